What follows belongs to an exercise in optimizing a design on an open flow for small area; a production flow would make more cautious choices. RTL that was checked went through simulation tests only; none was proved equivalent to the original. The runs stand in the order in which they began. Some may have run side by side, so a run need not build on the results above it, and the first need not be the original design. Some runs may be left out. An edit can pass the tests and still lose a function that they never use. Only the layout flow was run in runs 2 to 7; the RTL was not checked for function there. Power and IR drop assume default switching activity.

--- design/flow/run.sh ---
#!/bin/bash
# synth_recipe.tcl (not shown) runs the flow's synth.tcl, then flattens the netlist and writes it again
# the make line also repeats each setting of config.mk as NAME=value (left out here)
make -C /OpenROAD-flow-scripts/flow DESIGN_CONFIG=/design/flow/config.mk WORK_HOME=/design/flow/orfs CLKGATE_MAP_FILE= SYNTH_SCRIPT=/design/flow/synth_recipe.tcl finish
--- design/flow/config.mk ---
export PLATFORM = sky130hd
export DESIGN_NAME = pmp_unit
export DESIGN_NICKNAME = pmp_unit
export VERILOG_FILES = /design/flow/design.v
export SDC_FILE = /design/flow/constraint.sdc
export NUM_CORES = 4
export LEC_CHECK = 0
export CAP_MARGIN = 20
export CORE_MARGIN = 2
export CORE_UTILIZATION = 40
export SLEW_MARGIN = 20
--- design/flow/constraint.sdc ---
create_clock -name core_clock -period 4.0 [get_ports {clk}]
set_input_delay 0.8000 -clock core_clock [delete_from_list [all_inputs] [get_ports {clk}]]
set_output_delay 0.8000 -clock core_clock [all_outputs]
set_load 0.01 [all_outputs]
--- design/flow/design.v ---
`default_nettype none
package pmp_pkg;
  typedef enum logic [1:0] {
    CSR_RW = 2'd0,
    CSR_RS = 2'd1,
    CSR_RC = 2'd2
  } csr_op_t;
  typedef enum logic [1:0] {
    OFF   = 2'd0,
    TOR   = 2'd1,
    NA4   = 2'd2,
    NAPOT = 2'd3
  } pmp_mode_t;
  typedef struct packed {
    logic      lock;
    logic [1:0] rsvd;
    pmp_mode_t mode;
    logic      x;
    logic      w;
    logic      r;
  } pmp_cfg_t;
  typedef logic [32-1:0] pmpcfg_word_t;
endpackage
`default_nettype wire
`timescale 1ns/1ps
`default_nettype none
module csr_regfile (
  input  logic                   clk,
  input  logic                   rst_n,
  input  logic                   csr_req,
  input  logic [12-1:0] csr_addr,
  input  pmp_pkg::csr_op_t       csr_op,
  input  logic [32-1:0]       csr_wdata,
  output logic                   csr_ack,
  output logic [32-1:0]       csr_rdata,
  output logic                   csr_invalid,
  output logic [8*8-1:0]     entry_cfg,
  output logic [32*8-1:0] entry_addr
);
  localparam int CFG_WORDS = 8 / 4;
  localparam int CFG_IDX_W = (CFG_WORDS > 1) ? $clog2(CFG_WORDS) : 1;
  logic [32-1:0]       mscratch;
  pmp_pkg::pmpcfg_word_t           pmpcfg [CFG_WORDS];
  logic [32-1:0]       pmpaddr [8];
  logic [12-1:0] cfg_off;
  logic [12-1:0] addr_off;
  logic                   is_misa;
  logic                   is_mscratch;
  logic                   is_cfg;
  logic                   is_addr;
  logic [CFG_IDX_W-1:0]   cfg_sel;
  logic [3-1:0]  addr_sel;
  logic                   op_ok;
  logic                   access_bad;
  logic                   start;
  logic [32-1:0]       old_val;
  logic [32-1:0]       new_val;
  assign start = csr_req && !csr_ack;
  always_comb begin
    cfg_off     = csr_addr - 12'h3A0;
    addr_off    = csr_addr - 12'h3B0;
    is_misa     = (csr_addr == 12'h301);
    is_mscratch = (csr_addr == 12'h340);
    is_cfg      = (cfg_off < CFG_WORDS);
    is_addr     = (addr_off < 8);
    cfg_sel     = cfg_off[CFG_IDX_W-1:0];
    addr_sel    = addr_off[3-1:0];
  end
  assign op_ok      = (csr_op == pmp_pkg::CSR_RW) || (csr_op == pmp_pkg::CSR_RS) || (csr_op == pmp_pkg::CSR_RC);
  assign access_bad = !op_ok || !(is_misa || is_mscratch || is_cfg || is_addr);
  always_comb begin
    old_val = '0;
    if (is_misa)
      old_val = 32'h4014_1100;
    else if (is_mscratch)
      old_val = mscratch;
    else if (is_cfg)
      old_val = pmpcfg[cfg_sel];
    else if (is_addr)
      old_val = pmpaddr[addr_sel];
  end
  always_comb begin
    case (csr_op)
      pmp_pkg::CSR_RW:  new_val = csr_wdata;
      pmp_pkg::CSR_RS:  new_val = old_val | csr_wdata;
      pmp_pkg::CSR_RC:  new_val = old_val & ~csr_wdata;
      default: new_val = old_val;
    endcase
  end
  always_ff @(posedge clk or negedge rst_n) begin
    if (!rst_n) begin
      csr_ack     <= 1'b0;
      csr_rdata   <= '0;
      csr_invalid <= 1'b0;
    end else if (start) begin
      csr_ack     <= 1'b1;
      csr_rdata   <= access_bad ? '0 : old_val;
      csr_invalid <= access_bad;
    end else if (!csr_req) begin
      csr_ack     <= 1'b0;
    end
  end
  always_ff @(posedge clk or negedge rst_n) begin
    if (!rst_n) begin
      mscratch <= '0;
      for (int i = 0; i < CFG_WORDS; i++) begin
        pmpcfg[i] <= '0;
      end
      for (int i = 0; i < 8; i++) begin
        pmpaddr[i] <= '0;
      end
    end else if (start && !access_bad) begin
      if (is_mscratch)
        mscratch <= new_val;
      if (is_cfg)
        pmpcfg[cfg_sel] <= new_val;
      if (is_addr)
        pmpaddr[addr_sel] <= new_val;
    end
  end
  always_comb begin
    for (int i = 0; i < 8; i++) begin
      entry_cfg[8*i +: 8]       = pmpcfg[i / 4][8 * (i % 4) +: 8];
      entry_addr[32*i +: 32] = pmpaddr[i];
    end
  end
endmodule
`default_nettype wire
`timescale 1ns/1ps
`default_nettype none
module pmp_entry (
  input  logic                 clk,
  input  logic                 rst_n,
  input  logic [34-1:0] lookup_addr,
  input  pmp_pkg::pmp_cfg_t             cfg,
  input  logic [32-1:0]     addr,
  input  logic [32-1:0]     prev_addr,
  output logic                 match,
  output logic [2:0]           perm
);
  logic [32-1:0] word_addr;
  logic [32-1:0] napot_ignore;
  logic             hit;
  assign word_addr = lookup_addr[34-1:2];
  assign napot_ignore = addr ^ (addr + 1'b1);
  always_comb begin
    case (cfg.mode)
      pmp_pkg::TOR:     hit = (word_addr >= prev_addr) && (word_addr < addr);
      pmp_pkg::NA4:     hit = (word_addr == addr);
      pmp_pkg::NAPOT:   hit = ((word_addr ^ addr) & ~napot_ignore) == '0;
      default: hit = 1'b0;
    endcase
  end
  always_ff @(posedge clk or negedge rst_n) begin
    if (!rst_n) begin
      match <= 1'b0;
      perm  <= '0;
    end else begin
      match <= hit;
      perm  <= {cfg.x, cfg.w, cfg.r};
    end
  end
endmodule
`default_nettype wire
`timescale 1ns/1ps
`default_nettype none
module pmp_match_select (
  input  logic                  clk,
  input  logic                  rst_n,
  input  logic                  lookup_valid,
  input  logic [8-1:0] entry_match,
  input  logic [3*8-1:0] entry_perm,
  output logic                  result_valid,
  output logic                  result_match,
  output logic [3-1:0] result_index,
  output logic [2:0]            result_perm
);
  logic                  valid_s1;
  logic                  any_hit;
  logic                  sel_hit;
  logic [3-1:0] hit_idx;
  always_comb begin
    any_hit = 1'b0;
    hit_idx = '0;
    for (int i = 8 - 1; i >= 0; i--) begin
      if (entry_match[i]) begin
        any_hit = 1'b1;
        hit_idx = 3'(i);
      end
    end
  end
  assign sel_hit = valid_s1 && any_hit;
  always_ff @(posedge clk or negedge rst_n) begin
    if (!rst_n) begin
      valid_s1 <= 1'b0;
    end else begin
      valid_s1 <= lookup_valid;
    end
  end
  always_ff @(posedge clk or negedge rst_n) begin
    if (!rst_n) begin
      result_valid <= 1'b0;
      result_match <= 1'b0;
      result_index <= '0;
      result_perm  <= '0;
    end else begin
      result_valid <= valid_s1;
      result_match <= sel_hit;
      result_index <= sel_hit ? hit_idx : '0;
      result_perm  <= sel_hit ? entry_perm[3*hit_idx +: 3] : '0;
    end
  end
endmodule
`default_nettype wire
`timescale 1ns/1ps
`default_nettype none
module pmp_unit (
  input  logic                   clk,
  input  logic                   rst_n,
  input  logic                   csr_req,
  input  logic [12-1:0] csr_addr,
  input  pmp_pkg::csr_op_t         csr_op,
  input  logic [32-1:0]       csr_wdata,
  output logic                   csr_ack,
  output logic [32-1:0]       csr_rdata,
  output logic                   csr_invalid,
  input  logic                   lookup_valid,
  input  logic [34-1:0]   lookup_addr,
  output logic                   result_valid,
  output logic                   result_match,
  output logic [3-1:0]  result_index,
  output logic [2:0]             result_perm
);
  logic [8*8-1:0]     entry_cfg;
  logic [32*8-1:0] entry_addr;
  logic [32*8-1:0] prev_bound;
  logic [8-1:0]       entry_match;
  logic [3*8-1:0]     entry_perm;
  csr_regfile u_regfile (
    .clk         (clk),
    .rst_n       (rst_n),
    .csr_req     (csr_req),
    .csr_addr    (csr_addr),
    .csr_op      (csr_op),
    .csr_wdata   (csr_wdata),
    .csr_ack     (csr_ack),
    .csr_rdata   (csr_rdata),
    .csr_invalid (csr_invalid),
    .entry_cfg   (entry_cfg),
    .entry_addr  (entry_addr)
  );
  for (genvar i = 0; i < 8; i++) begin : g_entry
    if (i == 0) begin : g_first
      assign prev_bound[32*i +: 32] = '0;
    end else begin : g_rest
      assign prev_bound[32*i +: 32] = entry_addr[32*(i-1) +: 32];
    end
    pmp_entry u_entry (
      .clk         (clk),
      .rst_n       (rst_n),
      .lookup_addr (lookup_addr),
      .cfg         (entry_cfg[8*i +: 8]),
      .addr        (entry_addr[32*i +: 32]),
      .prev_addr   (prev_bound[32*i +: 32]),
      .match       (entry_match[i]),
      .perm        (entry_perm[3*i +: 3])
    );
  end
  pmp_match_select u_select (
    .clk          (clk),
    .rst_n        (rst_n),
    .lookup_valid (lookup_valid),
    .entry_match  (entry_match),
    .entry_perm   (entry_perm),
    .result_valid (result_valid),
    .result_match (result_match),
    .result_index (result_index),
    .result_perm  (result_perm)
  );
endmodule
`default_nettype wire
==> results by group, run 1 <==
Clock network
  • Num CTS Buffers: 50
  • CTS tree: done
  • Clk buf depth: 3
  • Clock sinks: between 400 and 500
  • CTS H-tree lvls: 2
  • Setup bufs post-CTS: 0
  • Clock latency (worst-skew pair): about 630 ps
  • Clock edge transition at the registers on the reported setup and hold paths: 60 ps
  • Root Driver: clkbuf_16
  • CTS Hold Bufs: 0
  • Post_cts resized: 0

STA
  • Clk_skew: approximately 30 ps
  • Unrepaired setup endpoints after global routing: false
  • Fin crit share: 0.877
  • Setup TNS: 0 ps
  • Min Tclk post-route: between 3000 and 4000 ps
  • PnR worst setup slack: between 400 and 500 ps
  • Final hold vios: 0
  • Final setup fails: 0
  • Final-report max-slew violation count: 0
  • Max Freq: 285 MHz
  • Least-Margin Pin Slew: slightly above 800 ps
  • Hold_ws: ~160 ps
  • Slew Limit Headroom: 0.433

Route
  • WL final: approximately 120 mm
  • Drt wl/cell: around 26 um
  • Antenna Nets Post-Route: 0
  • Vias: 27.9k
  • Pre-Repair DR Iteration Count: 5
  • Vias/cell: between 6 and 7
  • Violation count after the first detailed-route iteration: approximately 3.2k
  • DR DRC count: 0

Synth
  • Synth Flop Type: dfrtp_1
  • EDFF count, synth: 0
  • Number of synthesized register bits: 427
  • Synthesized area: 29000 um^2
  • Seq/Total Area, Yosys: 0.369
  • Syn Area/Cell: 8.53 um^2
  • YS warnings: 5
  • Cell variety after synth: 86
  • Syn Nets: 3746
  • Asr flop ratio synth: 1.00
  • Synth Instances: around 3.4k

Pwr
  • Pwr per Cell Area: 307 nW/um^2
  • Power, Total: 10.6 mW
  • Peak VDD IR: ~0.29 mV
  • Leakage power: between 10 and 15 nW

Setup path
  • Worst Path Max Fanout: 7
  • Crit end category: flip-flop
  • Critical path arrival: between 4000 and 5000 ps
  • Worst Path Class, Setup: flip-flop to flip-flop
  • Element type at the critical path start: flip-flop
  • WP data required: 4540 ps
  • CP Launch Point: u_regfile.pmpaddr[7][1]$_DFFE_PN0P_
  • FF-to-FF Start: u_regfile.pmpaddr[7][1]$_DFFE_PN0P_

Final layout
  • Final Non-Filler Cells: ~4.6k
  • Layout area overhead: 19.4%
  • Layout cell share with drive strength beyond 1: 0.111
  • Nets: about 4.0k
  • Commonest non-fill, non-tap cells in the layout: dfrtp_1, nand2_1, o21ai_0
  • Commonest non-fill, non-tap cell in the layout: dfrtp_1

Floorplanning
  • Ports: 126
  • Row cnt: slightly below 100
  • Die Ht: 273 um
  • Die area: 74600 um^2
  • Initial Util: 0.405
  • DIE WIDTH: ~270 um
  • Core area: about 72000 um^2

Place
  • Placed Instances: about 4.5k
  • DP Wirelength: roughly 96 mm
  • Buffers on Ports: 123
  • Global placer's final weighted congestion: just over 1
  • Place WS: about 98 ps

Run
  • Max-Cap Viols: 0

Global route
  • GRT overflow: 0
  • Global-route wire length before repair: about 180 mm
  • Total GRT Usage: 0.320
  • Routing usage on met3: 0.0828
  • GRT met2 Usage: 0.457
  • Largest net degree at the start of global routing: between 80 and 90
  • Initial antenna violation count: 1
  • Number of global-route vias before repair: between 20k and 30k
  • Met1 GRT Util: 0.469
  • Layer with the highest usage: met1

Hold path
  • Worst hold path class: input pin to asynchronous set/reset pin

Status
  • Status: no timing/DRC/antenna violations
[cell families after synthesis]
group | synth area share
AOI/OAI and AO/OA | 0.225
xor gates and xnor gates | 0.00121
adders and majority gates | 0.115
buffers and inverters | 0.0657
DFF | 0.369
muxes | 0.0476
and+or+nand+nor | 0.177
[critical path: stages (launching register included)]
cell and delay, ps:
dfrtp_1 510, ha_1 260, nand4_1 320, nor4_4 650
o211ai_2 180, a2bb2o_4 300, or4_1 620, o311ai_1 300
o211a_1 270
[state kept, by name, summed over array words and instances, names as in the netlist]
register and cells:
u_regfile.csr_invalid 1, u_regfile.pmpaddr 256, u_select.valid_s1 1, u_regfile.csr_rdata 32, u_select.result_perm 3, u_select.result_match 1
u_select.result_index 3, u_regfile.mscratch 32, u_select.result_valid 1, u_regfile.csr_ack 1, g_entry.u_entry.match 8, g_entry.u_entry.perm 24
u_regfile.pmpcfg 64
[metal layers]
layer / wire length (um) / vias up / part of all wire
met5: 0 / - / 0
met4: 4250 / 0 / 0.035
met3: 11400 / 169 / 0.095
met2: 49800 / 1222 / 0.41
met1: 55100 / 13600 / 0.46
li1: - / 12900 / -
[cells in the mapped netlist (9+ instances only)]
cell type	count	area share
mux4_2	18	0.014
a2111oi_0	12	0.0036
clkbuf_1	110	0.014
inv_1	293	0.038
o2111ai_1	10	0.0030
a21o_1	35	0.0091
mux2i_1	74	0.026
a211oi_1	40	0.010
or3_1	12	0.0026
and3_1	26	0.0056
o221ai_1	15	0.0045
nand2_1	388	0.050
buf_4	10	0.0026
mux2_2	16	0.0062
a2bb2oi_1	21	0.0063
nand2b_1	22	0.0048
o21ai_0	324	0.056
o211ai_1	17	0.0044
a41oi_1	15	0.0045
o21ai_1	28	0.0048
dfrtp_1	427	0.37
ha_1	266	0.11
and4_1	30	0.0091
nand3_1	97	0.017
nor4_1	44	0.0095
nor3_1	70	0.012
a22oi_1	19	0.0049
o21bai_1	12	0.0031
nand4_1	72	0.016
buf_2	54	0.0093
o31ai_1	11	0.0029
a31oi_1	49	0.011
o2bb2ai_1	9	0.0027
nor2_1	222	0.029
o22ai_1	25	0.0054
a221oi_1	35	0.011
and2_1	17	0.0037
a21oi_1	292	0.050
o21a_1	9	0.0023
or4_1	9	0.0023
[layout make-up]
cell class / instances / area (um^2)
tap: 950 / 1190
antenna: 4 / 10.0
sequential: 427 / 10700
timing repair buffer: 372 / 3420
fill: 6958 / 37000
clock inverter: 15 / 205
multi-input combinational: 2494 / 16400
clock buffer: 77 / 1560
inverter: 294 / 1100
[where the power goes]
part	internal [mW]	switching, mW
registers	4.33	0.0114
clock network	2.99	1.96
logic	0.507	0.832
total	7.82	2.80
[worst paths after layout]
| check | cells after the start | endpoint | slack, ps |
|---|---|---|---|
| min in group core_clock | 0 | g_entry[7].u_entry.perm[1]$_DFF_PN0_ | 400 |
| setup / recovery | 8 | g_entry[7].u_entry.match$_DFF_PN0_ | 490 |
| max in group asynchronous | 2 | u_regfile.pmpcfg[1][13]$_DFFE_PN0P_ | 2880 |
| hold reg to reg | 0 | g_entry[7].u_entry.perm[1]$_DFF_PN0_ | 400 |
| setup reg to reg | 8 | g_entry[7].u_entry.match$_DFF_PN0_ | 490 |
| hold / removal | 1 | u_regfile.pmpaddr[6][5]$_DFFE_PN0P_ | 160 |
[through the flow]
stage	instance area, um^2	utilization
after floorplan	29000	-
after global placement	32800	0.458
after detailed placement	32800	0.458
after CTS	34600	0.483
after global routing	34600	0.483
final	34600	0.483
==> run 2, diff against run 1 <==
==> design/flow/design.v (replaced) <==
`default_nettype none
package pmp_pkg;
  typedef enum logic [1:0] {
    CSR_RW = 2'd0,
    CSR_RS = 2'd1,
    CSR_RC = 2'd2
  } csr_op_t;
  typedef enum logic [1:0] {
    OFF   = 2'd0,
    TOR   = 2'd1,
    NA4   = 2'd2,
    NAPOT = 2'd3
  } pmp_mode_t;
  typedef struct packed {
    logic      lock;
    logic [1:0] rsvd;
    pmp_mode_t mode;
    logic      x;
    logic      w;
    logic      r;
  } pmp_cfg_t;
  typedef logic [32-1:0] pmpcfg_word_t;
endpackage
`default_nettype wire
`timescale 1ns/1ps
`default_nettype none
module pmp_unit (
  input  logic                   clk,
  input  logic                   rst_n,
  input  logic                   csr_req,
  input  logic [12-1:0] csr_addr,
  input  pmp_pkg::csr_op_t       csr_op,
  input  logic [32-1:0]       csr_wdata,
  output logic                   csr_ack,
  output logic [32-1:0]       csr_rdata,
  output logic                   csr_invalid,
  input  logic                   lookup_valid,
  input  logic [34-1:0]   lookup_addr,
  output logic                   result_valid,
  output logic                   result_match,
  output logic [3-1:0]  result_index,
  output logic [2:0]             result_perm
);
  logic [31:0]     mscratch_q;
  logic [63:0]     cfg_q;           
  logic [255:0]    addr_q;          
  logic            ms_v;
  logic [1:0]      cfg_v;
  logic [7:0]      addr_v;
  logic [1:0] op;
  assign op = csr_op;
  logic start, op_ok, hi_ok, is_misa, is_ms, is_cfg, is_addr, bad;
  logic [1:0] sel_cfg;
  logic [7:0] sel_addr;
  assign start   = csr_req & ~csr_ack;
  assign op_ok   = ~(op[1] & op[0]);
  assign hi_ok   = (csr_addr[11:8] == 4'h3);
  assign is_misa = hi_ok & (csr_addr[7:0] == 8'h01);
  assign is_ms   = hi_ok & (csr_addr[7:0] == 8'h40);
  assign is_cfg  = hi_ok & (csr_addr[7:1] == 7'b1010_000);
  assign is_addr = hi_ok & (csr_addr[7:3] == 5'b1011_0);
  assign bad     = ~op_ok | ~(is_misa | is_ms | is_cfg | is_addr);
  always_comb begin
    for (int j = 0; j < 2; j++) sel_cfg[j] = is_cfg & (csr_addr[0] == j[0]);
    for (int i = 0; i < 8; i++) sel_addr[i] = is_addr & (csr_addr[2:0] == i[2:0]);
  end
  logic [31:0] old_val, new_val;
  always_comb begin
    old_val = {32{is_misa & op_ok}} & 32'h4014_1100;
    old_val = old_val | ({32{is_ms & ms_v & op_ok}} & mscratch_q);
    for (int j = 0; j < 2; j++)
      old_val = old_val | ({32{sel_cfg[j] & cfg_v[j] & op_ok}} & cfg_q[32*j +: 32]);
    for (int i = 0; i < 8; i++)
      old_val = old_val | ({32{sel_addr[i] & addr_v[i] & op_ok}} & addr_q[32*i +: 32]);
  end
  always_comb begin
    if (op[1]) new_val = old_val & ~csr_wdata;
    else if (op[0]) new_val = old_val | csr_wdata;
    else new_val = csr_wdata;
  end
  logic wr;
  assign wr = start & op_ok;
  always_ff @(posedge clk) begin
    if (wr & is_ms) mscratch_q <= new_val;
    for (int j = 0; j < 2; j++)
      if (wr & sel_cfg[j]) cfg_q[32*j +: 32] <= new_val;
    for (int i = 0; i < 8; i++)
      if (wr & sel_addr[i]) addr_q[32*i +: 32] <= new_val;
  end
  always_ff @(posedge clk or negedge rst_n) begin
    if (!rst_n) begin
      ms_v   <= 1'b0;
      cfg_v  <= '0;
      addr_v <= '0;
    end else begin
      if (wr & is_ms) ms_v <= 1'b1;
      for (int j = 0; j < 2; j++)
        if (wr & sel_cfg[j]) cfg_v[j] <= 1'b1;
      for (int i = 0; i < 8; i++)
        if (wr & sel_addr[i]) addr_v[i] <= 1'b1;
    end
  end
  always_ff @(posedge clk or negedge rst_n) begin
    if (!rst_n) csr_ack <= 1'b0;
    else        csr_ack <= csr_req;
  end
  always_ff @(posedge clk) begin
    if (!csr_ack) begin
      csr_rdata   <= old_val;
      csr_invalid <= bad;
    end
  end
  logic [31:0] w;
  assign w = lookup_addr[33:2];
  logic z1, z0;
  assign z1 = ~|w[31:1];
  assign z0 = z1 & ~w[0];
  logic [7:0] lt, eqm, hit;
  logic [23:0] perm;
  for (genvar i = 0; i < 8; i++) begin : g_ent
    logic [31:0] a;
    logic [7:0]  c;
    logic        cv, napot;
    assign a     = addr_q[32*i +: 32];
    assign c     = cfg_q[8*i +: 8];
    assign cv    = cfg_v[i/4];
    assign napot = c[4] & c[3];
    assign perm[3*i +: 3] = c[2:0];
    logic [31:0] g0, e0;
    logic [15:0] g1, e1;
    logic [7:0]  g2, e2;
    logic [3:0]  g3, e3;
    logic [1:0]  g4, e4;
    logic        g5;
    assign g0 = a & ~w;
    assign e0 = ~(a ^ w);
    for (genvar k = 0; k < 16; k++) begin : l1
      assign g1[k] = g0[2*k+1] | (e0[2*k+1] & g0[2*k]);
      assign e1[k] = e0[2*k+1] & e0[2*k];
    end
    for (genvar k = 0; k < 8; k++) begin : l2
      assign g2[k] = g1[2*k+1] | (e1[2*k+1] & g1[2*k]);
      assign e2[k] = e1[2*k+1] & e1[2*k];
    end
    for (genvar k = 0; k < 4; k++) begin : l3
      assign g3[k] = g2[2*k+1] | (e2[2*k+1] & g2[2*k]);
      assign e3[k] = e2[2*k+1] & e2[2*k];
    end
    for (genvar k = 0; k < 2; k++) begin : l4
      assign g4[k] = g3[2*k+1] | (e3[2*k+1] & g3[2*k]);
      assign e4[k] = e3[2*k+1] & e3[2*k];
    end
    assign g5 = g4[1] | (e4[1] & g4[0]);
    assign lt[i] = addr_v[i] & g5;
    logic [16:0] bp;
    logic [15:0] tm;
    assign bp[0] = napot;
    for (genvar k = 0; k < 16; k++) begin : pf
      assign bp[k+1] = bp[k] & a[2*k] & a[2*k+1];
      assign tm[k] = e1[k] | (bp[k] & (e0[2*k+1] | a[2*k]));
    end
    assign eqm[i] = addr_v[i] ? &tm : (c[3] ? z1 : z0);
    logic tor;
    if (i == 0) begin : g_t0
      assign tor = lt[0];
    end else begin : g_tn
      assign tor = lt[i] & ~lt[i-1];
    end
    always_comb begin
      case (c[4:3])
        2'd1:    hit[i] = cv & tor;
        2'd2,
        2'd3:    hit[i] = cv & eqm[i];
        default: hit[i] = 1'b0;
      endcase
    end
  end
  logic       any_hit;
  logic [2:0] hit_idx;
  logic [2:0] hit_perm;
  always_comb begin
    any_hit  = 1'b0;
    hit_idx  = '0;
    hit_perm = '0;
    for (int i = 7; i >= 0; i--) begin
      if (hit[i]) begin
        any_hit  = 1'b1;
        hit_idx  = i[2:0];
        hit_perm = perm[3*i +: 3];
      end
    end
  end
  logic       s1_valid, s1_match;
  logic [2:0] s1_idx, s1_perm;
  always_ff @(posedge clk or negedge rst_n) begin
    if (!rst_n) begin
      s1_valid     <= 1'b0;
      result_valid <= 1'b0;
    end else begin
      s1_valid     <= lookup_valid;
      result_valid <= s1_valid;
    end
  end
  always_ff @(posedge clk) begin
    s1_match     <= any_hit;
    s1_idx       <= hit_idx;
    s1_perm      <= hit_perm;
    result_match <= s1_match;
    result_index <= s1_idx;
    result_perm  <= s1_perm;
  end
endmodule
`default_nettype wire
--- a/design/flow/config.mk
+++ b/design/flow/config.mk
@@ -7,5 +7,5 @@
 export LEC_CHECK = 0
 export CAP_MARGIN = 20
 export CORE_MARGIN = 2
-export CORE_UTILIZATION = 40
+export CORE_UTILIZATION = 60
 export SLEW_MARGIN = 20
==> run 2 against run 1 <==
Net effect: now fails the layout checks on setup timing; clock power is 13% lower; synthesized area down 19%; cell area shrank 12%; fmax fell by 13%; critical path depth grew 6; critical path type is now input pin to flip-flop; critical endpoint is now s1_perm[0]$_DFF_P_; highest routed layer is now met5.
==> results by group, run 2 <==
Global route
  • Initial antenna violation count: 3 (was 1)
  • Global-route wire length before repair: 149 mm (was 176 mm)
  • Total GRT Usage: 0.508 (was 0.320)
  • GRT overflow: 0 (unchanged)
  • Number of global-route vias before repair: 23.3k (was 25.7k)
  • Largest net degree at the start of global routing: 34 (was 84)

Floorplanning
  • DIE WIDTH: 202 um (was 273 um)
  • Core area: 38600 um^2 (was 71600 um^2)
  • Row cnt: 72 (was 98)
  • Ports: 126 (unchanged)
  • Die area: 40800 um^2 (was 74600 um^2)
  • Die Ht: 202 um (was 273 um)
  • Initial Util: 0.609 (was 0.405)

Final layout
  • Finished Cell Area: 30300 um^2 (was 34600 um^2)
  • Commonest non-fill, non-tap cells in the layout: edfxtp_1, buf_4, ha_1 (was dfrtp_1, nand2_1, o21ai_0)
  • Final Non-Filler Cells: 3102 (was 4633)
  • Commonest non-fill, non-tap cell in the layout: edfxtp_1 (was dfrtp_1)
  • Final core utilization: 0.785 (was 0.483)
  • Largest register by flop count: addr_q (was u_regfile.pmpaddr)
  • Nets: 2890 (was 3989)
  • Layout cell share with drive strength beyond 1: 0.210 (was 0.111)
  • Regs by FF count: addr_q x256, cfg_q x64 (was u_regfile.pmpaddr x256, u_regfile.pmpcfg x64)
  • Layout area overhead: 28.9% (was 19.4%)
  • Max reg flops: 256 (unchanged)

STA
  • Clk_skew: 25.6 ps (was 29.7 ps)
  • Final hold vios: 0 (unchanged)
  • PnR worst setup slack: -20.3 ps (was 494 ps)
  • Final-report max-slew violation count: 0 (unchanged)
  • Max Freq: 249 MHz (was 285 MHz)
  • Slew Limit Headroom: 0.251 (was 0.433)
  • Setup TNS: -75.7 ps (was 0 ps)
  • Fin crit share: 1.01 (was 0.877)
  • Min Tclk post-route: 4020 ps (was 3510 ps)
  • Least-Margin Pin Slew: 1120 ps (was 829 ps)
  • Final setup fails: 11 (was 0)
  • Unrepaired setup endpoints after global routing: true (was false)

Route
  • Pre-Repair DR Iteration Count: 14 (was 5)
  • Antenna Nets Post-Route: 0 (unchanged)
  • Vias: 23.6k (was 27.9k)
  • Vias/cell: 7.60 (was 6.02)
  • WL final: 105 mm (was 121 mm)
  • Drt wl/cell: 34.0 um (was 26.0 um)
  • DR DRC count: 0 (unchanged)
  • Violation count after the first detailed-route iteration: 4972 (was 3217)

Synth
  • Compound-Gate Fraction of Synth Area: 0.197 (was 0.225)
  • Count leader, synth: edfxtp_1 (was dfrtp_1)
  • Syn Area/Cell: 11.5 um^2 (was 8.53 um^2)
  • Post-synthesis xor/xnor area fraction: 0.000372 (was 0.00121)
  • Seq/Total Area, Yosys: 0.518 (was 0.369)
  • Synth Flop Type: edfxtp_1 (was dfrtp_1)
  • Area leader, netlist: edfxtp_1 (was dfrtp_1)
  • Fraction of the mapped netlist area in simple logic gates: 0.129 (was 0.177)
  • Synthesized area: 23500 um^2 (was 29000 um^2)
  • Cell variety after synth: 85 (was 86)
  • Commonest cells in the netlist: edfxtp_1, ha_1, nand2_1, a21oi_1, nand4_1 (was dfrtp_1, nand2_1, o21ai_0, inv_1, a21oi_1)
  • Dominant cells by area after synthesis: edfxtp_1, ha_1, a21oi_1, nand2_1, nand4_1 (was dfrtp_1, ha_1, o21ai_0, a21oi_1, nand2_1)
  • Largest family of logic cells by synthesized area: compound AO/OA/AOI/OAI gates (unchanged)
  • EDFF count, synth: 385 (was 0)
  • Mux contribution to synthesized area: 0 (was 0.0476)
  • Number of synthesized register bits: 413 (was 427)
  • Post-synth top area share: 0.491 (was 0.369)
  • Asr flop ratio synth: 0.0339 (was 1.00)
  • Syn Nets: 2380 (was 3746)
  • YS warnings: 1 (was 5)
  • Adder and majority cell fraction of the synthesized area: 0.136 (was 0.115)
  • Synth Instances: 2040 (was 3396)

Pwr
  • Leakage power: 11.6 nW (was 14.4 nW)
  • Pwr per Cell Area: 334 nW/um^2 (was 307 nW/um^2)
  • Peak VDD IR: 0.356 mV (was 0.287 mV)

Setup path
  • Worst Path Class, Setup: input pin to flip-flop (was flip-flop to flip-flop)
  • WP data required: 4470 ps (was 4540 ps)
  • Critical path arrival: 4490 ps (was 4040 ps)
  • Crit end category: flip-flop (unchanged)
  • Worst Path Max Fanout: 6 (was 7)
  • Element type at the critical path start: input pin (was flip-flop)

Clock network
  • Clock sinks: 413 (was 427)
  • Num CTS Buffers: 43 (was 50)
  • Clk buf depth: 3 (unchanged)
  • CTS Hold Bufs: 0 (unchanged)
  • CTS tree: done (unchanged)
  • Clock edge transition at the registers on the reported setup and hold paths: 70 ps (was 60 ps)
  • Clock latency (worst-skew pair): 600 ps (was 630 ps)
  • Root Driver: clkbuf_16 (unchanged)
  • CTS H-tree lvls: 2 (unchanged)

Status
  • Status: complete, but fails checks (was no timing/DRC/antenna violations)
  • Fail Reasons: setup timing

Place
  • Placed Instances: 3016 (was 4537)
  • DP Area: 28600 um^2 (was 32800 um^2)
  • Global placer's final weighted congestion: 1.09 (was 1.03)
  • Buffers on Ports: 123 (unchanged)
  • DP Wirelength: 78.6 mm (was 96.1 mm)
  • Place WS: -563 ps (was 97.9 ps)

Hold path
  • Worst hold path class: flip-flop to flip-flop (was input pin to asynchronous set/reset pin)

Run
  • Max-Cap Viols: 0 (unchanged)
-- run 2: changes by cell type in the layout (fill, tap and decap cells not counted), moves of 158 or more --
cell and delta:
dfrtp_1 -413, o21ai_0 -243, edfxtp_1 +385, inv_1 -227
nor2_1 -158, nand2_1 -189
-- run 2: layout make-up --
type	instances	area (um^2)
sequential	413	12200
multi-input combinational	1513	11200
fill	2255	8330
timing repair buffer	510	4600
clock buffer	57	1200
tap	518	648
inverter	69	267
clock inverter	20	256
antenna	2	5.00
-- run 2: worst max-delay path: stages --
cell and delay, ps:
clkdlybuf4s50_1 500, inv_1 240, buf_12 230, ha_1 370, a21oi_1 210, o21ai_0 180
a221oi_1 380, o21ai_0 170, o31a_1 350, a21o_1 270, buf_4 200, a21oi_1 170
o31ai_1 110, a221oi_1 320
-- run 2: cells by family (layout without fill, tap and decap cells) --
group,count (synthesis),count (layout)
adders and majority gates,256,256
buffers and inverters,114,656
AOI/OAI and AO/OA,660,660
other,0,2
xor gates and xnor gates,1,1
DFF,413,413
and+or+nand+nor,596,596
-- run 2: power by group --
group | leakage [nW] | total, mW | switching [mW] | internal [mW]
Combinational | 7.05 | 1.08 | 0.629 | 0.451
Clock | 0.695 | 4.29 | 1.84 | 2.45
Sequential | 3.84 | 4.76 | 0.00743 | 4.75
Total | 11.6 | 10.1 | 2.48 | 7.66
-- run 2: path summary, 6_finish.rpt --
kind                                     start                     to  slack (ps)  cells past startpoint
setup / recovery               lookup_addr[13]     s1_perm[0]$_DFF_P_         -20                     14
hold / removal             s1_match$_SDFF_PP1_   result_match$_DFF_P_         330                      0
setup reg to reg           cfg_q[20]$_DFFE_PP_     s1_perm[0]$_DFF_P_         180                     11
hold reg to reg            s1_match$_SDFF_PP1_   result_match$_DFF_P_         330                      0
max in group asynchronous                rst_n  addr_v[7]$_DFFE_PN0P_        2680                      1
min in group asynchronous                rst_n      csr_ack$_DFF_PN0_         730                      1
-- run 2: repair_timing --
| action | CTS | global route |
|---|---|---|
| hold endpoints to repair | 0 | 0 |
| setup endpoints to repair | 0 | 117 |
| gates resized for setup | 0 | 38 |
| setup buffers | 0 | 6 |
-- run 2: metal layers --
metal  part of all wire  global-route usage  vias up
li1                   -                   -     9487
met2               0.43               0.771     2364
met3               0.16               0.181      694
met1               0.31               0.594    11000
met4              0.098               0.382        6
met5            0.00028                   0        -
-- run 2: metrics by stage --
step                      hold slack (ps)  power (mW)
after floorplan                       310        5.25
after global placement                310        5.80
after detailed placement              320        5.84
after CTS                             331        9.99
after global routing                  353        10.3
final                                 328        10.1
==> run 3, diff against run 2 <==
--- a/design/flow/config.mk
+++ b/design/flow/config.mk
@@ -8,4 +8,5 @@
 export CAP_MARGIN = 20
 export CORE_MARGIN = 2
 export CORE_UTILIZATION = 60
+export GPL_TIMING_DRIVEN = 0
 export SLEW_MARGIN = 20
==> run 3 against run 2 <==
Net effect: the layout still fails its checks (setup timing); cell count down 7.2%; count of clock-buffer cells in the layout up 1; critical path type unchanged; synthesized cell count unchanged.
==> results by group, run 3 <==
Route
  • WL final: 107 mm (was 105 mm)
  • Pre-Repair DR Iteration Count: 11 (was 14)
  • Vias: 22.8k (was 23.6k)
  • Vias/cell: 7.92 (was 7.60)
  • Violation count after the first detailed-route iteration: 4398 (was 4972)
  • Antenna Nets Post-Route: 0 (unchanged)
  • DR DRC count: 0 (unchanged)
  • Drt wl/cell: 37.1 um (was 34.0 um)

Clock network
  • Num CTS Buffers: 43 (unchanged)
  • Clock edge transition at the registers on the reported setup and hold paths: 60 ps (was 70 ps)
  • Clock latency (worst-skew pair): 610 ps (was 600 ps)
  • CTS H-tree lvls: 2 (unchanged)
  • CTS tree: done (unchanged)
  • Clk buf depth: 3 (unchanged)
  • Clock sinks: 413 (unchanged)
  • Root Driver: clkbuf_16 (unchanged)
  • CTS Hold Bufs: 0 (unchanged)

Setup path
  • WP depth: 15 (was 14)
  • Critical path arrival: 5050 ps (was 4490 ps)
  • Worst Path Class, Setup: input pin to flip-flop (unchanged)
  • Family with the most delay on the worst path: compound AO/OA/AOI/OAI gates (unchanged)
  • Worst Path Max Fanout: 9 (was 6)
  • WP data required: 4450 ps (was 4470 ps)
  • CP peak stage delay: 920 ps (was 500 ps)
  • Worst R2R Path Depth: 10 (was 11)
  • Crit end category: flip-flop (unchanged)
  • Most used cell, CP: buf_4
  • Crit path buffers/inverters: 5 (was 4)
  • Slowest cell on the critical path: o21ai_0 (was clkdlybuf4s50_1)
  • Critical path, cell by cell: clkdlybuf4s50_1 > clkinvlp_4 > buf_4 > buf_4 > ha_1 > nand2_1 > nor3_1 > o21ai_0 > a21oi_2 > nor4_2 > a21o_1 > buf_6 > nor4b_4 > a221oi_2 > o221ai_2 (was clkdlybuf4s50_1 > inv_1 > buf_12 > ha_1 > a21oi_1 > o21ai_0 > a221oi_1 > o21ai_0 > o31a_1 > a21o_1 > buf_4 > a21oi_1 > o31ai_1 > a221oi_1)
  • Element type at the critical path start: input pin (unchanged)

Global route
  • Global-route wire length before repair: 146 mm (was 149 mm)
  • Initial antenna violation count: 1 (was 3)
  • GRT overflow: 0 (unchanged)
  • Largest net degree at the start of global routing: 28 (was 34)
  • Number of global-route vias before repair: 21.9k (was 23.3k)
  • Total GRT Usage: 0.504 (was 0.508)

Pwr
  • Leakage power: 10.6 nW (was 11.6 nW)
  • Pwr per Cell Area: 341 nW/um^2 (was 334 nW/um^2)
  • Power, Total: 10.0 mW (was 10.1 mW)
  • Peak VDD IR: 0.340 mV (was 0.356 mV)

Floorplanning
  • Die area: 40800 um^2 (unchanged)
  • Initial Util: 0.609 (unchanged)
  • Ports: 126 (unchanged)
  • DIE WIDTH: 202 um (unchanged)
  • Row cnt: 72 (unchanged)
  • Die Ht: 202 um (unchanged)
  • Core area: 38600 um^2 (unchanged)

Final layout
  • Final Non-Filler Cells: 2880 (was 3102)
  • Layout cell share with drive strength beyond 1: 0.164 (was 0.210)
  • Commonest non-fill, non-tap cell in the layout: edfxtp_1 (unchanged)
  • Regs by FF count: addr_q x256, cfg_q x64 (unchanged)
  • Commonest non-fill, non-tap cells in the layout: edfxtp_1, ha_1, nand2_1 (was edfxtp_1, buf_4, ha_1)
  • Register Area: 12200 um^2 (unchanged)
  • Largest register by flop count: addr_q (unchanged)
  • Max reg flops: 256 (unchanged)
  • Nets: 2667 (was 2890)
  • Layout area overhead: 25.1% (was 28.9%)
  • Fill count: 2395 (was 2255)
  • Multi-input gate area: 11800 um^2 (was 11200 um^2)

Status
  • Fail Reasons: setup timing (unchanged)
  • Status: complete, but fails checks (unchanged)

Synth
  • Syn Area/Cell: 11.5 um^2 (unchanged)
  • Syn Nets: 2380 (unchanged)
  • Adder and majority cell fraction of the synthesized area: 0.136 (unchanged)
  • EDFF count, synth: 385 (unchanged)
  • Synth Instances: 2040 (unchanged)
  • Mux contribution to synthesized area: 0 (unchanged)
  • Post-synth top area share: 0.491 (unchanged)
  • YS warnings: 1 (unchanged)
  • Seq/Total Area, Yosys: 0.518 (unchanged)
  • Synthesized area: 23500 um^2 (unchanged)
  • Post-synthesis xor/xnor area fraction: 0.000372 (unchanged)
  • Fraction of the mapped netlist area in simple logic gates: 0.129 (unchanged)
  • Asr flop ratio synth: 0.0339 (unchanged)
  • Largest family of logic cells by synthesized area: compound AO/OA/AOI/OAI gates (unchanged)
  • Count leader, synth: edfxtp_1 (unchanged)
  • Synth Flop Type: edfxtp_1 (unchanged)
  • Number of synthesized register bits: 413 (unchanged)
  • Compound-Gate Fraction of Synth Area: 0.197 (unchanged)
  • Cell variety after synth: 85 (unchanged)
  • Dominant cells by area after synthesis: edfxtp_1, ha_1, a21oi_1, nand2_1, nand4_1 (unchanged)
  • Commonest cells in the netlist: edfxtp_1, ha_1, nand2_1, a21oi_1, nand4_1 (unchanged)
  • Area leader, netlist: edfxtp_1 (unchanged)

STA
  • Final-report max-slew violation count: 0 (unchanged)
  • Final hold vios: 0 (unchanged)
  • Clk_skew: 37.0 ps (was 25.6 ps)
  • PnR worst setup slack: -606 ps (was -20.3 ps)
  • Final setup fails: 326 (was 11)
  • Max Freq: 217 MHz (was 249 MHz)
  • Least-Margin Pin Slew: 1190 ps (was 1120 ps)
  • Min Tclk post-route: 4610 ps (was 4020 ps)
  • Slew Limit Headroom: 0.200 (was 0.251)
  • Fin crit share: 1.15 (was 1.01)

Place
  • Global placer's final weighted congestion: 1.11 (was 1.09)
  • Buffers on Ports: 122 (was 123)
  • DP Wirelength: 76.4 mm (was 78.6 mm)
  • Placed Instances: 2698 (was 3016)

Hold path
  • Worst hold path class: flip-flop to flip-flop (unchanged)
  • WHS Path Cells: 0 (unchanged)

Run
  • Max-Cap Viols: 0 (unchanged)
## run 3: cell counts after synthesis
Identical to the previous run, type by type.
## run 3: final timing paths
check | start | to | slack (ps)
hold / removal | s1_perm[2]$_DFF_P_ | result_perm[2]$_DFF_P_ | 330
min in group asynchronous | rst_n | s1_valid$_DFF_PN0_ | 670
setup reg to reg | cfg_q[43]$_DFFE_PP_ | s1_perm[2]$_DFF_P_ | -30
max in group asynchronous | rst_n | addr_v[5]$_DFFE_PN0P_ | 2780
setup / recovery | lookup_addr[24] | s1_perm[1]$_DFF_P_ | -610
hold reg to reg | s1_perm[2]$_DFF_P_ | result_perm[2]$_DFF_P_ | 330
## run 3: cells by family (layout without fill, tap and decap cells)
| logic type | after synthesis | in the layout |
|---|---|---|
| other | 0 | 1 |
| AOI/OAI and AO/OA | 660 | 660 |
| buffers and inverters | 114 | 435 |
| adders and majority gates | 256 | 256 |
| DFF | 413 | 413 |
| and+or+nand+nor | 596 | 596 |
| xor gates and xnor gates | 1 | 1 |
## run 3: metrics by stage
step	area (um^2)	util	TNS (ps)	setup WS, ps	hold WS (ps)
final	29400	0.761	-43870	-606	330
after global routing	29400	0.761	-36380	-670	335
after CTS	28600	0.741	0	7.59	330
after detailed placement	25900	0.670	-586720	-1970	316
after global placement	25400	0.657	-1044610	-2260	312
after floorplan	23500	-	0	213	310
## run 3: metal layers
layer	global-route usage	vias up	part of all wire
li1	-	9050	-
met3	0.154	715	0.16
met2	0.771	2306	0.43
met5	0	-	0.00012
met4	0.427	2	0.11
met1	0.580	10700	0.30
## run 3: layout make-up
| cell class | instances | area share |
|---|---|---|
| Antenna cell | 1 | 0.0000850 |
| Buffer | 45 | 0.00778 |
| Clock buffer | 58 | 0.0402 |
| Clock inverter | 21 | 0.00808 |
| Inverter | 69 | 0.0117 |
| Multi-Input combinational cell | 1513 | 0.400 |
| Sequential cell | 413 | 0.414 |
| Tap cell | 518 | 0.0220 |
| Timing Repair Buffer | 242 | 0.0954 |
## run 3: power breakdown
group          internal, mW  total, mW  switching [mW]
Sequential             4.75       4.76         0.00810
Clock                  2.35       4.16            1.81
Combinational         0.426       1.10           0.671
## run 3: timing repair
action / CTS / global route
resized for setup: 143 / 82
setup endpoints to repair: 373 / 357
endpoints found under the hold margin: 0 / 0
pin swaps: 5 / 19
setup buffers: 57 / 44
==> run 4, diff against run 3 <==
==> design/flow/flow/run.sh (new file) <==
#!/bin/bash
set -euo pipefail
export BUFFER_PORTS_ARGS="-buffer_cell sky130_fd_sc_hd__buf_2"
export CTS_ARGS="-sink_clustering_enable -repair_clock_nets -dont_use_dummy_load"
bash standard.sh > make_finish.log 2>&1
==> design/flow/standard.sh (new file) <==
#!/bin/bash
# synth_recipe.tcl (not shown) runs the flow's synth.tcl, then flattens the netlist and writes it again
# the make line also repeats each setting of config.mk as NAME=value (left out here)
make -C /OpenROAD-flow-scripts/flow DESIGN_CONFIG=/design/flow/config.mk WORK_HOME=/design/flow/orfs CLKGATE_MAP_FILE= SYNTH_SCRIPT=/design/flow/synth_recipe.tcl "${@:-finish}"
removed: design/flow/run.sh
==> run 4 against run 3 <==
Net effect: the layout still fails its checks (setup timing); clock power decreased by 14%; global-route usage is essentially flat; worst setup slack gained 220 ps; first-iteration DRC count down 3.3%; non-clock buffer count is 70 lower; worst hold slack got worse by 190 ps.
==> results by group, run 4 <==
Status
  • Status: complete, but fails checks (unchanged)
  • Fail Reasons: setup timing (unchanged)

Final layout
  • Regs by FF count: addr_q x256, cfg_q x64 (unchanged)
  • Commonest non-fill, non-tap cell in the layout: edfxtp_1 (unchanged)
  • Layout area overhead: 16.4% (was 25.1%)
  • Largest register by flop count: addr_q (unchanged)
  • Layout cell share with drive strength beyond 1: 0.164 (about the same)
  • Final core utilization: 0.709 (was 0.761)
  • Max reg flops: 256 (unchanged)
  • Nets: 2598 (was 2667)
  • Commonest non-fill, non-tap cells in the layout: edfxtp_1, ha_1, nand2_1 (unchanged)
  • Fill count: 2604 (was 2395)

Global route
  • Total GRT Usage: 0.504 (about the same)
  • GRT overflow: 0 (unchanged)
  • Global-route wire length before repair: 145 mm (was 146 mm)
  • Initial antenna violation count: 3 (was 1)
  • Largest net degree at the start of global routing: 29 (was 28)
  • Number of global-route vias before repair: 21.2k (was 21.9k)

Floorplanning
  • Die area: 40800 um^2 (unchanged)
  • Initial Util: 0.609 (unchanged)
  • Core area: 38600 um^2 (unchanged)
  • Die Ht: 202 um (unchanged)
  • Ports: 126 (unchanged)
  • Row cnt: 72 (unchanged)
  • DIE WIDTH: 202 um (unchanged)

STA
  • Least-Margin Pin Slew: 1270 ps (was 1190 ps)
  • Final-report max-slew violation count: 0 (unchanged)
  • Clk_skew: 61.9 ps (was 37.0 ps)
  • Hold_ws: 139 ps (was 330 ps)
  • Final setup fails: 290 (was 326)
  • Setup TNS: -48690 ps (was -43870 ps)
  • Slew Limit Headroom: 0.153 (was 0.200)
  • Min Tclk post-route: 4390 ps (was 4610 ps)
  • PnR worst setup slack: -386 ps (was -606 ps)
  • Final hold vios: 0 (unchanged)
  • Max Freq: 228 MHz (was 217 MHz)
  • Unrepaired setup endpoints after global routing: true
  • Fin crit share: 1.10 (was 1.15)

Synth
  • Synth Flop Type: edfxtp_1 (unchanged)
  • Synth Instances: 2040 (unchanged)
  • Seq/Total Area, Yosys: 0.518 (unchanged)
  • Number of synthesized register bits: 413 (unchanged)
  • Syn Nets: 2380 (unchanged)
  • YS warnings: 1 (unchanged)
  • Asr flop ratio synth: 0.0339 (unchanged)
  • Commonest cells in the netlist: edfxtp_1, ha_1, nand2_1, a21oi_1, nand4_1 (unchanged)
  • EDFF count, synth: 385 (unchanged)
  • Dominant cells by area after synthesis: edfxtp_1, ha_1, a21oi_1, nand2_1, nand4_1 (unchanged)
  • Synthesized area: 23500 um^2 (unchanged)
  • Syn Area/Cell: 11.5 um^2 (unchanged)
  • Post-synth top area share: 0.491 (unchanged)
  • Area leader, netlist: edfxtp_1 (unchanged)
  • Cell variety after synth: 85 (unchanged)
  • Count leader, synth: edfxtp_1 (unchanged)

Clock network
  • Clock sinks: 413 (unchanged)
  • Clock latency (worst-skew pair): 620 ps (was 610 ps)
  • Root Driver: clkbuf_16 (unchanged)
  • Num CTS Buffers: 44 (was 43)
  • Clk buf depth: 3 (unchanged)
  • Clock edge transition at the registers on the reported setup and hold paths: 70 ps (was 60 ps)
  • CTS H-tree lvls: 2 (unchanged)
  • CTS Hold Bufs: 0 (unchanged)
  • CTS tree: done (unchanged)

Route
  • WL final: 107 mm (about the same)
  • Antenna Nets Post-Route: 0 (unchanged)
  • Vias: 22.4k (was 22.8k)
  • DR DRC count: 0 (unchanged)
  • Pre-Repair DR Iteration Count: 13 (was 11)
  • Violation count after the first detailed-route iteration: 4254 (was 4398)
  • Drt wl/cell: 38.5 um (was 37.1 um)
  • Vias/cell: 8.07 (was 7.92)

Pwr
  • Power, Total: 9.30 mW (was 10.0 mW)
  • Leakage power: 9.95 nW (was 10.6 nW)
  • Peak VDD IR: 0.403 mV (was 0.340 mV)
  • Pwr per Cell Area: 340 nW/um^2 (was 341 nW/um^2)

Setup path
  • Crit end category: flip-flop (unchanged)
  • WP data required: 4320 ps (was 4450 ps)
  • Worst Path Max Fanout: 11 (was 9)
  • Critical path arrival: 4710 ps (was 5050 ps)
  • Element type at the critical path start: input pin (unchanged)
  • Worst Path Class, Setup: input pin to flip-flop (unchanged)

Place
  • DP Wirelength: 77.2 mm (was 76.4 mm)
  • Place WS: -1920 ps (was -1970 ps)
  • Buffers on Ports: 122 (unchanged)
  • Global placer's final weighted congestion: 1.08 (was 1.11)

Hold path
  • Worst hold path class: input pin to asynchronous set/reset pin (was flip-flop to flip-flop)

Run
  • Max-Cap Viols: 0 (unchanged)
==> run 4: layout make-up <==
cell class              instances  area [um^2]  share of cell area
plain buffers                  44          218             0.00795
diodes                          4         10.0            0.000366
inverters                      69          300              0.0110
well taps                     518          648              0.0237
multi-input cells            1513        11500               0.420
flip-flops and latches        413        12200               0.445
clock buffers                  44         1100              0.0402
repair buffers                173         1420              0.0518
==> run 4: worst paths after layout <==
path | to | from | slack (ps) | cells after the start
max in group asynchronous | addr_v[6]$_DFFE_PN0P_ | rst_n | 3510 | 1
min in group core_clock | s1_valid$_DFF_PN0_ | lookup_valid | 300 | 1
worst max register to register | s1_perm[2]$_DFF_P_ | cfg_q[43]$_DFFE_PP_ | -110 | 10
worst max-delay path | addr_q[65]$_DFFE_PP_ | csr_op[1] | -390 | 11
worst min-delay path | addr_v[3]$_DFFE_PN0P_ | rst_n | 140 | 1
worst min register to register | result_index[0]$_DFF_P_ | s1_idx[0]$_SDFF_PP0_ | 330 | 0
==> run 4: report_power, final <==
| group | switching (mW) | total [mW] | internal [mW] |
|---|---|---|---|
| sequential | 0.00743 | 4.76 | 4.75 |
| combinational | 0.646 | 0.947 | 0.301 |
| clock | 1.66 | 3.59 | 1.92 |
==> run 4: what timing repair did <==
| item | in CTS | in global routing |
|---|---|---|
| setup endpoints to repair | 368 | 305 |
| setup buffers | 12 | 27 |
| resized for setup | 67 | 61 |
| hold endpoints to repair | 0 | 0 |
| gates cloned | 0 | 0 |
| pin swaps | 1 | 2 |
==> run 4: logic make-up after synthesis <==
logic type,Yosys count,synth area share
DFF,413,0.518
AOI/OAI and AO/OA,660,0.197
buffers and inverters,114,0.0188
and+or+nand+nor,596,0.129
xor gates and xnor gates,1,0.000372
adders and majority gates,256,0.136
==> run 4: critical path, stage by stage <==
cell      delay, ps
clkbuf_2        500
a21oi_2         350
nand2_1         220
nor2_4          100
clkbuf_2        330
clkbuf_2        320
a222oi_1        780
nand4_1         590
a21oi_1         430
a21oi_4          60
buf_12          220
==> run 4: metrics by stage <==
stage	std cells	cell area, um^2
floorplan	2040	23500
global placement	2680	24800
detailed placement	2692	25200
CTS	2747	26800
global route	2774	27400
finish	2778	27400
==> run 4: metal layers <==
metal | track usage | vias to the layer above | wire length [um]
met4 | 0.414 | 4 | 11400
li1 | - | 8878 | -
met3 | 0.179 | 717 | 17200
met1 | 0.574 | 10500 | 32700
met2 | 0.765 | 2334 | 45500
met5 | 0 | - | 74
==> run 5, diff against run 4 <==
--- a/design/flow/design.v
+++ b/design/flow/design.v
@@ -73,11 +73,10 @@
     for (int i = 0; i < 8; i++)
       old_val = old_val | ({32{sel_addr[i] & addr_v[i] & op_ok}} & addr_q[32*i +: 32]);
   end
-  always_comb begin
-    if (op[1]) new_val = old_val & ~csr_wdata;
-    else if (op[0]) new_val = old_val | csr_wdata;
-    else new_val = csr_wdata;
-  end
+  logic [31:0] keep, set;
+  assign keep = op[1] ? ~csr_wdata : {32{op[0]}};
+  assign set  = op[1] ? 32'h0 : csr_wdata;
+  assign new_val = (old_val & keep) | set;
   logic wr;
   assign wr = start & op_ok;
   always_ff @(posedge clk) begin
==> design/flow/flow/run.sh (replaced) <==
#!/bin/bash
# The standard layout with these changes:
#  - synthesis maps logic with an area-oriented ABC script (flow/area.abc) instead of
#    ORFS's speed script; everything else in synthesis is the standard flow's own script
#  - ports are buffered with buf_2 rather than the default buffer cell
#  - CTS inserts no dummy loads
set -euo pipefail
here=$(pwd)
export BUFFER_PORTS_ARGS="-buffer_cell sky130_fd_sc_hd__buf_2"
export CTS_ARGS="-sink_clustering_enable -repair_clock_nets -dont_use_dummy_load"
export AREA_ABC_SCRIPT="$here/flow/area.abc"
# The standard flow's synthesis script with abc's script swapped
{ echo "proc abc {args} { set i [lsearch -exact \$args -script]; if {\$i >= 0} { lset args [expr {\$i + 1}] \$::env(AREA_ABC_SCRIPT) }; yosys abc {*}\$args }"; cat synth_recipe.tcl; } > synth_area.tcl
sed "s#SYNTH_SCRIPT=[^ ]*#SYNTH_SCRIPT=$here/synth_area.tcl#" standard.sh > standard_area.sh
grep -q "SYNTH_SCRIPT=$here/synth_area.tcl" standard_area.sh
bash standard_area.sh > make_finish.log 2>&1
==> design/flow/flow/area.abc (new file) <==
&get -n
&st
&dch -f
&nf -R 1000
&st
&dch -f
&nf -R 1000
&put
topo
stime -c
--- a/design/flow/config.mk
+++ b/design/flow/config.mk
@@ -7,6 +7,6 @@
 export LEC_CHECK = 0
 export CAP_MARGIN = 20
 export CORE_MARGIN = 2
-export CORE_UTILIZATION = 60
-export GPL_TIMING_DRIVEN = 0
+export CORE_UTILIZATION = 55
+export SETUP_SLACK_MARGIN = 0.1
 export SLEW_MARGIN = 20
==> run 5 against run 4 <==
Net effect: still fails the layout checks on setup timing; critical endpoint is now s1_perm[1]$_DFF_P_; critical path depth increased by 12; cell count is 18% higher; register-to-register slack worse by 570 ps; largest cell class unchanged; critical path type is now flip-flop to flip-flop.
==> results by group, run 5 <==
Synth
  • Fraction of the mapped netlist area in simple logic gates: 0.120 (was 0.129)
  • Cell variety after synth: 53 (was 85)
  • Number of synthesized register bits: 413 (unchanged)
  • Compound-Gate Fraction of Synth Area: 0.192 (was 0.197)
  • Adder and majority cell fraction of the synthesized area: 0.142 (was 0.136)
  • Post-synth top area share: 0.511 (was 0.491)
  • Dominant cells by area after synthesis: edfxtp_1, ha_1, a21oi_1, a22oi_1, nand2_1 (was edfxtp_1, ha_1, a21oi_1, nand2_1, nand4_1)
  • Commonest cells in the netlist: edfxtp_1, ha_1, a21oi_1, nand2_1, a22oi_1 (was edfxtp_1, ha_1, nand2_1, a21oi_1, nand4_1)
  • YS warnings: 1 (unchanged)
  • Syn Area/Cell: 11.9 um^2 (was 11.5 um^2)
  • Count leader, synth: edfxtp_1 (unchanged)
  • Seq/Total Area, Yosys: 0.539 (was 0.518)
  • Synth Instances: 1909 (was 2040)
  • Synthesized area: 22600 um^2 (was 23500 um^2)
  • Syn Nets: 2249 (was 2380)
  • Area leader, netlist: edfxtp_1 (unchanged)
  • Post-synthesis xor/xnor area fraction: 0 (was 0.000372)
  • Mux contribution to synthesized area: 0 (unchanged)
  • Asr flop ratio synth: 0.0339 (unchanged)
  • Largest family of logic cells by synthesized area: compound AO/OA/AOI/OAI gates (unchanged)
  • Synth Flop Type: edfxtp_1 (unchanged)
  • EDFF count, synth: 385 (unchanged)

Clock network
  • Num CTS Buffers: 46 (was 44)
  • Clock sinks: 413 (unchanged)
  • CTS H-tree lvls: 2 (unchanged)
  • Root Driver: clkbuf_16 (unchanged)
  • CTS tree: done (unchanged)
  • Clk buf depth: 3 (unchanged)
  • CTS Hold Bufs: 0 (unchanged)
  • Clock edge transition at the registers on the reported setup and hold paths: 60 ps (was 70 ps)
  • Clock latency (worst-skew pair): 630 ps (was 620 ps)

STA
  • Fin crit share: 1.17 (was 1.10)
  • Max Freq: 214 MHz (was 228 MHz)
  • Hold_ws: 105 ps (was 139 ps)
  • Slew Limit Headroom: 0.256 (was 0.153)
  • Unrepaired setup endpoints after global routing: true (unchanged)
  • Setup TNS: -3230 ps (was -48690 ps)
  • Clk_skew: 73.8 ps (was 61.9 ps)
  • Least-Margin Pin Slew: 1120 ps (was 1270 ps)
  • Final-report max-slew violation count: 0 (unchanged)
  • Final setup fails: 7 (was 290)
  • Final hold vios: 0 (unchanged)
  • Min Tclk post-route: 4680 ps (was 4390 ps)
  • PnR worst setup slack: -676 ps (was -386 ps)

Route
  • Pre-Repair DR Iteration Count: 9 (was 13)
  • Vias: 23.8k (was 22.4k)
  • WL final: 112 mm (was 107 mm)
  • DR DRC count: 0 (unchanged)
  • Antenna Nets Post-Route: 0 (unchanged)
  • Drt wl/cell: 34.1 um (was 38.5 um)
  • Vias/cell: 7.25 (was 8.07)
  • Violation count after the first detailed-route iteration: 3694 (was 4254)

Floorplanning
  • DIE WIDTH: 207 um (was 202 um)
  • Core area: 40700 um^2 (was 38600 um^2)
  • Die Ht: 207 um (was 202 um)
  • Ports: 126 (unchanged)
  • Die area: 42800 um^2 (was 40800 um^2)
  • Row cnt: 74 (was 72)
  • Initial Util: 0.556 (was 0.609)

Global route
  • Number of global-route vias before repair: 23.1k (was 21.2k)
  • Largest net degree at the start of global routing: 34 (was 29)
  • Total GRT Usage: 0.517 (was 0.504)
  • Initial antenna violation count: 12 (was 3)
  • GRT overflow: 0 (unchanged)
  • Global-route wire length before repair: 155 mm (was 145 mm)

Place
  • Buffers on Ports: 123 (was 122)
  • Global placer's final weighted congestion: 1.09 (was 1.08)
  • DP Wirelength: 81.4 mm (was 77.2 mm)
  • DP Area: 29400 um^2 (was 25200 um^2)

Setup path
  • Critical path arrival: 5250 ps (was 4710 ps)
  • Crit end category: flip-flop (unchanged)
  • Worst R2R Path Depth: 23 (was 10)
  • FF-to-FF setup slack: -680 ps (was -110 ps)
  • Reg-to-reg endpoint: s1_perm[1]$_DFF_P_ (was s1_perm[2]$_DFF_P_)
  • Worst Path Class, Setup: flip-flop to flip-flop (was input pin to flip-flop)
  • Worst Path Max Fanout: 4 (was 11)
  • FF-to-FF Start: addr_q[225]$_DFFE_PP_ (was cfg_q[43]$_DFFE_PP_)
  • WP data required: 4570 ps (was 4320 ps)
  • Element type at the critical path start: flip-flop (was input pin)

Pwr
  • Peak VDD IR: 0.392 mV (was 0.403 mV)
  • Power, Total: 9.49 mW (was 9.30 mW)
  • Leakage power: 13.1 nW (was 9.95 nW)
  • Pwr per Cell Area: 295 nW/um^2 (was 340 nW/um^2)

Final layout
  • Commonest non-fill, non-tap cells in the layout: buf_4, edfxtp_1, ha_1 (was edfxtp_1, ha_1, nand2_1)
  • Max reg flops: 256 (unchanged)
  • Finished Cell Area: 32100 um^2 (was 27400 um^2)
  • Commonest non-fill, non-tap cell in the layout: buf_4 (was edfxtp_1)
  • Regs by FF count: addr_q x256, cfg_q x64 (unchanged)
  • Layout area overhead: 41.9% (was 16.4%)
  • Nets: 3090 (was 2598)
  • Largest register by flop count: addr_q (unchanged)
  • Fill count: 2420 (was 2604)
  • Layout cell share with drive strength beyond 1: 0.386 (was 0.164)
  • Final core utilization: 0.789 (was 0.709)

Run
  • Max-Cap Viols: 0 (unchanged)

Hold path
  • Worst hold path class: input pin to asynchronous set/reset pin (unchanged)

Status
  • Fail Reasons: setup timing (unchanged)
  • Status: complete, but fails checks (unchanged)
-- run 5: routing by layer --
metal,part of all wire,global-route usage,vias up
li1,-,-,9610
met1,0.33,0.618,11300
met2,0.42,0.754,2262
met3,0.15,0.196,660
met4,0.097,0.397,8
met5,0.00051,0,-
-- run 5: worst max path at each step --
stage / from / endpoint / slack [ps] / depth (start not counted)
floorplan: csr_addr[11] / addr_q[100]$_DFFE_PP_ / -570 / 4
global placement: lookup_addr[2] / s1_perm[0]$_DFF_P_ / -1820 / 29
detailed placement: lookup_addr[2] / s1_perm[0]$_DFF_P_ / -2000 / 29
CTS: addr_q[161]$_DFFE_PP_ / s1_perm[1]$_DFF_P_ / -610 / 27
global route: addr_q[225]$_DFFE_PP_ / s1_perm[1]$_DFF_P_ / -730 / 23
finish: addr_q[225]$_DFFE_PP_ / s1_perm[1]$_DFF_P_ / -680 / 23
-- run 5: what timing repair did --
item,CTS,global route
setup buffers,19,20
gates resized for setup,129,150
pin swaps,74,82
setup endpoints to repair,7,7
-- run 5: power by group --
part	internal [mW]	total (mW)	leakage, nW	switching [mW]
clock network	2.01	3.69	0.567	1.69
logic	0.429	1.06	8.46	0.634
registers	4.73	4.74	4.09	0.00442
-- run 5: area by class of cell --
class                           instances  area, um^2  share of cell area
Timing Repair Buffer                  793        5880               0.183
Clock buffer                           46        1150              0.0358
Sequential cell                       413       12200               0.379
Multi-Input combinational cell       1447       11900               0.372
Antenna cell                            7        17.5            0.000545
Tap cell                              532         666              0.0207
Inverter                               49         273             0.00849
-- run 5: logic make-up after synthesis --
logic type | Yosys count
AO/OA/AOI/OAI | 644
adder cells (fa/ha/maj) | 256
buffers and inverters | 49
flip-flops | 413
AND/OR/NAND/NOR | 547
-- run 5: per-stage QoR --
| step | setup slack (ps) | cells |
|---|---|---|
| after floorplan | -568 | 1909 |
| after global placement | -1820 | 3198 |
| after detailed placement | -2000 | 3198 |
| after CTS | -611 | 3263 |
| after global routing | -733 | 3281 |
| final | -676 | 3287 |
-- run 5: worst max-delay path: stages, from the launching register on --
cell	delay, ps
edfxtp_1	390
nand4_1	210
nor2_2	210
and3_4	220
and3_1	190
and3_4	210
and3_4	210
and3_4	200
and3_4	190
and3_4	190
and3_4	190
and3_4	200
and3_4	220
nand3_4	110
a2111oi_4	390
nand2_2	170
o311ai_4	120
and3_4	270
a21oi_2	70
o221ai_1	210
o211ai_1	130
o211ai_1	100
o211ai_1	130
nand2_1	100
==> run 6, diff against run 5 <==
==> design/flow/flow/area.abc (replaced) <==
&get -n
&st
&dch
&nf
&st
&syn2
&if -g -K 6
&synch2
&nf
&st
&syn2
&if -g -K 6
&synch2
&nf
&st
&dch -f
&nf -R 30
&put
topo
stime -c
--- a/design/flow/config.mk
+++ b/design/flow/config.mk
@@ -7,6 +7,6 @@
 export LEC_CHECK = 0
 export CAP_MARGIN = 20
 export CORE_MARGIN = 2
-export CORE_UTILIZATION = 55
+export CORE_UTILIZATION = 50
 export SETUP_SLACK_MARGIN = 0.1
 export SLEW_MARGIN = 20
==> run 6 against run 5 <==
Net effect: still fails the layout checks on setup timing; worst setup slack gained 580 ps; sequential share of layout area up 1.8 points; die area rose by 11%; clock skew decreased by 34 ps; power up 0.20%; clock power barely moved; combinational power about the same; synthesized cell count increased by 2.3%; critical path type is now input pin to flip-flop; critical endpoint is now addr_q[18]$_DFFE_PP_; highest routed layer unchanged.
==> results by group, run 6 <==
STA
  • Min Tclk post-route: 4100 ps (was 4680 ps)
  • Slew Limit Headroom: 0.0842 (was 0.256)
  • PnR worst setup slack: -95.9 ps (was -676 ps)
  • Final setup fails: 21 (was 7)
  • Unrepaired setup endpoints after global routing: false (was true)
  • Hold_ws: 158 ps (was 105 ps)
  • Clk_skew: 39.7 ps (was 73.8 ps)
  • Final hold vios: 0 (unchanged)
  • Setup TNS: -1110 ps (was -3230 ps)
  • Max Freq: 244 MHz (was 214 MHz)
  • Final-report max-slew violation count: 0 (unchanged)
  • Fin crit share: 1.02 (was 1.17)
  • Least-Margin Pin Slew: 1370 ps (was 1120 ps)

Pwr
  • Peak VDD IR: 0.352 mV (was 0.392 mV)
  • Clock power frac: 0.387 (was 0.389)
  • Pwr per Cell Area: 310 nW/um^2 (was 295 nW/um^2)
  • Leakage power: 12.2 nW (was 13.1 nW)
  • P_sw: 2.39 mW (was 2.32 mW)
  • P_int: 7.12 mW (was 7.17 mW)
  • Combinational fraction of design power: 0.114 (was 0.112)
  • Power, Total: 9.51 mW (was 9.49 mW)
  • Flop pwr share: 0.499 (about the same)
  • Sw frac: 0.251 (was 0.245)

Synth
  • Synth Instances: 1952 (was 1909)
  • Count leader, synth: edfxtp_1 (unchanged)
  • EDFF count, synth: 385 (unchanged)
  • Syn Nets: 2292 (was 2249)
  • Post-synth top area share: 0.504 (was 0.511)
  • Syn Area/Cell: 11.7 um^2 (was 11.9 um^2)
  • Cell variety after synth: 59 (was 53)
  • Asr flop ratio synth: 0.0339 (unchanged)
  • Number of synthesized register bits: 413 (unchanged)
  • Synthesized area: 22900 um^2 (was 22600 um^2)
  • YS warnings: 1 (unchanged)
  • Dominant cells by area after synthesis: edfxtp_1, ha_1, a21oi_1, nand2_1, a222oi_1 (was edfxtp_1, ha_1, a21oi_1, a22oi_1, nand2_1)
  • Area leader, netlist: edfxtp_1 (unchanged)
  • Synth Flop Type: edfxtp_1 (unchanged)
  • Seq/Total Area, Yosys: 0.532 (was 0.539)
  • Commonest cells in the netlist: edfxtp_1, ha_1, a21oi_1, nand2_1, nor2_1 (was edfxtp_1, ha_1, a21oi_1, nand2_1, a22oi_1)

Clock network
  • CTS H-tree lvls: 2 (unchanged)
  • Num CTS Buffers: 45 (was 46)
  • Clock sinks: 413 (unchanged)
  • Clock latency (worst-skew pair): 610 ps (was 630 ps)
  • CTS tree: done (unchanged)
  • Root Driver: clkbuf_16 (unchanged)
  • CTS Hold Bufs: 0 (unchanged)
  • Clock edge transition at the registers on the reported setup and hold paths: 60 ps (about the same)
  • Clk buf depth: 3 (unchanged)

Route
  • Drt wl/cell: 39.7 um (was 34.1 um)
  • Antenna Nets Post-Route: 0 (unchanged)
  • Vias: 24.4k (was 23.8k)
  • Vias/cell: 7.48 (was 7.25)
  • Violation count after the first detailed-route iteration: 5178 (was 3694)
  • Pre-Repair DR Iteration Count: 9 (unchanged)
  • WL final: 129 mm (was 112 mm)
  • DR DRC count: 0 (unchanged)

Floorplanning
  • Die area: 47600 um^2 (was 42800 um^2)
  • Ports: 126 (unchanged)
  • Core area: 45300 um^2 (was 40700 um^2)
  • DIE WIDTH: 218 um (was 207 um)
  • Row cnt: 78 (was 74)
  • Initial Util: 0.506 (was 0.556)
  • Die Ht: 218 um (was 207 um)

Final layout
  • Regs by FF count: addr_q x256, cfg_q x64 (unchanged)
  • Fill count: 3375 (was 2420)
  • Max reg flops: 256 (unchanged)
  • Commonest non-fill, non-tap cell in the layout: buf_4 (unchanged)
  • Nets: 2995 (was 3090)
  • Commonest non-fill, non-tap cells in the layout: buf_4, edfxtp_1, ha_1 (unchanged)
  • Largest register by flop count: addr_q (unchanged)
  • Layout cell share with drive strength beyond 1: 0.316 (was 0.386)
  • Layout area overhead: 33.9% (was 41.9%)
  • Final core utilization: 0.678 (was 0.789)

Global route
  • Met1 GRT Util: 0.663 (was 0.618)
  • Total GRT Usage: 0.536 (was 0.517)
  • Number of global-route vias before repair: 22.3k (was 23.1k)
  • Largest net degree at the start of global routing: 34 (unchanged)
  • GRT met2 Usage: 0.727 (was 0.754)
  • Global-route wire length before repair: 173 mm (was 155 mm)
  • Routing usage on met3: 0.262 (was 0.196)
  • Layer with the highest usage: met2 (unchanged)
  • GRT overflow: 0 (unchanged)
  • Initial antenna violation count: 6 (was 12)

Place
  • Buffers on Ports: 123 (unchanged)
  • Place WS: -894 ps (was -2000 ps)
  • DP Wirelength: 98.4 mm (was 81.4 mm)
  • Global placer's final weighted congestion: 1.24 (was 1.09)

Setup path
  • Element type at the critical path start: input pin (was flip-flop)
  • Critical path arrival: 4330 ps (was 5250 ps)
  • Worst Path Max Fanout: 12 (was 4)
  • WP data required: 4240 ps (was 4570 ps)
  • Crit end category: flip-flop (unchanged)
  • Worst Path Class, Setup: input pin to flip-flop (was flip-flop to flip-flop)

Status
  • Status: complete, but fails checks (unchanged)
  • Fail Reasons: setup timing (unchanged)

Hold path
  • Worst hold path class: input pin to asynchronous set/reset pin (unchanged)

Run
  • Max-Cap Viols: 0 (unchanged)
-- run 6: cell types whose count changed after synthesis, moves of 14 or more --
| cell | delta |
|---|---|
| nand4_1 | +30 |
| a21oi_1 | -20 |
| a22o_1 | -14 |
| o21ai_0 | +20 |
| a21boi_0 | +27 |
| and3_1 | -36 |
| a222oi_1 | +32 |
| nor2_1 | +27 |
| a22oi_1 | -34 |
-- run 6: what timing repair did --
item                       CTS  global route
hold endpoints to repair     0             0
setup buffers                5            15
setup endpoints to repair    7             7
pin swaps                   15            59
gates resized for setup     53           137
-- run 6: cell families (layout without fill, tap and decap cells) --
| kind of cell | Yosys count | after routing | share of synthesized area |
|---|---|---|---|
| AO/OA/AOI/OAI | 641 | 641 | 0.191 |
| AND/OR/NAND/NOR | 587 | 587 | 0.128 |
| flip-flops | 413 | 413 | 0.532 |
| adder cells (fa/ha/maj) | 256 | 256 | 0.140 |
| multiplexers | 3 | 3 | 0.00142 |
| other | 0 | 5 | 0 |
| buffers and inverters | 52 | 753 | 0.00851 |
-- run 6: area by class of cell --
| type | count | area [um^2] | share of cell area |
|---|---|---|---|
| well taps | 600 | 751 | 0.0245 |
| inverters | 52 | 234 | 0.00762 |
| diodes | 5 | 12.5 | 0.000408 |
| clock buffers | 45 | 1130 | 0.0367 |
| flip-flops and latches | 413 | 12200 | 0.397 |
| multi-input cells | 1487 | 11400 | 0.371 |
| repair buffers | 656 | 4980 | 0.162 |
-- run 6: power by group through the flow --
stage / registers (mW) / clock network (mW) / logic (mW)
floorplan: 4.84 / 0 / 0.359
global placement: 4.83 / 0 / 0.937
detailed placement: 4.83 / 0 / 0.957
CTS: 4.74 / 3.62 / 0.977
global route: 4.74 / 3.76 / 1.11
finish: 4.74 / 3.68 / 1.08
-- run 6: routing by layer --
| layer | routed length [um] | vias up | share of wire |
|---|---|---|---|
| met3 | 23300 | 673 | 0.18 |
| met5 | 13 | - | 0.00010 |
| met2 | 49800 | 2524 | 0.39 |
| met4 | 12600 | 2 | 0.098 |
| li1 | - | 9532 | - |
| met1 | 43600 | 11600 | 0.34 |
-- run 6: critical path, cell delays in order --
cell and delay [ps]:
buf_2 100, nor3_1 180, nand3_1 140, nor4_1 530, and3_2 730, buf_4 430
a221o_1 270, a21oi_1 60, nand4_1 210, a22o_1 850
-- run 6: worst paths after layout --
path,start,endpoint,slack [ps],cells past startpoint
setup / recovery,csr_addr[3],addr_q[18]$_DFFE_PP_,-100,10
min in group core_clock,lookup_valid,s1_valid$_DFF_PN0_,320,1
max in group asynchronous,rst_n,ms_v$_DFFE_PN0P_,3480,1
hold / removal,rst_n,cfg_v[0]$_DFFE_PN0P_,160,1
setup reg to reg,addr_q[187]$_DFFE_PP_,s1_perm[1]$_DFF_P_,110,17
hold reg to reg,s1_idx[0]$_SDFF_PP0_,result_index[0]$_DFF_P_,330,0
-- run 6: stage by stage --
step | instances | cell area (um^2)
2_1_floorplan | 1952 | 23000
6_report | 3258 | 30700
3_5_place_dp | 3188 | 28600
3_3_place_gp | 3188 | 28600
5_1_grt | 3253 | 30700
4_1_cts | 3238 | 30000
==> run 7, diff against run 6 <==
--- a/design/flow/config.mk
+++ b/design/flow/config.mk
@@ -8,5 +8,6 @@
 export CAP_MARGIN = 20
 export CORE_MARGIN = 2
 export CORE_UTILIZATION = 50
+export GPL_TIMING_DRIVEN = 0
 export SETUP_SLACK_MARGIN = 0.1
 export SLEW_MARGIN = 20
==> run 7 against run 6 <==
Net effect: still fails the layout checks on setup timing; wire length fell by 13%; fmax up 0.10%; clock skew fell by 10 ps; first-iteration DRC count down 25%; critical path type is now flip-flop to flip-flop; largest power group unchanged.
==> results by group, run 7 <==
Final layout
  • Multi-input gate area: 11400 um^2 (about the same)
  • Fill count: 3623 (was 3375)
  • Antenna diodes: 0 (was 5)
  • Final Non-Filler Cells: 2796 (was 3258)
  • Register Area: 12200 um^2 (unchanged)
  • Finished Cell Area: 27500 um^2 (was 30700 um^2)
  • Layout cell share with drive strength beyond 1: 0.179 (was 0.316)
  • Regs by FF count: addr_q x256, cfg_q x64 (unchanged)
  • Commonest non-fill, non-tap cells in the layout: edfxtp_1, ha_1, a21oi_1 (was buf_4, edfxtp_1, ha_1)
  • Largest register by flop count: addr_q (unchanged)
  • Commonest non-fill, non-tap cell in the layout: edfxtp_1 (was buf_4)
  • Nets: 2538 (was 2995)
  • Layout area overhead: 19.9% (was 33.9%)
  • Max reg flops: 256 (unchanged)

STA
  • Least-Margin Pin Slew: 1160 ps (was 1370 ps)
  • PnR worst setup slack: -91.7 ps (was -95.9 ps)
  • Unrepaired setup endpoints after global routing: true (was false)
  • Min Tclk post-route: 4090 ps (was 4100 ps)
  • Final hold vios: 0 (unchanged)
  • Max Freq: 244 MHz (about the same)
  • Clk_skew: 29.4 ps (was 39.7 ps)
  • Setup TNS: -210 ps (was -1110 ps)
  • Final-report max-slew violation count: 0 (unchanged)
  • Final setup fails: 3 (was 21)
  • Slew Limit Headroom: 0.229 (was 0.0842)
  • Fin crit share: 1.02 (about the same)

Synth
  • Number of synthesized register bits: 413 (unchanged)
  • Seq/Total Area, Yosys: 0.532 (unchanged)
  • Cell variety after synth: 59 (unchanged)
  • YS warnings: 1 (unchanged)
  • Synth Flop Type: edfxtp_1 (unchanged)
  • Synthesized area: 22900 um^2 (unchanged)
  • Count leader, synth: edfxtp_1 (unchanged)
  • Syn Area/Cell: 11.7 um^2 (unchanged)
  • Asr flop ratio synth: 0.0339 (unchanged)
  • Dominant cells by area after synthesis: edfxtp_1, ha_1, a21oi_1, nand2_1, a222oi_1 (unchanged)
  • Commonest cells in the netlist: edfxtp_1, ha_1, a21oi_1, nand2_1, nor2_1 (unchanged)
  • Syn Nets: 2292 (unchanged)
  • Synth Instances: 1952 (unchanged)
  • Post-synth top area share: 0.504 (unchanged)
  • EDFF count, synth: 385 (unchanged)
  • Area leader, netlist: edfxtp_1 (unchanged)

Run
  • Max-Cap Viols: 0 (unchanged)

Global route
  • GRT overflow: 0 (unchanged)
  • Largest net degree at the start of global routing: 33 (was 34)
  • Number of global-route vias before repair: 20.2k (was 22.3k)
  • Total GRT Usage: 0.471 (was 0.536)
  • Initial antenna violation count: 6 (unchanged)
  • Global-route wire length before repair: 153 mm (was 173 mm)

Route
  • DR DRC count: 0 (unchanged)
  • Vias/cell: 7.68 (was 7.48)
  • Vias: 21.5k (was 24.4k)
  • WL final: 113 mm (was 129 mm)
  • Antenna Nets Post-Route: 0 (unchanged)
  • Violation count after the first detailed-route iteration: 3883 (was 5178)
  • Drt wl/cell: 40.5 um (was 39.7 um)
  • Pre-Repair DR Iteration Count: 8 (was 9)

Place
  • Placed Instances: 2707 (was 3188)
  • Place WS: -2400 ps (was -894 ps)
  • DP Wirelength: 84.6 mm (was 98.4 mm)
  • Buffers on Ports: 123 (unchanged)
  • DP Area: 25100 um^2 (was 28600 um^2)
  • Global placer's final weighted congestion: 1.06 (was 1.24)

Floorplanning
  • Row cnt: 78 (unchanged)
  • Die Ht: 218 um (unchanged)
  • Die area: 47600 um^2 (unchanged)
  • Ports: 126 (unchanged)
  • Core area: 45300 um^2 (unchanged)
  • DIE WIDTH: 218 um (unchanged)
  • Initial Util: 0.506 (unchanged)

Pwr
  • Clock power frac: 0.391 (was 0.387)
  • Sw frac: 0.236 (was 0.251)
  • P_sw: 2.14 mW (was 2.39 mW)
  • Pwr per Cell Area: 329 nW/um^2 (was 310 nW/um^2)
  • Leakage power: 10.0 nW (was 12.2 nW)
  • Flop pwr share: 0.525 (was 0.499)
  • P_int: 6.90 mW (was 7.12 mW)
  • Combinational fraction of design power: 0.084 (was 0.114)
  • Peak VDD IR: 0.297 mV (was 0.352 mV)

Setup path
  • Critical path arrival: 4560 ps (was 4330 ps)
  • Worst Path Class, Setup: flip-flop to flip-flop (was input pin to flip-flop)
  • WP data required: 4470 ps (was 4240 ps)
  • Crit end category: flip-flop (unchanged)
  • Critical path, cell by cell: nand4_1 > or2_0 > or4_4 > o21ai_1 > o2111ai_1 > nor4_2 > o2111ai_2 > o211ai_1 > nand3_2 > o21ai_0 > nor3_1 > o32a_1 (was buf_2 > nor3_1 > nand3_1 > nor4_1 > and3_2 > buf_4 > a221o_1 > a21oi_1 > nand4_1 > a22o_1)
  • Element type at the critical path start: flip-flop (was input pin)
  • Slowest cell on the critical path: or4_4 (was a22o_1)
  • Worst Path Max Fanout: 6 (was 12)
  • CP peak stage delay: 620 ps (was 850 ps)

Status
  • Status: complete, but fails checks (unchanged)
  • Fail Reasons: setup timing (unchanged)

Clock network
  • Num CTS Buffers: 44 (was 45)
  • CTS tree: done (unchanged)
  • Clock latency (worst-skew pair): 590 ps (was 610 ps)
  • Clock sinks: 413 (unchanged)
  • CTS Hold Bufs: 0 (unchanged)
  • CTS H-tree lvls: 2 (unchanged)
  • Root Driver: clkbuf_16 (unchanged)
  • Clock edge transition at the registers on the reported setup and hold paths: 50 ps (was 60 ps)
  • Clk buf depth: 3 (unchanged)

Hold path
  • Worst hold path class: input pin to asynchronous set/reset pin (unchanged)
-- run 7: cell counts after synthesis --
No cell type changed its count.
-- run 7: metal layers --
metal | part of all wire | track usage
met3 | 0.16 | 0.157
met4 | 0.084 | 0.324
met2 | 0.41 | 0.663
met5 | 0.00048 | 0
met1 | 0.35 | 0.612
-- run 7: logic make-up after synthesis --
kind of cell / share of synthesized area
buffers and inverters: 0.00851
adder cells (fa/ha/maj): 0.140
multiplexers: 0.00142
AO/OA/AOI/OAI: 0.191
AND/OR/NAND/NOR: 0.128
flip-flops: 0.532
-- run 7: worst max-delay path, delay by kind of cell (launching register included) --
| family | cells | cell delay [ps] |
|---|---|---|
| and+or+nand+nor | 6 | 1860 |
| AOI/OAI and AO/OA | 6 | 1630 |
| DFF | 1 | 480 |
-- run 7: path summary, 6_finish.rpt --
path                                  startpoint                       to  slack [ps]  depth (start not counted)
min in group core_clock             lookup_valid       s1_valid$_DFF_PN0_         330                          1
max                        addr_q[140]$_DFFE_PP_       s1_perm[1]$_DFF_P_         -90                         12
max in group asynchronous                  rst_n    addr_v[5]$_DFFE_PN0P_        3650                          1
max reg2reg                addr_q[140]$_DFFE_PP_       s1_perm[1]$_DFF_P_         -90                         12
min                                        rst_n       s1_valid$_DFF_PN0_         110                          1
min reg2reg                 s1_idx[0]$_SDFF_PP0_  result_index[0]$_DFF_P_         330                          0
-- run 7: area by class of cell --
class	count	area share
Inverter	52	0.0127
Sequential cell	413	0.444
Timing Repair Buffer	200	0.0608
Multi-Input combinational cell	1487	0.416
Clock buffer	44	0.0401
Tap cell	600	0.0273
-- run 7: timing repair --
action / 4_1_cts / 5_1_grt
setup buffers: 29 / 16
setup endpoints to repair: 31 / 40
pin swaps: 23 / 27
resized for setup: 136 / 61
-- run 7: stage by stage --
stage / utilization / hold WS (ps) / total power, mW
3_3_place_gp: 0.537 / 318 / 5.48
4_1_cts: 0.597 / 119 / 8.95
3_5_place_dp: 0.555 / 313 / 5.50
5_1_grt: 0.607 / 154 / 9.20
6_report: 0.607 / 108 / 9.04
2_1_floorplan: - / 310 / 5.20
-- run 7: power groups by stage --
stage | sequential (mW) | clock, mW | combinational [mW]
5_1_grt | 4.74 | 3.65 | 0.802
3_5_place_dp | 4.83 | 0 | 0.669
2_1_floorplan | 4.84 | 0 | 0.359
4_1_cts | 4.74 | 3.50 | 0.708
6_report | 4.74 | 3.54 | 0.758
3_3_place_gp | 4.83 | 0 | 0.646
==> run 8, diff against run 7 <==
--- a/design/flow/design.v
+++ b/design/flow/design.v
@@ -151,14 +151,29 @@
     end
     assign g5 = g4[1] | (e4[1] & g4[0]);
     assign lt[i] = addr_v[i] & g5;
-    logic [16:0] bp;
-    logic [15:0] tm;
-    assign bp[0] = napot;
-    for (genvar k = 0; k < 16; k++) begin : pf
-      assign bp[k+1] = bp[k] & a[2*k] & a[2*k+1];
-      assign tm[k] = e1[k] | (bp[k] & (e0[2*k+1] | a[2*k]));
-    end
-    assign eqm[i] = addr_v[i] ? &tm : (c[3] ? z1 : z0);
+    logic [15:0] ap1, f1;
+    logic [7:0]  ap2, f2;
+    logic [3:0]  ap3, f3;
+    logic [1:0]  ap4, f4;
+    logic        f5;
+    for (genvar k = 0; k < 16; k++) begin : n1
+      assign ap1[k] = a[2*k] & a[2*k+1];
+      assign f1[k]  = e0[2*k+1] | a[2*k];
+    end
+    for (genvar k = 0; k < 8; k++) begin : n2
+      assign ap2[k] = ap1[2*k] & ap1[2*k+1];
+      assign f2[k]  = f1[2*k] & (e1[2*k+1] | (ap1[2*k] & f1[2*k+1]));
+    end
+    for (genvar k = 0; k < 4; k++) begin : n3
+      assign ap3[k] = ap2[2*k] & ap2[2*k+1];
+      assign f3[k]  = f2[2*k] & (e2[2*k+1] | (ap2[2*k] & f2[2*k+1]));
+    end
+    for (genvar k = 0; k < 2; k++) begin : n4
+      assign ap4[k] = ap3[2*k] & ap3[2*k+1];
+      assign f4[k]  = f3[2*k] & (e3[2*k+1] | (ap3[2*k] & f3[2*k+1]));
+    end
+    assign f5 = f4[0] & (e4[1] | (ap4[0] & f4[1]));
+    assign eqm[i] = addr_v[i] ? (napot ? f5 : (e4[1] & e4[0])) : (c[3] ? z1 : z0);
     logic tor;
     if (i == 0) begin : g_t0
       assign tor = lt[0];
--- a/design/flow/config.mk
+++ b/design/flow/config.mk
@@ -8,6 +8,7 @@
 export CAP_MARGIN = 20
 export CORE_MARGIN = 2
 export CORE_UTILIZATION = 50
+export CTS_BUF_LIST = sky130_fd_sc_hd__clkbuf_4 sky130_fd_sc_hd__clkbuf_8
 export GPL_TIMING_DRIVEN = 0
-export SETUP_SLACK_MARGIN = 0.1
+export SETUP_SLACK_MARGIN = 0.15
 export SLEW_MARGIN = 20
==> run 8 against run 7 <==
Net effect: the run now finishes clean; clock skew increased by 27 ps; non-clock buffer count fell by 32; global-route usage is 7.8 points lower; flip-flop and latch count is the same; power is 0.29% lower; wire length fell by 18%; critical path depth shrank 1; sequential share of layout area increased by 1.5 points; synthesized area fell by 1.1%; sequential power about the same; highest routed layer is now met4.
==> results by group, run 8 <==
Status
  • Status: no timing/DRC/antenna violations (was complete, but fails checks)

Floorplanning
  • Initial Util: 0.503 (was 0.506)
  • Die Ht: 217 um (was 218 um)
  • Row cnt: 78 (unchanged)
  • Die area: 47100 um^2 (was 47600 um^2)
  • Ports: 126 (unchanged)
  • Core area: 45100 um^2 (was 45300 um^2)
  • DIE WIDTH: 217 um (was 218 um)

Synth
  • Fraction of the mapped netlist area in simple logic gates: 0.126 (was 0.128)
  • EDFF count, synth: 385 (unchanged)
  • Post-synthesis xor/xnor area fraction: 0 (unchanged)
  • Syn Nets: 2236 (was 2292)
  • Largest family of logic cells by synthesized area: compound AO/OA/AOI/OAI gates (unchanged)
  • Commonest cells in the netlist: edfxtp_1, ha_1, a21oi_1, nand2_1, nand4_1 (was edfxtp_1, ha_1, a21oi_1, nand2_1, nor2_1)
  • Cell variety after synth: 55 (was 59)
  • Synth Instances: 1896 (was 1952)
  • Seq/Total Area, Yosys: 0.538 (was 0.532)
  • Asr flop ratio synth: 0.0339 (unchanged)
  • Count leader, synth: edfxtp_1 (unchanged)
  • Mux contribution to synthesized area: 0 (was 0.00142)
  • Number of synthesized register bits: 413 (unchanged)
  • Adder and majority cell fraction of the synthesized area: 0.141 (was 0.140)
  • Synthesized area: 22700 um^2 (was 22900 um^2)
  • Compound-Gate Fraction of Synth Area: 0.187 (was 0.191)
  • Syn Area/Cell: 12.0 um^2 (was 11.7 um^2)
  • Post-synth top area share: 0.510 (was 0.504)
  • Dominant cells by area after synthesis: edfxtp_1, ha_1, a21oi_1, nand4_1, a222oi_1 (was edfxtp_1, ha_1, a21oi_1, nand2_1, a222oi_1)
  • YS warnings: 1 (unchanged)
  • Synth Flop Type: edfxtp_1 (unchanged)
  • Area leader, netlist: edfxtp_1 (unchanged)

Place
  • DP Area: 25000 um^2 (was 25100 um^2)
  • DP Wirelength: 70.1 mm (was 84.6 mm)
  • Global placer's final weighted congestion: 1.01 (was 1.06)
  • Buffers on Ports: 123 (unchanged)

STA
  • Hold_ws: 157 ps (was 108 ps)
  • Fin crit share: 0.982 (was 1.02)
  • Slew Limit Headroom: 0.206 (was 0.229)
  • Min Tclk post-route: 3930 ps (was 4090 ps)
  • Final hold vios: 0 (unchanged)
  • Least-Margin Pin Slew: 1180 ps (was 1160 ps)
  • Final-report max-slew violation count: 0 (unchanged)
  • Clk_skew: 56.7 ps (was 29.4 ps)
  • Final setup fails: 0 (was 3)
  • Unrepaired setup endpoints after global routing: true (unchanged)
  • Max Freq: 255 MHz (was 244 MHz)

Route
  • Vias: 19.8k (was 21.5k)
  • Violation count after the first detailed-route iteration: 3105 (was 3883)
  • WL final: 93.1 mm (was 113 mm)
  • Antenna Nets Post-Route: 0 (unchanged)
  • Drt wl/cell: 34.3 um (was 40.5 um)
  • DR DRC count: 0 (unchanged)
  • Vias/cell: 7.30 (was 7.68)
  • Pre-Repair DR Iteration Count: 8 (unchanged)

Final layout
  • Commonest non-fill, non-tap cell in the layout: edfxtp_1 (unchanged)
  • Commonest non-fill, non-tap cells in the layout: edfxtp_1, ha_1, a21oi_1 (unchanged)
  • Fill count: 3702 (was 3623)
  • Max reg flops: 256 (unchanged)
  • Nets: 2452 (was 2538)
  • Regs by FF count: addr_q x256, cfg_q x64 (unchanged)
  • Layout area overhead: 17.1% (was 19.9%)
  • Layout cell share with drive strength beyond 1: 0.145 (was 0.179)
  • Finished Cell Area: 26600 um^2 (was 27500 um^2)
  • Largest register by flop count: addr_q (unchanged)

Setup path
  • CP Launch Point: csr_addr[0] (was addr_q[140]$_DFFE_PP_)
  • Crit end category: flip-flop (unchanged)
  • CP peak stage delay: 760 ps (was 620 ps)
  • Critical path, cell by cell: buf_2 > nor2_1 > nand3_1 > nor4_1 > and3_4 > buf_16 > a22oi_1 > o21ai_0 > a21oi_1 > nand4_1 > a22o_1 (was nand4_1 > or2_0 > or4_4 > o21ai_1 > o2111ai_1 > nor4_2 > o2111ai_2 > o211ai_1 > nand3_2 > o21ai_0 > nor3_1 > o32a_1)
  • WP data required: 4300 ps (was 4470 ps)
  • Element type at the critical path start: input pin (was flip-flop)
  • Worst Path Max Fanout: 17 (was 6)
  • Slowest cell on the critical path: nor4_1 (was or4_4)
  • Worst Path Class, Setup: input pin to flip-flop (was flip-flop to flip-flop)
  • FF-to-FF Start: addr_q[159]$_DFFE_PP_ (was addr_q[140]$_DFFE_PP_)
  • Critical path arrival: 4230 ps (was 4560 ps)

Clock network
  • Clock sinks: 413 (unchanged)
  • Clock latency (worst-skew pair): 600 ps (was 590 ps)
  • Root Driver: clkbuf_16 (unchanged)
  • Num CTS Buffers: 46 (was 44)
  • CTS Hold Bufs: 0 (unchanged)
  • Clock edge transition at the registers on the reported setup and hold paths: 60 ps (was 50 ps)
  • Clk buf depth: 3 (unchanged)
  • CTS tree: done (unchanged)
  • CTS H-tree lvls: 2 (unchanged)

Pwr
  • Leakage power: 9.92 nW (was 10.0 nW)
  • Peak VDD IR: 0.369 mV (was 0.297 mV)
  • Pwr per Cell Area: 339 nW/um^2 (was 329 nW/um^2)

Hold path
  • Worst hold path class: input pin to asynchronous set/reset pin (unchanged)

Global route
  • Initial antenna violation count: 2 (was 6)
  • Largest net degree at the start of global routing: 22 (was 33)
  • Global-route wire length before repair: 131 mm (was 153 mm)
  • Number of global-route vias before repair: 18.7k (was 20.2k)
  • Total GRT Usage: 0.393 (was 0.471)
  • GRT overflow: 0 (unchanged)

Run
  • Max-Cap Viols: 0 (unchanged)
[run 8: cell count changes in the layout (fill, tap and decap cells not counted), moves of 15 or more]
cell	change
a22oi_1	-44
buf_4	-36
a221oi_1	+26
a22o_1	+26
a21boi_0	-24
o22ai_1	-21
nand4_1	+20
clkinv_4	-16
ha_1	+16
ha_4	-15
[run 8: path summary, 6_finish.rpt]
kind,depth (start not counted),slack (ps),to
min,1,160,result_valid$_DFF_PN0_
max reg2reg,15,200,s1_perm[2]$_DFF_P_
min reg2reg,0,330,result_match$_DFF_P_
min in group core_clock,1,310,s1_valid$_DFF_PN0_
max,11,70,addr_q[68]$_DFFE_PP_
max in group asynchronous,1,3500,addr_v[7]$_DFFE_PN0P_
[run 8: layout make-up]
type,instances,area [um^2],share of cell area
flip-flops and latches,413,12200,0.459
multi-input cells,1434,10700,0.403
repair buffers,168,1530,0.0575
clock buffers,46,1150,0.0433
well taps,600,751,0.0283
inverters,49,244,0.00918
diodes,2,5.00,0.000188
[run 8: report_power, final]
| group | switching, mW | internal [mW] |
|---|---|---|
| combinational | 0.431 | 0.209 |
| sequential | 0.00370 | 4.73 |
| clock | 1.63 | 2.01 |
[run 8: layer usage]
metal | vias up | wire length, um | GRT usage
li1 | 8367 | - | -
met1 | 9804 | 37000 | 0.551
met2 | 1389 | 39700 | 0.579
met3 | 248 | 11900 | 0.0967
met4 | 0 | 4670 | 0.171
met5 | - | 0 | 0
[run 8: worst max-delay path, delay by kind of cell]
kind                   cells  cell delay [ps]
AOI/OAI and AO/OA          4              930
and+or+nand+nor            5             1990
buffers and inverters      2              460
[run 8: per-stage QoR]
step           power (mW)  setup WS (ps)   TNS, ps  std cells  utilization
2_1_floorplan        5.17            176         0       1896            -
3_3_place_gp         5.39          -2920  -1753460       2619        0.534
3_5_place_dp         5.42          -1500   -131320       2658        0.555
4_1_cts              9.00            133         0       2707        0.585
5_1_grt              9.26            105         0       2710        0.589
6_report             9.01           72.0         0       2712        0.589
[run 8: logic make-up (layout without fill, tap and decap cells)]
logic type	after synthesis	in the layout
AO/OA/AOI/OAI	614	614
AND/OR/NAND/NOR	564	564
flip-flops	413	413
adder cells (fa/ha/maj)	256	256
buffers and inverters	49	263
other	0	2
[run 8: what timing repair did]
| item | CTS | global route |
|---|---|---|
| endpoints found under the setup margin | 60 | 17 |
| pin swaps | 2 | 6 |
| gates resized for setup | 64 | 36 |
| setup buffers | 3 | 3 |
==> run 9, diff against run 8 <==
--- a/design/flow/config.mk
+++ b/design/flow/config.mk
@@ -8,7 +8,6 @@
 export CAP_MARGIN = 20
 export CORE_MARGIN = 2
 export CORE_UTILIZATION = 50
-export CTS_BUF_LIST = sky130_fd_sc_hd__clkbuf_4 sky130_fd_sc_hd__clkbuf_8
 export GPL_TIMING_DRIVEN = 0
 export SETUP_SLACK_MARGIN = 0.15
 export SLEW_MARGIN = 20
==> run 9 against run 8 <==
Net effect: cell count is the same; clock skew is the same; die area stayed put; sequential power barely moved; non-clock buffer count is the same; cell area unchanged; fmax did not move; largest power group unchanged; worst hold slack unchanged; synthesized area unchanged; flip-flop and latch count stayed put; count of clock-buffer cells in the layout unchanged.
==> results by group, run 9 <==
STA
  • Clk_skew: 56.7 ps (unchanged)
  • Final-report max-slew violation count: 0 (unchanged)
  • Least-Margin Pin Slew: 1180 ps (unchanged)
  • Final setup fails: 0 (unchanged)
  • Final hold vios: 0 (unchanged)
  • Unrepaired setup endpoints after global routing: true (unchanged)
  • Fin crit share: 0.982 (unchanged)
  • Min Tclk post-route: 3930 ps (unchanged)
  • Max Freq: 255 MHz (unchanged)
  • Slew Limit Headroom: 0.206 (unchanged)

Pwr
  • Leakage power: 9.92 nW (unchanged)
  • P_int: 6.95 mW (unchanged)
  • Power, Total: 9.01 mW (unchanged)
  • Clock power frac: 0.404 (about the same)
  • Flop pwr share: 0.525 (about the same)
  • P_sw: 2.07 mW (unchanged)
  • Peak VDD IR: 0.369 mV (unchanged)
  • Combinational fraction of design power: 0.071 (about the same)
  • Sw frac: 0.229 (unchanged)
  • Pwr per Cell Area: 339 nW/um^2 (unchanged)

Route
  • Vias/cell: 7.30 (unchanged)
  • DR DRC count: 0 (unchanged)
  • Drt wl/cell: 34.3 um (unchanged)
  • Pre-Repair DR Iteration Count: 8 (unchanged)
  • WL final: 93.1 mm (unchanged)
  • Antenna Nets Post-Route: 0 (unchanged)
  • Vias: 19.8k (unchanged)
  • Violation count after the first detailed-route iteration: 3105 (unchanged)

Synth
  • YS warnings: 1 (unchanged)
  • Largest family of logic cells by synthesized area: compound AO/OA/AOI/OAI gates (unchanged)
  • Compound-Gate Fraction of Synth Area: 0.187 (unchanged)
  • Synthesized area: 22700 um^2 (unchanged)
  • Seq/Total Area, Yosys: 0.538 (unchanged)
  • Syn Area/Cell: 12.0 um^2 (unchanged)
  • Cell variety after synth: 55 (unchanged)
  • Area leader, netlist: edfxtp_1 (unchanged)
  • Fraction of the mapped netlist area in simple logic gates: 0.126 (unchanged)
  • Dominant cells by area after synthesis: edfxtp_1, ha_1, a21oi_1, nand4_1, a222oi_1 (unchanged)
  • Synth Instances: 1896 (unchanged)
  • Post-synthesis xor/xnor area fraction: 0 (unchanged)
  • Mux contribution to synthesized area: 0 (unchanged)
  • Asr flop ratio synth: 0.0339 (unchanged)
  • Post-synth top area share: 0.510 (unchanged)
  • Synth Flop Type: edfxtp_1 (unchanged)
  • Commonest cells in the netlist: edfxtp_1, ha_1, a21oi_1, nand2_1, nand4_1 (unchanged)
  • EDFF count, synth: 385 (unchanged)
  • Number of synthesized register bits: 413 (unchanged)
  • Adder and majority cell fraction of the synthesized area: 0.141 (unchanged)
  • Syn Nets: 2236 (unchanged)
  • Count leader, synth: edfxtp_1 (unchanged)

Setup path
  • CP peak stage delay: 760 ps (about the same)
  • Worst R2R Path Depth: 15 (unchanged)
  • Element type at the critical path start: input pin (unchanged)
  • Crit end category: flip-flop (unchanged)
  • Critical path arrival: 4230 ps (about the same)
  • Slowest cell on the critical path: nor4_1 (unchanged)
  • Worst Path Class, Setup: input pin to flip-flop (unchanged)
  • Critical path, cell by cell: buf_2 > nor2_1 > nand3_1 > nor4_1 > and3_4 > buf_16 > a22oi_1 > o21ai_0 > a21oi_1 > nand4_1 > a22o_1 (unchanged)
  • Worst Path Max Fanout: 17 (unchanged)
  • WP data required: 4300 ps (about the same)

Hold path
  • Worst hold path class: input pin to asynchronous set/reset pin (unchanged)

Floorplanning
  • DIE WIDTH: 217 um (unchanged)
  • Die area: 47100 um^2 (unchanged)
  • Ports: 126 (unchanged)
  • Row cnt: 78 (unchanged)
  • Core area: 45100 um^2 (unchanged)
  • Initial Util: 0.503 (unchanged)
  • Die Ht: 217 um (unchanged)

Global route
  • Total GRT Usage: 0.393 (unchanged)
  • Routing usage on met3: 0.0967 (unchanged)
  • Layer with the highest usage: met2 (unchanged)
  • Initial antenna violation count: 2 (unchanged)
  • Largest net degree at the start of global routing: 22 (unchanged)
  • Number of global-route vias before repair: 18.7k (unchanged)
  • Met1 GRT Util: 0.551 (unchanged)
  • GRT met2 Usage: 0.579 (unchanged)
  • Global-route wire length before repair: 131 mm (unchanged)
  • GRT overflow: 0 (unchanged)

Final layout
  • Regs by FF count: addr_q x256, cfg_q x64 (unchanged)
  • Largest register by flop count: addr_q (unchanged)
  • Max reg flops: 256 (unchanged)
  • Finished Cell Area: 26600 um^2 (unchanged)
  • Nets: 2452 (unchanged)
  • Layout area overhead: 17.1% (unchanged)
  • Commonest non-fill, non-tap cells in the layout: edfxtp_1, ha_1, a21oi_1 (unchanged)
  • Commonest non-fill, non-tap cell in the layout: edfxtp_1 (unchanged)
  • Layout cell share with drive strength beyond 1: 0.145 (unchanged)

Clock network
  • Clock sinks: 413 (unchanged)
  • Clock latency (worst-skew pair): 600 ps (about the same)
  • Clock edge transition at the registers on the reported setup and hold paths: 60 ps (about the same)
  • Num CTS Buffers: 46 (unchanged)
  • Clk buf depth: 3 (unchanged)
  • CTS H-tree lvls: 2 (unchanged)
  • Root Driver: clkbuf_16 (unchanged)
  • CTS tree: done (unchanged)
  • CTS Hold Bufs: 0 (unchanged)

Place
  • DP Area: 25000 um^2 (unchanged)
  • Buffers on Ports: 123 (unchanged)
  • Global placer's final weighted congestion: 1.01 (unchanged)
  • DP Wirelength: 70.1 mm (unchanged)

Run
  • Max-Cap Viols: 0 (unchanged)

Status
  • Status: no timing/DRC/antenna violations (unchanged)
## run 9: cell counts in the layout (fill, tap and decap cells not counted)
Identical to the previous run, type by type.
## run 9: timing repair
item | 4_1_cts | 5_1_grt
endpoints found under the setup margin | 60 | 17
pin swaps | 2 | 6
setup buffers | 3 | 3
gates resized for setup | 64 | 36
## run 9: power by group through the flow
stage / logic, mW / registers (mW) / clock network, mW
after floorplan: 0.342 / 4.83 / 0
after global placement: 0.570 / 4.82 / 0
after detailed placement: 0.601 / 4.82 / 0
after CTS: 0.615 / 4.73 / 3.65
after global routing: 0.696 / 4.73 / 3.83
final: 0.640 / 4.73 / 3.64
## run 9: final timing paths
path	to	slack, ps	from
max in group asynchronous	addr_v[7]$_DFFE_PN0P_	3500	rst_n
hold reg to reg	result_match$_DFF_P_	330	s1_match$_SDFF_PP1_
setup reg to reg	s1_perm[2]$_DFF_P_	200	addr_q[159]$_DFFE_PP_
setup / recovery	addr_q[68]$_DFFE_PP_	70	csr_addr[0]
min in group core_clock	s1_valid$_DFF_PN0_	310	lookup_valid
hold / removal	result_valid$_DFF_PN0_	160	rst_n
## run 9: layout make-up
| type | count | area, um^2 |
|---|---|---|
| Multi-Input combinational cell | 1434 | 10700 |
| Inverter | 49 | 244 |
| Fill cell | 3702 | 18500 |
| Sequential cell | 413 | 12200 |
| Antenna cell | 2 | 5.00 |
| Timing Repair Buffer | 168 | 1530 |
| Tap cell | 600 | 751 |
| Clock buffer | 46 | 1150 |
## run 9: logic make-up after synthesis
kind of cell | Yosys count
compound gates | 614
fa+ha+maj | 256
buf+inv | 49
flops | 413
simple gates | 564
## run 9: layer usage
layer | vias to the layer above | wire, um
met5 | - | 0
li1 | 8367 | -
met4 | 0 | 4670
met2 | 1389 | 39700
met3 | 248 | 11900
met1 | 9804 | 37000
## run 9: per-stage QoR
stage / hold WS (ps) / setup TNS [ps] / utilization / instances / worst slack [ps]
floorplan: 310 / 0 / - / 1896 / 176
global placement: 314 / -1753460 / 0.534 / 2619 / -2920
detailed placement: 312 / -131320 / 0.555 / 2658 / -1500
CTS: 149 / 0 / 0.585 / 2707 / 133
global route: 169 / 0 / 0.589 / 2710 / 105
finish: 157 / 0 / 0.589 / 2712 / 72.0
## run 9: critical path, delay by kind of cell
| kind | cells | cell delay [ps] |
|---|---|---|
| buffers and inverters | 2 | 460 |
| and+or+nand+nor | 5 | 1990 |
| AOI/OAI and AO/OA | 4 | 930 |
==> run 10, diff against run 9 <==
--- a/design/flow/flow/run.sh
+++ b/design/flow/flow/run.sh
@@ -7,7 +7,7 @@
 set -euo pipefail
 here=$(pwd)
 export BUFFER_PORTS_ARGS="-buffer_cell sky130_fd_sc_hd__buf_2"
-export CTS_ARGS="-sink_clustering_enable -repair_clock_nets -dont_use_dummy_load"
+export CTS_ARGS="-sink_clustering_enable -repair_clock_nets -dont_use_dummy_load -buf_list sky130_fd_sc_hd__clkbuf_8 -sink_clustering_size 20"
 export AREA_ABC_SCRIPT="$here/flow/area.abc"
 # The standard flow's synthesis script with abc's script swapped
 { echo "proc abc {args} { set i [lsearch -exact \$args -script]; if {\$i >= 0} { lset args [expr {\$i + 1}] \$::env(AREA_ABC_SCRIPT) }; yosys abc {*}\$args }"; cat synth_recipe.tcl; } > synth_area.tcl
--- a/design/flow/config.mk
+++ b/design/flow/config.mk
@@ -9,5 +9,5 @@
 export CORE_MARGIN = 2
 export CORE_UTILIZATION = 50
 export GPL_TIMING_DRIVEN = 0
-export SETUP_SLACK_MARGIN = 0.15
+export SETUP_SLACK_MARGIN = 0.25
 export SLEW_MARGIN = 20
==> run 10 against run 9 <==
Net effect: register-to-register slack improved by 50 ps; still clean; non-clock buffer count rose by 3; critical path depth fell by 1; clock skew fell by 1.9 ps; critical endpoint is now addr_q[132]$_DFFE_PP_; worst setup slack improved by 120 ps; largest cell class unchanged.
==> results by group, run 10 <==
Status
  • Status: no timing/DRC/antenna violations (unchanged)

Pwr
  • Power, Total: 8.58 mW (was 9.01 mW)
  • Pwr per Cell Area: 324 nW/um^2 (was 339 nW/um^2)
  • Leakage power: 9.91 nW (was 9.92 nW)
  • Peak VDD IR: 0.274 mV (was 0.369 mV)

Synth
  • Syn Nets: 2236 (unchanged)
  • YS warnings: 1 (unchanged)
  • Count leader, synth: edfxtp_1 (unchanged)
  • EDFF count, synth: 385 (unchanged)
  • Synthesized area: 22700 um^2 (unchanged)
  • Synth Flop Type: edfxtp_1 (unchanged)
  • Synth Instances: 1896 (unchanged)
  • Area leader, netlist: edfxtp_1 (unchanged)
  • Dominant cells by area after synthesis: edfxtp_1, ha_1, a21oi_1, nand4_1, a222oi_1 (unchanged)
  • Commonest cells in the netlist: edfxtp_1, ha_1, a21oi_1, nand2_1, nand4_1 (unchanged)
  • Syn Area/Cell: 12.0 um^2 (unchanged)
  • Post-synth top area share: 0.510 (unchanged)
  • Number of synthesized register bits: 413 (unchanged)
  • Asr flop ratio synth: 0.0339 (unchanged)
  • Seq/Total Area, Yosys: 0.538 (unchanged)
  • Cell variety after synth: 55 (unchanged)

STA
  • Final hold vios: 0 (unchanged)
  • Max Freq: 263 MHz (was 255 MHz)
  • Hold_ws: 79.4 ps (was 157 ps)
  • Unrepaired setup endpoints after global routing: true (unchanged)
  • Final setup fails: 0 (unchanged)
  • Least-Margin Pin Slew: 1160 ps (was 1180 ps)
  • Fin crit share: 0.952 (was 0.982)
  • Final-report max-slew violation count: 0 (unchanged)
  • Clk_skew: 54.7 ps (was 56.7 ps)
  • Min Tclk post-route: 3810 ps (was 3930 ps)
  • Slew Limit Headroom: 0.223 (was 0.206)

Setup path
  • CP Launch Point: csr_addr[0] (unchanged)
  • FF-to-FF Start: addr_q[71]$_DFFE_PP_ (was addr_q[159]$_DFFE_PP_)
  • End of the critical path: addr_q[132]$_DFFE_PP_ (was addr_q[68]$_DFFE_PP_)
  • Worst Path Class, Setup: input pin to flip-flop (unchanged)
  • Reg-to-reg endpoint: s1_perm[1]$_DFF_P_ (was s1_perm[2]$_DFF_P_)
  • Crit path buffers/inverters: 1 (was 2)
  • CP peak stage delay: 660 ps (was 760 ps)
  • Crit end category: flip-flop (unchanged)
  • Worst R2R Path Depth: 14 (was 15)
  • WP data required: 4340 ps (was 4300 ps)
  • FF-to-FF setup slack: 250 ps (was 200 ps)
  • Slowest cell on the critical path: and3_4 (was nor4_1)
  • WP depth: 10 (was 11)
  • Critical path arrival: 4150 ps (was 4230 ps)
  • Family with the most delay on the worst path: simple AND/OR/NAND/NOR gates (unchanged)
  • Critical path, cell by cell: buf_2 > nor2_1 > nand3_1 > nor4_4 > and3_4 > a22oi_1 > o21ai_0 > a21oi_1 > nand4_1 > a22o_1 (was buf_2 > nor2_1 > nand3_1 > nor4_1 > and3_4 > buf_16 > a22oi_1 > o21ai_0 > a21oi_1 > nand4_1 > a22o_1)
  • Element type at the critical path start: input pin (unchanged)
  • Worst Path Max Fanout: 16 (was 17)

Floorplanning
  • DIE WIDTH: 217 um (unchanged)
  • Die Ht: 217 um (unchanged)
  • Core area: 45100 um^2 (unchanged)
  • Die area: 47100 um^2 (unchanged)
  • Initial Util: 0.503 (unchanged)
  • Ports: 126 (unchanged)
  • Row cnt: 78 (unchanged)

Place
  • Buffers on Ports: 123 (unchanged)
  • Placed Instances: 2654 (was 2658)
  • DP Wirelength: 71.2 mm (was 70.1 mm)
  • Global placer's final weighted congestion: 1.04 (was 1.01)
  • DP Area: 25000 um^2 (about the same)

Clock network
  • Clk buf depth: 3 (unchanged)
  • CTS H-tree lvls: 3 (was 2)
  • Clock sinks: 413 (unchanged)
  • Clock latency (worst-skew pair): 670 ps (was 600 ps)
  • Root Driver: clkbuf_8 (was clkbuf_16)
  • Num CTS Buffers: 71 (was 46)
  • CTS Hold Bufs: 0 (unchanged)
  • Clock edge transition at the registers on the reported setup and hold paths: 60 ps (about the same)
  • CTS tree: done (unchanged)

Final layout
  • Multi-input gate area: 10800 um^2 (was 10700 um^2)
  • Final Non-Filler Cells: 2741 (was 2712)
  • Commonest non-fill, non-tap cell in the layout: edfxtp_1 (unchanged)
  • Final core utilization: 0.588 (was 0.589)
  • Nets: 2481 (was 2452)
  • Fill count: 3676 (was 3702)
  • Regs by FF count: addr_q x256, cfg_q x64 (unchanged)
  • Max reg flops: 256 (unchanged)
  • Finished Cell Area: 26500 um^2 (was 26600 um^2)
  • Register Area: 12200 um^2 (unchanged)
  • Layout area overhead: 16.9% (was 17.1%)
  • Largest register by flop count: addr_q (unchanged)
  • Layout cell share with drive strength beyond 1: 0.163 (was 0.145)
  • Commonest non-fill, non-tap cells in the layout: edfxtp_1, ha_1, a21oi_1 (unchanged)

Route
  • Drt wl/cell: 35.6 um (was 34.3 um)
  • Vias: 20.3k (was 19.8k)
  • Pre-Repair DR Iteration Count: 8 (unchanged)
  • Violation count after the first detailed-route iteration: 3102 (was 3105)
  • WL final: 97.6 mm (was 93.1 mm)
  • DR DRC count: 0 (unchanged)
  • Vias/cell: 7.42 (was 7.30)
  • Antenna Nets Post-Route: 0 (unchanged)

Global route
  • Global-route wire length before repair: 136 mm (was 131 mm)
  • Largest net degree at the start of global routing: 33 (was 22)
  • GRT overflow: 0 (unchanged)
  • Total GRT Usage: 0.411 (was 0.393)
  • Initial antenna violation count: 3 (was 2)
  • Number of global-route vias before repair: 19.1k (was 18.7k)

Run
  • Max-Cap Viols: 0 (unchanged)

Hold path
  • Worst hold path class: input pin to asynchronous set/reset pin (unchanged)
==> run 10: repair_timing <==
| item | in CTS | in global routing |
|---|---|---|
| gates cloned | 1 | 0 |
| setup buffers | 5 | 8 |
| setup endpoints to repair | 180 | 53 |
| resized for setup | 77 | 41 |
| pin swaps | 5 | 12 |
==> run 10: logic make-up (layout without fill, tap and decap cells) <==
logic type / count (synthesis) / after routing / synth area share
adders and majority gates: 256 / 256 / 0.141
other: 0 / 2 / 0
and+or+nand+nor: 564 / 565 / 0.126
DFF: 413 / 413 / 0.538
buffers and inverters: 49 / 291 / 0.00811
AOI/OAI and AO/OA: 614 / 614 / 0.187
==> run 10: per-stage QoR <==
stage	TNS [ps]	setup WS (ps)
3_3_place_gp	-1817110	-3200
3_5_place_dp	-170620	-2150
6_report	0	192
5_1_grt	0	154
4_1_cts	0	262
2_1_floorplan	0	283
==> run 10: worst min-delay path by stage <==
stage | endpoint | slack, ps | from
floorplan | result_index[0]$_DFF_P_ | 310 | s1_idx[0]$_SDFF_PP0_
global placement | result_perm[2]$_DFF_P_ | 320 | s1_perm[2]$_DFF_P_
detailed placement | result_index[2]$_DFF_P_ | 320 | s1_idx[2]$_SDFF_PP0_
CTS | csr_ack$_DFF_PN0_ | 60 | rst_n
global route | ms_v$_DFFE_PN0P_ | 70 | rst_n
finish | csr_ack$_DFF_PN0_ | 80 | rst_n
==> run 10: final cells by class <==
cell class / count / area share
inverter: 49 / 0.00925
tap: 600 / 0.0283
clock buffer: 71 / 0.0369
sequential: 413 / 0.460
antenna: 2 / 0.000189
multi-input combinational: 1435 / 0.409
timing repair buffer: 171 / 0.0566
==> run 10: worst reg2reg max path, stage by stage (launching register included) <==
cell and delay [ps]:
edfxtp_1 440, ha_1 350, a21oi_1 150, o21ai_0 130
a31oi_2 370, o21ai_0 160, o21ai_2 300, o2111ai_1 220
o21ai_2 230, clkinv_1 80, a31oi_1 270, a21oi_4 110
or3_1 370, a221oi_1 370, a211oi_1 90
==> run 10: power by group <==
part	total, mW	switching (mW)	leakage [nW]	internal (mW)
clock network	3.19	1.63	0.510	1.56
registers	4.74	0.00387	4.09	4.73
logic	0.658	0.444	5.31	0.214
total	8.58	2.07	9.91	6.51
==> run 10: metal layers <==
| layer | vias to the layer above | share of wire | GRT usage | routed length (um) |
|---|---|---|---|---|
| li1 | 8411 | - | - | - |
| met1 | 10000 | 0.39 | 0.568 | 37900 |
| met2 | 1579 | 0.42 | 0.594 | 41400 |
| met3 | 320 | 0.13 | 0.113 | 12800 |
| met4 | 2 | 0.057 | 0.206 | 5560 |
| met5 | - | 0.00012 | 0 | 12 |
==> run 11, diff against run 10 <==
--- a/design/flow/design.v
+++ b/design/flow/design.v
@@ -189,20 +189,29 @@
       endcase
     end
   end
+  logic [3:0] h1;
+  logic [3:0] i1;
+  logic [11:0] p1;
+  logic [1:0] h2;
+  logic [3:0] i2;
+  logic [5:0] p2;
   logic       any_hit;
   logic [2:0] hit_idx;
   logic [2:0] hit_perm;
   always_comb begin
-    any_hit  = 1'b0;
-    hit_idx  = '0;
-    hit_perm = '0;
-    for (int i = 7; i >= 0; i--) begin
-      if (hit[i]) begin
-        any_hit  = 1'b1;
-        hit_idx  = i[2:0];
-        hit_perm = perm[3*i +: 3];
-      end
-    end
+    for (int k = 0; k < 4; k++) begin
+      h1[k] = hit[2*k] | hit[2*k+1];
+      i1[k] = ~hit[2*k] & hit[2*k+1];
+      p1[3*k +: 3] = hit[2*k] ? perm[6*k +: 3] : (hit[2*k+1] ? perm[6*k+3 +: 3] : 3'b0);
+    end
+    for (int k = 0; k < 2; k++) begin
+      h2[k] = h1[2*k] | h1[2*k+1];
+      i2[2*k +: 2] = h1[2*k] ? {1'b0, i1[2*k]} : {h1[2*k+1], i1[2*k+1]};
+      p2[3*k +: 3] = h1[2*k] ? p1[6*k +: 3] : p1[6*k+3 +: 3];
+    end
+    any_hit  = h2[0] | h2[1];
+    hit_idx  = h2[0] ? {1'b0, i2[1:0]} : {h2[1], i2[3:2]};
+    hit_perm = h2[0] ? p2[2:0] : p2[5:3];
   end
   logic       s1_valid, s1_match;
   logic [2:0] s1_idx, s1_perm;
--- a/design/flow/flow/run.sh
+++ b/design/flow/flow/run.sh
@@ -6,7 +6,7 @@
 #  - CTS inserts no dummy loads
 set -euo pipefail
 here=$(pwd)
-export BUFFER_PORTS_ARGS="-buffer_cell sky130_fd_sc_hd__buf_2"
+export BUFFER_PORTS_ARGS="-buffer_cell sky130_fd_sc_hd__buf_1"
 export CTS_ARGS="-sink_clustering_enable -repair_clock_nets -dont_use_dummy_load -buf_list sky130_fd_sc_hd__clkbuf_8 -sink_clustering_size 20"
 export AREA_ABC_SCRIPT="$here/flow/area.abc"
 # The standard flow's synthesis script with abc's script swapped
--- a/design/flow/config.mk
+++ b/design/flow/config.mk
@@ -7,7 +7,7 @@
 export LEC_CHECK = 0
 export CAP_MARGIN = 20
 export CORE_MARGIN = 2
-export CORE_UTILIZATION = 50
+export CORE_UTILIZATION = 65
 export GPL_TIMING_DRIVEN = 0
 export SETUP_SLACK_MARGIN = 0.25
 export SLEW_MARGIN = 20
==> run 11 against run 10 <==
Net effect: critical path depth up 4; largest power group unchanged; worst hold slack improved by 230 ps; fmax decreased by 0.45%; critical endpoint is now s1_perm[2]$_DFF_P_; worst setup slack got worse by 17 ps; cell count is 4.9% lower; critical path type unchanged.
==> results by group, run 11 <==
Pwr
  • Flop pwr share: 0.555 (was 0.552)
  • P_sw: 2.08 mW (was 2.07 mW)
  • Pwr per Cell Area: 323 nW/um^2 (was 324 nW/um^2)
  • Sw frac: 0.244 (was 0.242)
  • Clock power frac: 0.364 (was 0.372)
  • P_int: 6.47 mW (was 6.51 mW)
  • Power, Total: 8.56 mW (was 8.58 mW)
  • Leakage power: 9.62 nW (was 9.91 nW)
  • Combinational fraction of design power: 0.081 (was 0.077)
  • Peak VDD IR: 0.371 mV (was 0.274 mV)

Hold path
  • Worst hold path class: input pin to flip-flop (was input pin to asynchronous set/reset pin)
  • WHS Path Cells: 1
  • Critical hold path startpoint: csr_req
  • Worst hold path endpoint: csr_ack$_DFF_PN0_

Global route
  • Number of global-route vias before repair: 19.3k (was 19.1k)
  • Total GRT Usage: 0.480 (was 0.411)
  • Initial antenna violation count: 6 (was 3)
  • Global-route wire length before repair: 124 mm (was 136 mm)
  • Routing usage on met3: 0.186 (was 0.113)
  • Layer with the highest usage: met2 (unchanged)
  • Largest net degree at the start of global routing: 33 (unchanged)
  • Met1 GRT Util: 0.621 (was 0.568)
  • GRT met2 Usage: 0.702 (was 0.594)
  • GRT overflow: 0 (unchanged)

STA
  • Final hold vios: 0 (unchanged)
  • Final-report max-slew violation count: 0 (unchanged)
  • Hold_ws: 309 ps (was 79.4 ps)
  • Slew Limit Headroom: 0.131 (was 0.223)
  • PnR worst setup slack: 174 ps (was 192 ps)
  • Clk_skew: 49.4 ps (was 54.7 ps)
  • Unrepaired setup endpoints after global routing: true (unchanged)
  • Min Tclk post-route: 3830 ps (was 3810 ps)
  • Setup TNS: 0 ps (unchanged)
  • Fin crit share: 0.956 (was 0.952)
  • Max Freq: 261 MHz (was 263 MHz)
  • Final setup fails: 0 (unchanged)
  • Least-Margin Pin Slew: 1270 ps (was 1160 ps)

Setup path
  • Most used cell, CP: nor2_1
  • Crit end category: flip-flop (unchanged)
  • Element type at the critical path start: input pin (unchanged)
  • Critical path, cell by cell: buf_1 > clkinv_2 > ha_1 > o21ai_0 > or3_1 > a2111oi_1 > a21oi_1 > nor3_2 > nor2_1 > o21ai_4 > mux2_1 > o221a_1 > nor2_1 > a31oi_2 (was buf_2 > nor2_1 > nand3_1 > nor4_4 > and3_4 > a22oi_1 > o21ai_0 > a21oi_1 > nand4_1 > a22o_1)
  • FF-to-FF Start: cfg_q[19]$_DFFE_PP_ (was addr_q[71]$_DFFE_PP_)
  • Worst Path Class, Setup: input pin to flip-flop (unchanged)
  • FF-to-FF setup slack: 200 ps (was 250 ps)
  • Slowest cell on the critical path: a2111oi_1 (was and3_4)
  • Reg-to-reg endpoint: s1_perm[2]$_DFF_P_ (was s1_perm[1]$_DFF_P_)
  • WP data required: 4450 ps (was 4340 ps)
  • Worst R2R Path Depth: 11 (was 14)
  • CP peak stage delay: 450 ps (was 660 ps)
  • Worst Path Max Fanout: 8 (was 16)
  • Critical path arrival: 4270 ps (was 4150 ps)

Synth
  • Number of synthesized register bits: 413 (unchanged)
  • Commonest cells in the netlist: edfxtp_1, ha_1, a21oi_1, nor2_1, nand2_1 (was edfxtp_1, ha_1, a21oi_1, nand2_1, nand4_1)
  • Seq/Total Area, Yosys: 0.538 (about the same)
  • Cell variety after synth: 60 (was 55)
  • Syn Nets: 2223 (was 2236)
  • Synth Instances: 1883 (was 1896)
  • Asr flop ratio synth: 0.0339 (unchanged)
  • Synth Flop Type: edfxtp_1 (unchanged)
  • Syn Area/Cell: 12.0 um^2 (about the same)
  • Count leader, synth: edfxtp_1 (unchanged)
  • EDFF count, synth: 385 (unchanged)
  • Post-synth top area share: 0.510 (about the same)
  • Area leader, netlist: edfxtp_1 (unchanged)
  • Synthesized area: 22700 um^2 (about the same)
  • Dominant cells by area after synthesis: edfxtp_1, ha_1, a21oi_1, nand4_1, a22oi_1 (was edfxtp_1, ha_1, a21oi_1, nand4_1, a222oi_1)
  • YS warnings: 1 (unchanged)

Route
  • WL final: 88.2 mm (was 97.6 mm)
  • Violation count after the first detailed-route iteration: 3371 (was 3102)
  • Drt wl/cell: 33.8 um (was 35.6 um)
  • Pre-Repair DR Iteration Count: 9 (was 8)
  • Antenna Nets Post-Route: 0 (unchanged)
  • Vias/cell: 7.83 (was 7.42)
  • Vias: 20.4k (was 20.3k)
  • DR DRC count: 0 (unchanged)

Place
  • Place WS: -1490 ps (was -2150 ps)
  • Placed Instances: 2490 (was 2654)
  • Buffers on Ports: 123 (unchanged)
  • DP Area: 24700 um^2 (was 25000 um^2)
  • Global placer's final weighted congestion: 1.04 (about the same)
  • DP Wirelength: 63.5 mm (was 71.2 mm)

Clock network
  • Clock latency (worst-skew pair): 640 ps (was 670 ps)
  • Num CTS Buffers: 68 (was 71)
  • CTS tree: done (unchanged)
  • Root Driver: clkbuf_8 (unchanged)
  • Clk buf depth: 3 (unchanged)
  • Clock sinks: 413 (unchanged)
  • CTS Hold Bufs: 0 (unchanged)
  • Clock edge transition at the registers on the reported setup and hold paths: 60 ps (about the same)
  • CTS H-tree lvls: 3 (unchanged)

Final layout
  • Fill count: 2166 (was 3676)
  • Finished Cell Area: 26500 um^2 (about the same)
  • Regs by FF count: addr_q x256, cfg_q x64 (unchanged)
  • Layout area overhead: 16.8% (was 16.9%)
  • Commonest non-fill, non-tap cell in the layout: edfxtp_1 (unchanged)
  • Register Area: 12200 um^2 (unchanged)
  • Final core utilization: 0.769 (was 0.588)
  • Final Non-Filler Cells: 2607 (was 2741)
  • Largest register by flop count: addr_q (unchanged)
  • Layout cell share with drive strength beyond 1: 0.127 (was 0.163)
  • Max reg flops: 256 (unchanged)
  • Multi-input gate area: 11000 um^2 (was 10800 um^2)
  • Nets: 2491 (was 2481)
  • Commonest non-fill, non-tap cells in the layout: edfxtp_1, ha_1, a21oi_1 (unchanged)

Run
  • Max-Cap Viols: 0 (unchanged)

Floorplanning
  • Initial Util: 0.658 (was 0.503)
  • Die Ht: 191 um (was 217 um)
  • Ports: 126 (unchanged)
  • DIE WIDTH: 191 um (was 217 um)
  • Die area: 36400 um^2 (was 47100 um^2)
  • Row cnt: 68 (was 78)
  • Core area: 34500 um^2 (was 45100 um^2)

Status
  • Status: no timing/DRC/antenna violations (unchanged)
==> run 11: cell types whose count changed after synthesis, moves of 13 or more <==
cell,previous run,this run
a21oi_1,164,150
nor2_1,103,133
nand2_1,154,112
a22oi_1,21,80
a222oi_1,58,36
and3_1,30,17
nand3_1,41,54
a21o_1,21,34
==> run 11: final cells by class <==
cell class	instances	area share
Antenna cell	3	0.000283
Clock buffer	68	0.0353
Inverter	41	0.00968
Multi-Input combinational cell	1429	0.414
Sequential cell	413	0.460
Tap cell	455	0.0215
Timing Repair Buffer	198	0.0587
==> run 11: what timing repair did <==
item                                    CTS  global route
pin swaps                                10            13
gates resized for setup                  83            59
endpoints found under the setup margin    7            62
setup buffers                            23            23
==> run 11: power groups by stage <==
stage               logic, mW  registers [mW]  clock network, mW
finish                  0.696            4.75               3.12
global route            0.741            4.74               3.22
CTS                     0.637            4.75               3.06
detailed placement      0.600            4.83                  0
global placement        0.559            4.83                  0
floorplan               0.350            4.84                  0
==> run 11: logic make-up after synthesis <==
| group | synth area share |
|---|---|
| AO/OA/AOI/OAI | 0.198 |
| XOR/XNOR | 0.000386 |
| adder cells (fa/ha/maj) | 0.141 |
| buffers and inverters | 0.00679 |
| flip-flops | 0.538 |
| multiplexers | 0.00232 |
| AND/OR/NAND/NOR | 0.114 |
==> run 11: layer usage <==
| layer | wire length, um | up-vias |
|---|---|---|
| li1 | - | 8432 |
| met1 | 29700 | 9586 |
| met2 | 37300 | 1954 |
| met3 | 15600 | 433 |
| met4 | 5540 | 6 |
| met5 | 37 | - |
==> run 11: worst max-delay path, delay by kind of cell <==
kind	cells	cell delay, ps
AO/OA/AOI/OAI	6	1230
AND/OR/NAND/NOR	4	1060
buffers and inverters	2	400
adder cells (fa/ha/maj)	1	390
multiplexers	1	380
==> run 11: how the worst max path moves through the flow <==
stage                    start                  end  cells past startpoint
2_1_floorplan  lookup_addr[33]   s1_perm[1]$_DFF_P_                     13
3_3_place_gp      csr_addr[11]  cfg_q[59]$_DFFE_PP_                      9
3_5_place_dp   lookup_addr[18]   s1_perm[2]$_DFF_P_                     16
4_1_cts        lookup_addr[29]   s1_perm[2]$_DFF_P_                     14
5_1_grt         lookup_addr[3]   s1_perm[2]$_DFF_P_                     14
6_report        lookup_addr[3]   s1_perm[2]$_DFF_P_                     14
==> run 12, diff against run 11 <==
--- a/design/flow/flow/run.sh
+++ b/design/flow/flow/run.sh
@@ -6,7 +6,7 @@
 #  - CTS inserts no dummy loads
 set -euo pipefail
 here=$(pwd)
-export BUFFER_PORTS_ARGS="-buffer_cell sky130_fd_sc_hd__buf_1"
+export BUFFER_PORTS_ARGS="-buffer_cell sky130_fd_sc_hd__buf_2"
 export CTS_ARGS="-sink_clustering_enable -repair_clock_nets -dont_use_dummy_load -buf_list sky130_fd_sc_hd__clkbuf_8 -sink_clustering_size 20"
 export AREA_ABC_SCRIPT="$here/flow/area.abc"
 # The standard flow's synthesis script with abc's script swapped
--- a/design/flow/flow/area.abc
+++ b/design/flow/flow/area.abc
@@ -16,5 +16,7 @@
 &dch -f
 &nf -R 30
 &put
+buffer -c
 topo
 stime -c
+dnsize -c
--- a/design/flow/config.mk
+++ b/design/flow/config.mk
@@ -7,7 +7,7 @@
 export LEC_CHECK = 0
 export CAP_MARGIN = 20
 export CORE_MARGIN = 2
-export CORE_UTILIZATION = 65
+export CORE_UTILIZATION = 50
 export GPL_TIMING_DRIVEN = 0
 export SETUP_SLACK_MARGIN = 0.25
 export SLEW_MARGIN = 20
==> run 12 against run 11 <==
Net effect: synthesized cell count is 2.4% higher; clock skew grew 9.8 ps; combinational power grew 11%; cell area increased by 3.7%; still clean on timing, DRC and antenna; worst hold slack worse by 270 ps; flip-flop and latch count unchanged; sequential share of layout area is 1.6 points lower; wire length rose by 18%; via count up 2.6%; core utilization down 16 points; highest routed layer unchanged.
==> results by group, run 12 <==
Status
  • Status: no timing/DRC/antenna violations (unchanged)

Pwr
  • Pwr per Cell Area: 321 nW/um^2 (was 323 nW/um^2)
  • Peak VDD IR: 0.314 mV (was 0.371 mV)
  • Flop pwr share: 0.539 (was 0.555)
  • P_sw: 2.18 mW (was 2.08 mW)
  • Power, Total: 8.81 mW (was 8.56 mW)
  • Clock power frac: 0.373 (was 0.364)
  • Leakage power: 10.4 nW (was 9.62 nW)
  • Combinational fraction of design power: 0.088 (was 0.081)
  • P_int: 6.63 mW (was 6.47 mW)
  • Sw frac: 0.247 (was 0.244)

Setup path
  • Element type at the critical path start: input pin (unchanged)
  • Slowest cell on the critical path: nor4_4 (was a2111oi_1)
  • Worst Path Max Fanout: 7 (was 8)
  • Critical path arrival: 4420 ps (was 4270 ps)
  • CP peak stage delay: 500 ps (was 450 ps)
  • Worst Path Class, Setup: input pin to flip-flop (unchanged)
  • Crit end category: flip-flop (unchanged)
  • Critical path, cell by cell: buf_2 > clkinvlp_4 > buf_12 > ha_4 > a22o_1 > o21ai_0 > nor4_4 > nand4_1 > a221oi_4 > o2111ai_1 > a21o_1 > mux2_2 > a221o_1 (was buf_1 > clkinv_2 > ha_1 > o21ai_0 > or3_1 > a2111oi_1 > a21oi_1 > nor3_2 > nor2_1 > o21ai_4 > mux2_1 > o221a_1 > nor2_1 > a31oi_2)
  • WP data required: 4510 ps (was 4450 ps)

Place
  • Global placer's final weighted congestion: 1.04 (about the same)
  • DP Wirelength: 75.3 mm (was 63.5 mm)
  • Placed Instances: 2672 (was 2490)
  • Place WS: -1940 ps (was -1490 ps)
  • Buffers on Ports: 123 (unchanged)
  • DP Area: 24800 um^2 (was 24700 um^2)

Global route
  • Number of global-route vias before repair: 19.4k (was 19.3k)
  • Global-route wire length before repair: 143 mm (was 124 mm)
  • Initial antenna violation count: 5 (was 6)
  • Largest net degree at the start of global routing: 22 (was 33)
  • Total GRT Usage: 0.435 (was 0.480)
  • GRT overflow: 0 (unchanged)

STA
  • Final setup fails: 0 (unchanged)
  • Clk_skew: 59.2 ps (was 49.4 ps)
  • Final hold vios: 0 (unchanged)
  • Max Freq: 256 MHz (was 261 MHz)
  • Fin crit share: 0.976 (was 0.956)
  • Least-Margin Pin Slew: 1250 ps (was 1270 ps)
  • Final-report max-slew violation count: 0 (unchanged)
  • PnR worst setup slack: 97.2 ps (was 174 ps)
  • Min Tclk post-route: 3900 ps (was 3830 ps)
  • Unrepaired setup endpoints after global routing: true (unchanged)
  • Slew Limit Headroom: 0.160 (was 0.131)
  • Setup TNS: 0 ps (unchanged)

Synth
  • Count leader, synth: edfxtp_1 (unchanged)
  • Synth Flop Type: edfxtp_1 (unchanged)
  • Syn Area/Cell: 11.8 um^2 (was 12.0 um^2)
  • Area leader, netlist: edfxtp_1 (unchanged)
  • Synth Instances: 1929 (was 1883)
  • Seq/Total Area, Yosys: 0.534 (was 0.538)
  • Asr flop ratio synth: 0.0339 (unchanged)
  • Post-synth top area share: 0.506 (was 0.510)
  • Number of synthesized register bits: 413 (unchanged)
  • Dominant cells by area after synthesis: edfxtp_1, ha_1, a21oi_1, nand4_1, a22oi_1 (unchanged)
  • Synthesized area: 22900 um^2 (was 22700 um^2)
  • EDFF count, synth: 385 (unchanged)
  • Syn Nets: 2269 (was 2223)
  • YS warnings: 1 (unchanged)
  • Cell variety after synth: 63 (was 60)
  • Commonest cells in the netlist: edfxtp_1, ha_1, a21oi_1, nor2_1, nand2_1 (unchanged)

Floorplanning
  • Ports: 126 (unchanged)
  • Die area: 47400 um^2 (was 36400 um^2)
  • Core area: 45300 um^2 (was 34500 um^2)
  • Row cnt: 78 (was 68)
  • Die Ht: 218 um (was 191 um)
  • Initial Util: 0.505 (was 0.658)
  • DIE WIDTH: 218 um (was 191 um)

Clock network
  • Num CTS Buffers: 73 (was 68)
  • Root Driver: clkbuf_8 (unchanged)
  • Clock edge transition at the registers on the reported setup and hold paths: 60 ps (about the same)
  • Clk buf depth: 3 (unchanged)
  • CTS tree: done (unchanged)
  • CTS H-tree lvls: 3 (unchanged)
  • Clock sinks: 413 (unchanged)
  • Clock latency (worst-skew pair): 670 ps (was 640 ps)

Final layout
  • Regs by FF count: addr_q x256, cfg_q x64 (unchanged)
  • Layout cell share with drive strength beyond 1: 0.226 (was 0.127)
  • Nets: 2580 (was 2491)
  • Max reg flops: 256 (unchanged)
  • Fill count: 3708 (was 2166)
  • Finished Cell Area: 27500 um^2 (was 26500 um^2)
  • Layout area overhead: 20.2% (was 16.8%)
  • Largest register by flop count: addr_q (unchanged)
  • Final Non-Filler Cells: 2840 (was 2607)
  • Commonest non-fill, non-tap cells in the layout: edfxtp_1, ha_1, a21oi_1 (unchanged)
  • Commonest non-fill, non-tap cell in the layout: edfxtp_1 (unchanged)

Route
  • Vias: 20.9k (was 20.4k)
  • Drt wl/cell: 36.7 um (was 33.8 um)
  • Violation count after the first detailed-route iteration: 3680 (was 3371)
  • DR DRC count: 0 (unchanged)
  • Vias/cell: 7.37 (was 7.83)
  • WL final: 104 mm (was 88.2 mm)
  • Pre-Repair DR Iteration Count: 7 (was 9)
  • Antenna Nets Post-Route: 0 (unchanged)

Run
  • Max-Cap Viols: 0 (unchanged)

Hold path
  • Worst hold path class: input pin to asynchronous set/reset pin (was input pin to flip-flop)
[run 12: changes by cell type after synthesis, moves of 2 or more]
cell / previous run / this run
clkbuf_1: 0 / 45
mux2_1: 2 / 0
or2_0: 12 / 0
clkinv_1: 41 / 0
or2_2: 0 / 12
mux2_2: 0 / 2
inv_1: 0 / 41
[run 12: final timing paths]
| path | start | to | slack (ps) | cells after the start |
|---|---|---|---|---|
| hold / removal | rst_n | csr_ack$_DFF_PN0_ | 40 | 1 |
| hold reg to reg | s1_perm[0]$_DFF_P_ | result_perm[0]$_DFF_P_ | 330 | 0 |
| min in group core_clock | lookup_valid | s1_valid$_DFF_PN0_ | 230 | 1 |
| setup / recovery | lookup_addr[21] | s1_perm[1]$_DFF_P_ | 100 | 13 |
| setup reg to reg | addr_q[106]$_DFFE_PP_ | s1_perm[1]$_DFF_P_ | 130 | 15 |
| max in group asynchronous | rst_n | cfg_v[1]$_DFFE_PN0P_ | 3650 | 1 |
[run 12: cells by family (layout without fill, tap and decap cells)]
family	count (synthesis)	in the layout	synth area share
compound gates	645	645	0.196
flops	413	413	0.534
fa+ha+maj	256	256	0.140
other cells	0	2	0
mux	5	5	0.00230
buf+inv	87	396	0.0143
simple gates	522	522	0.113
xor+xnor	1	1	0.000383
[run 12: metal layers]
metal  up-vias  routed length, um  GRT usage
met2      1697              43300      0.620
li1       8601                  -          -
met5         -                 39          0
met4         6               6290      0.223
met3       348              15200      0.151
met1     10300              39400      0.586
[run 12: per-stage QoR]
stage	hold WS (ps)	util
final	38.9	0.607
after global routing	42.9	0.607
after CTS	12.0	0.592
after detailed placement	313	0.548
after global placement	316	0.536
after floorplan	310	-
[run 12: power groups by stage]
| stage | Combinational [mW] | Clock, mW | Sequential (mW) |
|---|---|---|---|
| 2_1_floorplan | 0.351 | 0 | 4.84 |
| 3_3_place_gp | 0.610 | 0 | 4.83 |
| 3_5_place_dp | 0.637 | 0 | 4.83 |
| 4_1_cts | 0.696 | 3.25 | 4.75 |
| 5_1_grt | 0.826 | 3.41 | 4.74 |
| 6_report | 0.776 | 3.29 | 4.74 |
[run 12: worst max-delay path: cells and delay by family]
family	cells	cell delay (ps)
AOI/OAI and AO/OA	6	1600
adders and majority gates	1	280
buffers and inverters	3	500
muxes	1	310
and+or+nand+nor	2	900
[run 12: cell type report]
type                       instances  area [um^2]  area share
clock buffer                      73         1000      0.0366
sequential                       413        12200       0.444
antenna                            2         5.00    0.000182
inverter                          41          244     0.00888
tap                              600          751      0.0273
timing repair buffer             236         1860      0.0679
buffer                            46          243     0.00884
multi-input combinational       1429        11200       0.407
[run 12: what timing repair did]
| item | CTS | global route |
|---|---|---|
| endpoints found under the setup margin | 389 | 282 |
| pin swaps | 19 | 19 |
| resized for setup | 125 | 88 |
| hold buffers | 0 | 0 |
| setup buffers | 54 | 39 |
==> run 13, diff against run 12 <==
--- a/design/flow/design.v
+++ b/design/flow/design.v
@@ -115,7 +115,6 @@
   assign z1 = ~|w[31:1];
   assign z0 = z1 & ~w[0];
   logic [7:0] lt, eqm, hit;
-  logic [23:0] perm;
   for (genvar i = 0; i < 8; i++) begin : g_ent
     logic [31:0] a;
     logic [7:0]  c;
@@ -124,7 +123,6 @@
     assign c     = cfg_q[8*i +: 8];
     assign cv    = cfg_v[i/4];
     assign napot = c[4] & c[3];
-    assign perm[3*i +: 3] = c[2:0];
     logic [31:0] g0, e0;
     logic [15:0] g1, e1;
     logic [7:0]  g2, e2;
@@ -191,30 +189,25 @@
   end
   logic [3:0] h1;
   logic [3:0] i1;
-  logic [11:0] p1;
   logic [1:0] h2;
   logic [3:0] i2;
-  logic [5:0] p2;
   logic       any_hit;
   logic [2:0] hit_idx;
-  logic [2:0] hit_perm;
   always_comb begin
     for (int k = 0; k < 4; k++) begin
       h1[k] = hit[2*k] | hit[2*k+1];
       i1[k] = ~hit[2*k] & hit[2*k+1];
-      p1[3*k +: 3] = hit[2*k] ? perm[6*k +: 3] : (hit[2*k+1] ? perm[6*k+3 +: 3] : 3'b0);
     end
     for (int k = 0; k < 2; k++) begin
       h2[k] = h1[2*k] | h1[2*k+1];
       i2[2*k +: 2] = h1[2*k] ? {1'b0, i1[2*k]} : {h1[2*k+1], i1[2*k+1]};
-      p2[3*k +: 3] = h1[2*k] ? p1[6*k +: 3] : p1[6*k+3 +: 3];
-    end
-    any_hit  = h2[0] | h2[1];
-    hit_idx  = h2[0] ? {1'b0, i2[1:0]} : {h2[1], i2[3:2]};
-    hit_perm = h2[0] ? p2[2:0] : p2[5:3];
+    end
+    any_hit = h2[0] | h2[1];
+    hit_idx = h2[0] ? {1'b0, i2[1:0]} : {h2[1], i2[3:2]};
   end
   logic       s1_valid, s1_match;
-  logic [2:0] s1_idx, s1_perm;
+  logic [2:0] s1_idx;
+  logic [1:0] s1_cfgw;
   always_ff @(posedge clk or negedge rst_n) begin
     if (!rst_n) begin
       s1_valid     <= 1'b0;
@@ -224,13 +217,19 @@
       result_valid <= s1_valid;
     end
   end
+  logic [31:0] perm_word;
+  logic [2:0]  s2_perm;
+  always_comb begin
+    perm_word = s1_cfgw[s1_idx[2]] ? csr_rdata : cfg_q[32*s1_idx[2] +: 32];
+    s2_perm   = perm_word[8*s1_idx[1:0] +: 3] & {3{s1_match}};
+  end
   always_ff @(posedge clk) begin
     s1_match     <= any_hit;
     s1_idx       <= hit_idx;
-    s1_perm      <= hit_perm;
+    s1_cfgw      <= {wr & sel_cfg[1], wr & sel_cfg[0]};
     result_match <= s1_match;
     result_index <= s1_idx;
-    result_perm  <= s1_perm;
+    result_perm  <= s2_perm;
   end
 endmodule
 `default_nettype wire
==> design/flow/flow/area.abc (replaced) <==
&get -n
&st
&dch
&nf
&st
&syn2
&if -g -K 6
&synch2
&nf
&st
&syn2
&if -g -K 6
&synch2
&nf
&st
&dch -f
&nf -R 30
&put
topo
stime -c
==> run 13 against run 12 <==
Net effect: still clean; synthesized area about the same; critical path depth up 1; wire length decreased by 7.9%; die area is essentially flat; largest power group unchanged; highest routed layer is now met4.
==> results by group, run 13 <==
Status
  • Status: no timing/DRC/antenna violations (unchanged)

Floorplanning
  • Initial Util: 0.505 (about the same)
  • Core area: 45300 um^2 (unchanged)
  • Die area: 47400 um^2 (about the same)
  • Ports: 126 (unchanged)
  • Die Ht: 218 um (about the same)
  • Row cnt: 78 (unchanged)
  • DIE WIDTH: 218 um (about the same)

Synth
  • YS warnings: 1 (unchanged)
  • Asr flop ratio synth: 0.0340 (was 0.0339)
  • EDFF count, synth: 385 (unchanged)
  • Count leader, synth: edfxtp_1 (unchanged)
  • Seq/Total Area, Yosys: 0.533 (was 0.534)
  • Area leader, netlist: edfxtp_1 (unchanged)
  • Synthesized area: 22900 um^2 (about the same)
  • Dominant cells by area after synthesis: edfxtp_1, ha_1, a21oi_1, nand4_1, a22oi_1 (unchanged)
  • Synth Flop Type: edfxtp_1 (unchanged)
  • Syn Area/Cell: 12.2 um^2 (was 11.8 um^2)
  • Commonest cells in the netlist: edfxtp_1, ha_1, a21oi_1, nand2_1, nor2_1 (was edfxtp_1, ha_1, a21oi_1, nor2_1, nand2_1)
  • Post-synth top area share: 0.506 (about the same)
  • Cell variety after synth: 60 (was 63)
  • Number of synthesized register bits: 412 (was 413)
  • Syn Nets: 2220 (was 2269)
  • Synth Instances: 1880 (was 1929)

STA
  • Max Freq: 263 MHz (was 256 MHz)
  • Final-report max-slew violation count: 0 (unchanged)
  • Setup TNS: 0 ps (unchanged)
  • Unrepaired setup endpoints after global routing: true (unchanged)
  • Final hold vios: 0 (unchanged)
  • Final setup fails: 0 (unchanged)
  • Least-Margin Pin Slew: 1130 ps (was 1250 ps)
  • Hold_ws: 253 ps (was 38.9 ps)
  • Clk_skew: 83.4 ps (was 59.2 ps)
  • Min Tclk post-route: 3800 ps (was 3900 ps)
  • Slew Limit Headroom: 0.243 (was 0.160)
  • Fin crit share: 0.950 (was 0.976)

Global route
  • Largest net degree at the start of global routing: 21 (was 22)
  • Number of global-route vias before repair: 18.7k (was 19.4k)
  • Global-route wire length before repair: 134 mm (was 143 mm)
  • Total GRT Usage: 0.404 (was 0.435)
  • Initial antenna violation count: 0 (was 5)
  • GRT overflow: 0 (unchanged)

Route
  • Drt wl/cell: 35.2 um (was 36.7 um)
  • DR DRC count: 0 (unchanged)
  • Pre-Repair DR Iteration Count: 8 (was 7)
  • Violation count after the first detailed-route iteration: 3055 (was 3680)
  • Antenna Nets Post-Route: 0 (unchanged)
  • WL final: 95.9 mm (was 104 mm)
  • Vias: 19.9k (was 20.9k)
  • Vias/cell: 7.32 (was 7.37)

Final layout
  • Commonest non-fill, non-tap cell in the layout: edfxtp_1 (unchanged)
  • Largest register by flop count: addr_q (unchanged)
  • Commonest non-fill, non-tap cells in the layout: edfxtp_1, ha_1, a21oi_1 (unchanged)
  • Layout cell share with drive strength beyond 1: 0.143 (was 0.226)
  • Multi-input gate area: 10800 um^2 (was 11200 um^2)
  • Register Area: 12200 um^2 (about the same)
  • Layout area overhead: 15.8% (was 20.2%)
  • Nets: 2463 (was 2580)
  • Final Non-Filler Cells: 2722 (was 2840)
  • Max reg flops: 256 (unchanged)
  • Fill count: 3704 (was 3708)
  • Regs by FF count: addr_q x256, cfg_q x64 (unchanged)

Run
  • Max-Cap Viols: 0 (unchanged)

Setup path
  • Worst Path Class, Setup: input pin to flip-flop (unchanged)
  • CP Launch Point: lookup_addr[30] (was lookup_addr[21])
  • Worst Path Max Fanout: 8 (was 7)
  • Critical path arrival: 4320 ps (was 4420 ps)
  • Critical path, cell by cell: buf_2 > clkinv_1 > ha_1 > nand4_1 > nor2_1 > nand4_1 > nor3_4 > a21boi_0 > o21ai_0 > nor4b_1 > o21ai_1 > a21boi_0 > nor3b_1 > a211oi_1 (was buf_2 > clkinvlp_4 > buf_12 > ha_4 > a22o_1 > o21ai_0 > nor4_4 > nand4_1 > a221oi_4 > o2111ai_1 > a21o_1 > mux2_2 > a221o_1)
  • End of the critical path: s1_idx[0]$_DFF_P_ (was s1_perm[1]$_DFF_P_)
  • FF-to-FF setup slack: 320 ps (was 130 ps)
  • WP data required: 4520 ps (was 4510 ps)
  • CP peak stage delay: 410 ps (was 500 ps)
  • Family with the most delay on the worst path: simple AND/OR/NAND/NOR gates (was compound AO/OA/AOI/OAI gates)
  • Crit end category: flip-flop (unchanged)
  • Worst R2R Path Depth: 11 (was 15)
  • Slowest cell on the critical path: ha_1 (was nor4_4)
  • FF-to-FF Start: addr_q[149]$_DFFE_PP_ (was addr_q[106]$_DFFE_PP_)
  • Crit path buffers/inverters: 2 (was 3)
  • Element type at the critical path start: input pin (unchanged)
  • WP depth: 14 (was 13)
  • Reg-to-reg endpoint: s1_idx[0]$_DFF_P_ (was s1_perm[1]$_DFF_P_)

Place
  • DP Wirelength: 71.5 mm (was 75.3 mm)
  • Buffers on Ports: 123 (unchanged)
  • Global placer's final weighted congestion: 1.01 (was 1.04)
  • Placed Instances: 2640 (was 2672)

Clock network
  • CTS H-tree lvls: 3 (unchanged)
  • Clock sinks: 412 (was 413)
  • Clock latency (worst-skew pair): 670 ps (about the same)
  • Num CTS Buffers: 71 (was 73)
  • CTS tree: done (unchanged)
  • Clk buf depth: 3 (unchanged)
  • Root Driver: clkbuf_8 (unchanged)
  • Clock edge transition at the registers on the reported setup and hold paths: 60 ps (about the same)

Pwr
  • Clock power frac: 0.367 (was 0.373)
  • Flop pwr share: 0.556 (was 0.539)
  • Leakage power: 9.74 nW (was 10.4 nW)
  • P_sw: 2.01 mW (was 2.18 mW)
  • Peak VDD IR: 0.352 mV (was 0.314 mV)
  • Combinational fraction of design power: 0.077 (was 0.088)
  • Pwr per Cell Area: 322 nW/um^2 (was 321 nW/um^2)
  • Sw frac: 0.236 (was 0.247)
  • P_int: 6.51 mW (was 6.63 mW)

Hold path
  • Worst hold path class: input pin to flip-flop (was input pin to asynchronous set/reset pin)
## run 13: what timing repair did
item                                    in CTS  in global routing
hold buffers                                 1                  0
pin swaps                                    3                  2
hold endpoints to repair                     4                  0
cloned                                       1                  0
resized for setup                           21                 18
endpoints found under the setup margin     269                 37
setup buffers                                4                  4
## run 13: how the worst min path moves through the flow
| stage | to | startpoint | cells after the start | slack (ps) |
|---|---|---|---|---|
| after global routing | s1_valid$_DFF_PN0_ | lookup_valid | 1 | 240 |
| after floorplan | result_valid$_DFF_PN0_ | s1_valid$_DFF_PN0_ | 0 | 330 |
| after global placement | result_valid$_DFF_PN0_ | s1_valid$_DFF_PN0_ | 0 | 340 |
| after CTS | s1_valid$_DFF_PN0_ | lookup_valid | 1 | 220 |
| after detailed placement | result_valid$_DFF_PN0_ | s1_valid$_DFF_PN0_ | 0 | 340 |
| final | s1_valid$_DFF_PN0_ | lookup_valid | 1 | 250 |
## run 13: power groups by stage
stage | combinational, mW | sequential [mW] | clock, mW
3_3_place_gp | 0.587 | 4.83 | 0
4_1_cts | 0.628 | 4.74 | 3.15
6_report | 0.654 | 4.74 | 3.13
2_1_floorplan | 0.346 | 4.83 | 0
3_5_place_dp | 0.621 | 4.83 | 0
5_1_grt | 0.706 | 4.74 | 3.30
## run 13: cells by family after synthesis
group / synth area share
xor gates and xnor gates: 0.000383
DFF: 0.533
AOI/OAI and AO/OA: 0.194
muxes: 0.0123
adders and majority gates: 0.140
buffers and inverters: 0.00723
and+or+nand+nor: 0.113
## run 13: final cells by class
| type | instances | share of cell area |
|---|---|---|
| multi-input combinational | 1425 | 0.407 |
| sequential | 412 | 0.460 |
| inverter | 44 | 0.00775 |
| tap | 600 | 0.0284 |
| clock buffer | 71 | 0.0369 |
| antenna | 1 | 0.0000945 |
| timing repair buffer | 169 | 0.0596 |
## run 13: routing by layer
layer / routed length [um] / part of all wire / GRT usage / up-vias
met1: 39600 / 0.41 / 0.594 / 9848
met2: 39400 / 0.41 / 0.569 / 1499
li1: - / - / - / 8378
met4: 3850 / 0.040 / 0.160 / 0
met5: 0 / 0 / 0 / -
met3: 13100 / 0.14 / 0.105 / 200
## run 13: stage by stage
step,instance area [um^2],power (mW),util,worst slack [ps]
final,26500,8.52,0.584,201
after floorplan,22900,5.18,-,136
after detailed placement,25200,5.45,0.557,-1260
after global placement,24200,5.41,0.535,-2640
after global routing,26500,8.75,0.584,107
after CTS,26300,8.52,0.582,270
==> run 14, diff against run 13 <==
--- a/design/flow/design.v
+++ b/design/flow/design.v
@@ -115,6 +115,7 @@
   assign z1 = ~|w[31:1];
   assign z0 = z1 & ~w[0];
   logic [7:0] lt, eqm, hit;
+  logic [23:0] perm;
   for (genvar i = 0; i < 8; i++) begin : g_ent
     logic [31:0] a;
     logic [7:0]  c;
@@ -123,6 +124,7 @@
     assign c     = cfg_q[8*i +: 8];
     assign cv    = cfg_v[i/4];
     assign napot = c[4] & c[3];
+    assign perm[3*i +: 3] = c[2:0];
     logic [31:0] g0, e0;
     logic [15:0] g1, e1;
     logic [7:0]  g2, e2;
@@ -189,25 +191,30 @@
   end
   logic [3:0] h1;
   logic [3:0] i1;
+  logic [11:0] p1;
   logic [1:0] h2;
   logic [3:0] i2;
+  logic [5:0] p2;
   logic       any_hit;
   logic [2:0] hit_idx;
+  logic [2:0] hit_perm;
   always_comb begin
     for (int k = 0; k < 4; k++) begin
       h1[k] = hit[2*k] | hit[2*k+1];
       i1[k] = ~hit[2*k] & hit[2*k+1];
+      p1[3*k +: 3] = hit[2*k] ? perm[6*k +: 3] : (hit[2*k+1] ? perm[6*k+3 +: 3] : 3'b0);
     end
     for (int k = 0; k < 2; k++) begin
       h2[k] = h1[2*k] | h1[2*k+1];
       i2[2*k +: 2] = h1[2*k] ? {1'b0, i1[2*k]} : {h1[2*k+1], i1[2*k+1]};
-    end
-    any_hit = h2[0] | h2[1];
-    hit_idx = h2[0] ? {1'b0, i2[1:0]} : {h2[1], i2[3:2]};
+      p2[3*k +: 3] = h1[2*k] ? p1[6*k +: 3] : p1[6*k+3 +: 3];
+    end
+    any_hit  = h2[0] | h2[1];
+    hit_idx  = h2[0] ? {1'b0, i2[1:0]} : {h2[1], i2[3:2]};
+    hit_perm = h2[0] ? p2[2:0] : p2[5:3];
   end
   logic       s1_valid, s1_match;
-  logic [2:0] s1_idx;
-  logic [1:0] s1_cfgw;
+  logic [2:0] s1_idx, s1_perm;
   always_ff @(posedge clk or negedge rst_n) begin
     if (!rst_n) begin
       s1_valid     <= 1'b0;
@@ -217,19 +224,13 @@
       result_valid <= s1_valid;
     end
   end
-  logic [31:0] perm_word;
-  logic [2:0]  s2_perm;
-  always_comb begin
-    perm_word = s1_cfgw[s1_idx[2]] ? csr_rdata : cfg_q[32*s1_idx[2] +: 32];
-    s2_perm   = perm_word[8*s1_idx[1:0] +: 3] & {3{s1_match}};
-  end
   always_ff @(posedge clk) begin
     s1_match     <= any_hit;
     s1_idx       <= hit_idx;
-    s1_cfgw      <= {wr & sel_cfg[1], wr & sel_cfg[0]};
+    s1_perm      <= hit_perm;
     result_match <= s1_match;
     result_index <= s1_idx;
-    result_perm  <= s2_perm;
+    result_perm  <= s1_perm;
   end
 endmodule
 `default_nettype wire
--- a/design/flow/config.mk
+++ b/design/flow/config.mk
@@ -9,5 +9,5 @@
 export CORE_MARGIN = 2
 export CORE_UTILIZATION = 50
 export GPL_TIMING_DRIVEN = 0
-export SETUP_SLACK_MARGIN = 0.25
+export SETUP_SLACK_MARGIN = 0.4
 export SLEW_MARGIN = 20
==> run 14 against run 13 <==
Net effect: sequential power about the same; critical path depth did not move; still clean; wire length is 2.8% lower; flip-flop and latch count up 1; synthesized area shrank 0.77%; largest cell class unchanged; synthesized cell count is 0.16% higher; cell count is 1.9% higher; clock power up 1%; combinational power is 6.0% higher; worst setup slack improved by 36 ps; via count grew 0.66%.
==> results by group, run 14 <==
Final layout
  • Largest register by flop count: addr_q (unchanged)
  • Commonest non-fill, non-tap cells in the layout: edfxtp_1, ha_1, a21oi_1 (unchanged)
  • Layout cell share with drive strength beyond 1: 0.202 (was 0.143)
  • Fill count: 3618 (was 3704)
  • Regs by FF count: addr_q x256, cfg_q x64 (unchanged)
  • Layout area overhead: 20.8% (was 15.8%)
  • Commonest non-fill, non-tap cell in the layout: edfxtp_1 (unchanged)
  • Max reg flops: 256 (unchanged)
  • Nets: 2513 (was 2463)

Clock network
  • Root Driver: clkbuf_8 (unchanged)
  • Clock edge transition at the registers on the reported setup and hold paths: 60 ps (about the same)
  • Clock latency (worst-skew pair): 680 ps (was 670 ps)
  • Num CTS Buffers: 71 (unchanged)
  • Clk buf depth: 3 (unchanged)
  • CTS H-tree lvls: 3 (unchanged)
  • CTS tree: done (unchanged)
  • CTS Hold Bufs: 0 (was 1)
  • Clock sinks: 413 (was 412)

Place
  • Global placer's final weighted congestion: 0.955 (was 1.01)
  • DP Wirelength: 69.1 mm (was 71.5 mm)
  • Buffers on Ports: 123 (unchanged)
  • Place WS: -1580 ps (was -1260 ps)

STA
  • Max Freq: 266 MHz (was 263 MHz)
  • Final hold vios: 0 (unchanged)
  • Clk_skew: 60.5 ps (was 83.4 ps)
  • Hold_ws: 38.0 ps (was 253 ps)
  • Min Tclk post-route: 3760 ps (was 3800 ps)
  • Final-report max-slew violation count: 0 (unchanged)
  • Fin crit share: 0.941 (was 0.950)
  • Slew Limit Headroom: 0.431 (was 0.243)
  • Unrepaired setup endpoints after global routing: true (unchanged)
  • Least-Margin Pin Slew: 832 ps (was 1130 ps)
  • Final setup fails: 0 (unchanged)
  • PnR worst setup slack: 237 ps (was 201 ps)

Synth
  • Area leader, netlist: edfxtp_1 (unchanged)
  • Synth Flop Type: edfxtp_1 (unchanged)
  • Synthesized area: 22700 um^2 (was 22900 um^2)
  • Syn Area/Cell: 12.0 um^2 (was 12.2 um^2)
  • Number of synthesized register bits: 413 (was 412)
  • Cell variety after synth: 60 (unchanged)
  • Count leader, synth: edfxtp_1 (unchanged)
  • EDFF count, synth: 385 (unchanged)
  • Commonest cells in the netlist: edfxtp_1, ha_1, a21oi_1, nor2_1, nand2_1 (was edfxtp_1, ha_1, a21oi_1, nand2_1, nor2_1)
  • Syn Nets: 2223 (was 2220)
  • Dominant cells by area after synthesis: edfxtp_1, ha_1, a21oi_1, nand4_1, a22oi_1 (unchanged)
  • YS warnings: 1 (unchanged)
  • Asr flop ratio synth: 0.0339 (was 0.0340)
  • Synth Instances: 1883 (was 1880)
  • Post-synth top area share: 0.510 (was 0.506)
  • Seq/Total Area, Yosys: 0.538 (was 0.533)

Pwr
  • Pwr per Cell Area: 314 nW/um^2 (was 322 nW/um^2)
  • Peak VDD IR: 0.369 mV (was 0.352 mV)
  • Leakage power: 10.2 nW (was 9.74 nW)

Setup path
  • Worst Path Class, Setup: flip-flop to flip-flop (was input pin to flip-flop)
  • WP data required: 4480 ps (was 4520 ps)
  • Crit end category: flip-flop (unchanged)
  • Worst Path Max Fanout: 5 (was 8)
  • Critical path arrival: 4250 ps (was 4320 ps)
  • Element type at the critical path start: flip-flop (was input pin)

Floorplanning
  • Row cnt: 78 (unchanged)
  • Die area: 47100 um^2 (was 47400 um^2)
  • DIE WIDTH: 217 um (was 218 um)
  • Core area: 45100 um^2 (was 45300 um^2)
  • Ports: 126 (unchanged)
  • Die Ht: 217 um (was 218 um)
  • Initial Util: 0.503 (was 0.505)

Route
  • Vias: 20.1k (was 19.9k)
  • Vias/cell: 7.23 (was 7.32)
  • Antenna Nets Post-Route: 0 (unchanged)
  • Pre-Repair DR Iteration Count: 9 (was 8)
  • Drt wl/cell: 33.6 um (was 35.2 um)
  • Violation count after the first detailed-route iteration: 3370 (was 3055)
  • DR DRC count: 0 (unchanged)
  • WL final: 93.2 mm (was 95.9 mm)

Global route
  • Total GRT Usage: 0.392 (was 0.404)
  • Largest net degree at the start of global routing: 24 (was 21)
  • GRT overflow: 0 (unchanged)
  • Global-route wire length before repair: 131 mm (was 134 mm)
  • Number of global-route vias before repair: 18.7k (about the same)
  • Initial antenna violation count: 4 (was 0)

Run
  • Max-Cap Viols: 0 (unchanged)

Hold path
  • Worst hold path class: input pin to asynchronous set/reset pin (was input pin to flip-flop)

Status
  • Status: no timing/DRC/antenna violations (unchanged)
[run 14: kinds of logic after synthesis]
| kind of cell | share of synthesized area |
|---|---|
| AO/OA/AOI/OAI | 0.198 |
| AND/OR/NAND/NOR | 0.114 |
| flip-flops | 0.538 |
| adder cells (fa/ha/maj) | 0.141 |
| buffers and inverters | 0.00679 |
| multiplexers | 0.00232 |
| XOR/XNOR | 0.000386 |
[run 14: through the flow]
step	instance area, um^2	util	TNS (ps)	power [mW]	instances
6_report	27400	0.608	0	8.61	2773
5_1_grt	27400	0.607	0	8.86	2771
4_1_cts	26800	0.595	0	8.59	2735
3_5_place_dp	25300	0.560	-24760	5.47	2642
3_3_place_gp	24200	0.537	-1488360	5.43	2606
2_1_floorplan	22900	-	0	5.20	1883
[run 14: repair_timing]
action / in CTS / in global routing
gates resized for setup: 94 / 46
pin swaps: 23 / 36
setup buffers: 22 / 35
endpoints found under the setup margin: 7 / 205
[run 14: critical path, stage by stage, from the launching register on]
cell and delay, ps:
edfxtp_1 410, ha_1 310, and3_4 160, a221oi_2 220, nand2_1 110, a221oi_2 240, o21ai_1 120, a41oi_2 330
nor2b_4 100, o31a_1 280, or4_4 450, buf_4 160, nand3_1 150, o21ai_1 110, a221o_1 400
[run 14: report_power, final]
part,switching (mW),total [mW],internal (mW)
Sequential,0.00595,4.75,4.74
Combinational,0.457,0.693,0.236
Clock,1.61,3.17,1.56
Total,2.08,8.61,6.54
[run 14: final timing paths]
check,from,end,slack [ps],cells past startpoint
setup reg to reg,addr_q[105]$_DFFE_PP_,s1_perm[1]$_DFF_P_,240,14
setup / recovery,addr_q[105]$_DFFE_PP_,s1_perm[1]$_DFF_P_,240,14
hold / removal,rst_n,csr_ack$_DFF_PN0_,40,1
max in group asynchronous,rst_n,addr_v[3]$_DFFE_PN0P_,3670,1
min in group core_clock,lookup_valid,s1_valid$_DFF_PN0_,250,1
hold reg to reg,s1_idx[1]$_DFF_P_,result_index[1]$_DFF_P_,330,0
[run 14: layout make-up]
type	count	area, um^2	share of cell area
Antenna cell	2	5.00	0.000183
Clock buffer	71	977	0.0357
Inverter	41	244	0.00891
Multi-Input combinational cell	1429	11200	0.410
Sequential cell	413	12200	0.445
Tap cell	600	751	0.0274
Timing Repair Buffer	217	1980	0.0724
[run 14: layer usage]
metal | global-route usage | wire length [um] | vias to the layer above
met5 | 0 | 12 | -
met1 | 0.554 | 36900 | 9900
met2 | 0.574 | 39900 | 1434
li1 | - | - | 8469
met3 | 0.103 | 12000 | 251
met4 | 0.159 | 4400 | 2
==> run 15, diff against run 14 <==
--- a/design/flow/design.v
+++ b/design/flow/design.v
@@ -115,7 +115,6 @@
   assign z1 = ~|w[31:1];
   assign z0 = z1 & ~w[0];
   logic [7:0] lt, eqm, hit;
-  logic [23:0] perm;
   for (genvar i = 0; i < 8; i++) begin : g_ent
     logic [31:0] a;
     logic [7:0]  c;
@@ -124,7 +123,6 @@
     assign c     = cfg_q[8*i +: 8];
     assign cv    = cfg_v[i/4];
     assign napot = c[4] & c[3];
-    assign perm[3*i +: 3] = c[2:0];
     logic [31:0] g0, e0;
     logic [15:0] g1, e1;
     logic [7:0]  g2, e2;
@@ -191,30 +189,25 @@
   end
   logic [3:0] h1;
   logic [3:0] i1;
-  logic [11:0] p1;
   logic [1:0] h2;
   logic [3:0] i2;
-  logic [5:0] p2;
   logic       any_hit;
   logic [2:0] hit_idx;
-  logic [2:0] hit_perm;
   always_comb begin
     for (int k = 0; k < 4; k++) begin
       h1[k] = hit[2*k] | hit[2*k+1];
       i1[k] = ~hit[2*k] & hit[2*k+1];
-      p1[3*k +: 3] = hit[2*k] ? perm[6*k +: 3] : (hit[2*k+1] ? perm[6*k+3 +: 3] : 3'b0);
     end
     for (int k = 0; k < 2; k++) begin
       h2[k] = h1[2*k] | h1[2*k+1];
       i2[2*k +: 2] = h1[2*k] ? {1'b0, i1[2*k]} : {h1[2*k+1], i1[2*k+1]};
-      p2[3*k +: 3] = h1[2*k] ? p1[6*k +: 3] : p1[6*k+3 +: 3];
-    end
-    any_hit  = h2[0] | h2[1];
-    hit_idx  = h2[0] ? {1'b0, i2[1:0]} : {h2[1], i2[3:2]};
-    hit_perm = h2[0] ? p2[2:0] : p2[5:3];
+    end
+    any_hit = h2[0] | h2[1];
+    hit_idx = h2[0] ? {1'b0, i2[1:0]} : {h2[1], i2[3:2]};
   end
   logic       s1_valid, s1_match;
-  logic [2:0] s1_idx, s1_perm;
+  logic [2:0] s1_idx;
+  logic [1:0] s1_cfgw;
   always_ff @(posedge clk or negedge rst_n) begin
     if (!rst_n) begin
       s1_valid     <= 1'b0;
@@ -224,13 +217,19 @@
       result_valid <= s1_valid;
     end
   end
+  logic [31:0] perm_word;
+  logic [2:0]  s2_perm;
+  always_comb begin
+    perm_word = s1_cfgw[s1_idx[2]] ? csr_rdata : cfg_q[32*s1_idx[2] +: 32];
+    s2_perm   = perm_word[8*s1_idx[1:0] +: 3] & {3{s1_match}};
+  end
   always_ff @(posedge clk) begin
     s1_match     <= any_hit;
     s1_idx       <= hit_idx;
-    s1_perm      <= hit_perm;
+    s1_cfgw      <= {wr & sel_cfg[1], wr & sel_cfg[0]};
     result_match <= s1_match;
     result_index <= s1_idx;
-    result_perm  <= s1_perm;
+    result_perm  <= s2_perm;
   end
 endmodule
 `default_nettype wire
--- a/design/flow/flow/run.sh
+++ b/design/flow/flow/run.sh
@@ -3,7 +3,7 @@
 #  - synthesis maps logic with an area-oriented ABC script (flow/area.abc) instead of
 #    ORFS's speed script; everything else in synthesis is the standard flow's own script
 #  - ports are buffered with buf_2 rather than the default buffer cell
-#  - CTS inserts no dummy loads
+#  - CTS uses clkbuf_8 leaf clusters of up to 20 sinks and inserts no dummy loads
 set -euo pipefail
 here=$(pwd)
 export BUFFER_PORTS_ARGS="-buffer_cell sky130_fd_sc_hd__buf_2"
--- a/design/flow/config.mk
+++ b/design/flow/config.mk
@@ -9,5 +9,5 @@
 export CORE_MARGIN = 2
 export CORE_UTILIZATION = 50
 export GPL_TIMING_DRIVEN = 0
-export SETUP_SLACK_MARGIN = 0.4
+export SETUP_SLACK_MARGIN = 0.25
 export SLEW_MARGIN = 20
==> run 15 against run 14 <==
Net effect: still clean; non-clock buffer count shrank 48; register-to-register slack gained 80 ps; via count shrank 0.65%; power shrank 1.1%; flip-flop and latch count shrank 1; synthesized cell count shrank 0.16%; clock power shrank 1%; sequential share of layout area grew 1.5 points; highest routed layer is now met4.
==> results by group, run 15 <==
Status
  • Status: no timing/DRC/antenna violations (unchanged)

Clock network
  • Num CTS Buffers: 71 (unchanged)
  • Root Driver: clkbuf_8 (unchanged)
  • CTS H-tree lvls: 3 (unchanged)
  • Clock edge transition at the registers on the reported setup and hold paths: 60 ps (about the same)
  • CTS tree: done (unchanged)
  • Clock latency (worst-skew pair): 670 ps (was 680 ps)
  • Clk buf depth: 3 (unchanged)
  • Clock sinks: 412 (was 413)

Route
  • WL final: 95.9 mm (was 93.2 mm)
  • Vias: 19.9k (was 20.1k)
  • Pre-Repair DR Iteration Count: 8 (was 9)
  • Vias/cell: 7.32 (was 7.23)
  • DR DRC count: 0 (unchanged)
  • Violation count after the first detailed-route iteration: 3055 (was 3370)
  • Antenna Nets Post-Route: 0 (unchanged)
  • Drt wl/cell: 35.2 um (was 33.6 um)

Synth
  • Syn Nets: 2220 (was 2223)
  • Cell variety after synth: 60 (unchanged)
  • Commonest cells in the netlist: edfxtp_1, ha_1, a21oi_1, nand2_1, nor2_1 (was edfxtp_1, ha_1, a21oi_1, nor2_1, nand2_1)
  • Count leader, synth: edfxtp_1 (unchanged)
  • Number of synthesized register bits: 412 (was 413)
  • Seq/Total Area, Yosys: 0.533 (was 0.538)
  • Area leader, netlist: edfxtp_1 (unchanged)
  • EDFF count, synth: 385 (unchanged)
  • YS warnings: 1 (unchanged)
  • Syn Area/Cell: 12.2 um^2 (was 12.0 um^2)
  • Synth Flop Type: edfxtp_1 (unchanged)
  • Synth Instances: 1880 (was 1883)
  • Asr flop ratio synth: 0.0340 (was 0.0339)
  • Synthesized area: 22900 um^2 (was 22700 um^2)
  • Post-synth top area share: 0.506 (was 0.510)
  • Dominant cells by area after synthesis: edfxtp_1, ha_1, a21oi_1, nand4_1, a22oi_1 (unchanged)

Setup path
  • Critical path, cell by cell: buf_2 > clkinv_1 > ha_1 > nand4_1 > nor2_1 > nand4_1 > nor3_4 > a21boi_0 > o21ai_0 > nor4b_1 > o21ai_1 > a21boi_0 > nor3b_1 > a211oi_1 (was ha_1 > and3_4 > a221oi_2 > nand2_1 > a221oi_2 > o21ai_1 > a41oi_2 > nor2b_4 > o31a_1 > or4_4 > buf_4 > nand3_1 > o21ai_1 > a221o_1)
  • CP Launch Point: lookup_addr[30] (was addr_q[105]$_DFFE_PP_)
  • Slowest cell on the critical path: ha_1 (was or4_4)
  • Crit path buffers/inverters: 2 (was 1)
  • Crit end category: flip-flop (unchanged)
  • Worst Path Class, Setup: input pin to flip-flop (was flip-flop to flip-flop)
  • Critical path arrival: 4320 ps (was 4250 ps)
  • WP data required: 4520 ps (was 4480 ps)
  • Worst R2R Path Depth: 11 (was 14)
  • FF-to-FF setup slack: 320 ps (was 240 ps)
  • End of the critical path: s1_idx[0]$_DFF_P_ (was s1_perm[1]$_DFF_P_)
  • Family with the most delay on the worst path: simple AND/OR/NAND/NOR gates (was compound AO/OA/AOI/OAI gates)
  • Reg-to-reg endpoint: s1_idx[0]$_DFF_P_ (was s1_perm[1]$_DFF_P_)
  • CP peak stage delay: 410 ps (was 450 ps)
  • Element type at the critical path start: input pin (was flip-flop)
  • Worst Path Max Fanout: 8 (was 5)
  • FF-to-FF Start: addr_q[149]$_DFFE_PP_ (was addr_q[105]$_DFFE_PP_)
  • WP depth: 14 (unchanged)

Pwr
  • Power, Total: 8.52 mW (was 8.61 mW)
  • Pwr per Cell Area: 322 nW/um^2 (was 314 nW/um^2)
  • Leakage power: 9.74 nW (was 10.2 nW)
  • Peak VDD IR: 0.352 mV (was 0.369 mV)

STA
  • Setup TNS: 0 ps (unchanged)
  • Final setup fails: 0 (unchanged)
  • Final hold vios: 0 (unchanged)
  • Fin crit share: 0.950 (was 0.941)
  • Hold_ws: 253 ps (was 38.0 ps)
  • Final-report max-slew violation count: 0 (unchanged)
  • Min Tclk post-route: 3800 ps (was 3760 ps)
  • Unrepaired setup endpoints after global routing: true (unchanged)
  • Clk_skew: 83.4 ps (was 60.5 ps)
  • Max Freq: 263 MHz (was 266 MHz)
  • Least-Margin Pin Slew: 1130 ps (was 832 ps)
  • PnR worst setup slack: 201 ps (was 237 ps)
  • Slew Limit Headroom: 0.243 (was 0.431)

Place
  • Buffers on Ports: 123 (unchanged)
  • Place WS: -1260 ps (was -1580 ps)
  • DP Wirelength: 71.5 mm (was 69.1 mm)
  • Global placer's final weighted congestion: 1.01 (was 0.955)

Floorplanning
  • Ports: 126 (unchanged)
  • Core area: 45300 um^2 (was 45100 um^2)
  • Die Ht: 218 um (was 217 um)
  • DIE WIDTH: 218 um (was 217 um)
  • Die area: 47400 um^2 (was 47100 um^2)
  • Row cnt: 78 (unchanged)
  • Initial Util: 0.505 (was 0.503)

Global route
  • Initial antenna violation count: 0 (was 4)
  • Total GRT Usage: 0.404 (was 0.392)
  • Number of global-route vias before repair: 18.7k (about the same)
  • GRT overflow: 0 (unchanged)
  • Largest net degree at the start of global routing: 21 (was 24)
  • Global-route wire length before repair: 134 mm (was 131 mm)

Final layout
  • Regs by FF count: addr_q x256, cfg_q x64 (unchanged)
  • Fill count: 3704 (was 3618)
  • Layout area overhead: 15.8% (was 20.8%)
  • Nets: 2463 (was 2513)
  • Commonest non-fill, non-tap cell in the layout: edfxtp_1 (unchanged)
  • Max reg flops: 256 (unchanged)
  • Largest register by flop count: addr_q (unchanged)
  • Commonest non-fill, non-tap cells in the layout: edfxtp_1, ha_1, a21oi_1 (unchanged)
  • Layout cell share with drive strength beyond 1: 0.143 (was 0.202)

Hold path
  • Worst hold path class: input pin to flip-flop (was input pin to asynchronous set/reset pin)

Run
  • Max-Cap Viols: 0 (unchanged)
==> run 15: changes by cell type in the layout (fill, tap and decap cells not counted), moves of 14 or more <==
cell / previous run / this run
ha_1: 237 / 255
nor2_1: 107 / 93
buf_4: 53 / 5
a21oi_1: 144 / 163
clkinv_1: 7 / 28
ha_4: 18 / 1
==> run 15: logic make-up after synthesis <==
group,count (synthesis),share of synthesized area
AOI/OAI and AO/OA,636,0.194
xor gates and xnor gates,1,0.000383
adders and majority gates,256,0.140
buffers and inverters,44,0.00723
DFF,412,0.533
muxes,16,0.0123
and+or+nand+nor,515,0.113
==> run 15: where the power goes <==
group          internal [mW]  leakage, nW  total, mW  switching [mW]
logic                  0.216         5.19      0.654           0.438
clock network           1.56        0.510       3.13            1.57
registers               4.73         4.04       4.74         0.00859
==> run 15: timing repair <==
action / in CTS / in global routing
hold endpoints to repair: 4 / 0
cloned: 1 / 0
pin swaps: 3 / 2
setup buffers: 4 / 4
hold buffers: 1 / 0
setup endpoints to repair: 269 / 37
resized for setup: 21 / 18
==> run 15: layout make-up <==
class / count / area (um^2) / share of cell area
diodes: 1 / 2.50 / 0.0000945
clock buffers: 71 / 977 / 0.0369
inverters: 44 / 205 / 0.00775
multi-input cells: 1425 / 10800 / 0.407
flip-flops and latches: 412 / 12200 / 0.460
well taps: 600 / 751 / 0.0284
repair buffers: 169 / 1580 / 0.0596
==> run 15: metrics by stage <==
step | std cells | util | instance area (um^2)
finish | 2722 | 0.584 | 26500
global route | 2721 | 0.584 | 26500
CTS | 2717 | 0.582 | 26300
detailed placement | 2640 | 0.557 | 25200
global placement | 2603 | 0.535 | 24200
floorplan | 1880 | - | 22900
==> run 15: worst min path at each step <==
stage,slack [ps],cells past startpoint,to,start
after floorplan,330,0,result_valid$_DFF_PN0_,s1_valid$_DFF_PN0_
after global placement,340,0,result_valid$_DFF_PN0_,s1_valid$_DFF_PN0_
after detailed placement,340,0,result_valid$_DFF_PN0_,s1_valid$_DFF_PN0_
after CTS,220,1,s1_valid$_DFF_PN0_,lookup_valid
after global routing,240,1,s1_valid$_DFF_PN0_,lookup_valid
final,250,1,s1_valid$_DFF_PN0_,lookup_valid
==> run 15: worst register-to-register path, stage by stage, from the launching register on <==
cell and delay, ps:
edfxtp_1 510, ha_1 380, a21o_1 200, a221o_1 330, a211oi_1 400, o21ai_0 270, o21ai_0 430, nor4b_1 110
o21ai_1 320, a21boi_0 230, nor3b_1 70, a211oi_1 300
==> run 15: per-layer routing <==
metal  up-vias  share of wire  wire length, um  global-route usage
met5         -              0                0                   0
li1       8378              -                -                   -
met4         0          0.040             3850               0.160
met1      9848           0.41            39600               0.594
met3       200           0.14            13100               0.105
met2      1499           0.41            39400               0.569
==> run 16, diff against run 15 <==
--- a/design/flow/flow/run.sh
+++ b/design/flow/flow/run.sh
@@ -6,7 +6,7 @@
 #  - CTS uses clkbuf_8 leaf clusters of up to 20 sinks and inserts no dummy loads
 set -euo pipefail
 here=$(pwd)
-export BUFFER_PORTS_ARGS="-buffer_cell sky130_fd_sc_hd__buf_2"
+export BUFFER_PORTS_ARGS="-buffer_cell sky130_fd_sc_hd__buf_1"
 export CTS_ARGS="-sink_clustering_enable -repair_clock_nets -dont_use_dummy_load -buf_list sky130_fd_sc_hd__clkbuf_8 -sink_clustering_size 20"
 export AREA_ABC_SCRIPT="$here/flow/area.abc"
 # The standard flow's synthesis script with abc's script swapped
--- a/design/flow/config.mk
+++ b/design/flow/config.mk
@@ -7,7 +7,7 @@
 export LEC_CHECK = 0
 export CAP_MARGIN = 20
 export CORE_MARGIN = 2
-export CORE_UTILIZATION = 50
+export CORE_UTILIZATION = 60
 export GPL_TIMING_DRIVEN = 0
 export SETUP_SLACK_MARGIN = 0.25
 export SLEW_MARGIN = 20
==> run 16 against run 15 <==
Net effect: still clean; worst setup slack better by 57 ps; cell count is 2.6% lower; count of clock-buffer cells in the layout is 3 lower; wire length is 1.2% higher; non-clock buffer count is 17 higher.
==> results by group, run 16 <==
Route
  • Drt wl/cell: 36.6 um (was 35.2 um)
  • Pre-Repair DR Iteration Count: 9 (was 8)
  • Met2 wire len: 38.7 mm (was 39.4 mm)
  • Antenna Nets Post-Route: 0 (unchanged)
  • Vias: 20.7k (was 19.9k)
  • DR WL met3: 18.1 mm (was 13.1 mm)
  • Violation count after the first detailed-route iteration: 3663 (was 3055)
  • Met1 WL: 34.2 mm (was 39.6 mm)
  • Top Metal Used: met5 (was met4)
  • Vias/cell: 7.81 (was 7.32)
  • WL final: 97.1 mm (was 95.9 mm)
  • DR DRC count: 0 (unchanged)

Clock network
  • Root Driver: clkbuf_8 (unchanged)
  • Clock edge transition at the registers on the reported setup and hold paths: 70 ps (was 60 ps)
  • CTS H-tree lvls: 3 (unchanged)
  • CTS Hold Bufs: 0 (was 1)
  • CTS tree: done (unchanged)
  • Clk buf depth: 3 (unchanged)
  • Clock sinks: 412 (unchanged)
  • Num CTS Buffers: 68 (was 71)
  • Clock latency (worst-skew pair): 670 ps (about the same)

STA
  • Final hold vios: 0 (unchanged)
  • Setup TNS: 0 ps (unchanged)
  • Least-Margin Pin Slew: 1160 ps (was 1130 ps)
  • Final setup fails: 0 (unchanged)
  • Final-report max-slew violation count: 0 (unchanged)
  • Unrepaired setup endpoints after global routing: true (unchanged)
  • Clk_skew: 41.6 ps (was 83.4 ps)
  • Min Tclk post-route: 3740 ps (was 3800 ps)
  • Max Freq: 267 MHz (was 263 MHz)
  • Fin crit share: 0.935 (was 0.950)
  • Slew Limit Headroom: 0.217 (was 0.243)

Synth
  • Post-synth top area share: 0.506 (unchanged)
  • EDFF count, synth: 385 (unchanged)
  • Syn Area/Cell: 12.2 um^2 (unchanged)
  • Area leader, netlist: edfxtp_1 (unchanged)
  • Adder and majority cell fraction of the synthesized area: 0.140 (unchanged)
  • Syn Nets: 2220 (unchanged)
  • Post-synthesis xor/xnor area fraction: 0.000383 (unchanged)
  • YS warnings: 1 (unchanged)
  • Synthesized area: 22900 um^2 (unchanged)
  • Fraction of the mapped netlist area in simple logic gates: 0.113 (unchanged)
  • Mux contribution to synthesized area: 0.0123 (unchanged)
  • Synth Instances: 1880 (unchanged)
  • Dominant cells by area after synthesis: edfxtp_1, ha_1, a21oi_1, nand4_1, a22oi_1 (unchanged)
  • Commonest cells in the netlist: edfxtp_1, ha_1, a21oi_1, nand2_1, nor2_1 (unchanged)
  • Compound-Gate Fraction of Synth Area: 0.194 (unchanged)
  • Count leader, synth: edfxtp_1 (unchanged)
  • Number of synthesized register bits: 412 (unchanged)
  • Largest family of logic cells by synthesized area: compound AO/OA/AOI/OAI gates (unchanged)
  • Synth Flop Type: edfxtp_1 (unchanged)
  • Asr flop ratio synth: 0.0340 (unchanged)
  • Seq/Total Area, Yosys: 0.533 (unchanged)
  • Cell variety after synth: 60 (unchanged)

Floorplanning
  • Ports: 126 (unchanged)
  • Die area: 39700 um^2 (was 47400 um^2)
  • DIE WIDTH: 199 um (was 218 um)
  • Initial Util: 0.608 (was 0.505)
  • Row cnt: 71 (was 78)
  • Die Ht: 199 um (was 218 um)
  • Core area: 37600 um^2 (was 45300 um^2)

Setup path
  • CP peak stage delay: 560 ps (was 410 ps)
  • Slowest cell on the critical path: a22o_1 (was ha_1)
  • Family with the most delay on the worst path: simple AND/OR/NAND/NOR gates (unchanged)
  • CP Launch Point: csr_addr[11] (was lookup_addr[30])
  • Crit end category: flip-flop (unchanged)
  • Reg-to-reg endpoint: s1_idx[1]$_DFF_P_ (was s1_idx[0]$_DFF_P_)
  • Crit path buffers/inverters: 2 (unchanged)
  • Critical path, cell by cell: buf_1 > nor3_1 > nand3_1 > nor2_1 > nand2_1 > nor3_1 > and3_4 > buf_12 > a22o_1 > a221oi_1 > nand4_1 > a22o_1 (was buf_2 > clkinv_1 > ha_1 > nand4_1 > nor2_1 > nand4_1 > nor3_4 > a21boi_0 > o21ai_0 > nor4b_1 > o21ai_1 > a21boi_0 > nor3b_1 > a211oi_1)
  • WP data required: 4360 ps (was 4520 ps)
  • FF-to-FF Start: addr_q[149]$_DFFE_PP_ (unchanged)
  • Worst R2R Path Depth: 11 (unchanged)
  • Element type at the critical path start: input pin (unchanged)
  • Worst Path Class, Setup: input pin to flip-flop (unchanged)
  • Critical path arrival: 4100 ps (was 4320 ps)
  • Worst Path Max Fanout: 20 (was 8)
  • FF-to-FF setup slack: 440 ps (was 320 ps)

Place
  • Global placer's final weighted congestion: 1.05 (was 1.01)
  • Buffers on Ports: 123 (unchanged)
  • DP Area: 24800 um^2 (was 25200 um^2)
  • DP Wirelength: 70.8 mm (was 71.5 mm)

Status
  • Status: no timing/DRC/antenna violations (unchanged)

Final layout
  • Finished Cell Area: 26300 um^2 (was 26500 um^2)
  • Largest register by flop count: addr_q (unchanged)
  • Nets: 2476 (was 2463)
  • Max reg flops: 256 (unchanged)
  • Layout cell share with drive strength beyond 1: 0.0937 (was 0.143)
  • Layout area overhead: 15.1% (was 15.8%)
  • Commonest non-fill, non-tap cell in the layout: edfxtp_1 (unchanged)
  • Regs by FF count: addr_q x256, cfg_q x64 (unchanged)
  • Commonest non-fill, non-tap cells in the layout: edfxtp_1, ha_1, a21oi_1 (unchanged)

Hold path
  • Worst hold path class: input pin to asynchronous set/reset pin (was input pin to flip-flop)

Global route
  • Total GRT Usage: 0.494 (was 0.404)
  • Largest net degree at the start of global routing: 33 (was 21)
  • Initial antenna violation count: 8 (was 0)
  • Number of global-route vias before repair: 19.5k (was 18.7k)
  • Global-route wire length before repair: 135 mm (was 134 mm)
  • GRT overflow: 0 (unchanged)

Pwr
  • Pwr per Cell Area: 323 nW/um^2 (was 322 nW/um^2)
  • Peak VDD IR: 0.397 mV (was 0.352 mV)
  • Power, Total: 8.51 mW (was 8.52 mW)
  • Leakage power: 9.42 nW (was 9.74 nW)

Run
  • Max-Cap Viols: 0 (unchanged)
run 16: cell families (layout without fill, tap and decap cells):
logic type	count (synthesis)	in the layout
AOI/OAI and AO/OA	636	636
and+or+nand+nor	515	515
DFF	412	412
adders and majority gates	256	256
buffers and inverters	44	298
muxes	16	16
xor gates and xnor gates	1	1
other	0	6
run 16: worst reg2reg max path: cells and delay by family, from the launching register on:
family / cells / cell delay [ps]
AO/OA/AOI/OAI: 7 / 2150
adder cells (fa/ha/maj): 1 / 380
flip-flops: 1 / 510
AND/OR/NAND/NOR: 3 / 440
run 16: how the worst max path moves through the flow:
stage | to | slack, ps | depth (start not counted)
global placement | addr_q[248]$_DFFE_PP_ | -2530 | 12
global route | s1_idx[0]$_DFF_P_ | 190 | 13
floorplan | addr_q[128]$_DFFE_PP_ | 140 | 6
CTS | s1_idx[0]$_DFF_P_ | 250 | 14
finish | addr_q[122]$_DFFE_PP_ | 260 | 12
detailed placement | addr_q[90]$_DFFE_PP_ | -800 | 10
run 16: final cells by class:
type	count	area [um^2]
fillers	2538	11300
well taps	511	639
flip-flops and latches	412	12200
inverters	44	226
repair buffers	186	1540
clock buffers	68	936
multi-input cells	1424	10800
diodes	6	15.0
run 16: per-stage QoR:
| stage | hold WS (ps) | setup slack, ps | util | instances |
|---|---|---|---|---|
| 4_1_cts | 260 | 252 | 0.692 | 2624 |
| 5_1_grt | 279 | 194 | 0.700 | 2647 |
| 3_5_place_dp | 336 | -800 | 0.661 | 2546 |
| 3_3_place_gp | 342 | -2530 | 0.638 | 2514 |
| 6_report | 263 | 258 | 0.700 | 2651 |
| 2_1_floorplan | 331 | 136 | - | 1880 |
run 16: repair_timing:
item	in CTS	in global routing
endpoints found under the hold margin	0	0
setup buffers	10	21
pin swaps	4	6
resized for setup	20	28
setup endpoints to repair	356	162
run 16: power by group:
group	internal (mW)	switching (mW)	leakage (nW)
sequential	4.73	0.0111	4.04
combinational	0.206	0.444	4.90
clock	1.50	1.61	0.489
run 16: metal layers:
layer,GRT usage,up-vias
li1,-,8390
met1,0.648,9822
met2,0.673,2095
met3,0.234,402
met4,0.267,4
met5,0.0166,-
==> run 17, diff against run 16 <==
--- a/design/flow/flow/run.sh
+++ b/design/flow/flow/run.sh
@@ -2,7 +2,7 @@
 # The standard layout with these changes:
 #  - synthesis maps logic with an area-oriented ABC script (flow/area.abc) instead of
 #    ORFS's speed script; everything else in synthesis is the standard flow's own script
-#  - ports are buffered with buf_2 rather than the default buffer cell
+#  - ports are buffered with buf_1 rather than the default buffer cell
 #  - CTS uses clkbuf_8 leaf clusters of up to 20 sinks and inserts no dummy loads
 set -euo pipefail
 here=$(pwd)
==> run 17 against run 16 <==
Net effect: non-clock buffer count stayed put; sequential power hardly changed; still clean; clock skew is the same.
==> results by group, run 17 <==
Status
  • Status: no timing/DRC/antenna violations (unchanged)

Synth
  • Post-synth top area share: 0.506 (unchanged)
  • Post-synthesis xor/xnor area fraction: 0.000383 (unchanged)
  • Synthesized area: 22900 um^2 (unchanged)
  • Largest family of logic cells by synthesized area: compound AO/OA/AOI/OAI gates (unchanged)
  • Fraction of the mapped netlist area in simple logic gates: 0.113 (unchanged)
  • YS warnings: 1 (unchanged)
  • Synth Flop Type: edfxtp_1 (unchanged)
  • Compound-Gate Fraction of Synth Area: 0.194 (unchanged)
  • Mux contribution to synthesized area: 0.0123 (unchanged)
  • Commonest cells in the netlist: edfxtp_1, ha_1, a21oi_1, nand2_1, nor2_1 (unchanged)
  • Count leader, synth: edfxtp_1 (unchanged)
  • Area leader, netlist: edfxtp_1 (unchanged)
  • Seq/Total Area, Yosys: 0.533 (unchanged)
  • Synth Instances: 1880 (unchanged)
  • Syn Area/Cell: 12.2 um^2 (unchanged)
  • Adder and majority cell fraction of the synthesized area: 0.140 (unchanged)
  • Dominant cells by area after synthesis: edfxtp_1, ha_1, a21oi_1, nand4_1, a22oi_1 (unchanged)
  • Cell variety after synth: 60 (unchanged)
  • Asr flop ratio synth: 0.0340 (unchanged)
  • Number of synthesized register bits: 412 (unchanged)
  • EDFF count, synth: 385 (unchanged)
  • Syn Nets: 2220 (unchanged)

Place
  • DP Wirelength: 70.8 mm (unchanged)
  • DP Area: 24800 um^2 (unchanged)
  • Global placer's final weighted congestion: 1.05 (unchanged)
  • Place WS: -800 ps (unchanged)
  • Buffers on Ports: 123 (unchanged)

Floorplanning
  • Core area: 37600 um^2 (unchanged)
  • DIE WIDTH: 199 um (unchanged)
  • Row cnt: 71 (unchanged)
  • Die Ht: 199 um (unchanged)
  • Die area: 39700 um^2 (unchanged)
  • Initial Util: 0.608 (unchanged)
  • Ports: 126 (unchanged)

STA
  • Fin crit share: 0.935 (unchanged)
  • Least-Margin Pin Slew: 1160 ps (unchanged)
  • Max Freq: 267 MHz (unchanged)
  • Final setup fails: 0 (unchanged)
  • Min Tclk post-route: 3740 ps (unchanged)
  • Final hold vios: 0 (unchanged)
  • Final-report max-slew violation count: 0 (unchanged)
  • Slew Limit Headroom: 0.217 (unchanged)
  • PnR worst setup slack: 258 ps (unchanged)
  • Clk_skew: 41.6 ps (unchanged)
  • Unrepaired setup endpoints after global routing: true (unchanged)

Setup path
  • WP data required: 4360 ps (about the same)
  • Crit end category: flip-flop (unchanged)
  • Worst R2R Path Depth: 11 (unchanged)
  • Worst Path Class, Setup: input pin to flip-flop (unchanged)
  • Worst Path Max Fanout: 20 (unchanged)
  • Element type at the critical path start: input pin (unchanged)
  • Reg-to-reg endpoint: s1_idx[1]$_DFF_P_ (unchanged)
  • Critical path arrival: 4100 ps (about the same)
  • FF-to-FF Start: addr_q[149]$_DFFE_PP_ (unchanged)
  • FF-to-FF setup slack: 440 ps (about the same)

Clock network
  • Clock edge transition at the registers on the reported setup and hold paths: 70 ps (about the same)
  • CTS tree: done (unchanged)
  • Clk buf depth: 3 (unchanged)
  • Num CTS Buffers: 68 (unchanged)
  • Root Driver: clkbuf_8 (unchanged)
  • CTS H-tree lvls: 3 (unchanged)
  • Clock latency (worst-skew pair): 670 ps (about the same)
  • Clock sinks: 412 (unchanged)

Global route
  • Initial antenna violation count: 8 (unchanged)
  • Global-route wire length before repair: 135 mm (unchanged)
  • Largest net degree at the start of global routing: 33 (unchanged)
  • GRT overflow: 0 (unchanged)
  • Total GRT Usage: 0.494 (unchanged)
  • Number of global-route vias before repair: 19.5k (unchanged)

Final layout
  • Commonest non-fill, non-tap cell in the layout: edfxtp_1 (unchanged)
  • Nets: 2476 (unchanged)
  • Layout area overhead: 15.1% (unchanged)
  • Regs by FF count: addr_q x256, cfg_q x64 (unchanged)
  • Largest register by flop count: addr_q (unchanged)
  • Max reg flops: 256 (unchanged)
  • Finished Cell Area: 26300 um^2 (unchanged)
  • Multi-input gate area: 10800 um^2 (unchanged)
  • Commonest non-fill, non-tap cells in the layout: edfxtp_1, ha_1, a21oi_1 (unchanged)
  • Fill count: 2538 (unchanged)
  • Final core utilization: 0.700 (unchanged)
  • Layout cell share with drive strength beyond 1: 0.0937 (unchanged)
  • Register Area: 12200 um^2 (unchanged)

Pwr
  • Peak VDD IR: 0.397 mV (unchanged)
  • Pwr per Cell Area: 323 nW/um^2 (unchanged)
  • Leakage power: 9.42 nW (unchanged)
  • Power, Total: 8.51 mW (unchanged)

Route
  • WL final: 97.1 mm (unchanged)
  • Vias: 20.7k (unchanged)
  • Antenna Nets Post-Route: 0 (unchanged)
  • Violation count after the first detailed-route iteration: 3663 (unchanged)
  • DR DRC count: 0 (unchanged)
  • Pre-Repair DR Iteration Count: 9 (unchanged)
  • Vias/cell: 7.81 (unchanged)
  • Drt wl/cell: 36.6 um (unchanged)

Hold path
  • Worst hold path class: input pin to asynchronous set/reset pin (unchanged)

Run
  • Max-Cap Viols: 0 (unchanged)
==> run 17: cell counts in the layout (fill, tap and decap cells not counted) <==
Identical to the previous run, type by type.
==> run 17: metal layers <==
| layer | up-vias | GRT usage | part of all wire |
|---|---|---|---|
| met4 | 4 | 0.267 | 0.063 |
| met2 | 2095 | 0.673 | 0.40 |
| met5 | - | 0.0166 | 0.00023 |
| met1 | 9822 | 0.648 | 0.35 |
| met3 | 402 | 0.234 | 0.19 |
| li1 | 8390 | - | - |
==> run 17: report_power, final <==
| group | total [mW] | leakage [nW] | internal (mW) | switching, mW |
|---|---|---|---|---|
| Sequential | 4.74 | 4.04 | 4.73 | 0.0111 |
| Combinational | 0.650 | 4.90 | 0.206 | 0.444 |
| Clock | 3.11 | 0.489 | 1.50 | 1.61 |
| Total | 8.51 | 9.42 | 6.44 | 2.07 |
==> run 17: kinds of logic (layout without fill, tap and decap cells) <==
family,count (synthesis),in the layout
compound gates,636,636
fa+ha+maj,256,256
buf+inv,44,298
xor+xnor,1,1
simple gates,515,515
mux,16,16
flops,412,412
other cells,0,6
==> run 17: final cells by class <==
type / count / area share
multi-input cells: 1424 / 0.409
diodes: 6 / 0.000571
well taps: 511 / 0.0243
inverters: 44 / 0.00861
repair buffers: 186 / 0.0586
clock buffers: 68 / 0.0356
flip-flops and latches: 412 / 0.463
==> run 17: how the worst max path moves through the flow <==
stage / startpoint / endpoint / slack [ps] / cells after the start
after floorplan: csr_addr[11] / addr_q[128]$_DFFE_PP_ / 140 / 6
after global placement: csr_addr[11] / addr_q[248]$_DFFE_PP_ / -2530 / 12
after detailed placement: csr_addr[11] / addr_q[90]$_DFFE_PP_ / -800 / 10
after CTS: lookup_addr[31] / s1_idx[0]$_DFF_P_ / 250 / 14
after global routing: lookup_addr[32] / s1_idx[0]$_DFF_P_ / 190 / 13
final: csr_addr[11] / addr_q[122]$_DFFE_PP_ / 260 / 12
==> run 17: timing repair <==
action	4_1_cts	5_1_grt
setup buffers	10	21
pin swaps	4	6
gates resized for setup	20	28
hold buffers	0	0
setup endpoints to repair	356	162
cloned	0	0
==> run 17: critical path: stages <==
cell and delay [ps]:
buf_1 80, nor3_1 270, nand3_1 180, nor2_1 130, nand2_1 80, nor3_1 520
and3_4 520, buf_12 250, a22o_1 320, a221oi_1 90, nand4_1 270, a22o_1 560
==> run 17: stage by stage <==
step	std cells	hold slack, ps	setup TNS, ps
floorplan	1880	331	0
global placement	2514	342	-1381340
finish	2651	263	0
CTS	2624	260	0
detailed placement	2546	336	-225350
global route	2647	279	0
==> run 18, diff against run 17 <==
--- a/design/flow/flow/run.sh
+++ b/design/flow/flow/run.sh
@@ -7,7 +7,7 @@
 set -euo pipefail
 here=$(pwd)
 export BUFFER_PORTS_ARGS="-buffer_cell sky130_fd_sc_hd__buf_1"
-export CTS_ARGS="-sink_clustering_enable -repair_clock_nets -dont_use_dummy_load -buf_list sky130_fd_sc_hd__clkbuf_8 -sink_clustering_size 20"
+export CTS_ARGS="-sink_clustering_enable -repair_clock_nets -dont_use_dummy_load -buf_list sky130_fd_sc_hd__clkbuf_8 -sink_clustering_size 16 -sink_clustering_max_diameter 80"
 export AREA_ABC_SCRIPT="$here/flow/area.abc"
 # The standard flow's synthesis script with abc's script swapped
 { echo "proc abc {args} { set i [lsearch -exact \$args -script]; if {\$i >= 0} { lset args [expr {\$i + 1}] \$::env(AREA_ABC_SCRIPT) }; yosys abc {*}\$args }"; cat synth_recipe.tcl; } > synth_area.tcl
==> run 18 against run 17 <==
Net effect: still clean; worst hold slack got worse by 37 ps; combinational power rose by 1%; clock skew rose by 26 ps; synthesized area did not move; critical path depth did not move; clock power fell by 35%; cell area fell by 1.7%; worst setup slack got worse by 120 ps; critical path type unchanged.
==> results by group, run 18 <==
Status
  • Status: no timing/DRC/antenna violations (unchanged)

Floorplanning
  • Die Ht: 199 um (unchanged)
  • Core area: 37600 um^2 (unchanged)
  • Initial Util: 0.608 (unchanged)
  • Ports: 126 (unchanged)
  • Row cnt: 71 (unchanged)
  • Die area: 39700 um^2 (unchanged)
  • DIE WIDTH: 199 um (unchanged)

STA
  • Final-report max-slew violation count: 0 (unchanged)
  • Unrepaired setup endpoints after global routing: false (was true)
  • Setup TNS: 0 ps (unchanged)
  • Clk_skew: 67.1 ps (was 41.6 ps)
  • Hold_ws: 227 ps (was 263 ps)
  • Max Freq: 259 MHz (was 267 MHz)
  • Min Tclk post-route: 3860 ps (was 3740 ps)
  • Fin crit share: 0.965 (was 0.935)
  • Final setup fails: 0 (unchanged)
  • Slew Limit Headroom: 0.299 (was 0.217)
  • Least-Margin Pin Slew: 1040 ps (was 1160 ps)
  • Final hold vios: 0 (unchanged)

Synth
  • Fraction of the mapped netlist area in simple logic gates: 0.113 (unchanged)
  • Asr flop ratio synth: 0.0340 (unchanged)
  • Seq/Total Area, Yosys: 0.533 (unchanged)
  • EDFF count, synth: 385 (unchanged)
  • Post-synth top area share: 0.506 (unchanged)
  • Synth Flop Type: edfxtp_1 (unchanged)
  • YS warnings: 1 (unchanged)
  • Syn Nets: 2220 (unchanged)
  • Dominant cells by area after synthesis: edfxtp_1, ha_1, a21oi_1, nand4_1, a22oi_1 (unchanged)
  • Number of synthesized register bits: 412 (unchanged)
  • Commonest cells in the netlist: edfxtp_1, ha_1, a21oi_1, nand2_1, nor2_1 (unchanged)
  • Area leader, netlist: edfxtp_1 (unchanged)
  • Synthesized area: 22900 um^2 (unchanged)
  • Largest family of logic cells by synthesized area: compound AO/OA/AOI/OAI gates (unchanged)
  • Synth Instances: 1880 (unchanged)
  • Mux contribution to synthesized area: 0.0123 (unchanged)
  • Count leader, synth: edfxtp_1 (unchanged)
  • Cell variety after synth: 60 (unchanged)
  • Post-synthesis xor/xnor area fraction: 0.000383 (unchanged)
  • Compound-Gate Fraction of Synth Area: 0.194 (unchanged)
  • Adder and majority cell fraction of the synthesized area: 0.140 (unchanged)
  • Syn Area/Cell: 12.2 um^2 (unchanged)

Clock network
  • CTS H-tree lvls: 1 (was 3)
  • Clock edge transition at the registers on the reported setup and hold paths: 110 ps (was 70 ps)
  • CTS Hold Bufs: 0 (unchanged)
  • Num CTS Buffers: 31 (was 68)
  • Root Driver: clkbuf_8 (unchanged)
  • CTS tree: done (unchanged)
  • Clk buf depth: 3 (unchanged)
  • Clock latency (worst-skew pair): 670 ps (about the same)
  • Clock sinks: 412 (unchanged)

Place
  • Buffers on Ports: 123 (unchanged)
  • Global placer's final weighted congestion: 1.05 (unchanged)
  • DP Wirelength: 70.8 mm (unchanged)

Final layout
  • Regs by FF count: addr_q x256, cfg_q x64 (unchanged)
  • Commonest non-fill, non-tap cells in the layout: edfxtp_1, ha_1, a21oi_1 (unchanged)
  • Commonest non-fill, non-tap cell in the layout: edfxtp_1 (unchanged)
  • Nets: 2445 (was 2476)
  • Largest register by flop count: addr_q (unchanged)
  • Max reg flops: 256 (unchanged)
  • Layout cell share with drive strength beyond 1: 0.0813 (was 0.0937)
  • Layout area overhead: 13.1% (was 15.1%)

Run
  • Max-Cap Viols: 0 (unchanged)

Setup path
  • CP peak stage delay: 590 ps (was 560 ps)
  • Element type at the critical path start: input pin (unchanged)
  • Slowest cell on the critical path: nor3_1 (was a22o_1)
  • WP data required: 4360 ps (about the same)
  • Crit end category: flip-flop (unchanged)
  • FF-to-FF setup slack: 430 ps (was 440 ps)
  • Critical path, cell by cell: buf_1 > nor3_1 > nand3_1 > nor2_1 > nand2_1 > nor3_1 > and3_4 > buf_12 > a22o_1 > a221oi_1 > nand4_1 > a22o_1 (unchanged)
  • Worst Path Max Fanout: 20 (unchanged)
  • Critical path arrival: 4220 ps (was 4100 ps)
  • End of the critical path: addr_q[122]$_DFFE_PP_ (unchanged)
  • CP Launch Point: csr_addr[11] (unchanged)
  • Worst Path Class, Setup: input pin to flip-flop (unchanged)
  • Worst R2R Path Depth: 11 (unchanged)
  • FF-to-FF Start: addr_q[119]$_DFFE_PP_ (was addr_q[149]$_DFFE_PP_)
  • Reg-to-reg endpoint: s1_idx[1]$_DFF_P_ (unchanged)

Route
  • Drt wl/cell: 36.7 um (was 36.6 um)
  • Pre-Repair DR Iteration Count: 7 (was 9)
  • DR DRC count: 0 (unchanged)
  • WL final: 95.9 mm (was 97.1 mm)
  • Violation count after the first detailed-route iteration: 3683 (was 3663)
  • Vias/cell: 7.81 (about the same)
  • Antenna Nets Post-Route: 0 (unchanged)
  • Vias: 20.5k (was 20.7k)

Pwr
  • Pwr per Cell Area: 286 nW/um^2 (was 323 nW/um^2)
  • Leakage power: 9.19 nW (was 9.42 nW)
  • Peak VDD IR: 0.397 mV (about the same)

Global route
  • Total GRT Usage: 0.482 (was 0.494)
  • Global-route wire length before repair: 132 mm (was 135 mm)
  • Initial antenna violation count: 8 (unchanged)
  • Number of global-route vias before repair: 19.0k (was 19.5k)
  • Largest net degree at the start of global routing: 33 (unchanged)
  • GRT overflow: 0 (unchanged)

Hold path
  • Worst hold path class: input pin to asynchronous set/reset pin (unchanged)
==> run 18: layer usage <==
| metal | vias to the layer above | global-route usage | wire length [um] |
|---|---|---|---|
| met3 | 373 | 0.225 | 17800 |
| met4 | 12 | 0.224 | 5400 |
| met2 | 1947 | 0.667 | 38500 |
| met5 | - | 0 | 174 |
| li1 | 8330 | - | - |
| met1 | 9788 | 0.641 | 34000 |
==> run 18: final cells by class <==
class                      count  area, um^2
antenna                        3        7.51
clock buffer                  31         427
fill                        2626       11700
inverter                      44         238
multi-input combinational   1424       10800
sequential                   412       12200
tap                          511         639
timing repair buffer         192        1590
==> run 18: worst max-delay path, delay by kind of cell <==
kind	cells	cell delay (ps)
buffers and inverters	2	330
and+or+nand+nor	7	2140
AOI/OAI and AO/OA	3	930
==> run 18: per-stage QoR <==
| step | power (mW) | util | instance area [um^2] | worst slack (ps) | instances |
|---|---|---|---|---|---|
| floorplan | 5.18 | - | 22900 | 136 | 1880 |
| global placement | 5.39 | 0.638 | 24000 | -2530 | 2514 |
| detailed placement | 5.42 | 0.661 | 24800 | -800 | 2546 |
| CTS | 7.30 | 0.677 | 25500 | 254 | 2587 |
| global route | 7.55 | 0.688 | 25800 | 180 | 2614 |
| finish | 7.40 | 0.688 | 25800 | 139 | 2617 |
==> run 18: what timing repair did <==
item,in CTS,in global routing
setup endpoints to repair,356,282
resized for setup,15,33
setup buffers,10,27
pin swaps,4,8
endpoints found under the hold margin,0,0
gates cloned,0,0
==> run 18: how the worst min path moves through the flow <==
stage	from	end	slack, ps
global route	lookup_valid	s1_valid$_DFF_PN0_	240
detailed placement	s1_valid$_DFF_PN0_	result_valid$_DFF_PN0_	340
CTS	rst_n	result_valid$_DFF_PN0_	220
floorplan	s1_valid$_DFF_PN0_	result_valid$_DFF_PN0_	330
finish	rst_n	result_valid$_DFF_PN0_	230
global placement	s1_valid$_DFF_PN0_	result_valid$_DFF_PN0_	340
==> run 18: kinds of logic after synthesis <==
group | after synthesis
buffers and inverters | 44
xor gates and xnor gates | 1
AOI/OAI and AO/OA | 636
DFF | 412
muxes | 16
adders and majority gates | 256
and+or+nand+nor | 515
==> run 18: report_power, final <==
| group | internal, mW | total, mW | switching, mW |
|---|---|---|---|
| registers | 4.72 | 4.73 | 0.0118 |
| clock network | 0.688 | 2.01 | 1.32 |
| logic | 0.211 | 0.658 | 0.447 |
| total | 5.62 | 7.40 | 1.78 |
==> run 19, diff against run 18 <==
--- a/design/flow/flow/run.sh
+++ b/design/flow/flow/run.sh
@@ -3,7 +3,7 @@
 #  - synthesis maps logic with an area-oriented ABC script (flow/area.abc) instead of
 #    ORFS's speed script; everything else in synthesis is the standard flow's own script
 #  - ports are buffered with buf_1 rather than the default buffer cell
-#  - CTS uses clkbuf_8 leaf clusters of up to 20 sinks and inserts no dummy loads
+#  - CTS uses clkbuf_8 leaf clusters of up to 16 sinks within 80 um and inserts no dummy loads
 set -euo pipefail
 here=$(pwd)
 export BUFFER_PORTS_ARGS="-buffer_cell sky130_fd_sc_hd__buf_1"
==> run 19 against run 18 <==
Net effect: still clean on timing, DRC and antenna; cell count is the same; combinational power is essentially flat; flip-flop and latch count is the same; fmax is the same; global-route usage is the same; sequential share of layout area is the same; register-to-register slack is essentially flat; worst hold slack is the same; clock skew is the same.
==> results by group, run 19 <==
Status
  • Status: no timing/DRC/antenna violations (unchanged)

Route
  • Antenna Nets Post-Route: 0 (unchanged)
  • Violation count after the first detailed-route iteration: 3683 (unchanged)
  • WL final: 95.9 mm (unchanged)
  • Vias: 20.5k (unchanged)
  • Drt wl/cell: 36.7 um (unchanged)
  • Pre-Repair DR Iteration Count: 7 (unchanged)
  • DR DRC count: 0 (unchanged)
  • Vias/cell: 7.81 (unchanged)

Floorplanning
  • Ports: 126 (unchanged)
  • Core area: 37600 um^2 (unchanged)
  • Die area: 39700 um^2 (unchanged)
  • Initial Util: 0.608 (unchanged)
  • Row cnt: 71 (unchanged)
  • DIE WIDTH: 199 um (unchanged)
  • Die Ht: 199 um (unchanged)

Synth
  • Synth Instances: 1880 (unchanged)
  • Asr flop ratio synth: 0.0340 (unchanged)
  • Commonest cells in the netlist: edfxtp_1, ha_1, a21oi_1, nand2_1, nor2_1 (unchanged)
  • Synthesized area: 22900 um^2 (unchanged)
  • Synth Flop Type: edfxtp_1 (unchanged)
  • Post-synth top area share: 0.506 (unchanged)
  • Number of synthesized register bits: 412 (unchanged)
  • Count leader, synth: edfxtp_1 (unchanged)
  • Syn Nets: 2220 (unchanged)
  • Area leader, netlist: edfxtp_1 (unchanged)
  • Syn Area/Cell: 12.2 um^2 (unchanged)
  • YS warnings: 1 (unchanged)
  • Cell variety after synth: 60 (unchanged)
  • Dominant cells by area after synthesis: edfxtp_1, ha_1, a21oi_1, nand4_1, a22oi_1 (unchanged)
  • Seq/Total Area, Yosys: 0.533 (unchanged)
  • EDFF count, synth: 385 (unchanged)

Clock network
  • CTS H-tree lvls: 1 (unchanged)
  • Clock sinks: 412 (unchanged)
  • Root Driver: clkbuf_8 (unchanged)
  • Num CTS Buffers: 31 (unchanged)
  • Clock edge transition at the registers on the reported setup and hold paths: 110 ps (about the same)
  • CTS tree: done (unchanged)
  • CTS Hold Bufs: 0 (unchanged)
  • Clock latency (worst-skew pair): 670 ps (about the same)
  • Clk buf depth: 3 (unchanged)

Setup path
  • Critical path arrival: 4220 ps (about the same)
  • CP Launch Point: csr_addr[11] (unchanged)
  • Worst Path Class, Setup: input pin to flip-flop (unchanged)
  • Element type at the critical path start: input pin (unchanged)
  • Critical path, cell by cell: buf_1 > nor3_1 > nand3_1 > nor2_1 > nand2_1 > nor3_1 > and3_4 > buf_12 > a22o_1 > a221oi_1 > nand4_1 > a22o_1 (unchanged)
  • CP peak stage delay: 590 ps (about the same)
  • Family with the most delay on the worst path: simple AND/OR/NAND/NOR gates (unchanged)
  • Crit path buffers/inverters: 2 (unchanged)
  • Crit end category: flip-flop (unchanged)
  • Worst Path Max Fanout: 20 (unchanged)
  • FF-to-FF Start: addr_q[119]$_DFFE_PP_ (unchanged)
  • Slowest cell on the critical path: nor3_1 (unchanged)
  • WP data required: 4360 ps (about the same)

Global route
  • Largest net degree at the start of global routing: 33 (unchanged)
  • Total GRT Usage: 0.482 (unchanged)
  • GRT overflow: 0 (unchanged)
  • Initial antenna violation count: 8 (unchanged)
  • Number of global-route vias before repair: 19.0k (unchanged)
  • Global-route wire length before repair: 132 mm (unchanged)

Place
  • Buffers on Ports: 123 (unchanged)
  • Global placer's final weighted congestion: 1.05 (unchanged)
  • DP Area: 24800 um^2 (unchanged)
  • Place WS: -800 ps (unchanged)
  • Placed Instances: 2546 (unchanged)
  • DP Wirelength: 70.8 mm (unchanged)

STA
  • Unrepaired setup endpoints after global routing: false (unchanged)
  • Max Freq: 259 MHz (unchanged)
  • Final-report max-slew violation count: 0 (unchanged)
  • Least-Margin Pin Slew: 1040 ps (unchanged)
  • Slew Limit Headroom: 0.299 (unchanged)
  • Min Tclk post-route: 3860 ps (unchanged)
  • Final setup fails: 0 (unchanged)
  • Clk_skew: 67.1 ps (unchanged)
  • PnR worst setup slack: 139 ps (unchanged)
  • Final hold vios: 0 (unchanged)
  • Fin crit share: 0.965 (unchanged)

Final layout
  • Largest register by flop count: addr_q (unchanged)
  • Layout cell share with drive strength beyond 1: 0.0813 (unchanged)
  • Regs by FF count: addr_q x256, cfg_q x64 (unchanged)
  • Finished Cell Area: 25800 um^2 (unchanged)
  • Max reg flops: 256 (unchanged)
  • Layout area overhead: 13.1% (unchanged)
  • Commonest non-fill, non-tap cells in the layout: edfxtp_1, ha_1, a21oi_1 (unchanged)
  • Final Non-Filler Cells: 2617 (unchanged)
  • Nets: 2445 (unchanged)
  • Commonest non-fill, non-tap cell in the layout: edfxtp_1 (unchanged)

Pwr
  • Leakage power: 9.19 nW (unchanged)
  • Pwr per Cell Area: 286 nW/um^2 (unchanged)
  • Peak VDD IR: 0.397 mV (unchanged)

Run
  • Max-Cap Viols: 0 (unchanged)

Hold path
  • Worst hold path class: input pin to asynchronous set/reset pin (unchanged)
==> run 19: cell counts after synthesis <==
No cell type changed its count.
==> run 19: layout make-up <==
class	count	area [um^2]
fillers	2626	11700
multi-input cells	1424	10800
diodes	3	7.51
repair buffers	192	1590
clock buffers	31	427
flip-flops and latches	412	12200
inverters	44	238
well taps	511	639
==> run 19: metrics by stage <==
step	utilization	hold slack, ps	power (mW)	TNS [ps]
finish	0.688	227	7.40	0
global route	0.688	242	7.55	0
CTS	0.677	218	7.30	0
detailed placement	0.661	336	5.42	-225350
global placement	0.638	342	5.39	-1381340
floorplan	-	331	5.18	0
==> run 19: path summary, 6_finish.rpt <==
check	end	slack [ps]	cells past startpoint
max	addr_q[122]$_DFFE_PP_	140	12
min	result_valid$_DFF_PN0_	230	1
max reg2reg	s1_idx[1]$_DFF_P_	430	11
min reg2reg	result_valid$_DFF_PN0_	370	0
max in group asynchronous	csr_ack$_DFF_PN0_	3220	1
min in group core_clock	s1_valid$_DFF_PN0_	230	1
==> run 19: kinds of logic after synthesis <==
family | count (synthesis) | synth area share
buffers and inverters | 44 | 0.00723
multiplexers | 16 | 0.0123
AND/OR/NAND/NOR | 515 | 0.113
adder cells (fa/ha/maj) | 256 | 0.140
flip-flops | 412 | 0.533
XOR/XNOR | 1 | 0.000383
AO/OA/AOI/OAI | 636 | 0.194
==> run 19: what timing repair did <==
action,CTS,global route
setup buffers,10,27
setup endpoints to repair,356,282
pin swaps,4,8
resized for setup,15,33
gates cloned,0,0
==> run 19: routing by layer <==
metal	global-route usage	vias to the layer above	wire (um)
li1	-	8330	-
met3	0.225	373	17800
met2	0.667	1947	38500
met5	0	-	174
met4	0.224	12	5400
met1	0.641	9788	34000
==> run 19: power by group <==
part / switching [mW] / internal [mW] / total [mW]
registers: 0.0118 / 4.72 / 4.73
clock network: 1.32 / 0.688 / 2.01
logic: 0.447 / 0.211 / 0.658
total: 1.78 / 5.62 / 7.40
==> run 20, diff against run 19 <==
==> design/flow/flow/run.sh (replaced) <==
#!/bin/bash
# The standard layout with these changes:
#  - synthesis maps logic with an area-oriented ABC script (flow/area.abc) instead of
#    ORFS's speed script; everything else in synthesis is the standard flow's own script
#  - ports are buffered with buf_1 rather than the default buffer cell
#  - CTS uses clkbuf_8 leaf clusters of up to 20 sinks and inserts no dummy loads
set -euo pipefail
here=$(pwd)
export BUFFER_PORTS_ARGS="-buffer_cell sky130_fd_sc_hd__buf_1"
export CTS_ARGS="-sink_clustering_enable -repair_clock_nets -dont_use_dummy_load -buf_list sky130_fd_sc_hd__clkbuf_8 -sink_clustering_size 12 -sink_clustering_max_diameter 80"
export AREA_ABC_SCRIPT="$here/flow/area.abc"
# The standard flow's synthesis script with abc's script swapped
{ echo "proc abc {args} { set i [lsearch -exact \$args -script]; if {\$i >= 0} { lset args [expr {\$i + 1}] \$::env(AREA_ABC_SCRIPT) }; yosys abc {*}\$args }"; cat synth_recipe.tcl; } > synth_area.tcl
sed "s#SYNTH_SCRIPT=[^ ]*#SYNTH_SCRIPT=$here/synth_area.tcl#" standard.sh > standard_area.sh
grep -q "SYNTH_SCRIPT=$here/synth_area.tcl" standard_area.sh
bash standard_area.sh > make_finish.log 2>&1
==> run 20 against run 19 <==
Net effect: highest routed layer unchanged; cell count about the same; fmax up 0.32%; count of clock-buffer cells in the layout up 10; power up 4.3%; cell area up 0.19%.
==> results by group, run 20 <==
Route
  • Vias: 20.6k (was 20.5k)
  • WL final: 96.7 mm (was 95.9 mm)
  • Violation count after the first detailed-route iteration: 3642 (was 3683)
  • DR DRC count: 0 (unchanged)
  • Pre-Repair DR Iteration Count: 9 (was 7)
  • Antenna Nets Post-Route: 0 (unchanged)
  • Drt wl/cell: 37.0 um (was 36.7 um)
  • Vias/cell: 7.86 (was 7.81)

Final layout
  • Layout area overhead: 13.3% (was 13.1%)
  • Final Non-Filler Cells: 2615 (was 2617)
  • Largest register by flop count: addr_q (unchanged)
  • Nets: 2443 (was 2445)
  • Max reg flops: 256 (unchanged)
  • Regs by FF count: addr_q x256, cfg_q x64 (unchanged)
  • Commonest non-fill, non-tap cells in the layout: edfxtp_1, ha_1, a21oi_1 (unchanged)
  • Layout cell share with drive strength beyond 1: 0.0814 (was 0.0813)
  • Final core utilization: 0.689 (was 0.688)
  • Commonest non-fill, non-tap cell in the layout: edfxtp_1 (unchanged)

Hold path
  • Worst hold path class: input pin to asynchronous set/reset pin (unchanged)

Global route
  • Number of global-route vias before repair: 19.0k (about the same)
  • Total GRT Usage: 0.487 (was 0.482)
  • Global-route wire length before repair: 133 mm (was 132 mm)
  • Largest net degree at the start of global routing: 33 (unchanged)
  • Initial antenna violation count: 6 (was 8)
  • GRT overflow: 0 (unchanged)

Synth
  • Synthesized area: 22900 um^2 (unchanged)
  • Count leader, synth: edfxtp_1 (unchanged)
  • Synth Instances: 1880 (unchanged)
  • Syn Area/Cell: 12.2 um^2 (unchanged)
  • Seq/Total Area, Yosys: 0.533 (unchanged)
  • Asr flop ratio synth: 0.0340 (unchanged)
  • Syn Nets: 2220 (unchanged)
  • Number of synthesized register bits: 412 (unchanged)
  • Synth Flop Type: edfxtp_1 (unchanged)
  • Post-synth top area share: 0.506 (unchanged)
  • YS warnings: 1 (unchanged)
  • Cell variety after synth: 60 (unchanged)
  • Dominant cells by area after synthesis: edfxtp_1, ha_1, a21oi_1, nand4_1, a22oi_1 (unchanged)
  • EDFF count, synth: 385 (unchanged)
  • Area leader, netlist: edfxtp_1 (unchanged)
  • Commonest cells in the netlist: edfxtp_1, ha_1, a21oi_1, nand2_1, nor2_1 (unchanged)

Clock network
  • Root Driver: clkbuf_8 (unchanged)
  • Clock sinks: 412 (unchanged)
  • Clock edge transition at the registers on the reported setup and hold paths: 80 ps (was 110 ps)
  • CTS tree: done (unchanged)
  • CTS H-tree lvls: 2 (was 1)
  • Clk buf depth: 3 (unchanged)
  • Clock latency (worst-skew pair): 640 ps (was 670 ps)
  • Num CTS Buffers: 41 (was 31)

STA
  • Slew Limit Headroom: 0.261 (was 0.299)
  • Hold_ws: 269 ps (was 227 ps)
  • Final setup fails: 0 (unchanged)
  • Max Freq: 260 MHz (was 259 MHz)
  • Least-Margin Pin Slew: 1090 ps (was 1040 ps)
  • Unrepaired setup endpoints after global routing: true (was false)
  • Clk_skew: 56.3 ps (was 67.1 ps)
  • Final-report max-slew violation count: 0 (unchanged)
  • Final hold vios: 0 (unchanged)
  • Min Tclk post-route: 3850 ps (was 3860 ps)
  • Setup TNS: 0 ps (unchanged)
  • Fin crit share: 0.962 (was 0.965)

Setup path
  • Crit end category: flip-flop (unchanged)
  • WP data required: 4360 ps (about the same)
  • Critical path arrival: 4210 ps (was 4220 ps)
  • Element type at the critical path start: input pin (unchanged)
  • Worst Path Class, Setup: input pin to flip-flop (unchanged)
  • Worst Path Max Fanout: 20 (unchanged)

Floorplanning
  • Die Ht: 199 um (unchanged)
  • Initial Util: 0.608 (unchanged)
  • Core area: 37600 um^2 (unchanged)
  • Ports: 126 (unchanged)
  • Die area: 39700 um^2 (unchanged)
  • DIE WIDTH: 199 um (unchanged)
  • Row cnt: 71 (unchanged)

Pwr
  • Peak VDD IR: 0.419 mV (was 0.397 mV)
  • Leakage power: 9.22 nW (was 9.19 nW)
  • Pwr per Cell Area: 298 nW/um^2 (was 286 nW/um^2)
  • Power, Total: 7.72 mW (was 7.40 mW)

Place
  • DP Wirelength: 70.8 mm (unchanged)
  • Global placer's final weighted congestion: 1.05 (unchanged)
  • Placed Instances: 2546 (unchanged)
  • Buffers on Ports: 123 (unchanged)

Status
  • Status: no timing/DRC/antenna violations (unchanged)

Run
  • Max-Cap Viols: 0 (unchanged)
-- run 20: final timing paths --
check                      cells after the start                endpoint                  start  slack [ps]
setup / recovery                              12     cfg_q[25]$_DFFE_PP_           csr_addr[11]         150
hold / removal                                 1   addr_v[7]$_DFFE_PN0P_                  rst_n         270
setup reg to reg                              11       s1_idx[0]$_DFF_P_  addr_q[119]$_DFFE_PP_         320
hold reg to reg                                0  result_valid$_DFF_PN0_     s1_valid$_DFF_PN0_         370
max in group asynchronous                      1   addr_v[2]$_DFFE_PN0P_                  rst_n        3140
min in group core_clock                        1      s1_valid$_DFF_PN0_           lookup_valid         310
-- run 20: per-layer routing --
layer | track usage | vias to the layer above | part of all wire | wire length, um
li1 | - | 8312 | - | -
met1 | 0.648 | 9854 | 0.36 | 34400
met2 | 0.669 | 2017 | 0.40 | 38800
met3 | 0.227 | 364 | 0.18 | 17900
met4 | 0.239 | 4 | 0.057 | 5550
met5 | 0 | - | 0.00026 | 25
-- run 20: kinds of logic (layout without fill, tap and decap cells) --
family,after synthesis,count (layout),share of synthesized area
buffers and inverters,44,265,0.00723
xor gates and xnor gates,1,1,0.000383
DFF,412,412,0.533
adders and majority gates,256,256,0.140
other,0,3,0
muxes,16,16,0.0123
AOI/OAI and AO/OA,636,636,0.194
and+or+nand+nor,515,515,0.113
-- run 20: final cells by class --
cell class                      instances  area, um^2
Fill cell                            2597       11700
Tap cell                              511         639
Antenna cell                            3        7.51
Sequential cell                       412       12200
Clock buffer                           41         564
Multi-Input combinational cell       1424       10800
Timing Repair Buffer                  180        1500
Inverter                               44         223
-- run 20: what timing repair did --
action | in CTS | in global routing
setup buffers | 11 | 14
resized for setup | 22 | 31
pin swaps | 5 | 6
hold buffers | 0 | 0
setup endpoints to repair | 364 | 123
-- run 20: report_power, final --
group / leakage, nW / switching (mW) / internal [mW]
sequential: 4.04 / 0.0139 / 4.72
clock: 0.295 / 1.41 / 0.916
combinational: 4.89 / 0.447 / 0.207
total: 9.22 / 1.87 / 5.84
-- run 20: worst max-delay path, stage by stage --
cell and delay [ps]:
buf_1 90, nor3_1 270, nand3_1 240, nor2_1 170, nand2_1 90, nor3_1 560, and3_4 540, buf_12 240
a22o_1 270, a221oi_1 70, nand4_1 270, a22o_1 550
-- run 20: stage by stage --
stage	worst slack, ps	area, um^2
finish	151	25900
detailed placement	-800	24800
global placement	-2530	24000
global route	193	25900
CTS	253	25600
floorplan	136	22900
==> run 21, diff against run 20 <==
--- a/design/flow/config.mk
+++ b/design/flow/config.mk
@@ -7,7 +7,7 @@
 export LEC_CHECK = 0
 export CAP_MARGIN = 20
 export CORE_MARGIN = 2
-export CORE_UTILIZATION = 60
+export CORE_UTILIZATION = 65
 export GPL_TIMING_DRIVEN = 0
 export SETUP_SLACK_MARGIN = 0.25
 export SLEW_MARGIN = 20
==> run 21 against run 20 <==
Net effect: wire length hardly changed; power rose by 0.42%; clock power about the same; flip-flop and latch count did not move; critical path depth increased by 1; global-route usage grew 4.2 points; cell area fell by 1.0%; synthesized area is the same; worst setup slack better by 35 ps; sequential share of layout area increased by 0.48 points.
==> results by group, run 21 <==
Status
  • Status: no timing/DRC/antenna violations (unchanged)

Place
  • DP Area: 24800 um^2 (about the same)
  • Global placer's final weighted congestion: 1.05 (about the same)
  • Placed Instances: 2490 (was 2546)
  • DP Wirelength: 70.1 mm (was 70.8 mm)
  • Buffers on Ports: 123 (unchanged)
  • Place WS: -1080 ps (was -800 ps)

Final layout
  • Regs by FF count: addr_q x256, cfg_q x64 (unchanged)
  • Final Non-Filler Cells: 2551 (was 2615)
  • Commonest non-fill, non-tap cells in the layout: edfxtp_1, ha_1, a21oi_1 (unchanged)
  • Nets: 2434 (was 2443)
  • Largest register by flop count: addr_q (unchanged)
  • Max reg flops: 256 (unchanged)
  • Layout cell share with drive strength beyond 1: 0.0741 (was 0.0814)
  • Final core utilization: 0.742 (was 0.689)
  • Finished Cell Area: 25600 um^2 (was 25900 um^2)
  • Commonest non-fill, non-tap cell in the layout: edfxtp_1 (unchanged)
  • Fill count: 2230 (was 2597)
  • Layout area overhead: 12.1% (was 13.3%)

Setup path
  • FF-to-FF setup slack: 270 ps (was 320 ps)
  • Worst Path Max Fanout: 15 (was 20)
  • Reg-to-reg endpoint: s1_idx[1]$_DFF_P_ (was s1_idx[0]$_DFF_P_)
  • Crit end category: flip-flop (unchanged)
  • Most used cell, CP: o211ai_1
  • CP peak stage delay: 550 ps (was 560 ps)
  • Critical path arrival: 4300 ps (was 4210 ps)
  • Critical path, cell by cell: buf_1 > clkinv_1 > ha_1 > a21oi_1 > o21ai_0 > nand2b_1 > o211ai_1 > a31oi_1 > o211ai_1 > o2111a_1 > nor2_1 > o211ai_1 > and2_0 (was buf_1 > nor3_1 > nand3_1 > nor2_1 > nand2_1 > nor3_1 > and3_4 > buf_12 > a22o_1 > a221oi_1 > nand4_1 > a22o_1)
  • Element type at the critical path start: input pin (unchanged)
  • WP data required: 4490 ps (was 4360 ps)
  • Crit path buffers/inverters: 2 (unchanged)
  • Worst Path Class, Setup: input pin to flip-flop (unchanged)
  • Worst R2R Path Depth: 10 (was 11)
  • FF-to-FF Start: addr_q[209]$_DFFE_PP_ (was addr_q[119]$_DFFE_PP_)
  • Slowest cell on the critical path: clkinv_1 (was nor3_1)
  • Family with the most delay on the worst path: compound AO/OA/AOI/OAI gates (was simple AND/OR/NAND/NOR gates)

Clock network
  • Num CTS Buffers: 40 (was 41)
  • CTS H-tree lvls: 2 (unchanged)
  • Clock sinks: 412 (unchanged)
  • CTS Hold Bufs: 0 (unchanged)
  • Root Driver: clkbuf_8 (unchanged)
  • Clock latency (worst-skew pair): 650 ps (was 640 ps)
  • CTS tree: done (unchanged)
  • Clock edge transition at the registers on the reported setup and hold paths: 90 ps (was 80 ps)
  • Clk buf depth: 3 (unchanged)

Route
  • Pre-Repair DR Iteration Count: 29 (was 9)
  • Violation count after the first detailed-route iteration: 4410 (was 3642)
  • WL final: 96.7 mm (about the same)
  • Antenna Nets Post-Route: 0 (unchanged)
  • Drt wl/cell: 37.9 um (was 37.0 um)
  • DR DRC count: 0 (unchanged)
  • Vias: 21.0k (was 20.6k)
  • Vias/cell: 8.24 (was 7.86)

STA
  • Unrepaired setup endpoints after global routing: true (unchanged)
  • Setup TNS: 0 ps (unchanged)
  • Max Freq: 262 MHz (was 260 MHz)
  • PnR worst setup slack: 186 ps (was 151 ps)
  • Final-report max-slew violation count: 0 (unchanged)
  • Final hold vios: 0 (unchanged)
  • Least-Margin Pin Slew: 1240 ps (was 1090 ps)
  • Min Tclk post-route: 3810 ps (was 3850 ps)
  • Clk_skew: 29.2 ps (was 56.3 ps)
  • Final setup fails: 0 (unchanged)
  • Fin crit share: 0.953 (was 0.962)
  • Hold_ws: 246 ps (was 269 ps)
  • Slew Limit Headroom: 0.164 (was 0.261)

Global route
  • Global-route wire length before repair: 135 mm (was 133 mm)
  • GRT overflow: 0 (unchanged)
  • Number of global-route vias before repair: 19.9k (was 19.0k)
  • Largest net degree at the start of global routing: 33 (unchanged)
  • Total GRT Usage: 0.529 (was 0.487)
  • Initial antenna violation count: 7 (was 6)

Pwr
  • Power, Total: 7.75 mW (was 7.72 mW)
  • Clock power frac: 0.304 (was 0.302)
  • Peak VDD IR: 0.502 mV (was 0.419 mV)
  • Flop pwr share: 0.610 (was 0.614)
  • Combinational fraction of design power: 0.085 (about the same)
  • Leakage power: 9.14 nW (was 9.22 nW)
  • Pwr per Cell Area: 302 nW/um^2 (was 298 nW/um^2)
  • P_int: 5.82 mW (was 5.84 mW)
  • P_sw: 1.93 mW (was 1.87 mW)
  • Sw frac: 0.249 (was 0.243)

Synth
  • Synth Instances: 1880 (unchanged)
  • YS warnings: 1 (unchanged)
  • Number of synthesized register bits: 412 (unchanged)
  • Synth Flop Type: edfxtp_1 (unchanged)
  • Syn Area/Cell: 12.2 um^2 (unchanged)
  • Dominant cells by area after synthesis: edfxtp_1, ha_1, a21oi_1, nand4_1, a22oi_1 (unchanged)
  • Count leader, synth: edfxtp_1 (unchanged)
  • Seq/Total Area, Yosys: 0.533 (unchanged)
  • Asr flop ratio synth: 0.0340 (unchanged)
  • Post-synth top area share: 0.506 (unchanged)
  • Area leader, netlist: edfxtp_1 (unchanged)
  • Syn Nets: 2220 (unchanged)
  • EDFF count, synth: 385 (unchanged)
  • Cell variety after synth: 60 (unchanged)
  • Synthesized area: 22900 um^2 (unchanged)
  • Commonest cells in the netlist: edfxtp_1, ha_1, a21oi_1, nand2_1, nor2_1 (unchanged)

Run
  • Max-Cap Viols: 0 (unchanged)

Floorplanning
  • Die Ht: 192 um (was 199 um)
  • Row cnt: 68 (was 71)
  • Core area: 34500 um^2 (was 37600 um^2)
  • Die area: 36700 um^2 (was 39700 um^2)
  • Initial Util: 0.662 (was 0.608)
  • DIE WIDTH: 192 um (was 199 um)
  • Ports: 126 (unchanged)

Hold path
  • Worst hold path class: input pin to asynchronous set/reset pin (unchanged)
-- run 21: how the worst max path moves through the flow --
stage / to / cells past startpoint / slack (ps) / from
finish: s1_idx[1]$_DFF_P_ / 13 / 190 / lookup_addr[2]
detailed placement: s1_idx[0]$_DFF_P_ / 13 / -1080 / lookup_addr[21]
global placement: addr_q[239]$_DFFE_PP_ / 12 / -1930 / csr_addr[11]
global route: s1_idx[0]$_DFF_P_ / 15 / 150 / lookup_addr[32]
CTS: s1_idx[0]$_DFF_P_ / 14 / 240 / lookup_addr[24]
floorplan: addr_q[128]$_DFFE_PP_ / 6 / 140 / csr_addr[11]
-- run 21: layout make-up --
class / count / area (um^2) / share of cell area
diodes: 4 / 10.0 / 0.000391
clock buffers: 40 / 551 / 0.0215
inverters: 44 / 206 / 0.00806
multi-input cells: 1425 / 10800 / 0.421
flip-flops and latches: 412 / 12200 / 0.475
well taps: 455 / 569 / 0.0222
repair buffers: 171 / 1340 / 0.0523
-- run 21: routing by layer --
metal,track usage,share of wire,vias up,wire (um)
met5,0.0220,0.0018,-,176
li1,-,-,8312,-
met2,0.721,0.40,2258,38300
met3,0.278,0.20,566,19100
met1,0.669,0.33,9872,31800
met4,0.304,0.076,8,7300
-- run 21: cells by family (layout without fill, tap and decap cells) --
| group | Yosys count | in the layout | synth area share |
|---|---|---|---|
| compound gates | 636 | 636 | 0.194 |
| simple gates | 515 | 516 | 0.113 |
| flops | 412 | 412 | 0.533 |
| fa+ha+maj | 256 | 256 | 0.140 |
| buf+inv | 44 | 255 | 0.00723 |
| mux | 16 | 16 | 0.0123 |
| xor+xnor | 1 | 1 | 0.000383 |
| other cells | 0 | 4 | 0 |
-- run 21: what timing repair did --
| action | CTS | global route |
|---|---|---|
| resized for setup | 11 | 33 |
| setup buffers | 2 | 14 |
| pin swaps | 3 | 8 |
| setup endpoints to repair | 356 | 192 |
| gates cloned | 1 | 0 |
-- run 21: power by group through the flow --
stage | clock (mW) | sequential, mW | combinational, mW
after floorplan | 0 | 4.83 | 0.346
after global placement | 0 | 4.83 | 0.563
after detailed placement | 0 | 4.83 | 0.605
after CTS | 2.26 | 4.73 | 0.613
after global routing | 2.43 | 4.73 | 0.702
final | 2.36 | 4.73 | 0.661
==> run 22, diff against run 21 <==
--- a/design/flow/flow/run.sh
+++ b/design/flow/flow/run.sh
@@ -3,7 +3,7 @@
 #  - synthesis maps logic with an area-oriented ABC script (flow/area.abc) instead of
 #    ORFS's speed script; everything else in synthesis is the standard flow's own script
 #  - ports are buffered with buf_1 rather than the default buffer cell
-#  - CTS uses clkbuf_8 leaf clusters of up to 20 sinks and inserts no dummy loads
+#  - CTS uses clkbuf_8 leaf clusters of up to 12 sinks within 80 um and inserts no dummy loads
 set -euo pipefail
 here=$(pwd)
 export BUFFER_PORTS_ARGS="-buffer_cell sky130_fd_sc_hd__buf_1"
==> run 22 against run 21 <==
Net effect: critical path type unchanged; largest cell class unchanged; flip-flop and latch count is the same; register-to-register slack about the same; combinational power about the same; highest routed layer unchanged.
==> results by group, run 22 <==
Clock network
  • CTS Hold Bufs: 0 (unchanged)
  • CTS H-tree lvls: 2 (unchanged)
  • Clock latency (worst-skew pair): 650 ps (about the same)
  • Clock sinks: 412 (unchanged)
  • Num CTS Buffers: 40 (unchanged)
  • Clk buf depth: 3 (unchanged)
  • CTS tree: done (unchanged)
  • Root Driver: clkbuf_8 (unchanged)
  • Clock edge transition at the registers on the reported setup and hold paths: 90 ps (about the same)

Setup path
  • Crit end category: flip-flop (unchanged)
  • Slowest cell on the critical path: clkinv_1 (unchanged)
  • Worst Path Max Fanout: 15 (unchanged)
  • Family with the most delay on the worst path: compound AO/OA/AOI/OAI gates (unchanged)
  • CP Launch Point: lookup_addr[2] (unchanged)
  • Critical path, cell by cell: buf_1 > clkinv_1 > ha_1 > a21oi_1 > o21ai_0 > nand2b_1 > o211ai_1 > a31oi_1 > o211ai_1 > o2111a_1 > nor2_1 > o211ai_1 > and2_0 (unchanged)
  • CP peak stage delay: 550 ps (about the same)
  • Worst Path Class, Setup: input pin to flip-flop (unchanged)
  • Critical path arrival: 4300 ps (about the same)
  • FF-to-FF setup slack: 270 ps (about the same)
  • Most used cell, CP: o211ai_1 (unchanged)
  • Crit path buffers/inverters: 2 (unchanged)
  • WP data required: 4490 ps (about the same)
  • FF-to-FF Start: addr_q[209]$_DFFE_PP_ (unchanged)
  • Element type at the critical path start: input pin (unchanged)

Synth
  • Synth Flop Type: edfxtp_1 (unchanged)
  • Area leader, netlist: edfxtp_1 (unchanged)
  • Asr flop ratio synth: 0.0340 (unchanged)
  • YS warnings: 1 (unchanged)
  • EDFF count, synth: 385 (unchanged)
  • Seq/Total Area, Yosys: 0.533 (unchanged)
  • Synthesized area: 22900 um^2 (unchanged)
  • Count leader, synth: edfxtp_1 (unchanged)
  • Syn Nets: 2220 (unchanged)
  • Post-synth top area share: 0.506 (unchanged)
  • Cell variety after synth: 60 (unchanged)
  • Syn Area/Cell: 12.2 um^2 (unchanged)
  • Dominant cells by area after synthesis: edfxtp_1, ha_1, a21oi_1, nand4_1, a22oi_1 (unchanged)
  • Number of synthesized register bits: 412 (unchanged)
  • Commonest cells in the netlist: edfxtp_1, ha_1, a21oi_1, nand2_1, nor2_1 (unchanged)
  • Synth Instances: 1880 (unchanged)

STA
  • Final setup fails: 0 (unchanged)
  • Least-Margin Pin Slew: 1240 ps (unchanged)
  • Min Tclk post-route: 3810 ps (unchanged)
  • Fin crit share: 0.953 (unchanged)
  • PnR worst setup slack: 186 ps (unchanged)
  • Final-report max-slew violation count: 0 (unchanged)
  • Slew Limit Headroom: 0.164 (unchanged)
  • Final hold vios: 0 (unchanged)
  • Unrepaired setup endpoints after global routing: true (unchanged)
  • Max Freq: 262 MHz (unchanged)
  • Clk_skew: 29.2 ps (unchanged)
  • Hold_ws: 246 ps (unchanged)

Route
  • Vias: 21.0k (unchanged)
  • Drt wl/cell: 37.9 um (unchanged)
  • WL final: 96.7 mm (unchanged)
  • DR DRC count: 0 (unchanged)
  • Vias/cell: 8.24 (unchanged)
  • Violation count after the first detailed-route iteration: 4410 (unchanged)
  • Antenna Nets Post-Route: 0 (unchanged)
  • Pre-Repair DR Iteration Count: 29 (unchanged)

Pwr
  • Leakage power: 9.14 nW (unchanged)
  • Pwr per Cell Area: 302 nW/um^2 (unchanged)
  • Peak VDD IR: 0.502 mV (unchanged)
  • Power, Total: 7.75 mW (unchanged)

Final layout
  • Largest register by flop count: addr_q (unchanged)
  • Layout cell share with drive strength beyond 1: 0.0741 (unchanged)
  • Commonest non-fill, non-tap cell in the layout: edfxtp_1 (unchanged)
  • Register Area: 12200 um^2 (unchanged)
  • Commonest non-fill, non-tap cells in the layout: edfxtp_1, ha_1, a21oi_1 (unchanged)
  • Regs by FF count: addr_q x256, cfg_q x64 (unchanged)
  • Layout area overhead: 12.1% (unchanged)
  • Final core utilization: 0.742 (unchanged)
  • Max reg flops: 256 (unchanged)
  • Nets: 2434 (unchanged)
  • Multi-input gate area: 10800 um^2 (unchanged)
  • Fill count: 2230 (unchanged)

Place
  • Place WS: -1080 ps (unchanged)
  • Buffers on Ports: 123 (unchanged)
  • Global placer's final weighted congestion: 1.05 (unchanged)
  • DP Wirelength: 70.1 mm (unchanged)

Global route
  • Initial antenna violation count: 7 (unchanged)
  • GRT overflow: 0 (unchanged)
  • Total GRT Usage: 0.529 (unchanged)
  • Global-route wire length before repair: 135 mm (unchanged)
  • Largest net degree at the start of global routing: 33 (unchanged)
  • Number of global-route vias before repair: 19.9k (unchanged)

Hold path
  • Worst hold path class: input pin to asynchronous set/reset pin (unchanged)

Floorplanning
  • Initial Util: 0.662 (unchanged)
  • Die area: 36700 um^2 (unchanged)
  • Row cnt: 68 (unchanged)
  • Ports: 126 (unchanged)
  • DIE WIDTH: 192 um (unchanged)
  • Die Ht: 192 um (unchanged)
  • Core area: 34500 um^2 (unchanged)

Status
  • Status: no timing/DRC/antenna violations (unchanged)

Run
  • Max-Cap Viols: 0 (unchanged)
## run 22: cells by family after synthesis
| family | synth area share |
|---|---|
| AO/OA/AOI/OAI | 0.194 |
| XOR/XNOR | 0.000383 |
| adder cells (fa/ha/maj) | 0.140 |
| buffers and inverters | 0.00723 |
| flip-flops | 0.533 |
| multiplexers | 0.0123 |
| AND/OR/NAND/NOR | 0.113 |
## run 22: metal layers
metal	part of all wire	vias to the layer above	track usage
met1	0.33	9872	0.669
li1	-	8312	-
met3	0.20	566	0.278
met2	0.40	2258	0.721
met5	0.0018	-	0.0220
met4	0.076	8	0.304
## run 22: repair_timing
action / CTS / global route
cloned: 1 / 0
setup buffers: 2 / 14
gates resized for setup: 11 / 33
endpoints found under the setup margin: 356 / 192
pin swaps: 3 / 8
## run 22: where the power goes
part           internal (mW)  switching, mW  total (mW)  leakage [nW]
Sequential              4.72         0.0110        4.73          4.04
Clock                  0.896           1.46        2.36         0.288
Combinational          0.203          0.458       0.661          4.81
Total                   5.82           1.93        7.75          9.14
## run 22: cell type report
cell class / count / area share
Tap cell: 455 / 0.0222
Antenna cell: 4 / 0.000391
Multi-Input combinational cell: 1425 / 0.421
Clock buffer: 40 / 0.0215
Timing Repair Buffer: 171 / 0.0523
Sequential cell: 412 / 0.475
Inverter: 44 / 0.00806
## run 22: through the flow
stage	instances	TNS [ps]	cell area, um^2
floorplan	1880	0	22900
global placement	2458	-1152110	23900
global route	2548	0	25600
finish	2551	0	25600
CTS	2533	0	25400
detailed placement	2490	-188900	24800
## run 22: worst paths after layout
kind	end	depth (start not counted)
max in group asynchronous	addr_v[5]$_DFFE_PN0P_	1
min	csr_ack$_DFF_PN0_	1
min reg2reg	result_valid$_DFF_PN0_	0
max	s1_idx[1]$_DFF_P_	13
min in group core_clock	s1_valid$_DFF_PN0_	1
max reg2reg	s1_idx[1]$_DFF_P_	10
==> run 23, diff against run 22 <==
==> design/flow/flow/run.sh (replaced) <==
#!/bin/bash
# The standard layout with these changes:
#  - synthesis maps logic with an area-oriented ABC script (flow/area.abc) instead of
#    ORFS's speed script; everything else in synthesis is the standard flow's own script
#  - ports are buffered with buf_1 rather than the default buffer cell
#  - CTS uses clkbuf_8 leaf clusters of up to 16 sinks within 80 um and inserts no dummy loads
set -euo pipefail
here=$(pwd)
export BUFFER_PORTS_ARGS="-buffer_cell sky130_fd_sc_hd__buf_1"
export CTS_ARGS="-sink_clustering_enable -repair_clock_nets -dont_use_dummy_load -buf_list sky130_fd_sc_hd__clkbuf_8 -sink_clustering_size 16 -sink_clustering_max_diameter 80"
export AREA_ABC_SCRIPT="$here/flow/area.abc"
# The standard flow's synthesis script with abc's script swapped
{ echo "proc abc {args} { set i [lsearch -exact \$args -script]; if {\$i >= 0} { lset args [expr {\$i + 1}] \$::env(AREA_ABC_SCRIPT) }; yosys abc {*}\$args }"; cat synth_recipe.tcl; } > synth_area.tcl
sed "s#SYNTH_SCRIPT=[^ ]*#SYNTH_SCRIPT=$here/synth_area.tcl#" standard.sh > standard_area.sh
grep -q "SYNTH_SCRIPT=$here/synth_area.tcl" standard_area.sh
bash standard_area.sh > make_finish.log 2>&1
==> run 23 against run 22 <==
Net effect: synthesized cell count did not move; largest power group unchanged; worst hold slack got worse by 42 ps; largest cell class unchanged; highest routed layer unchanged; clock skew rose by 13 ps; critical endpoint unchanged; flip-flop and latch count did not move; clock power fell by 13%.
==> results by group, run 23 <==
Global route
  • Number of global-route vias before repair: 19.6k (was 19.9k)
  • Initial antenna violation count: 4 (was 7)
  • Global-route wire length before repair: 133 mm (was 135 mm)
  • GRT overflow: 0 (unchanged)
  • Total GRT Usage: 0.520 (was 0.529)
  • Largest net degree at the start of global routing: 33 (unchanged)

Place
  • Placed Instances: 2490 (unchanged)
  • Buffers on Ports: 123 (unchanged)
  • DP Wirelength: 70.1 mm (unchanged)
  • Global placer's final weighted congestion: 1.05 (unchanged)

Final layout
  • Regs by FF count: addr_q x256, cfg_q x64 (unchanged)
  • Register Area: 12200 um^2 (unchanged)
  • Largest register by flop count: addr_q (unchanged)
  • Nets: 2427 (was 2434)
  • Layout cell share with drive strength beyond 1: 0.0695 (was 0.0741)
  • Max reg flops: 256 (unchanged)
  • Layout area overhead: 11.6% (was 12.1%)
  • Antenna diodes: 0 (was 4)
  • Commonest non-fill, non-tap cell in the layout: edfxtp_1 (unchanged)
  • Multi-input gate area: 10800 um^2 (about the same)
  • Final Non-Filler Cells: 2540 (was 2551)
  • Commonest non-fill, non-tap cells in the layout: edfxtp_1, ha_1, a21oi_1 (unchanged)
  • Fill count: 2223 (was 2230)

STA
  • Slew Limit Headroom: 0.224 (was 0.164)
  • Min Tclk post-route: 3850 ps (was 3810 ps)
  • Unrepaired setup endpoints after global routing: true (unchanged)
  • Final hold vios: 0 (unchanged)
  • Final setup fails: 0 (unchanged)
  • Hold_ws: 204 ps (was 246 ps)
  • Max Freq: 260 MHz (was 262 MHz)
  • Least-Margin Pin Slew: 1150 ps (was 1240 ps)
  • Final-report max-slew violation count: 0 (unchanged)
  • Fin crit share: 0.963 (was 0.953)
  • Clk_skew: 42.5 ps (was 29.2 ps)

Clock network
  • Clock edge transition at the registers on the reported setup and hold paths: 120 ps (was 90 ps)
  • Root Driver: clkbuf_8 (unchanged)
  • Num CTS Buffers: 30 (was 40)
  • CTS H-tree lvls: 1 (was 2)
  • Clock latency (worst-skew pair): 690 ps (was 650 ps)
  • CTS tree: done (unchanged)
  • Clk buf depth: 3 (unchanged)
  • Clock sinks: 412 (unchanged)

Synth
  • Cell variety after synth: 60 (unchanged)
  • Count leader, synth: edfxtp_1 (unchanged)
  • YS warnings: 1 (unchanged)
  • Post-synth top area share: 0.506 (unchanged)
  • EDFF count, synth: 385 (unchanged)
  • Synth Instances: 1880 (unchanged)
  • Area leader, netlist: edfxtp_1 (unchanged)
  • Dominant cells by area after synthesis: edfxtp_1, ha_1, a21oi_1, nand4_1, a22oi_1 (unchanged)
  • Synth Flop Type: edfxtp_1 (unchanged)
  • Syn Nets: 2220 (unchanged)
  • Synthesized area: 22900 um^2 (unchanged)
  • Syn Area/Cell: 12.2 um^2 (unchanged)
  • Seq/Total Area, Yosys: 0.533 (unchanged)
  • Number of synthesized register bits: 412 (unchanged)
  • Asr flop ratio synth: 0.0340 (unchanged)
  • Commonest cells in the netlist: edfxtp_1, ha_1, a21oi_1, nand2_1, nor2_1 (unchanged)

Setup path
  • Worst R2R Path Depth: 10 (unchanged)
  • Worst Path Class, Setup: input pin to flip-flop (unchanged)
  • Crit end category: flip-flop (unchanged)
  • FF-to-FF Start: addr_q[209]$_DFFE_PP_ (unchanged)
  • WP data required: 4590 ps (was 4490 ps)
  • Element type at the critical path start: input pin (unchanged)
  • Critical path arrival: 4440 ps (was 4300 ps)
  • End of the critical path: s1_idx[1]$_DFF_P_ (unchanged)
  • CP Launch Point: lookup_addr[20] (was lookup_addr[2])
  • Reg-to-reg endpoint: s1_idx[1]$_DFF_P_ (unchanged)
  • Worst Path Max Fanout: 8 (was 15)
  • FF-to-FF setup slack: 210 ps (was 270 ps)

Pwr
  • Power, Total: 7.44 mW (was 7.75 mW)
  • Leakage power: 9.08 nW (was 9.14 nW)
  • Peak VDD IR: 0.323 mV (was 0.502 mV)
  • Pwr per Cell Area: 292 nW/um^2 (was 302 nW/um^2)

Floorplanning
  • Die Ht: 192 um (unchanged)
  • Core area: 34500 um^2 (unchanged)
  • Initial Util: 0.662 (unchanged)
  • Die area: 36700 um^2 (unchanged)
  • DIE WIDTH: 192 um (unchanged)
  • Ports: 126 (unchanged)
  • Row cnt: 68 (unchanged)

Route
  • Drt wl/cell: 37.8 um (was 37.9 um)
  • Pre-Repair DR Iteration Count: 11 (was 29)
  • Antenna Nets Post-Route: 0 (unchanged)
  • Vias: 20.9k (was 21.0k)
  • WL final: 96.0 mm (was 96.7 mm)
  • Vias/cell: 8.25 (was 8.24)
  • Violation count after the first detailed-route iteration: 4652 (was 4410)
  • DR DRC count: 0 (unchanged)

Run
  • Max-Cap Viols: 0 (unchanged)

Status
  • Status: no timing/DRC/antenna violations (unchanged)

Hold path
  • Worst hold path class: input pin to asynchronous set/reset pin (unchanged)
## run 23: cell families (layout without fill, tap and decap cells)
family / after synthesis / count (layout) / share of synthesized area
fa+ha+maj: 256 / 256 / 0.140
simple gates: 515 / 516 / 0.113
buf+inv: 44 / 248 / 0.00723
compound gates: 636 / 636 / 0.194
flops: 412 / 412 / 0.533
mux: 16 / 16 / 0.0123
xor+xnor: 1 / 1 / 0.000383
## run 23: final cells by class
class	instances	area share
sequential	412	0.477
multi-input combinational	1425	0.423
timing repair buffer	174	0.0538
tap	455	0.0223
clock buffer	30	0.0162
inverter	44	0.00804
## run 23: worst min path at each step
stage	end	slack, ps	cells past startpoint
after global routing	s1_valid$_DFF_PN0_	230	1
after floorplan	result_valid$_DFF_PN0_	330	0
after global placement	result_valid$_DFF_PN0_	340	0
after CTS	result_valid$_DFF_PN0_	220	1
final	result_valid$_DFF_PN0_	200	1
after detailed placement	result_valid$_DFF_PN0_	360	0
## run 23: report_power, final
group,switching (mW),internal [mW],total [mW]
Sequential,0.0109,4.72,4.73
Clock,1.38,0.669,2.05
Combinational,0.463,0.202,0.665
Total,1.85,5.59,7.44
## run 23: critical path, cell delays in order
cell	delay, ps
buf_1	190
clkinv_1	450
ha_1	500
nand2_1	140
a211oi_1	420
o211ai_1	360
a2111oi_4	520
o21ai_0	170
a311oi_2	310
nor2_1	130
o211ai_1	180
and2_0	260
## run 23: through the flow
stage / worst slack (ps) / area, um^2 / TNS [ps] / utilization
after floorplan: 136 / 22900 / 0 / -
after global placement: -1930 / 23900 / -1152110 / 0.692
after detailed placement: -1080 / 24800 / -188900 / 0.717
after CTS: 255 / 25300 / 0 / 0.732
after global routing: 214 / 25500 / 0 / 0.739
final: 148 / 25500 / 0 / 0.739
## run 23: timing repair
action                     4_1_cts  5_1_grt
pin swaps                        2        9
gates resized for setup         10       30
hold buffers                     0        0
gates cloned                     1        0
setup buffers                    2       17
setup endpoints to repair      356      197
## run 23: routing by layer
metal / wire length, um / vias up / GRT usage
met5: 157 / - / 0.0288
met4: 7030 / 6 / 0.276
met1: 31800 / 9738 / 0.672
met3: 18900 / 549 / 0.257
li1: - / 8300 / -
met2: 38100 / 2352 / 0.713

## afterwards: timing with drivers on the ports
In the flow no input, the clock included, has a driving cell. The finished layouts below were timed again as built, in two steps. Step 1 assumes that a clkbuf_16 drives the clock port and a buf_2 every other input. Step 2 adds t to the input delays and takes it off the output delays; t is the mean of the earliest and latest rising clock arrival at the registers after step 1. Input paths then give back, and output paths get back, about the clock's delay inside the block. a / b / c = ideal ports / drivers / drivers and shift; a / b = the first two.
| run | shift t [ns] | setup WS [ns] | hold WS [ns] | worst register clock-pin slew, ns |
|---|---|---|---|---|
| run 1 | 0.679 | 0.494 / 0.494 / 0.041 | 0.161 / 0.147 / 0.398 | 0.07 / 0.07 |
| run 2 | 0.645 | -0.020 / 0.011 / -0.634 | 0.328 / 0.328 / 0.328 | 0.08 / 0.08 |
| run 3 | 0.655 | -0.606 / -0.573 / -1.228 | 0.330 / 0.330 / 0.330 | 0.07 / 0.07 |
| run 4 | 0.643 | -0.386 / -0.355 / -0.999 | 0.139 / 0.102 / 0.328 | 0.07 / 0.07 |
| run 5 | 0.658 | -0.676 / -0.676 / -1.219 | 0.105 / 0.061 / 0.348 | 0.06 / 0.06 |
| run 6 | 0.651 | -0.096 / -0.059 / -0.710 | 0.158 / 0.119 / 0.332 | 0.07 / 0.07 |
| run 7 | 0.641 | -0.092 / -0.092 / -0.621 | 0.108 / 0.064 / 0.332 | 0.07 / 0.07 |
| run 8 | 0.631 | 0.072 / 0.114 / -0.517 | 0.157 / 0.116 / 0.327 | 0.06 / 0.06 |
| run 9 | 0.631 | 0.072 / 0.114 / -0.517 | 0.157 / 0.116 / 0.327 | 0.06 / 0.06 |
| run 10 | 0.705 | 0.192 / 0.232 / -0.473 | 0.079 / 0.042 / 0.310 | 0.07 / 0.07 |
| run 11 | 0.669 | 0.174 / 0.199 / -0.461 | 0.309 / 0.275 / 0.326 | 0.07 / 0.07 |
| run 12 | 0.704 | 0.097 / 0.126 / -0.578 | 0.039 / 0.002 / 0.325 | 0.07 / 0.07 |
| run 13 | 0.691 | 0.201 / 0.229 / -0.462 | 0.253 / 0.232 / 0.358 | 0.07 / 0.07 |
| run 14 | 0.705 | 0.237 / 0.237 / -0.421 | 0.038 / 0.000 / 0.329 | 0.07 / 0.07 |
| run 15 | 0.691 | 0.201 / 0.229 / -0.462 | 0.253 / 0.232 / 0.358 | 0.07 / 0.07 |
| run 16 | 0.700 | 0.258 / 0.291 / -0.408 | 0.263 / 0.235 / 0.361 | 0.08 / 0.08 |
| run 17 | 0.700 | 0.258 / 0.291 / -0.408 | 0.263 / 0.235 / 0.361 | 0.08 / 0.08 |
| run 18 | 0.695 | 0.139 / 0.171 / -0.524 | 0.227 / 0.200 / 0.373 | 0.12 / 0.12 |
| run 19 | 0.695 | 0.139 / 0.171 / -0.524 | 0.227 / 0.200 / 0.373 | 0.12 / 0.12 |
| run 20 | 0.664 | 0.151 / 0.183 / -0.481 | 0.269 / 0.242 / 0.373 | 0.10 / 0.10 |
| run 21 | 0.689 | 0.186 / 0.212 / -0.477 | 0.246 / 0.227 / 0.374 | 0.10 / 0.10 |
| run 22 | 0.689 | 0.186 / 0.212 / -0.477 | 0.246 / 0.227 / 0.374 | 0.10 / 0.10 |
| run 23 | 0.724 | 0.148 / 0.174 / -0.550 | 0.204 / 0.178 / 0.397 | 0.12 / 0.12 |
Met with ideal ports but missed after step 2: setup timing in 16 of these runs. For run 23, which loses most, drivers alone change the setup slack by +0.026 ns; drivers and shift together by -0.698 ns.
